This design comes from an exercise in tuning for small area, a short achievable clock period and few clock cycles per item on the open sky130 flow, not from production work. At most, simulation tests tie the RTL to the original design; equivalence was not proved. The runs stand in the order in which they began. Some may have run side by side, so a run need not build on the results above it, and the first need not be the original design. Not every run is shown, and edits may drop behaviour that the tests do not exercise. Function not checked in runs 1 to 6, 9, 10, 17, 18 and 24: the RTL went through the layout flow alone.

==> design/flow/run.sh <==
#!/bin/bash
# synth_recipe.tcl (not shown) runs the flow's synth.tcl, then flattens the netlist and writes it again
# the make line also repeats each setting of config.mk as NAME=value (left out here)
make -C /OpenROAD-flow-scripts/flow DESIGN_CONFIG=/design/flow/config.mk WORK_HOME=/design/flow/orfs CLKGATE_MAP_FILE= SYNTH_SCRIPT=/design/flow/synth_recipe.tcl finish
==> design/flow/config.mk <==
export PLATFORM = sky130hd
export DESIGN_NAME = ascii_arith_command_interpreter
export DESIGN_NICKNAME = ascii_arith_command_interpreter
export VERILOG_FILES = /design/flow/design.v
export SDC_FILE = /design/flow/constraint.sdc
export NUM_CORES = 4
export LEC_CHECK = 0
export CAP_MARGIN = 20
export CORE_MARGIN = 2
export CORE_UTILIZATION = 40
export SLEW_MARGIN = 20
==> design/flow/constraint.sdc <==
create_clock -name core_clock -period 10.0 [get_ports {clock}]
set_input_delay 2.0000 -clock core_clock [delete_from_list [all_inputs] [get_ports {clock}]]
set_output_delay 2.0000 -clock core_clock [all_outputs]
set_load 0.01 [all_outputs]
==> design/flow/design.v <==
package aaci_pkg;
   localparam logic [1:0] CMD_ADD = 2'd0;
   localparam logic [1:0] CMD_SUB = 2'd1;
   localparam logic [1:0] CMD_MUL = 2'd2;
   localparam logic [1:0] CMD_BYE = 2'd3;
   localparam logic [2:0] ST_OK       = 3'd0;
   localparam logic [2:0] ST_BAD_CMD  = 3'd1;
   localparam logic [2:0] ST_FEW_ARGS = 3'd2;
   localparam logic [2:0] ST_MANY     = 3'd3;
   localparam logic [2:0] ST_BAD_IN   = 3'd4;
   localparam logic [2:0] ST_BYE      = 3'd5;
   localparam logic [2:0] ST_OVERFLOW = 3'd6;
endpackage
module ascii_arith_command_interpreter (
   input  logic        clock,
   input  logic        reset,
   input  logic        req_valid,
   output logic        req_ready,
   input  logic [7:0]  req_byte_req,
   output logic        rsp_valid,
   input  logic        rsp_ready,
   output logic [2:0]  rsp_status,
   output logic [31:0] rsp_value
);
   localparam logic [1:0] CMD_ADD = 2'd0;
   localparam logic [1:0] CMD_SUB = 2'd1;
   localparam logic [1:0] CMD_MUL = 2'd2;
   localparam logic [1:0] CMD_BYE = 2'd3;
   localparam logic [2:0] ST_OK       = 3'd0;
   localparam logic [2:0] ST_BAD_CMD  = 3'd1;
   localparam logic [2:0] ST_FEW_ARGS = 3'd2;
   localparam logic [2:0] ST_MANY     = 3'd3;
   localparam logic [2:0] ST_BAD_IN   = 3'd4;
   localparam logic [2:0] ST_BYE      = 3'd5;
   localparam logic [2:0] ST_OVERFLOW = 3'd6;
   logic        v_ff;
   logic [7:0]  b_ff;
   logic        ign_ff;       
   logic [7:0]  len_ff;       
   logic [3:0]  pos_ff;       
   logic [1:0]  cmd_ff;       
   logic        alive_ff;     
   logic        nul_ff;
   logic [2:0]  spc_ff;       
   logic        badin_ff;     
   logic        lastsp_ff;    
   logic [31:0] r_ff, t_ff;
   logic        rv_ff;
   logic [2:0]  st_ff;
   logic is_nl, is_sp, is_dig, is_nul, len_full, hold, go, lend;
   logic spc0, first, mul, sub, word_end_ok;
   logic [3:0] name_len;
   logic [7:0] name_chr;
   logic [2:0] status;
   logic [3:0] d;
   assign is_nl    = b_ff == 8'd10;
   assign is_sp    = b_ff == 8'd32;
   assign is_nul   = b_ff == 8'd0;
   assign is_dig   = b_ff[7:4] == 4'h3 && (!b_ff[3] || b_ff[2:1] == 2'b00);
   assign len_full = &len_ff;
   assign d        = b_ff[3:0];
   assign hold      = rv_ff && (is_nl || is_sp || len_full);
   assign go        = v_ff && !hold;
   assign req_ready = !(v_ff && hold);
   assign lend      = go && !ign_ff && (is_nl || len_full);
   assign spc0  = spc_ff == 3'd0;
   assign first = spc_ff == 3'd1;
   assign mul   = cmd_ff == CMD_MUL;
   assign sub   = cmd_ff == CMD_SUB;
   always_comb begin
      unique case (cmd_ff)
         CMD_ADD: name_len = 4'd3;
         CMD_SUB: name_len = 4'd8;
         CMD_MUL: name_len = 4'd8;
         default: name_len = 4'd3;
      endcase
      name_chr = 8'd0;
      unique case (cmd_ff)
         CMD_ADD: case (pos_ff)
            4'd1: name_chr = "d";
            4'd2: name_chr = "d";
            default: ;
         endcase
         CMD_SUB: case (pos_ff)
            4'd1: name_chr = "u";
            4'd2: name_chr = "b";
            4'd3: name_chr = "t";
            4'd4: name_chr = "r";
            4'd5: name_chr = "a";
            4'd6: name_chr = "c";
            4'd7: name_chr = "t";
            default: ;
         endcase
         CMD_MUL: case (pos_ff)
            4'd1: name_chr = "u";
            4'd2: name_chr = "l";
            4'd3: name_chr = "t";
            4'd4: name_chr = "i";
            4'd5: name_chr = "p";
            4'd6: name_chr = "l";
            4'd7: name_chr = "y";
            default: ;
         endcase
         default: case (pos_ff)
            4'd1: name_chr = "y";
            4'd2: name_chr = "e";
            default: ;
         endcase
      endcase
   end
   assign word_end_ok = alive_ff && pos_ff == name_len;
   always_comb begin
      if (nul_ff)
         status = ST_BAD_CMD;
      else if (spc_ff == 3'd5)
         status = ST_MANY;
      else if (spc0 ? !word_end_ok : !alive_ff)
         status = ST_BAD_CMD;
      else if (cmd_ff == CMD_BYE)
         status = ST_BYE;
      else if (spc_ff < 3'd2)
         status = ST_FEW_ARGS;
      else if (badin_ff || lastsp_ff)
         status = ST_BAD_IN;
      else
         status = ST_OK;
      if (!is_nl)
         status = ST_OVERFLOW;
   end
   logic        g0, g1, g2, g3, neg, esub;
   logic [31:0] x0, x1, x2, x3, e, sum;
   assign neg  = !first && !mul;
   assign esub = !first && sub;
   assign g0   = !first && (!mul || d[0]);
   assign g1   = !first && mul && d[1];
   assign g2   = !first && mul && d[2];
   assign g3   = !first && (!mul || d[3]);
   always_comb begin
      x0 = (t_ff & {32{g0}}) ^ {32{neg}};
      x1 = ({t_ff[30:0], 1'b0} & {32{g1}}) | (esub ? 32'hFFFF_FFF0 : 32'd0);
      x2 = {t_ff[29:0], 2'b0} & {32{g2}};
      x3 = ({t_ff[28:0], 3'b0} & {32{g3}}) ^ {32{neg}};
      if (first)     e = {28'd0, d};
      else if (mul)  e = 32'd0;
      else if (sub)  e = {27'd0, 5'({1'b0, ~d} + 5'd3)};
      else           e = {27'd0, 5'({1'b0, d} + 5'd2)};
      sum = {r_ff[28:0], 3'b0} + {r_ff[30:0], 1'b0} + x0 + x1 + x2 + x3 + e;
   end
   always_ff @(posedge clock) begin
      if (req_ready) begin
         b_ff <= req_byte_req;
      end
   end
   always_ff @(posedge clock) begin
      if (reset) begin
         v_ff      <= 1'b0;
         rv_ff     <= 1'b0;
         ign_ff    <= 1'b0;
         len_ff    <= '0;
         pos_ff    <= '0;
         cmd_ff    <= CMD_ADD;
         alive_ff  <= 1'b1;
         nul_ff    <= 1'b0;
         spc_ff    <= '0;
         badin_ff  <= 1'b0;
         lastsp_ff <= 1'b0;
      end else begin
         if (req_ready) begin
            v_ff <= req_valid;
         end
         if (rsp_ready) begin
            rv_ff <= 1'b0;
         end
         if (go) begin
            if (ign_ff) begin
               ign_ff <= !is_nl;
            end else if (lend) begin
               rv_ff     <= 1'b1;
               ign_ff    <= !is_nl;
               len_ff    <= '0;
               pos_ff    <= '0;
               cmd_ff    <= CMD_ADD;
               alive_ff  <= 1'b1;
               nul_ff    <= 1'b0;
               spc_ff    <= '0;
               badin_ff  <= 1'b0;
               lastsp_ff <= 1'b0;
            end else begin
               len_ff    <= len_ff + 8'd1;
               lastsp_ff <= is_sp;
               if (is_nul) begin
                  nul_ff <= 1'b1;
               end
               if (is_sp) begin
                  if (spc0) begin
                     alive_ff <= word_end_ok;
                  end else if (lastsp_ff) begin
                     badin_ff <= 1'b1;
                  end
                  if (spc_ff != 3'd5) begin
                     spc_ff <= spc_ff + 3'd1;
                  end
               end else if (spc0) begin
                  pos_ff <= pos_ff + 4'd1;
                  if (pos_ff == 4'd0) begin
                     alive_ff <= alive_ff && (b_ff == "a" || b_ff == "s" || b_ff == "m" || b_ff == "b");
                     cmd_ff   <= b_ff[4] ? CMD_SUB : b_ff[3] ? CMD_MUL : b_ff[1] ? CMD_BYE : CMD_ADD;
                  end else if (pos_ff >= name_len || b_ff != name_chr) begin
                     alive_ff <= 1'b0;
                  end
               end else if (!is_dig) begin
                  badin_ff <= 1'b1;
               end
            end
         end
      end
   end
   always_ff @(posedge clock) begin
      if (lend) begin
         st_ff <= status;
      end
   end
   always_ff @(posedge clock) begin
      if (go && !ign_ff) begin
         if (lend) begin
            if (status != ST_OK) begin
               r_ff <= '0;
            end
         end else if (is_sp) begin
            if (spc0) begin
               r_ff <= '0;
            end else if (spc_ff != 3'd5) begin
               t_ff <= r_ff;
               if (mul) begin
                  r_ff <= '0;
               end
            end
         end else if (is_dig && !spc0) begin
            r_ff <= sum;
         end
      end
   end
   assign rsp_valid  = rv_ff;
   assign rsp_status = st_ff;
   assign rsp_value  = r_ff;
endmodule
==> qor.yml, run 1 <==
status: "finished clean"
floorplan.core_area_um2: 25000
report.final.hold_viol_count: 0
hpwl_um: 18500
crit_path_max_fanout: 24
rr_worst_depth: 23
critical_path.reg2reg.startpoint: "cmd_ff[0]"
skew_pair_late_insertion_delay_ps: 370
syn-mean-instance-area_um2: 9.53
routabilityCongestion: 0.815
tritoncts: "done"
layout-drive-gt1-share_pct: 4.77
floorplan.die_area_um2: 26500
min-delay-path-class: "reg2reg"
synth_compound_gate_area_share_pct: 13.4
setup.reg_to_reg.worst_slack_ps: 2540
synth.lib_cells_used.distinct: 67
main_combinational_cell_family_by_area_after_synthesis: "adder cells"
cts.hold.buffers_added: 0
post-route-worst-setup-slack_ps: 2540
unrepaired_setup_endpoints_after_global_routing: "no"
route.antenna.remaining_nets: 0
timing_worst_setup_path_type: "reg2reg"
cts_repair_resized_insts: 0
synth_async_sr_flop_share_pct: 0
max-clock-path-buffers: 2
drt_iter0_drc: 427
globalRoute.totalOverflow: 0
first_pass_iters: 4
nFillCells: 2438
synth_area_um2: 10100
synth_fa_ha_area_share_pct: 33.0
fin_crit_sh_pct: 74.6
synth.yosys.warnings: 1
worstMarginPinSlew_ps: 1090
antenna-diode-count: 0
finalCoreUtilization_pct: 44.9
avgRoutedWirePerCell_um: 16.9
cts_made_buffers: 9
timing.rr.end: "r_ff[30]"
grt_pass1_vias: 7742
synth_simple_gate_area_share_pct: 13.7
flip_flop_cell_with_the_highest_count_after_synthesis: "edfxtp_1"
postSynthCellCount: 1058
place_ws_ps: 2580
max_slew_headroom_pct: 27.6
clkSinkCount: 99
tot_gr_track_use_pct: 19.5
grt_max_degree: 33
fmax_mhz: 134
clk_pin_slew_ps: 90
num_io_pins: 49
post_synth_xor_area_fraction_pct: 3.99
min-delay-start: "badin_ff"
syn2layout_area_growth_pct: 11.2
timing.final.crit_period_ps: 7460
num-nets-final: 1292
crit_arrival_ps: 7680
setup.worst_path.end_class: "flop"
route.detailed.drc: 0
yosys-mux-area-fraction_pct: 0.707
fin_worst_skew_ps: 14.6
cts_htree_levels: 3
yosys-top-cells-area: "fa_1 (24%), edfxtp_1 (22%), ha_1 (9.4%)"
floorplan.rows: 58
antenna_found_initial: 0
maxCapViolations: 0
routed-via-count: 7442
holdPathStages: 2
initial_core_util_pct: 40.4
route.final.wire_length_um: 24100
synth_top_area_share_pct: 23.6
via_per_inst: 5.24
crit_required_ps: 10220
finalSetupTns_ps: 0
syn-num-nets: 1265
root_buffer: "clkbuf_16"
synth-edff-count: 75
post-synth-top-area-cell: "fa_1"
synth_seq_area_share_pct: 27.1
die-height_um: 163
timing.critical_path.from_type: "flop"
final-setup-viol-count: 0
io_buffer_count: 48
worstHoldEndpoint: "badin_ff"
grt_pass1_wl_um: 40200
fp.dieW_um: 163
number_of_register_bits_inferred_by_synthesis: 99
cts.repair_timing.setup_buffer_count: 0
maxSlewViolCount: 0
[metal layers]
metal	track usage (%)	part of all wire, %	vias to the layer above
li1	-	-	3560
met1	27.0	46	3665
met2	32.1	47	200
met3	2.95	4.6	17
met4	4.79	1.4	0
met5	0	0	-
[synth_stat cells, drive strengths merged (2+ instances only)]
cell     instances
inv            166
fa             119
a21oi           94
nor2            94
nand2           80
ha              76
edfxtp          75
o21ai           34
xnor2           33
clkbuf          24
dfxtp           24
nor3            20
and2            17
buf             17
a21o            16
nand3           16
o21a            14
xor2            13
nor2b           11
a211oi           9
nand4            9
or2              7
mux2i            6
nand2b           6
nor3b            6
o21bai           6
a31oi            5
nor4             5
o22ai            5
a2111oi          4
and3             4
and3b            4
or3              4
nand3b           3
o31ai            3
a21boi           2
a221oi           2
a41oi            2
and4             2
o211ai           2
o311a            2
[through the flow]
stage / cells / instance area, µm² / hold slack [ps]
after floorplan: 1058 / 10100 / 437
after global placement: 1404 / 10900 / 448
after detailed placement: 1404 / 10900 / 466
after CTS: 1420 / 11200 / 488
after global routing: 1420 / 11200 / 524
final: 1420 / 11200 / 487
[cell type report]
type                            instances  area (µm²)  share of cell area [%]
Timing Repair Buffer                   57         548                    4.89
Clock buffer                            9         225                    2.01
Inverter                              167         627                    5.59
Multi-Input combinational cell        751        6580                    58.6
Clock inverter                          7        93.8                   0.836
Sequential cell                        99        2730                    24.4
Tap cell                              330         413                    3.68
[cells by family after synthesis]
kind of cell,Yosys count
AOI/OAI and AO/OA,211
xor gates and xnor gates,46
adders and majority gates,195
buffers and inverters,208
DFF,99
muxes,7
and+or+nand+nor,292
[worst max-delay path, stage by stage (launching register included)]
cell and delay, ps:
dfxtp_1 350, inv_1 100, ha_1 880, inv_2 240
nor3_2 640, buf_4 400, a21o_1 180, fa_1 400
inv_1 90, fa_1 400, fa_1 490, inv_1 50
fa_1 480, ha_1 190, inv_1 60, fa_1 370
nor2b_1 190, o31ai_1 130, a21oi_1 490, o211ai_2 220
a21oi_1 280, a2111oi_4 100, a2111oi_0 400, o21bai_1 170
[worst max-delay path by stage]
stage	startpoint	endpoint	cells after the start
after floorplan	spc_ff[1]	r_ff[30]	24
after global placement	cmd_ff[0]	r_ff[30]	23
after detailed placement	cmd_ff[0]	r_ff[30]	23
after CTS	cmd_ff[0]	r_ff[30]	23
after global routing	cmd_ff[0]	r_ff[30]	22
final	cmd_ff[0]	r_ff[30]	23
[cell usage in the layout (no fill, tap or decap), types with 6 or more instances in the layout]
master / synthesis / layout
a211oi_1: 7 / 7
a21o_1: 16 / 16
a21oi_1: 92 / 92
and2_1: 17 / 17
buf_4: 1 / 9
clkbuf_16: 0 / 9
clkdlybuf4s50_1: 0 / 48
dfxtp_1: 24 / 24
edfxtp_1: 75 / 75
fa_1: 119 / 119
ha_1: 76 / 76
inv_1: 165 / 165
mux2i_1: 6 / 6
nand2_1: 80 / 80
nand2b_1: 6 / 6
nand3_1: 16 / 16
nand4_1: 9 / 9
nor2_1: 93 / 93
nor2b_1: 11 / 11
nor3_1: 20 / 16
o21a_1: 14 / 14
o21ai_0: 34 / 33
o21bai_1: 6 / 6
or2_2: 7 / 7
xnor2_1: 33 / 33
xor2_1: 13 / 13
[registers in the layout, summed over array words and instances, names as in the netlist, 2 cells and up]
signal and count:
pos_ff 4, st_ff 3, cmd_ff 2, r_ff 32, b_ff 8, len_ff 8, t_ff 32, spc_ff 3
Power of run 1 is not shown: the default activity estimate is doubtful for this run.
==> inputs of run 2 (changes only) <==
--- a/design/flow/design.v
+++ b/design/flow/design.v
@@ -128,22 +128,33 @@
          status = ST_OVERFLOW;
    end
-   logic        g0, g1, g2, g3, neg, esub;
-   logic [31:0] x0, x1, x2, x3, e, sum;
-   assign neg  = !first && !mul;
-   assign esub = !first && sub;
-   assign g0   = !first && (!mul || d[0]);
-   assign g1   = !first && mul && d[1];
-   assign g2   = !first && mul && d[2];
-   assign g3   = !first && (!mul || d[3]);
+   logic        ps2, ps4, ps8, qs1, qs2, qsn;
+   logic [31:0] p, q, e, sum;
    always_comb begin
-      x0 = (t_ff & {32{g0}}) ^ {32{neg}};
-      x1 = ({t_ff[30:0], 1'b0} & {32{g1}}) | (esub ? 32'hFFFF_FFF0 : 32'd0);
-      x2 = {t_ff[29:0], 2'b0} & {32{g2}};
-      x3 = ({t_ff[28:0], 3'b0} & {32{g3}}) ^ {32{neg}};
-      if (first)     e = {28'd0, d};
-      else if (mul)  e = 32'd0;
-      else if (sub)  e = {27'd0, 5'({1'b0, ~d} + 5'd3)};
-      else           e = {27'd0, 5'({1'b0, d} + 5'd2)};
-      sum = {r_ff[28:0], 3'b0} + {r_ff[30:0], 1'b0} + x0 + x1 + x2 + x3 + e;
+      ps2 = 1'b0; ps4 = 1'b0; ps8 = 1'b0; qs1 = 1'b0; qs2 = 1'b0; qsn = 1'b0;
+      if (first) begin
+         e = {28'd0, d};
+      end else if (mul) begin
+         unique case (d)
+            4'd1: qs1 = 1'b1;
+            4'd2: ps2 = 1'b1;
+            4'd3: begin ps2 = 1'b1; qs1 = 1'b1; end
+            4'd4: ps4 = 1'b1;
+            4'd5: begin ps4 = 1'b1; qs1 = 1'b1; end
+            4'd6: begin ps4 = 1'b1; qs2 = 1'b1; end
+            4'd7: begin ps8 = 1'b1; qs1 = 1'b1; qsn = 1'b1; end
+            4'd8: ps8 = 1'b1;
+            4'd9: begin ps8 = 1'b1; qs1 = 1'b1; end
+            default: ;
+         endcase
+         e = {31'd0, qsn};
+      end else begin
+         ps8 = 1'b1;
+         qs1 = 1'b1;
+         e = sub ? 32'd9 - {28'd0, d} : 32'd9 + {28'd0, d};
+      end
+      p = ({t_ff[30:0], 1'b0} & {32{ps2}}) | ({t_ff[29:0], 2'b0} & {32{ps4}})
+        | ({t_ff[28:0], 3'b0} & {32{ps8}});
+      q = ((t_ff & {32{qs1}}) | ({t_ff[30:0], 1'b0} & {32{qs2}})) ^ {32{qsn}};
+      sum = {r_ff[28:0], 3'b0} + {r_ff[30:0], 1'b0} + p + q + e;
    end
    always_ff @(posedge clock) begin
@@ -231,5 +242,5 @@
                r_ff <= '0;
             end else if (spc_ff != 3'd5) begin
-               t_ff <= r_ff;
+               t_ff <= mul ? r_ff : ~r_ff;
                if (mul) begin
                   r_ff <= '0;
==> run 2 against run 1 <==
Against the previous run:
- critical path depth is 4 lower
- cell count is 3.4% lower
- highest routed layer unchanged
- via count is 2.6% lower
- core utilization is 0.060 points higher
- global-route usage is 1.2 points lower
==> qor.yml, run 2 <==
tot_gr_track_use_pct: 18.2  # -1.2 points
clkSinkCount: 105  # +6.1%
hpwl_um: 17300  # -6.8%
tritoncts: "done"
route.antenna.remaining_nets: 0  # unchanged
synth_compound_gate_area_share_pct: 16.3  # +2.8 points
postSynthCellCount: 1021  # -3.5%
root_buffer: "clkbuf_16"
syn-mean-instance-area_um2: 9.60  # +0.72%
number_of_register_bits_inferred_by_synthesis: 105  # +6.1%
critical-path-max-stage-delay_ps: 980  # +100 ps
io_buffer_count: 48  # unchanged
final_common_cell: "inv_1"
synth_top_cells_by_count: "inv_1 (185), fa_1 (89), nor2_1 (81)"
path_delay_family: "adder cells"
synth-edff-count: 75  # unchanged
layout-drive-gt1-share_pct: 3.91  # -0.86 points
antenna-diode-count: 0  # unchanged
globalRoute.totalOverflow: 0  # unchanged
fin_worst_skew_ps: 16.9  # +2.33 ps
yosys-top-cells-area: "edfxtp_1 (23%), fa_1 (18%), inv_1 (7.1%)"
max-clock-path-buffers: 2  # unchanged
floorplan.die_area_um2: 25800  # -2.7%
final-setup-viol-count: 0  # unchanged
antenna_found_initial: 1  # +1
flip_flop_cell_with_the_highest_count_after_synthesis: "edfxtp_1"
crit_arrival_ps: 6970  # -710 ps
crit_path_max_fanout: 48  # +100%
cts.hold.buffers_added: 0  # unchanged
grt_max_degree: 49  # +48%
clk_pin_slew_ps: 90  # about the same
routabilityCongestion: 0.920  # +13%
cts_made_buffers: 9  # unchanged
setup.worst_path.end_class: "flop"
yosys-mux-area-fraction_pct: 0.727  # +0.020 points
grt_pass1_vias: 7232  # -6.6%
maxCapViolations: 0  # unchanged
cts_htree_levels: 3  # unchanged
synth_seq_area_share_pct: 29.1  # +2.0 points
routed-via-count: 7247  # -2.6%
critical_path.n_buffers_inverters: 5  # -1
fin_crit_sh_pct: 68.5  # -6.1 points
drt_iter0_drc: 560  # +31%
main_combinational_cell_family_by_area_after_synthesis: "adder cells"
min-delay-path-class: "reg2reg"
timing.final.crit_period_ps: 6850  # -612 ps
synth_top_area_share_pct: 23.0  # -0.65 points
crit_required_ps: 10120  # -100 ps
synth_async_sr_flop_share_pct: 0  # unchanged
unrepaired_setup_endpoints_after_global_routing: "no"
maxSlewViolCount: 0  # unchanged
route.detailed.drc: 0  # unchanged
num_io_pins: 49  # unchanged
syn-num-nets: 1174  # -7.2%
timing.critical_path.from_type: "flop"
leading_cell_type_by_number_of_instances_after_synthesis: "inv_1"
synth.yosys.warnings: 1  # unchanged
synth_simple_gate_area_share_pct: 10.6  # -3.1 points
floorplan.rows: 57  # -1.7%
via_per_inst: 5.28  # +0.79%
fp.dieW_um: 161  # -1.4%
avgRoutedWirePerCell_um: 16.6  # -2.1%
die-height_um: 161  # -1.4%
first_pass_iters: 8  # +4
syn2layout_area_growth_pct: 11.0
grt_pass1_wl_um: 37600  # -6.5%
floorplan.core_area_um2: 24200  # -3.2%
mostFrequentLayoutCells: "inv_1 (185), fa_1 (89), nor2_1 (80), edfxtp_1 (75), xnor2_1 (74)"
initial_core_util_pct: 40.6  # +0.15 points
finalSetupTns_ps: 0  # unchanged
timing_worst_setup_path_type: "reg2reg"
crit_chain: "inv_1 -> ha_2 -> buf_4 -> and3_1 -> a222oi_1 -> fa_1 -> inv_1 -> fa_1 -> inv_1 -> fa_1 -> inv_1 -> fa_1 -> a21o_1 -> a221o_1 -> a22oi_1 -> a31oi_1 -> a311oi_1 -> xor2_1 -> nor2_1"
synth_area_um2: 9800  # -2.8%
synth_fa_ha_area_share_pct: 24.8  # -8.2 points
status: "finished clean"
cts.repair_timing.setup_buffer_count: 0  # unchanged
skew_pair_late_insertion_delay_ps: 370  # about the same
max_slew_headroom_pct: 28.9  # +1.3 points
cts_repair_resized_insts: 0  # unchanged
worstMarginPinSlew_ps: 1070  # -19.6 ps
post_synth_xor_area_fraction_pct: 9.34  # +5.3 points
route.final.wire_length_um: 22800  # -5.4%
post-synth-top-area-cell: "edfxtp_1"
report.final.hold_viol_count: 0  # unchanged
fmax_mhz: 146  # +8.9%
synth.lib_cells_used.distinct: 69  # +3.0%
worst_path_max_delay_cell: "and3_1"
num-nets-final: 1196  # -7.4%
reg_top3: "r_ff x32, t_ff x32"
run 2: cell families after synthesis:
group / count (synthesis)
AO/OA/AOI/OAI: 226
multiplexers: 7
adder cells (fa/ha/maj): 141
AND/OR/NAND/NOR: 206
flip-flops: 105
XOR/XNOR: 103
buffers and inverters: 233
run 2: path summary, 6_finish.rpt:
| check | start | end | slack, ps | cells past startpoint |
|---|---|---|---|---|
| max | cmd_ff[0] | r_ff[23] | 3150 | 19 |
| min | badin_ff | badin_ff | 460 | 2 |
| max reg2reg | cmd_ff[0] | r_ff[23] | 3150 | 19 |
| min reg2reg | badin_ff | badin_ff | 460 | 2 |
run 2: area by class of cell:
class                   instances  area [µm²]
flip-flops and latches        105        2850
multi-input cells             683        6070
repair buffers                 57         546
clock inverters                 7        78.8
well taps                     324         405
fillers                      2249       13300
inverters                     187         702
clock buffers                   9         225
run 2: per-stage QoR:
step	hold slack [ps]	worst slack (ps)	std cells	cell area (µm²)	utilization, %
2_1_floorplan	425	4490	1021	9800	-
3_3_place_gp	438	3320	1355	10600	43.7
3_5_place_dp	451	3210	1355	10600	43.7
4_1_cts	464	3190	1371	10900	45.0
5_1_grt	486	2680	1372	10900	45.0
6_report	465	3150	1372	10900	45.0
run 2: worst reg2reg max path: stages, from the launching register on:
cell      delay (ps)
dfxtp_1          340
inv_1            100
ha_2             170
buf_4            530
and3_1          1020
a222oi_1         260
fa_1             550
inv_1             50
fa_1             520
inv_1             50
fa_1             520
inv_1             70
fa_1             450
a21o_1           220
a221o_1          350
a22oi_1          490
a31oi_1          300
a311oi_1         370
xor2_1           170
nor2_1            50
run 2: layer usage:
| metal | track usage (%) | up-vias | routed length [µm] |
|---|---|---|---|
| met2 | 29.6 | 150 | 10600 |
| met1 | 25.9 | 3546 | 11200 |
| li1 | - | 3538 | - |
| met3 | 2.87 | 13 | 790 |
| met5 | 0 | - | 0 |
| met4 | 4.05 | 0 | 174 |
Power of run 2 is not shown: the default activity estimate is doubtful for this run.
==> inputs of run 3 (changes only) <==
==> design/flow/flow/run.sh (new file) <==
#!/bin/bash
# Standard layout; each tool's output goes to a log file in this folder.
bash standard.sh > standard.log 2>&1
==> design/flow/standard.sh (new file) <==
#!/bin/bash
# synth_recipe.tcl (not shown) runs the flow's synth.tcl, then flattens the netlist and writes it again
# the make line also repeats each setting of config.mk as NAME=value (left out here)
make -C /OpenROAD-flow-scripts/flow DESIGN_CONFIG=/design/flow/config.mk WORK_HOME=/design/flow/orfs CLKGATE_MAP_FILE= SYNTH_SCRIPT=/design/flow/synth_recipe.tcl "${@:-finish}"
removed: design/flow/run.sh
==> run 3 against run 2 <==
Against the previous run:
- hold slack unchanged
- register-to-register slack about the same
- via count unchanged
- still clean
- highest routed layer unchanged
- critical path type unchanged
- worst setup slack unchanged
==> qor.yml, run 3 <==
route.antenna.remaining_nets: 0  # unchanged
layout-drive-gt1-share_pct: 3.91  # unchanged
synth_top_cells_by_count: "inv_1 (185), fa_1 (89), nor2_1 (81)"
synth.lib_cells_used.distinct: 69  # unchanged
cts.hold.buffers_added: 0  # unchanged
timing.final.crit_period_ps: 6850  # unchanged
routed-via-count: 7247  # unchanged
number_of_register_bits_inferred_by_synthesis: 105  # unchanged
fin_worst_skew_ps: 16.9  # unchanged
maxSlewViolCount: 0  # unchanged
setup.worst_path.end_class: "flop"
finalSetupTns_ps: 0  # unchanged
max-clock-path-buffers: 2  # unchanged
cts_made_buffers: 9  # unchanged
synth-edff-count: 75  # unchanged
crit_arrival_ps: 6970  # about the same
antenna_found_initial: 1  # unchanged
crit_path_max_fanout: 48  # unchanged
clk_pin_slew_ps: 90  # about the same
io_buffer_count: 48  # unchanged
timing.rr.end: "r_ff[23]"
floorplan.core_area_um2: 24200  # unchanged
hpwl_um: 17300  # unchanged
timing_worst_setup_path_type: "reg2reg"
critical-path-max-stage-delay_ps: 980  # about the same
floorplan.rows: 57  # unchanged
root_buffer: "clkbuf_16"
timing.critical_path.from_type: "flop"
synth_top_area_share_pct: 23.0  # unchanged
floorplan.die_area_um2: 25800  # unchanged
fin_crit_sh_pct: 68.5  # unchanged
globalRoute.totalOverflow: 0  # unchanged
first_pass_iters: 8  # unchanged
mostFrequentLayoutCells: "inv_1 (185), fa_1 (89), nor2_1 (80), edfxtp_1 (75), xnor2_1 (74)"
cts_repair_resized_insts: 0  # unchanged
avgRoutedWirePerCell_um: 16.6  # unchanged
antenna-diode-count: 0  # unchanged
clkSinkCount: 105  # unchanged
top_layer_used: "met4"
worst_hold_margin_ps: 465  # unchanged
setup.reg_to_reg.worst_slack_ps: 3150  # about the same
grt_max_degree: 49  # unchanged
cts.repair_timing.setup_buffer_count: 0  # unchanged
post-synth-top-area-cell: "edfxtp_1"
yosys-top-cells-area: "edfxtp_1 (23%), fa_1 (18%), inv_1 (7.1%)"
postSynthCellCount: 1021  # unchanged
critPathLaunch: "cmd_ff[0]"
leading_cell_type_by_number_of_instances_after_synthesis: "inv_1"
min-delay-path-class: "reg2reg"
initial_core_util_pct: 40.6  # unchanged
route.detailed.drc: 0  # unchanged
worst_path_max_delay_cell: "and3_1"
reg_top3: "r_ff x32, t_ff x32"
wirelength_met1_um: 11200  # unchanged
max_slew_headroom_pct: 28.9  # unchanged
syn-mean-instance-area_um2: 9.60  # unchanged
maxCapViolations: 0  # unchanged
synth_area_um2: 9800  # unchanged
nFillCells: 2249  # unchanged
grt_pass1_wl_um: 37600  # unchanged
syn2layout_area_growth_pct: 11.0  # unchanged
final-setup-viol-count: 0  # unchanged
synth_async_sr_flop_share_pct: 0  # unchanged
post-route-worst-setup-slack_ps: 3150  # unchanged
flip_flop_cell_with_the_highest_count_after_synthesis: "edfxtp_1"
fp.dieW_um: 161  # unchanged
worst-path-stages: 19  # unchanged
crit_required_ps: 10120  # about the same
cts_htree_levels: 3  # unchanged
skew_pair_late_insertion_delay_ps: 370  # about the same
synth_seq_area_share_pct: 29.1  # unchanged
critical_path.n_buffers_inverters: 5  # unchanged
crit_chain: "inv_1 -> ha_2 -> buf_4 -> and3_1 -> a222oi_1 -> fa_1 -> inv_1 -> fa_1 -> inv_1 -> fa_1 -> inv_1 -> fa_1 -> a21o_1 -> a221o_1 -> a22oi_1 -> a31oi_1 -> a311oi_1 -> xor2_1 -> nor2_1"
path_delay_family: "adder cells"
place_ws_ps: 3210  # unchanged
critical_path.reg2reg.startpoint: "cmd_ff[0]"
unrepaired_setup_endpoints_after_global_routing: "no"
met2_wirelength_um: 10600  # unchanged
tot_gr_track_use_pct: 18.2  # unchanged
status: "finished clean"
route.final.wire_length_um: 22800  # unchanged
routabilityCongestion: 0.920  # unchanged
drt_iter0_drc: 560  # unchanged
worstSetupEndpoint: "r_ff[23]"
via_per_inst: 5.28  # unchanged
synth.yosys.warnings: 1  # unchanged
report.final.hold_viol_count: 0  # unchanged
final_common_cell: "inv_1"
met3_length_um: 790  # unchanged
rr_worst_depth: 19  # unchanged
die-height_um: 161  # unchanged
grt_pass1_vias: 7232  # unchanged
tritoncts: "done"
fmax_mhz: 146  # unchanged
worstMarginPinSlew_ps: 1070  # unchanged
num_io_pins: 49  # unchanged
syn-num-nets: 1174  # unchanged
num-nets-final: 1196  # unchanged
run 3: layer usage:
layer	vias to the layer above	global-route usage (%)
met5	-	0
met4	0	4.05
met3	13	2.87
met2	150	29.6
met1	3546	25.9
li1	3538	-
run 3: final cells by class:
| class | instances | area [µm²] | area share (%) |
|---|---|---|---|
| sequential | 105 | 2850 | 26.2 |
| timing repair buffer | 57 | 546 | 5.01 |
| tap | 324 | 405 | 3.73 |
| multi-input combinational | 683 | 6070 | 55.8 |
| inverter | 187 | 702 | 6.45 |
| clock inverter | 7 | 78.8 | 0.725 |
| clock buffer | 9 | 225 | 2.07 |
run 3: worst reg2reg max path: stages (launching register included):
cell and delay [ps]:
dfxtp_1 340, inv_1 100, ha_2 170, buf_4 530, and3_1 1020, a222oi_1 260, fa_1 550, inv_1 50
fa_1 520, inv_1 50, fa_1 520, inv_1 70, fa_1 450, a21o_1 220, a221o_1 350, a22oi_1 490
a31oi_1 300, a311oi_1 370, xor2_1 170, nor2_1 50
run 3: through the flow:
stage | cell area, µm² | std cells | utilization [%]
after CTS | 10900 | 1371 | 45.0
final | 10900 | 1372 | 45.0
after floorplan | 9800 | 1021 | -
after global placement | 10600 | 1355 | 43.7
after detailed placement | 10600 | 1355 | 43.7
after global routing | 10900 | 1372 | 45.0
run 3: logic make-up (layout without fill, tap and decap cells):
| family | count (synthesis) | count (layout) | synth area share, % |
|---|---|---|---|
| buf+inv | 233 | 260 | 9.12 |
| xor+xnor | 103 | 103 | 9.34 |
| fa+ha+maj | 141 | 141 | 24.8 |
| mux | 7 | 7 | 0.727 |
| flops | 105 | 105 | 29.1 |
| simple gates | 206 | 206 | 10.6 |
| compound gates | 226 | 226 | 16.3 |
run 3: worst min path at each step:
stage	start	end	slack [ps]	depth (start not counted)
floorplan	badin_ff	badin_ff	430	2
global placement	badin_ff	badin_ff	440	2
detailed placement	badin_ff	badin_ff	450	2
CTS	badin_ff	badin_ff	460	2
global route	badin_ff	badin_ff	490	2
finish	badin_ff	badin_ff	460	2
Power of run 3 is not shown: the default activity estimate is doubtful for this run.
==> inputs of run 4 (changes only) <==
==> design/flow/run.sh (new file) <==
#!/bin/bash
# synth_recipe.tcl (not shown) runs the flow's synth.tcl, then flattens the netlist and writes it again
# the make line also repeats each setting of config.mk as NAME=value (left out here)
make -C /OpenROAD-flow-scripts/flow DESIGN_CONFIG=/design/flow/config.mk WORK_HOME=/design/flow/orfs CLKGATE_MAP_FILE= SYNTH_SCRIPT=/design/flow/synth_recipe.tcl finish
--- a/design/flow/config.mk
+++ b/design/flow/config.mk
@@ -9,3 +9,4 @@
 export CORE_MARGIN = 2
 export CORE_UTILIZATION = 40
+export SETUP_SLACK_MARGIN = 5
 export SLEW_MARGIN = 20
removed: design/flow/flow/run.sh
removed: design/flow/standard.sh
==> run 4 against run 3 <==
Against the previous run:
- still clean
- synthesized cell count is the same
- sequential share of layout area shrank 1.9 points
- fmax grew 35%
- register-to-register slack gained 1800 ps
- design area grew 8.4%
- first-iteration DRC count grew 13%
- die area is the same
- critical path depth is the same
- wire length grew 16%
- non-clock buffer count grew 39
- critical path type unchanged
- highest routed layer unchanged
==> qor.yml, run 4 <==
max_slew_headroom_pct: 35.9  # +7.0 points
first_pass_iters: 7  # -1
report.final.hold_viol_count: 0  # unchanged
post-synth-top-area-cell: "edfxtp_1"
io_buffer_count: 48  # unchanged
synth_fa_ha_area_share_pct: 24.8  # unchanged
setup.worst_path.end_class: "flop"
synth_area_um2: 9800  # unchanged
syn-mean-instance-area_um2: 9.60  # unchanged
finalSetupTns_ps: 0  # unchanged
mostFrequentLayoutCells: "inv_1 (178), fa_1 (85), nor2_1 (78), edfxtp_1 (75), xnor2_1 (73)"
reg_top3: "r_ff x32, t_ff x32"
floorplan.rows: 57  # unchanged
fp.dieW_um: 161  # unchanged
final_common_cell: "inv_1"
hpwl_um: 17500  # +1.5%
drt_iter0_drc: 632  # +13%
yosys-top-cells-area: "edfxtp_1 (23%), fa_1 (18%), inv_1 (7.1%)"
min-delay-path-class: "reg2reg"
crit_required_ps: 10200  # +80 ps
floorplan.die_area_um2: 25800  # unchanged
yosys-mux-area-fraction_pct: 0.727  # unchanged
initial_core_util_pct: 40.6  # unchanged
synth_async_sr_flop_share_pct: 0  # unchanged
synth.lib_cells_used.distinct: 69  # unchanged
antenna-diode-count: 0  # unchanged
status: "finished clean"
synth_seq_area_share_pct: 29.1  # unchanged
clkSinkCount: 105  # unchanged
grt_max_degree: 33  # -33%
route.antenna.remaining_nets: 0  # unchanged
synth_top_area_share_pct: 23.0  # unchanged
root_buffer: "clkbuf_16"
num_io_pins: 49  # unchanged
tot_gr_track_use_pct: 20.8  # +2.5 points
route.final.wire_length_um: 26300  # +16%
timing_worst_setup_path_type: "reg2reg"
avgRoutedWirePerCell_um: 18.5  # +12%
postSynthCellCount: 1021  # unchanged
number_of_register_bits_inferred_by_synthesis: 105  # unchanged
grt_pass1_vias: 7893  # +9.1%
grt_pass1_wl_um: 42700  # +14%
maxSlewViolCount: 0  # unchanged
timing.critical_path.from_type: "flop"
syn2layout_area_growth_pct: 20.3
max-clock-path-buffers: 2  # unchanged
globalRoute.totalOverflow: 0  # unchanged
worstMarginPinSlew_ps: 959  # -107 ps
num-nets-final: 1242  # +3.8%
cts_htree_levels: 3  # unchanged
route.detailed.drc: 0  # unchanged
setup.reg_to_reg.worst_slack_ps: 4930  # +1780 ps
crit_arrival_ps: 5270  # -1700 ps
die-height_um: 161  # unchanged
syn-num-nets: 1174  # unchanged
routabilityCongestion: 0.868  # -5.7%
maxCapViolations: 0  # unchanged
layout-drive-gt1-share_pct: 14.0  # +10 points
fin_crit_sh_pct: 50.7  # -18 points
synth_compound_gate_area_share_pct: 16.3  # unchanged
leading_cell_type_by_number_of_instances_after_synthesis: "inv_1"
final-setup-viol-count: 0  # unchanged
post_synth_xor_area_fraction_pct: 9.34  # unchanged
synth-edff-count: 75  # unchanged
cts_made_buffers: 9  # unchanged
skew_pair_late_insertion_delay_ps: 360  # about the same
crit_path_max_fanout: 9  # -81%
flip_flop_cell_with_the_highest_count_after_synthesis: "edfxtp_1"
synth_simple_gate_area_share_pct: 10.6  # unchanged
floorplan.core_area_um2: 24200  # unchanged
via_per_inst: 5.39  # +2.1%
fmax_mhz: 197  # +35%
routed-via-count: 7644  # +5.5%
synth.yosys.warnings: 1  # unchanged
antenna_found_initial: 0  # -1
unrepaired_setup_endpoints_after_global_routing: "yes"
tritoncts: "done"
fin_worst_skew_ps: 8.61  # -8.30 ps
synth_top_cells_by_count: "inv_1 (185), fa_1 (89), nor2_1 (81)"
timing.final.crit_period_ps: 5070  # -1780 ps
main_combinational_cell_family_by_area_after_synthesis: "adder cells"
finalCoreUtilization_pct: 48.8  # +3.8 points
clk_pin_slew_ps: 80  # about the same
run 4: cell families (layout without fill, tap and decap cells):
kind of cell,Yosys count,count (layout)
AND/OR/NAND/NOR,206,211
AO/OA/AOI/OAI,226,228
XOR/XNOR,103,103
multiplexers,7,7
adder cells (fa/ha/maj),141,141
buffers and inverters,233,299
flip-flops,105,105
run 4: per-stage QoR:
stage | cells | area [µm²] | hold WS [ps] | worst slack [ps]
after floorplan | 1021 | 9950 | 425 | 4950
after global placement | 1354 | 10600 | 435 | 3630
after detailed placement | 1354 | 10600 | 439 | 3530
after CTS | 1401 | 11500 | 452 | 4920
after global routing | 1418 | 11800 | 481 | 4730
final | 1418 | 11800 | 449 | 4930
run 4: layer usage:
metal	track usage, %	wire length (µm)	vias to the layer above
met3	3.07	1560	38
met5	0	0	-
li1	-	-	3643
met4	5.12	524	0
met1	29.7	12100	3716
met2	33.2	12100	247
run 4: repair_timing:
action / in CTS / in global routing
pin swaps: 29 / 39
setup buffers: 23 / 16
resized for setup: 50 / 44
gates cloned: 8 / 1
hold buffers: 0 / 0
endpoints found under the setup margin: 28 / 22
run 4: worst paths after layout:
| check | endpoint | start | depth (start not counted) |
|---|---|---|---|
| worst max-delay path | r_ff[24] | spc_ff[1] | 19 |
| worst min-delay path | badin_ff | badin_ff | 2 |
| worst max register to register | r_ff[24] | spc_ff[1] | 19 |
| worst min register to register | badin_ff | badin_ff | 2 |
run 4: final cells by class:
class,instances,area [µm²]
fill,2189,12400
multi-input combinational,690,6550
sequential,105,2860
timing repair buffer,96,966
inverter,187,708
tap,324,405
clock buffer,9,225
clock inverter,7,81.3
run 4: critical path, stage by stage (launching register included):
cell      delay, ps
dfxtp_2         340
inv_2            50
ha_4            190
nand2b_4        160
and3_4          300
a222oi_1        140
fa_1            490
inv_1            50
fa_1            540
inv_1            60
fa_1            540
inv_1            40
ha_1            410
nand4_1         250
nor3b_4         270
o211ai_1        160
nand3_4         160
a31oi_4         110
or4b_1          490
a31oi_1         150
Power of run 4 is not shown: the default activity estimate is doubtful for this run.
==> inputs of run 5 (changes only) <==
==> design/flow/design.v (replaced) <==
package aaci_pkg;
   localparam logic [1:0] CMD_ADD = 2'd0;
   localparam logic [1:0] CMD_SUB = 2'd1;
   localparam logic [1:0] CMD_MUL = 2'd2;
   localparam logic [1:0] CMD_BYE = 2'd3;
   localparam logic [2:0] ST_OK       = 3'd0;
   localparam logic [2:0] ST_BAD_CMD  = 3'd1;
   localparam logic [2:0] ST_FEW_ARGS = 3'd2;
   localparam logic [2:0] ST_MANY     = 3'd3;
   localparam logic [2:0] ST_BAD_IN   = 3'd4;
   localparam logic [2:0] ST_BYE      = 3'd5;
   localparam logic [2:0] ST_OVERFLOW = 3'd6;
endpackage
module ascii_arith_command_interpreter (
   input  logic        clock,
   input  logic        reset,
   input  logic        req_valid,
   output logic        req_ready,
   input  logic [7:0]  req_byte_req,
   output logic        rsp_valid,
   input  logic        rsp_ready,
   output logic [2:0]  rsp_status,
   output logic [31:0] rsp_value
);
   localparam logic [1:0] CMD_ADD = 2'd0;
   localparam logic [1:0] CMD_SUB = 2'd1;
   localparam logic [1:0] CMD_MUL = 2'd2;
   localparam logic [1:0] CMD_BYE = 2'd3;
   localparam logic [2:0] ST_OK       = 3'd0;
   localparam logic [2:0] ST_BAD_CMD  = 3'd1;
   localparam logic [2:0] ST_FEW_ARGS = 3'd2;
   localparam logic [2:0] ST_MANY     = 3'd3;
   localparam logic [2:0] ST_BAD_IN   = 3'd4;
   localparam logic [2:0] ST_BYE      = 3'd5;
   localparam logic [2:0] ST_OVERFLOW = 3'd6;
   localparam logic [1:0] M_FIRST = 2'd0;
   localparam logic [1:0] M_ADD   = 2'd1;
   localparam logic [1:0] M_SUB   = 2'd2;
   localparam logic [1:0] M_MUL   = 2'd3;
   logic        v_ff, v_in, rr_ff, rr_in;
   logic [7:0]  b_ff, b_in;
   logic        ign_ff, ign_in;        
   logic [7:0]  len_ff, len_in;        
   logic        full_ff, full_in;      
   logic [3:0]  pos_ff, pos_in;        
   logic [1:0]  cmd_ff, cmd_in;        
   logic        alive_ff, alive_in;    
   logic        nul_ff, nul_in;
   logic [2:0]  spc_ff, spc_in;        
   logic        badin_ff, badin_in;    
   logic        lastsp_ff, lastsp_in;  
   logic [31:0] r_ff, t_ff, sum;
   logic        rv_ff, rv_in;
   logic [2:0]  st_ff;
   logic [1:0]  mode_ff, mode_in;      
   logic        ps2_ff, ps4_ff, ps8_ff, qs1_ff, qs2_ff, qsn_ff;
   logic is_nl, is_sp, is_dig, is_nul, go, lend, spc0, word_end_ok;
   logic [3:0] name_len;
   logic [7:0] name_chr;
   logic [2:0] status;
   assign is_nl  = b_ff == 8'd10;
   assign is_sp  = b_ff == 8'd32;
   assign is_nul = b_ff == 8'd0;
   assign is_dig = b_ff[7:4] == 4'h3 && (!b_ff[3] || b_ff[2:1] == 2'b00);
   assign req_ready = rr_ff;
   assign go        = v_ff && rr_ff;
   assign lend      = go && !ign_ff && (is_nl || full_ff);
   assign spc0      = spc_ff == 3'd0;
   always_comb begin
      unique case (cmd_ff)
         CMD_ADD: name_len = 4'd3;
         CMD_SUB: name_len = 4'd8;
         CMD_MUL: name_len = 4'd8;
         default: name_len = 4'd3;
      endcase
      name_chr = 8'd0;
      unique case (cmd_ff)
         CMD_ADD: case (pos_ff)
            4'd1: name_chr = "d";
            4'd2: name_chr = "d";
            default: ;
         endcase
         CMD_SUB: case (pos_ff)
            4'd1: name_chr = "u";
            4'd2: name_chr = "b";
            4'd3: name_chr = "t";
            4'd4: name_chr = "r";
            4'd5: name_chr = "a";
            4'd6: name_chr = "c";
            4'd7: name_chr = "t";
            default: ;
         endcase
         CMD_MUL: case (pos_ff)
            4'd1: name_chr = "u";
            4'd2: name_chr = "l";
            4'd3: name_chr = "t";
            4'd4: name_chr = "i";
            4'd5: name_chr = "p";
            4'd6: name_chr = "l";
            4'd7: name_chr = "y";
            default: ;
         endcase
         default: case (pos_ff)
            4'd1: name_chr = "y";
            4'd2: name_chr = "e";
            default: ;
         endcase
      endcase
   end
   assign word_end_ok = alive_ff && pos_ff == name_len;
   always_comb begin
      if (nul_ff)
         status = ST_BAD_CMD;
      else if (spc_ff == 3'd5)
         status = ST_MANY;
      else if (spc0 ? !word_end_ok : !alive_ff)
         status = ST_BAD_CMD;
      else if (cmd_ff == CMD_BYE)
         status = ST_BYE;
      else if (spc_ff < 3'd2)
         status = ST_FEW_ARGS;
      else if (badin_ff || lastsp_ff)
         status = ST_BAD_IN;
      else
         status = ST_OK;
      if (!is_nl)
         status = ST_OVERFLOW;
   end
   always_comb begin
      ign_in    = ign_ff;
      len_in    = len_ff;
      pos_in    = pos_ff;
      cmd_in    = cmd_ff;
      alive_in  = alive_ff;
      nul_in    = nul_ff;
      spc_in    = spc_ff;
      badin_in  = badin_ff;
      lastsp_in = lastsp_ff;
      rv_in     = rv_ff && !rsp_ready;
      if (go) begin
         if (ign_ff) begin
            ign_in = !is_nl;
         end else if (lend) begin
            rv_in     = 1'b1;
            ign_in    = !is_nl;
            len_in    = '0;
            pos_in    = '0;
            cmd_in    = CMD_ADD;
            alive_in  = 1'b1;
            nul_in    = 1'b0;
            spc_in    = '0;
            badin_in  = 1'b0;
            lastsp_in = 1'b0;
         end else begin
            len_in    = len_ff + 8'd1;
            lastsp_in = is_sp;
            if (is_nul) begin
               nul_in = 1'b1;
            end
            if (is_sp) begin
               if (spc0) begin
                  alive_in = word_end_ok;
               end else if (lastsp_ff) begin
                  badin_in = 1'b1;
               end
               if (spc_ff != 3'd5) begin
                  spc_in = spc_ff + 3'd1;
               end
            end else if (spc0) begin
               pos_in = pos_ff + 4'd1;
               if (pos_ff == 4'd0) begin
                  alive_in = alive_ff && (b_ff == "a" || b_ff == "s" || b_ff == "m" || b_ff == "b");
                  cmd_in   = b_ff[4] ? CMD_SUB : b_ff[3] ? CMD_MUL : b_ff[1] ? CMD_BYE : CMD_ADD;
               end else if (pos_ff >= name_len || b_ff != name_chr) begin
                  alive_in = 1'b0;
               end
            end else if (!is_dig) begin
               badin_in = 1'b1;
            end
         end
      end
      full_in = len_in == 8'd255;
      v_in  = rr_ff ? req_valid : v_ff;
      b_in  = rr_ff ? req_byte_req : b_ff;
      rr_in = !(v_in && rv_in && (b_in == 8'd10 || b_in == 8'd32 || full_in));
      if (spc_in == 3'd1)
         mode_in = M_FIRST;
      else if (cmd_in == CMD_MUL)
         mode_in = M_MUL;
      else if (cmd_in == CMD_SUB)
         mode_in = M_SUB;
      else
         mode_in = M_ADD;
   end
   function automatic logic [11:0] slots(input logic [1:0] m, input logic [3:0] d);
      logic [4:0] v, r;
      logic a2, p2, a1, p1;
      logic [2:0] n;
      unique case (m)
         M_FIRST: v = {1'b0, d};
         M_ADD:   v = 5'd9 + {1'b0, d};
         M_SUB:   v = 5'd9 - {1'b0, d};
         default: v = {4'd0, d == 4'd7};
      endcase
      a2 = v >= 5'd4;
      p2 = v >= 5'd8;
      r  = v - (a2 ? 5'd4 : 5'd0) - (p2 ? 5'd4 : 5'd0);
      a1 = r >= 5'd2;
      p1 = r >= 5'd4;
      r  = r - (a1 ? 5'd2 : 5'd0) - (p1 ? 5'd2 : 5'd0);
      n  = r[2:0];
      slots = {2'b00, a2, p2, a1, p1, n >= 3'd1, n >= 3'd2, n >= 3'd3, n >= 3'd4,
               n >= 3'd5, n >= 3'd6};
   endfunction
   function automatic logic [5:0] selects(input logic [1:0] m, input logic [3:0] d);
      logic ps2, ps4, ps8, qs1, qs2, qsn;
      ps2 = 1'b0; ps4 = 1'b0; ps8 = 1'b0; qs1 = 1'b0; qs2 = 1'b0; qsn = 1'b0;
      unique case (m)
         M_FIRST: ;
         M_MUL: unique case (d)
            4'd1: qs1 = 1'b1;
            4'd2: ps2 = 1'b1;
            4'd3: begin ps2 = 1'b1; qs1 = 1'b1; end
            4'd4: ps4 = 1'b1;
            4'd5: begin ps4 = 1'b1; qs1 = 1'b1; end
            4'd6: begin ps4 = 1'b1; qs2 = 1'b1; end
            4'd7: begin ps8 = 1'b1; qs1 = 1'b1; qsn = 1'b1; end
            4'd8: ps8 = 1'b1;
            4'd9: begin ps8 = 1'b1; qs1 = 1'b1; end
            default: ;
         endcase
         default: begin
            ps8 = 1'b1;
            qs1 = 1'b1;
         end
      endcase
      selects = {ps2, ps4, ps8, qs1, qs2, qsn};
   endfunction
   logic [11:0] sl;
   logic [31:0] opa, opb, opp, opq, s1, c1, s2, c2;
   assign sl = slots(mode_ff, b_ff[3:0]);
   always_comb begin
      opa = {r_ff[28:0], sl[9], sl[7], sl[5]};
      opb = {r_ff[30:0], sl[4]};
      opp = ({t_ff[30:0], 1'b0} & {32{ps2_ff}}) | ({t_ff[29:0], 2'b0} & {32{ps4_ff}})
          | ({t_ff[28:0], 3'b0} & {32{ps8_ff}}) | {29'd0, sl[8], sl[6], sl[3]};
      opq = ((t_ff & {32{qs1_ff}}) | ({t_ff[30:0], 1'b0} & {32{qs2_ff}})) ^ {32{qsn_ff}};
      s1  = opa ^ opb ^ opp;
      c1  = (opa & opb) | (opa & opp) | (opb & opp);
      s2  = s1 ^ {c1[30:0], sl[2]} ^ opq;
      c2  = (s1 & {c1[30:0], sl[2]}) | (s1 & opq) | ({c1[30:0], sl[2]} & opq);
      sum = s2 + {c2[30:0], sl[1]} + {31'd0, sl[0]};
   end
   always_ff @(posedge clock) begin
      if (rr_ff) begin
         b_ff <= req_byte_req;
      end
   end
   always_ff @(posedge clock) begin
      if (reset) begin
         v_ff      <= 1'b0;
         rr_ff     <= 1'b1;
         rv_ff     <= 1'b0;
         ign_ff    <= 1'b0;
         len_ff    <= '0;
         full_ff   <= 1'b0;
         pos_ff    <= '0;
         cmd_ff    <= CMD_ADD;
         alive_ff  <= 1'b1;
         nul_ff    <= 1'b0;
         spc_ff    <= '0;
         badin_ff  <= 1'b0;
         lastsp_ff <= 1'b0;
      end else begin
         v_ff      <= v_in;
         rr_ff     <= rr_in;
         rv_ff     <= rv_in;
         ign_ff    <= ign_in;
         len_ff    <= len_in;
         full_ff   <= full_in;
         pos_ff    <= pos_in;
         cmd_ff    <= cmd_in;
         alive_ff  <= alive_in;
         nul_ff    <= nul_in;
         spc_ff    <= spc_in;
         badin_ff  <= badin_in;
         lastsp_ff <= lastsp_in;
      end
   end
   always_ff @(posedge clock) begin
      mode_ff <= mode_in;
      {ps2_ff, ps4_ff, ps8_ff, qs1_ff, qs2_ff, qsn_ff} <= selects(mode_in, b_in[3:0]);
   end
   always_ff @(posedge clock) begin
      if (lend) begin
         st_ff <= status;
      end
   end
   always_ff @(posedge clock) begin
      if (go && !ign_ff) begin
         if (lend) begin
            if (status != ST_OK) begin
               r_ff <= '0;
            end
         end else if (is_sp) begin
            if (spc0) begin
               r_ff <= '0;
            end else if (spc_ff != 3'd5) begin
               t_ff <= (cmd_ff == CMD_MUL) ? r_ff : ~r_ff;
               if (cmd_ff == CMD_MUL) begin
                  r_ff <= '0;
               end
            end
         end else if (is_dig && !spc0) begin
            r_ff <= sum;
         end
      end
   end
   assign rsp_valid  = rv_ff;
   assign rsp_status = st_ff;
   assign rsp_value  = r_ff;
endmodule
==> design/flow/flow/run.sh (new file) <==
#!/bin/bash
# Standard layout with a deeper setup repair target; tool output goes to standard.log here.
bash standard.sh SETUP_SLACK_MARGIN=7 finish > standard.log 2>&1
==> design/flow/standard.sh (new file) <==
#!/bin/bash
# synth_recipe.tcl (not shown) runs the flow's synth.tcl, then flattens the netlist and writes it again
# the make line also repeats each setting of config.mk as NAME=value (left out here)
make -C /OpenROAD-flow-scripts/flow DESIGN_CONFIG=/design/flow/config.mk WORK_HOME=/design/flow/orfs CLKGATE_MAP_FILE= SYNTH_SCRIPT=/design/flow/synth_recipe.tcl "${@:-finish}"
--- a/design/flow/config.mk
+++ b/design/flow/config.mk
@@ -9,4 +9,3 @@
 export CORE_MARGIN = 2
 export CORE_UTILIZATION = 40
-export SETUP_SLACK_MARGIN = 5
 export SLEW_MARGIN = 20
removed: design/flow/run.sh
==> run 5 against run 4 <==
Against the previous run:
- register-to-register slack got worse by 440 ps
- die area decreased by 7.1%
- area after synthesis decreased by 7.3%
- clock skew increased by 3.8 ps
- global-route usage decreased by 0.78 points
- still clean on timing, DRC and antenna
- worst setup slack got worse by 440 ps
- highest routed layer unchanged
- critical path depth increased by 4
- clock-buffer cell count unchanged
- cell count decreased by 4.4%
- fmax decreased by 7.9%
- wire length decreased by 10%
- first-iteration DRC count decreased by 13%
==> qor.yml, run 5 <==
cts_made_buffers: 9  # unchanged
initial_core_util_pct: 40.4  # -0.15 points
cts.hold.buffers_added: 0  # unchanged
synth_async_sr_flop_share_pct: 0  # unchanged
timing_worst_setup_path_type: "reg2reg"
clk_pin_slew_ps: 90  # about the same
synth_top_area_share_pct: 22.1  # -0.84 points
gr-usage-met3_pct: 2.52  # -0.55 points
crit_path_max_fanout: 5  # -4
globalRoute.totalOverflow: 0  # unchanged
root_buffer: "clkbuf_16"
nFillCells: 1990  # -9.1%
avgRoutedWirePerCell_um: 17.5  # -5.9%
layout-drive-gt1-share_pct: 28.1  # +14 points
status: "finished clean"
synth.lib_cells_used.distinct: 78  # +13%
drt_iter0_drc: 552  # -13%
timing.final.crit_period_ps: 5510  # +436 ps
grt.busiest_layer: "met2"
antenna_found_initial: 0  # unchanged
max_slew_headroom_pct: 26.0  # -9.9 points
grt_pass1_vias: 7540  # -4.5%
postSynthCellCount: 921  # -9.8%
skew_pair_late_insertion_delay_ps: 370  # about the same
stdcell_count: 1355  # -4.4%
finalCoreUtilization_pct: 52.2  # +3.4 points
min-delay-path-class: "reg2reg"
floorplan.core_area_um2: 22500  # -6.9%
report.final.hold_viol_count: 0  # unchanged
synth_area_um2: 9090  # -7.3%
grt_pass1_wl_um: 38600  # -9.7%
worstMarginPinSlew_ps: 1110  # +150 ps
synth_top_cells_by_count: "xnor2_1 (87), nor2_1 (78), inv_1 (75)"
final_common_cell: "xnor2_1"
finalSetupTns_ps: 0  # unchanged
reg_top3: "r_ff x32, t_ff x32"
cts_htree_levels: 3  # unchanged
fin_crit_sh_pct: 55.1  # +4.4 points
maxCapViolations: 0  # unchanged
max-clock-path-buffers: 2  # unchanged
syn2layout_area_growth_pct: 29.3
tot_gr_track_use_pct: 20.0  # -0.78 points
fin_worst_skew_ps: 12.4  # +3.82 ps
first_pass_iters: 9  # +2
grt_util_met2_pct: 33.4  # +0.19 points
crit_arrival_ps: 5630  # +360 ps
crit_required_ps: 10130  # -70 ps
setup.worst_path.end_class: "flop"
synth_seq_area_share_pct: 31.4  # +2.3 points
clkSinkCount: 109  # +3.8%
final-setup-viol-count: 0  # unchanged
leading_cell_type_by_number_of_instances_after_synthesis: "xnor2_1"
tritoncts: "done"
grt_max_degree: 33  # unchanged
antenna-diode-count: 0  # unchanged
io_buffer_count: 48  # unchanged
fp.dieW_um: 155  # -3.6%
routed-via-count: 7485  # -2.1%
floorplan.rows: 55  # -3.5%
num_io_pins: 49  # unchanged
timing.critical_path.from_type: "flop"
worst_hold_margin_ps: 493  # +43.9 ps
die-height_um: 155  # -3.6%
floorplan.die_area_um2: 24000  # -7.1%
grtUsageMet1_pct: 26.8  # -2.8 points
syn-mean-instance-area_um2: 9.87  # +2.8%
unrepaired_setup_endpoints_after_global_routing: "yes"
number_of_register_bits_inferred_by_synthesis: 109  # +3.8%
synth-edff-count: 67  # -11%
route.antenna.remaining_nets: 0  # unchanged
routabilityCongestion: 0.845  # -2.6%
route.final.wire_length_um: 23700  # -10%
synth.yosys.warnings: 1  # unchanged
fmax_mhz: 182  # -7.9%
yosys-top-cells-area: "edfxtp_1 (22%), fa_1 (14%), dfxtp_1 (9.2%)"
mostFrequentLayoutCells: "xnor2_1 (83), buf_6 (76), buf_4 (75), nor2_1 (74), inv_1 (68)"
via_per_inst: 5.52  # +2.5%
post-synth-top-area-cell: "edfxtp_1"
route.detailed.drc: 0  # unchanged
place_inst: 1222  # -9.7%
num-nets-final: 1194  # -3.9%
flip_flop_cell_with_the_highest_count_after_synthesis: "edfxtp_1"
maxSlewViolCount: 0  # unchanged
syn-num-nets: 1050  # -11%
hpwl_um: 15800  # -9.9%
[run 5: changes by cell type after synthesis, moves of 8 or more]
cell / delta
clkbuf_1: +15
nand2_1: +33
dfxtp_1: +12
xor2_1: -10
buf_2: -10
nor3_1: +18
buf_1: -10
a21oi_1: -9
xnor2_1: +13
inv_1: -110
fa_1: -26
edfxtp_1: -8
[run 5: final timing paths]
path,from,end,slack (ps),cells past startpoint
max,b_ff[1],r_ff[30],4490,23
min,len_ff[1],len_ff[1],490,2
max reg2reg,b_ff[1],r_ff[30],4490,23
min reg2reg,len_ff[1],len_ff[1],490,2
[run 5: logic make-up after synthesis]
| group | after synthesis | share of synthesized area [%] |
|---|---|---|
| DFF | 109 | 31.4 |
| muxes | 12 | 1.39 |
| xor gates and xnor gates | 105 | 10.1 |
| adders and majority gates | 117 | 21.3 |
| AOI/OAI and AO/OA | 224 | 18.2 |
| buffers and inverters | 116 | 4.98 |
| and+or+nand+nor | 238 | 12.6 |
[run 5: critical path, cell delays in order (launching register included)]
cell and delay [ps]:
dfxtp_4 380, buf_4 140, ha_2 200, a21oi_2 190, o22ai_2 150, or2_4 270, buf_6 120, fa_2 340
inv_2 80, ha_4 140, nand2_4 40, nor2_4 130, nand2_2 70, fa_1 520, fa_1 450, fa_2 400
a211oi_2 290, o21ai_2 80, a311o_1 340, a21oi_2 260, o41ai_4 100, a311oi_2 300, xor2_1 190, nor2_1 60
[run 5: stage by stage]
| step | setup WS [ps] | area, µm² |
|---|---|---|
| floorplan | 4700 | 9200 |
| global placement | 4370 | 9940 |
| detailed placement | 4210 | 9970 |
| CTS | 4430 | 11300 |
| global route | 4240 | 11800 |
| finish | 4490 | 11800 |
[run 5: repair_timing]
action / CTS / global route
setup endpoints to repair: 133 / 90
setup buffers: 88 / 29
pin swaps: 46 / 66
resized for setup: 252 / 79
hold endpoints to repair: 0 / 0
[run 5: routing by layer]
metal	part of all wire, %	vias up
met5	0	-
met4	2.0	0
met3	4.1	23
met2	48	185
met1	46	3688
li1	-	3589
[run 5: area by class of cell]
class	count	area, µm²	area share (%)
inverter	75	290	2.47
tap	285	357	3.03
clock inverter	7	57.6	0.490
multi-input combinational	696	6320	53.8
timing repair buffer	174	1620	13.8
sequential	109	2870	24.5
clock buffer	9	225	1.92
Power of run 5 is not shown: the default activity estimate is doubtful for this run.
==> inputs of run 6 (changes only) <==
==> design/flow/run.sh (new file) <==
#!/bin/bash
# synth_recipe.tcl (not shown) runs the flow's synth.tcl, then flattens the netlist and writes it again
# the make line also repeats each setting of config.mk as NAME=value (left out here)
make -C /OpenROAD-flow-scripts/flow DESIGN_CONFIG=/design/flow/config.mk WORK_HOME=/design/flow/orfs CLKGATE_MAP_FILE= SYNTH_SCRIPT=/design/flow/synth_recipe.tcl finish
--- a/design/flow/config.mk
+++ b/design/flow/config.mk
@@ -9,3 +9,4 @@
 export CORE_MARGIN = 2
 export CORE_UTILIZATION = 40
+export SETUP_SLACK_MARGIN = 5
 export SLEW_MARGIN = 20
removed: design/flow/flow/run.sh
removed: design/flow/standard.sh
==> run 6 against run 5 <==
Against the previous run:
- first-iteration DRC count up 3.1%
- worst setup slack gained 110 ps
- fmax grew 2.0%
- critical path type unchanged
- clock-buffer cell count is 4 higher
- sequential share of layout area grew 2.3 points
- design area is 8.9% lower
- core utilization shrank 4.6 points
- non-clock buffer count down 87
- cell count is 6.4% lower
- largest cell class unchanged
- global-route usage is 0.66 points lower
- still clean
==> qor.yml, run 6 <==
routabilityCongestion: 0.838  # -0.82%
synth-edff-count: 67  # unchanged
flip_flop_cell_with_the_highest_count_after_synthesis: "edfxtp_1"
timing.critical_path.from_type: "flop"
number_of_register_bits_inferred_by_synthesis: 109  # unchanged
crit_path_max_fanout: 3  # -2
clkSinkCount: 109  # unchanged
postSynthCellCount: 921  # unchanged
finalSetupTns_ps: 0  # unchanged
setup.reg_to_reg.worst_slack_ps: 4600  # +110 ps
register_area_um2: 2870  # -0.30%
synth_async_sr_flop_share_pct: 0  # unchanged
synth_area_um2: 9090  # unchanged
final-setup-viol-count: 0  # unchanged
report.final.hold_viol_count: 0  # unchanged
hpwl_um: 15800  # -0.13%
via_per_inst: 5.59  # +1.2%
tritoncts: "done"
globalRoute.totalOverflow: 0  # unchanged
cts_made_buffers: 9  # unchanged
post-synth-top-area-cell: "edfxtp_1"
max-clock-path-buffers: 2  # unchanged
avgRoutedWirePerCell_um: 17.6  # +0.92%
status: "finished clean"
tot_gr_track_use_pct: 19.3  # -0.66 points
num_io_pins: 49  # unchanged
io_buffer_count: 48  # unchanged
cts_htree_levels: 3  # unchanged
synth_top_cells_by_count: "xnor2_1 (87), nor2_1 (78), inv_1 (75)"
grt_pass1_vias: 7147  # -5.2%
fp.dieW_um: 155  # unchanged
fmax_mhz: 185  # +2.0%
timing_worst_setup_path_type: "reg2reg"
holdPathStages: 2  # unchanged
maxCapViolations: 0  # unchanged
gr-usage-met3_pct: 2.86  # +0.34 points
max_slew_headroom_pct: 29.1  # +3.1 points
floorplan.die_area_um2: 24000  # unchanged
mostFrequentLayoutCells: "xnor2_1 (83), nor2_1 (76), inv_1 (70), edfxtp_1 (67), fa_1 (61)"
unrepaired_setup_endpoints_after_global_routing: "yes"
root_buffer: "clkbuf_16"
skew_pair_late_insertion_delay_ps: 360  # about the same
grt_pass1_wl_um: 37300  # -3.4%
crit_arrival_ps: 5520  # -110 ps
critPathLaunch: "b_ff[2]"
min-delay-start: "badin_ff"
crit_required_ps: 10120  # about the same
maxSlewViolCount: 0  # unchanged
worstHoldEndpoint: "badin_ff"
place_inst: 1223  # +0.082%
route.detailed.drc: 0  # unchanged
num-nets-final: 1107  # -7.3%
grt_max_degree: 33  # unchanged
grt.busiest_layer: "met2"
fin_worst_skew_ps: 10.5  # -1.96 ps
drt_iter0_drc: 569  # +3.1%
routed-via-count: 7089  # -5.3%
synth.lib_cells_used.distinct: 78  # unchanged
grtUsageMet1_pct: 26.6  # -0.28 points
clk_pin_slew_ps: 80  # about the same
leading_cell_type_by_number_of_instances_after_synthesis: "xnor2_1"
syn-mean-instance-area_um2: 9.87  # unchanged
timing.rr.end: "r_ff[30]"
multi_input_area_um2: 6100  # -3.6%
timing.final.crit_period_ps: 5400  # -106 ps
first_pass_iters: 9  # unchanged
critical_path.reg2reg.startpoint: "b_ff[2]"
syn-num-nets: 1050  # unchanged
synth.yosys.warnings: 1  # unchanged
worstMarginPinSlew_ps: 1060  # -46.2 ps
synth_seq_area_share_pct: 31.4  # unchanged
fin_crit_sh_pct: 54.0  # -1.1 points
syn2layout_area_growth_pct: 17.8
route.antenna.remaining_nets: 0  # unchanged
initial_core_util_pct: 40.4  # unchanged
setup.worst_path.end_class: "flop"
route.final.wire_length_um: 22300  # -5.6%
floorplan.rows: 55  # unchanged
rr_worst_depth: 25  # +8.7%
worst_hold_margin_ps: 487  # -5.94 ps
min-delay-path-class: "reg2reg"
floorplan.core_area_um2: 22500  # unchanged
synth_top_area_share_pct: 22.1  # unchanged
die-height_um: 155  # unchanged
final_common_cell: "xnor2_1"
nFillCells: 2115  # +6.3%
reg_top3: "r_ff x32, t_ff x32"
yosys-top-cells-area: "edfxtp_1 (22%), fa_1 (14%), dfxtp_1 (9.2%)"
antenna-diode-count: 0  # unchanged
stdcell_count: 1268  # -6.4%
layout-drive-gt1-share_pct: 13.5  # -15 points
antenna_found_initial: 0  # unchanged
grt_util_met2_pct: 32.2  # -1.3 points
==> run 6: through the flow <==
| stage | instance area, µm² | setup WS, ps | utilization, % |
|---|---|---|---|
| after floorplan | 9170 | 4700 | - |
| after CTS | 10500 | 4470 | 46.8 |
| final | 10700 | 4600 | 47.6 |
| after global routing | 10700 | 4390 | 47.6 |
| after global placement | 9930 | 4370 | 44.1 |
| after detailed placement | 9940 | 4220 | 44.2 |
==> run 6: worst max-delay path: stages (launching register included) <==
cell and delay, ps:
dfxtp_4 370, inv_4 60, ha_4 120, inv_2 40, ha_4 250, nand2_2 50
o21ai_2 90, o22ai_2 100, or2_4 250, inv_2 60, nand2_2 60, fa_2 560
nand2_4 50, nor2_4 100, nand2_2 70, fa_1 520, fa_1 450, fa_2 380
a211oi_2 280, o21ai_2 90, a311o_1 340, a21oi_2 250, o41ai_4 110, a311oi_2 280
xor2_1 170, nor2_1 60
==> run 6: worst max path at each step <==
stage | endpoint | slack, ps
after floorplan | r_ff[30] | 4700
after global placement | r_ff[18] | 4370
after detailed placement | r_ff[18] | 4220
after CTS | r_ff[30] | 4470
after global routing | r_ff[28] | 4390
final | r_ff[30] | 4600
==> run 6: cells by family (layout without fill, tap and decap cells) <==
kind of cell | after synthesis | count (layout) | share of synthesized area [%]
flops | 109 | 109 | 31.4
xor+xnor | 105 | 105 | 10.1
mux | 12 | 12 | 1.39
compound gates | 224 | 224 | 18.2
buf+inv | 116 | 178 | 4.98
simple gates | 238 | 238 | 12.6
fa+ha+maj | 117 | 117 | 21.3
==> run 6: per-layer routing <==
metal | vias to the layer above | wire [µm]
li1 | 3408 | -
met3 | 22 | 946
met5 | - | 0
met1 | 3474 | 10500
met2 | 185 | 10600
met4 | 0 | 333
==> run 6: what timing repair did <==
item	in CTS	in global routing
gates cloned	0	0
pin swaps	39	42
setup buffers	22	7
endpoints found under the setup margin	25	27
resized for setup	34	22
hold buffers	0	0
==> run 6: cell type report <==
cell class | instances | area share [%]
Clock inverter | 3 | 0.421
Multi-Input combinational cell | 696 | 57.0
Clock buffer | 13 | 2.34
Inverter | 75 | 2.68
Tap cell | 285 | 3.33
Sequential cell | 109 | 26.8
Timing Repair Buffer | 87 | 7.50
Power of run 6 is not shown: the default activity estimate is doubtful for this run.
==> inputs of run 7 (changes only) <==
--- a/design/flow/design.v
+++ b/design/flow/design.v
@@ -53,5 +53,5 @@
    logic        rv_ff, rv_in;
    logic [2:0]  st_ff;
-   logic [1:0]  mode_ff, mode_in;      
+   logic [1:0]  mode_in;               
    logic        ps2_ff, ps4_ff, ps8_ff, qs1_ff, qs2_ff, qsn_ff;
    logic is_nl, is_sp, is_dig, is_nul, go, lend, spc0, word_end_ok;
@@ -237,7 +237,7 @@
       selects = {ps2, ps4, ps8, qs1, qs2, qsn};
    endfunction
-   logic [11:0] sl;
+   logic [11:0] sl;                    
    logic [31:0] opa, opb, opp, opq, s1, c1, s2, c2;
-   assign sl = slots(mode_ff, b_ff[3:0]);
+   logic [32:0] sum33;
    always_comb begin
       opa = {r_ff[28:0], sl[9], sl[7], sl[5]};
@@ -250,5 +250,6 @@
       s2  = s1 ^ {c1[30:0], sl[2]} ^ opq;
       c2  = (s1 & {c1[30:0], sl[2]}) | (s1 & opq) | ({c1[30:0], sl[2]} & opq);
-      sum = s2 + {c2[30:0], sl[1]} + {31'd0, sl[0]};
+      sum33 = {s2, sl[0]} + {c2[30:0], sl[1], 1'b1};
+      sum   = sum33[32:1];
    end
    always_ff @(posedge clock) begin
@@ -289,5 +290,5 @@
    end
    always_ff @(posedge clock) begin
-      mode_ff <= mode_in;
+      sl <= slots(mode_in, b_in[3:0]);
       {ps2_ff, ps4_ff, ps8_ff, qs1_ff, qs2_ff, qsn_ff} <= selects(mode_in, b_in[3:0]);
    end
==> design/flow/flow/run.sh (new file) <==
#!/bin/bash
# Standard layout with a deeper setup repair target; tool output goes to standard.log here.
bash standard.sh SETUP_SLACK_MARGIN=6.5 finish > standard.log 2>&1
==> design/flow/standard.sh (new file) <==
#!/bin/bash
# synth_recipe.tcl (not shown) runs the flow's synth.tcl, then flattens the netlist and writes it again
# the make line also repeats each setting of config.mk as NAME=value (left out here)
make -C /OpenROAD-flow-scripts/flow DESIGN_CONFIG=/design/flow/config.mk WORK_HOME=/design/flow/orfs CLKGATE_MAP_FILE= SYNTH_SCRIPT=/design/flow/synth_recipe.tcl "${@:-finish}"
--- a/design/flow/config.mk
+++ b/design/flow/config.mk
@@ -9,4 +9,3 @@
 export CORE_MARGIN = 2
 export CORE_UTILIZATION = 40
-export SETUP_SLACK_MARGIN = 5
 export SLEW_MARGIN = 20
removed: design/flow/run.sh
==> run 7 against run 6 <==
Against the previous run:
- largest cell class unchanged
- sequential share of layout area shrank 3.0 points
- design area up 20%
- non-clock buffer count up 94
- synthesized cell count increased by 8.5%
- clock skew fell by 0.56 ps
==> qor.yml, run 7 <==
status: "finished clean"
number_of_register_bits_inferred_by_synthesis: 117  # +7.3%
unrepaired_setup_endpoints_after_global_routing: "yes"
worstHoldEndpoint: "lastsp_ff"
synth.yosys.warnings: 1  # unchanged
stdcell_area_um2: 12800  # +20%
timing.rr.end: "r_ff[24]"
clk_pin_slew_ps: 60  # -20 ps
flip_flop_cell_with_the_highest_count_after_synthesis: "edfxtp_1"
num_io_pins: 49  # unchanged
syn-num-nets: 1131  # +7.7%
antenna-diode-count: 0  # unchanged
synth_area_um2: 9860  # +8.5%
globalRoute.totalOverflow: 0  # unchanged
worstMarginPinSlew_ps: 704  # -360 ps
grt_pass1_wl_um: 43300  # +16%
routed-via-count: 8092  # +14%
syn-mean-instance-area_um2: 9.87  # about the same
root_buffer: "clkbuf_16"
min-delay-path-class: "reg2reg"
maxSlewViolCount: 0  # unchanged
holdPathStages: 2  # unchanged
grt_max_degree: 42  # +27%
synth_async_sr_flop_share_pct: 0  # unchanged
die-height_um: 161  # +4.0%
crit_required_ps: 10160  # +40 ps
io_buffer_count: 48  # unchanged
clkSinkCount: 117  # +7.3%
setup.worst_path.end_class: "flop"
report.final.hold_viol_count: 0  # unchanged
synth_top_cells_by_count: "xnor2_1 (81), nor2_1 (71), edfxtp_1 (67)"
initial_core_util_pct: 40.7  # +0.27 points
crit_path_max_fanout: 6  # +3
register_area_um2: 3040  # +6.2%
max_slew_headroom_pct: 53.1  # +24 points
maxCapViolations: 0  # unchanged
setup.reg_to_reg.worst_slack_ps: 5830  # +1240 ps
floorplan.rows: 57  # +3.6%
final-setup-viol-count: 0  # unchanged
timing_worst_setup_path_type: "reg2reg"
tot_gr_track_use_pct: 20.7  # +1.4 points
postSynthCellCount: 999  # +8.5%
reg_top3: "r_ff x32, t_ff x32, sl x10"
fin_crit_sh_pct: 41.7  # -12 points
yosys-top-cells-area: "edfxtp_1 (20%), fa_1 (13%), dfxtp_1 (10%)"
leading_cell_type_by_number_of_instances_after_synthesis: "xnor2_1"
timing.critical_path.from_type: "flop"
post-synth-top-area-cell: "edfxtp_1"
detailed_place.area_um2: 10600  # +6.6%
timing.final.crit_period_ps: 4170  # -1240 ps
via_per_inst: 5.56  # -0.52%
multi_input_area_um2: 6860  # +13%
max-clock-path-buffers: 2  # unchanged
route.antenna.remaining_nets: 0  # unchanged
critical_path.reg2reg.startpoint: "ps4_ff"
floorplan.core_area_um2: 24200  # +7.8%
fmax_mhz: 240  # +30%
fp.dieW_um: 161  # +4.0%
cts_made_buffers: 17  # +8
first_pass_iters: 6  # -3
antenna_found_initial: 0  # unchanged
finalSetupTns_ps: 0  # unchanged
synth.lib_cells_used.distinct: 81  # +3.8%
hpwl_um: 16600  # +5.3%
synth-edff-count: 67  # unchanged
cts_htree_levels: 4  # +1
synth_top_area_share_pct: 20.4  # -1.7 points
final_common_cell: "buf_4"
syn2layout_area_growth_pct: 29.9
synth_seq_area_share_pct: 30.6  # -0.82 points
fin_worst_skew_ps: 9.92  # -0.556 ps
grt_pass1_vias: 8326  # +16%
skew_pair_late_insertion_delay_ps: 420  # +60 ps
drt_iter0_drc: 692  # +22%
route.detailed.drc: 0  # unchanged
worst_hold_margin_ps: 471  # -15.5 ps
crit_arrival_ps: 4320  # -1200 ps
route.final.wire_length_um: 26300  # +18%
num-nets-final: 1250  # +13%
rr_worst_depth: 13  # -48%
cts.hold.buffers_added: 0  # unchanged
min-delay-start: "lastsp_ff"
floorplan.die_area_um2: 25900  # +8.2%
nFillCells: 2162  # +2.2%
mostFrequentLayoutCells: "buf_4 (112), xnor2_1 (79), nor2_1 (68), edfxtp_1 (67), inv_1 (63)"
routabilityCongestion: 0.822  # -1.9%
avgRoutedWirePerCell_um: 18.1  # +2.8%
tritoncts: "done"
layout-drive-gt1-share_pct: 26.7  # +13 points
[run 7: cell count changes after synthesis, moves of 8 or more]
cell     change
nand2_1     -12
dfxtp_1      +8
o21ai_0      +9
and3_1       +8
buf_4       +33
inv_1        -9
[run 7: worst max-delay path: stages (launching register included)]
cell      delay (ps)
dfxtp_4          390
buf_8            150
a222oi_1         330
inv_1            100
fa_1             470
fa_1             570
ha_4             230
a211o_1          360
o221ai_4         240
a211oi_2         120
o41a_1           480
a31oi_1          230
xor2_1           170
nor2_1            60
[run 7: metrics by stage]
stage	std cells	setup slack, ps	utilization [%]
global route	1455	5670	52.8
floorplan	999	5620	-
finish	1455	5830	52.8
detailed placement	1301	4860	43.7
CTS	1431	5840	51.4
global placement	1301	4940	43.7
[run 7: worst max path at each step]
stage                                from        to  cells after the start
after detailed placement  req_byte_req[2]     sl[3]                     16
final                              ps4_ff  r_ff[24]                     13
after global routing               ps4_ff  r_ff[26]                     14
after global placement    req_byte_req[0]     sl[3]                     16
after CTS                         t_ff[0]  r_ff[30]                     13
after floorplan           req_byte_req[2]     sl[3]                     15
[run 7: final cells by class]
cell class | count | share of cell area [%]
Multi-Input combinational cell | 734 | 53.6
Clock inverter | 11 | 0.840
Timing Repair Buffer | 181 | 12.6
Sequential cell | 117 | 23.7
Clock buffer | 21 | 4.01
Inverter | 67 | 2.07
Tap cell | 324 | 3.16
[run 7: kinds of logic (layout without fill, tap and decap cells)]
group                      Yosys count  count (layout)  synth area share (%)
and+or+nand+nor                    253             253                  13.3
AOI/OAI and AO/OA                  240             240                  17.3
DFF                                117             117                  30.6
adders and majority gates          120             120                  20.0
buffers and inverters              148             280                  7.63
muxes                               15              15                  1.70
xor gates and xnor gates           106             106                  9.49
[run 7: repair_timing]
| action | CTS | global route |
|---|---|---|
| gates resized for setup | 137 | 35 |
| hold endpoints to repair | 0 | 0 |
| cloned | 1 | 0 |
| endpoints found under the setup margin | 62 | 41 |
| pin swaps | 66 | 52 |
| setup buffers | 97 | 23 |
[run 7: per-layer routing]
metal | global-route usage (%) | up-vias | wire length [µm]
met4 | 6.53 | 0 | 405
met5 | 0 | - | 0
met3 | 3.80 | 36 | 1400
met1 | 26.4 | 3990 | 11300
li1 | - | 3832 | -
met2 | 35.8 | 234 | 13300
Testbench counts for the RTL of run 7, summed over its fixed seeds: cycles 85,220, lines 3,200.
Power of run 7 is not shown: the default activity estimate is doubtful for this run.
==> inputs of run 8 (changes only) <==
==> design/flow/run.sh (new file) <==
#!/bin/bash
# synth_recipe.tcl (not shown) runs the flow's synth.tcl, then flattens the netlist and writes it again
# the make line also repeats each setting of config.mk as NAME=value (left out here)
make -C /OpenROAD-flow-scripts/flow DESIGN_CONFIG=/design/flow/config.mk WORK_HOME=/design/flow/orfs CLKGATE_MAP_FILE= SYNTH_SCRIPT=/design/flow/synth_recipe.tcl finish
--- a/design/flow/config.mk
+++ b/design/flow/config.mk
@@ -9,3 +9,4 @@
 export CORE_MARGIN = 2
 export CORE_UTILIZATION = 40
+export SETUP_SLACK_MARGIN = 5
 export SLEW_MARGIN = 20
removed: design/flow/flow/run.sh
removed: design/flow/standard.sh
==> run 8 against run 7 <==
Against the previous run:
- synthesized cell count unchanged
- clock-buffer cell count up 2
- clock skew up 2.0 ps
- fmax down 12%
- non-clock buffer count shrank 113
- cell count is 7.8% lower
- core utilization fell by 7.3 points
- hold slack improved by 5.6 ps
- critical path type is now in2reg
- critical endpoint is now sl[3]
- largest cell class unchanged
==> qor.yml, run 8 <==
die-height_um: 161  # unchanged
floorplan.core_area_um2: 24200  # unchanged
crit_path_max_fanout: 7  # +1
synth.lib_cells_used.distinct: 81  # unchanged
grt_max_degree: 42  # unchanged
route.final.wire_length_um: 22900  # -13%
crit_required_ps: 10300  # +140 ps
route.detailed.drc: 0  # unchanged
fin_crit_sh_pct: 47.4  # +5.8 points
first_pass_iters: 8  # +2
maxSlewViolCount: 0  # unchanged
worstMarginPinSlew_ps: 1010  # +301 ps
report.final.hold_viol_count: 0  # unchanged
synth_seq_area_share_pct: 30.6  # unchanged
finalSetupTns_ps: 0  # unchanged
postSynthCellCount: 999  # unchanged
grt_pass1_vias: 7401  # -11%
fmax_mhz: 211  # -12%
final-setup-viol-count: 0  # unchanged
synth-edff-count: 67  # unchanged
via_per_inst: 5.50  # -1.1%
antenna-diode-count: 0  # unchanged
initial_core_util_pct: 40.7  # unchanged
post-synth-top-area-cell: "edfxtp_1"
synth_async_sr_flop_share_pct: 0  # unchanged
cts_htree_levels: 4  # unchanged
reg_top3: "r_ff x32, t_ff x32, sl x10"
status: "finished clean"
maxCapViolations: 0  # unchanged
globalRoute.totalOverflow: 0  # unchanged
worst_hold_margin_ps: 477  # +5.59 ps
fin_worst_skew_ps: 12.0  # +2.03 ps
syn-mean-instance-area_um2: 9.87  # unchanged
max_slew_headroom_pct: 32.8  # -20 points
yosys-top-cells-area: "edfxtp_1 (20%), fa_1 (13%), dfxtp_1 (10%)"
root_buffer: "clkbuf_16"
leading_cell_type_by_number_of_instances_after_synthesis: "xnor2_1"
floorplan.rows: 57  # unchanged
final_common_cell: "xnor2_1"
tot_gr_track_use_pct: 18.3  # -2.5 points
flip_flop_cell_with_the_highest_count_after_synthesis: "edfxtp_1"
tritoncts: "done"
synth_area_um2: 9860  # unchanged
num_io_pins: 49  # unchanged
drt_iter0_drc: 611  # -12%
synth_top_cells_by_count: "xnor2_1 (81), nor2_1 (71), edfxtp_1 (67)"
skew_pair_late_insertion_delay_ps: 430  # about the same
syn2layout_area_growth_pct: 11.9
number_of_register_bits_inferred_by_synthesis: 117  # unchanged
avgRoutedWirePerCell_um: 17.0  # -5.9%
floorplan.die_area_um2: 25900  # unchanged
unrepaired_setup_endpoints_after_global_routing: "no"
routabilityCongestion: 0.877  # +6.7%
max-clock-path-buffers: 2  # unchanged
grtUsageMet1_pct: 24.5  # -1.9 points
mostFrequentLayoutCells: "xnor2_1 (80), nor2_1 (70), edfxtp_1 (67), inv_1 (63), fa_1 (63)"
gr-usage-met3_pct: 3.47  # -0.33 points
min-delay-path-class: "reg2reg"
grt.busiest_layer: "met2"
antenna_found_initial: 0  # unchanged
timing_worst_setup_path_type: "in2reg"
clk_pin_slew_ps: 60  # about the same
timing.critical_path.from_type: "input port"
synth.yosys.warnings: 1  # unchanged
clkSinkCount: 117  # unchanged
setup.worst_path.end_class: "flop"
num-nets-final: 1137  # -9.0%
syn-num-nets: 1131  # unchanged
cts_made_buffers: 17  # unchanged
io_buffer_count: 48  # unchanged
grt_pass1_wl_um: 38100  # -12%
crit_arrival_ps: 5040  # +720 ps
route.antenna.remaining_nets: 0  # unchanged
synth_top_area_share_pct: 20.4  # unchanged
timing.final.crit_period_ps: 4740  # +576 ps
grt_util_met2_pct: 30.6  # -5.2 points
routed-via-count: 7383  # -8.8%
fp.dieW_um: 161  # unchanged
layout-drive-gt1-share_pct: 8.55  # -18 points
hpwl_um: 16300  # -1.9%
[run 8: metrics by stage]
stage                     utilization (%)  area (µm²)  setup slack (ps)  std cells
after floorplan                         -        9860              5080        999
after detailed placement             42.7       10300              4180       1302
after global routing                 45.5       11000              5000       1342
final                                45.5       11000              5260       1342
after global placement               42.7       10300              4310       1302
after CTS                            45.1       10900              5020       1335
[run 8: path summary, 6_finish.rpt]
check / cells past startpoint / endpoint / startpoint / slack (ps)
setup / recovery: 16 / sl[3] / req_byte_req[1] / 5260
hold / removal: 2 / lastsp_ff / lastsp_ff / 480
setup reg to reg: 13 / r_ff[30] / ps4_ff / 5420
hold reg to reg: 2 / lastsp_ff / lastsp_ff / 480
[run 8: per-layer routing]
layer / routed length [µm] / part of all wire [%]
met1: 10400 / 45
met2: 11100 / 49
met3: 1170 / 5.1
met4: 200 / 0.88
met5: 0 / 0
[run 8: timing repair]
item | 4_1_cts | 5_1_grt
hold buffers | 0 | 0
setup buffers | 1 | 7
resized for setup | 6 | 13
endpoints found under the setup margin | 6 | 6
pin swaps | 1 | 4
[run 8: cell families (layout without fill, tap and decap cells)]
kind of cell               count (synthesis)  in the layout  synth area share [%]
and+or+nand+nor                          253            253                  13.3
AOI/OAI and AO/OA                        240            240                  17.3
buffers and inverters                    148            167                  7.63
adders and majority gates                120            120                  20.0
DFF                                      117            117                  30.6
xor gates and xnor gates                 106            106                  9.49
muxes                                     15             15                  1.70
[run 8: layout make-up]
type,instances,area [µm²]
repair buffers,68,631
clock inverters,9,61.3
multi-input cells,734,6160
clock buffers,23,509
inverters,67,256
well taps,324,405
flip-flops and latches,117,3020
fillers,2338,13200
[run 8: worst max-delay path: stages]
cell and delay (ps):
clkdlybuf4s50_1 440, mux2i_4 250, inv_4 90, ha_1 230, a21oi_1 130, o21ai_1 110
a311oi_2 290, o21ai_1 100, o21ai_0 100, o21ai_1 110, nand2b_1 160, ha_1 300
ha_1 230, xnor2_2 150, xnor2_2 240, o21ai_1 100
Power of run 8 is not shown: the default activity estimate is doubtful for this run.
==> inputs of run 9 (changes only) <==
--- a/design/flow/design.v
+++ b/design/flow/design.v
@@ -53,5 +53,5 @@
    logic        rv_ff, rv_in;
    logic [2:0]  st_ff;
-   logic [1:0]  mode_in;               
+   logic [1:0]  mode_ff, mode_in;      
    logic        ps2_ff, ps4_ff, ps8_ff, qs1_ff, qs2_ff, qsn_ff;
    logic is_nl, is_sp, is_dig, is_nul, go, lend, spc0, word_end_ok;
@@ -193,24 +193,4 @@
          mode_in = M_ADD;
    end
-   function automatic logic [11:0] slots(input logic [1:0] m, input logic [3:0] d);
-      logic [4:0] v, r;
-      logic a2, p2, a1, p1;
-      logic [2:0] n;
-      unique case (m)
-         M_FIRST: v = {1'b0, d};
-         M_ADD:   v = 5'd9 + {1'b0, d};
-         M_SUB:   v = 5'd9 - {1'b0, d};
-         default: v = {4'd0, d == 4'd7};
-      endcase
-      a2 = v >= 5'd4;
-      p2 = v >= 5'd8;
-      r  = v - (a2 ? 5'd4 : 5'd0) - (p2 ? 5'd4 : 5'd0);
-      a1 = r >= 5'd2;
-      p1 = r >= 5'd4;
-      r  = r - (a1 ? 5'd2 : 5'd0) - (p1 ? 5'd2 : 5'd0);
-      n  = r[2:0];
-      slots = {2'b00, a2, p2, a1, p1, n >= 3'd1, n >= 3'd2, n >= 3'd3, n >= 3'd4,
-               n >= 3'd5, n >= 3'd6};
-   endfunction
    function automatic logic [5:0] selects(input logic [1:0] m, input logic [3:0] d);
       logic ps2, ps4, ps8, qs1, qs2, qsn;
@@ -237,18 +217,37 @@
       selects = {ps2, ps4, ps8, qs1, qs2, qsn};
    endfunction
-   logic [11:0] sl;                    
+   logic [3:0]  d;
+   logic        first, add, sub, mul;
+   logic        a2, a1, a0, b0, p2, p1, p0, x0, y0, ci;
    logic [31:0] opa, opb, opp, opq, s1, c1, s2, c2;
    logic [32:0] sum33;
+   assign d     = b_ff[3:0];
+   assign first = mode_ff == M_FIRST;
+   assign add   = mode_ff == M_ADD;
+   assign sub   = mode_ff == M_SUB;
+   assign mul   = mode_ff == M_MUL;
+   always_comb begin
+      a2 = ((first || add) && (d[2] || d[3])) || (sub && !d[2] && !d[3]);
+      a1 = ((first || add) && (d[1] || d[3])) || (sub && !d[1] && !d[3]);
+      a0 = ((first || add) && d[0]) || (sub && !d[0]) || (mul && d == 4'd7);
+      b0 = add || (sub && !d[3]) || (first && d[3]);
+      x0 = b0;
+      p2 = add;
+      p1 = add;
+      p0 = add;
+      y0 = add && d[3];
+      ci = add && d[3];
+   end
    always_comb begin
-      opa = {r_ff[28:0], sl[9], sl[7], sl[5]};
-      opb = {r_ff[30:0], sl[4]};
+      opa = {r_ff[28:0], a2, a1, a0};
+      opb = {r_ff[30:0], b0};
       opp = ({t_ff[30:0], 1'b0} & {32{ps2_ff}}) | ({t_ff[29:0], 2'b0} & {32{ps4_ff}})
-          | ({t_ff[28:0], 3'b0} & {32{ps8_ff}}) | {29'd0, sl[8], sl[6], sl[3]};
+          | ({t_ff[28:0], 3'b0} & {32{ps8_ff}}) | {29'd0, p2, p1, p0};
       opq = ((t_ff & {32{qs1_ff}}) | ({t_ff[30:0], 1'b0} & {32{qs2_ff}})) ^ {32{qsn_ff}};
       s1  = opa ^ opb ^ opp;
       c1  = (opa & opb) | (opa & opp) | (opb & opp);
-      s2  = s1 ^ {c1[30:0], sl[2]} ^ opq;
-      c2  = (s1 & {c1[30:0], sl[2]}) | (s1 & opq) | ({c1[30:0], sl[2]} & opq);
-      sum33 = {s2, sl[0]} + {c2[30:0], sl[1], 1'b1};
+      s2  = s1 ^ {c1[30:0], x0} ^ opq;
+      c2  = (s1 & {c1[30:0], x0}) | (s1 & opq) | ({c1[30:0], x0} & opq);
+      sum33 = {s2, ci} + {c2[30:0], y0, 1'b1};
       sum   = sum33[32:1];
    end
@@ -290,5 +289,5 @@
    end
    always_ff @(posedge clock) begin
-      sl <= slots(mode_in, b_in[3:0]);
+      mode_ff <= mode_in;
       {ps2_ff, ps4_ff, ps8_ff, qs1_ff, qs2_ff, qsn_ff} <= selects(mode_in, b_in[3:0]);
    end
==> run 9 against run 8 <==
Against the previous run:
- still clean on timing, DRC and antenna
- non-clock buffer count shrank 10
- wire length shrank 0.92%
- clock skew grew 1.2 ps
- hold slack lost 25 ps
- global-route usage grew 1.0 points
- synthesized cell count shrank 5.5%
- design area shrank 7.6%
- via count shrank 2.9%
- area after synthesis shrank 6.8%
- die area shrank 6.7%
- critical path type is now reg2reg
- critical endpoint is now r_ff[24]
==> qor.yml, run 9 <==
report.final.hold_viol_count: 0  # unchanged
globalRoute.totalOverflow: 0  # unchanged
maxCapViolations: 0  # unchanged
routed-via-count: 7171  # -2.9%
syn-num-nets: 1065  # -5.8%
leading_cell_type_by_number_of_instances_after_synthesis: "inv_1"
detailed_place.area_um2: 9900  # -4.3%
synth.lib_cells_used.distinct: 81  # unchanged
fp.dieW_um: 156  # -3.4%
hpwl_um: 16300  # +0.24%
tritoncts: "done"
clk_pin_slew_ps: 80  # +20 ps
first_pass_iters: 6  # -2
num_io_pins: 49  # unchanged
clkSinkCount: 109  # -6.8%
max_slew_headroom_pct: 21.6  # -11 points
timing.final.crit_period_ps: 4720  # -21.5 ps
initial_core_util_pct: 40.7  # about the same
floorplan.rows: 55  # -3.5%
min-delay-path-class: "reg2reg"
finalSetupTns_ps: 0  # unchanged
worst_path_max_delay_cell: "dfxtp_1"
timing_worst_setup_path_type: "reg2reg"
cts_htree_levels: 3  # -1
critical_path.reg2reg.startpoint: "ps8_ff"
worst_hold_margin_ps: 452  # -24.5 ps
final_common_cell: "inv_1"
critical-path-max-stage-delay_ps: 1110  # +670 ps
max-clock-path-buffers: 2  # unchanged
crit_path_max_fanout: 29  # +22
root_buffer: "clkbuf_16"
via_per_inst: 5.72  # +3.9%
syn2layout_area_growth_pct: 11.0
die-height_um: 156  # -3.4%
synth-edff-count: 67  # unchanged
critical_path.n_buffers_inverters: 1  # -1
flip_flop_cell_with_the_highest_count_after_synthesis: "edfxtp_1"
critPathLaunch: "ps8_ff"
final-setup-viol-count: 0  # unchanged
mostFrequentLayoutCells: "inv_1 (85), nor2_1 (76), xnor2_1 (75), edfxtp_1 (67), fa_1 (60)"
avgRoutedWirePerCell_um: 18.1  # +6.0%
gr-usage-met3_pct: 2.67  # -0.80 points
grt.busiest_layer: "met2"
crit_path_frequent_cell: "fa_1"
route.detailed.drc: 0  # unchanged
fin_crit_sh_pct: 47.2  # -0.22 points
unrepaired_setup_endpoints_after_global_routing: "no"
fmax_mhz: 212  # +0.46%
io_buffer_count: 48  # unchanged
tot_gr_track_use_pct: 19.3  # +1.0 points
grt_util_met2_pct: 32.7  # +2.1 points
synth.yosys.warnings: 1  # unchanged
synth_area_um2: 9190  # -6.8%
timing.critical_path.from_type: "flop"
routabilityCongestion: 0.877  # about the same
crit_arrival_ps: 4930  # -110 ps
stdcell_area_um2: 10200  # -7.6%
floorplan.die_area_um2: 24200  # -6.7%
cts_repair_resized_insts: 0  # -6
synth_async_sr_flop_share_pct: 0  # unchanged
floorplan.core_area_um2: 22600  # -6.9%
synth_top_area_share_pct: 21.9  # +1.5 points
fin_worst_skew_ps: 13.2  # +1.23 ps
route.antenna.remaining_nets: 0  # unchanged
post-route-worst-setup-slack_ps: 5280  # +21.5 ps
worstMarginPinSlew_ps: 1170  # +169 ps
route.final.wire_length_um: 22600  # -0.92%
grt_max_degree: 36  # -14%
crit_required_ps: 10210  # -90 ps
num-nets-final: 1085  # -4.6%
maxSlewViolCount: 0  # unchanged
antenna_found_initial: 0  # unchanged
cts.hold.buffers_added: 0  # unchanged
skew_pair_late_insertion_delay_ps: 360  # -70 ps
yosys-top-cells-area: "edfxtp_1 (22%), fa_1 (13%), dfxtp_1 (9.2%)"
cts_made_buffers: 9  # -8
grt_pass1_vias: 7120  # -3.8%
reg_top3: "r_ff x32, t_ff x32"
syn-mean-instance-area_um2: 9.73  # -1.4%
grtUsageMet1_pct: 26.1  # +1.6 points
cts.repair_timing.setup_buffer_count: 0  # -1
synth_seq_area_share_pct: 31.1  # +0.50 points
antenna-diode-count: 0  # unchanged
number_of_register_bits_inferred_by_synthesis: 109  # -6.8%
grt_pass1_wl_um: 37400  # -1.8%
crit_chain: "a222oi_1 -> inv_1 -> fa_1 -> fa_1 -> ha_1 -> a21o_1 -> a221o_1 -> a211oi_2 -> a211oi_1 -> o41a_4 -> o22ai_2 -> mux2i_1"
drt_iter0_drc: 695  # +14%
path_delay_family: "compound AO/OA/AOI/OAI gates"
postSynthCellCount: 944  # -5.5%
synth_top_cells_by_count: "inv_1 (85), nor2_1 (77), xnor2_1 (75)"
post-synth-top-area-cell: "edfxtp_1"
layout-drive-gt1-share_pct: 5.57  # -3.0 points
setup.worst_path.end_class: "flop"
min-delay-start: "badin_ff"
status: "finished clean"
place_ws_ps: 5330  # +1150 ps
-- run 9: cell types whose count changed in the layout (fill, tap and decap cells not counted), sizes merged, moves of 6 or more --
cell    previous run  this run
a21o              21        14
a21oi             44        50
a31oi             12         6
buf               20        10
clkbuf            23        10
dfxtp             50        42
ha                57        49
inv               73        87
nor2              72        78
o21ai             36        30
xnor2             82        75
-- run 9: logic make-up (layout without fill, tap and decap cells) --
| group | count (synthesis) | count (layout) | share of synthesized area [%] |
|---|---|---|---|
| and+or+nand+nor | 244 | 244 | 13.3 |
| AOI/OAI and AO/OA | 228 | 228 | 18.5 |
| buffers and inverters | 134 | 159 | 5.69 |
| adders and majority gates | 110 | 110 | 19.9 |
| DFF | 109 | 109 | 31.1 |
| xor gates and xnor gates | 102 | 102 | 9.72 |
| muxes | 17 | 17 | 1.92 |
-- run 9: metrics by stage --
stage	util, %	cells
finish	45.2	1254
global route	45.2	1254
CTS	45.1	1253
detailed placement	43.9	1237
global placement	43.9	1237
floorplan	-	944
-- run 9: layout make-up --
type                       count  area, µm²
clock buffer                  10        229
clock inverter                 6       46.3
fill                        2177      12400
inverter                      85        319
multi-input combinational    701       5830
sequential                   109       2850
tap                          285        357
timing repair buffer          58        568
-- run 9: final timing paths --
path	endpoint	slack (ps)	depth (start not counted)
min	badin_ff	450	2
max	r_ff[24]	5280	12
max reg2reg	r_ff[24]	5280	12
min reg2reg	badin_ff	450	2
-- run 9: layer usage --
metal / routed length [µm] / up-vias
li1: - / 3438
met1: 10300 / 3493
met2: 10900 / 216
met3: 1150 / 24
met4: 297 / 0
met5: 0 / -
-- run 9: worst min-delay path, cell delays in order, from the launching register on --
cell and delay (ps):
dfxtp_1 310, inv_1 50, a21oi_1 50
Power of run 9 is not shown: the default activity estimate is doubtful for this run.
==> inputs of run 10 (changes only) <==
==> design/flow/flow/run.sh (new file) <==
#!/bin/bash
# Standard layout with a deeper setup repair target; tool output goes to standard.log here.
bash standard.sh SETUP_SLACK_MARGIN=7 finish > standard.log 2>&1
==> design/flow/standard.sh (new file) <==
#!/bin/bash
# synth_recipe.tcl (not shown) runs the flow's synth.tcl, then flattens the netlist and writes it again
# the make line also repeats each setting of config.mk as NAME=value (left out here)
make -C /OpenROAD-flow-scripts/flow DESIGN_CONFIG=/design/flow/config.mk WORK_HOME=/design/flow/orfs CLKGATE_MAP_FILE= SYNTH_SCRIPT=/design/flow/synth_recipe.tcl "${@:-finish}"
--- a/design/flow/config.mk
+++ b/design/flow/config.mk
@@ -9,4 +9,3 @@
 export CORE_MARGIN = 2
 export CORE_UTILIZATION = 40
-export SETUP_SLACK_MARGIN = 5
 export SLEW_MARGIN = 20
removed: design/flow/run.sh
==> run 10 against run 9 <==
Against the previous run:
- via count increased by 8.3%
- worst setup slack improved by 530 ps
- critical endpoint is now r_ff[25]
- hold slack better by 0.73 ps
- fmax up 13%
- still clean
- critical path type unchanged
==> qor.yml, run 10 <==
status: "finished clean"
rr_worst_depth: 15  # +3
fin_worst_skew_ps: 10.2  # -2.96 ps
tritoncts: "done"
fmax_mhz: 239  # +13%
fin_crit_sh_pct: 41.9  # -5.3 points
max_slew_headroom_pct: 42.0  # +20 points
initial_core_util_pct: 40.7  # unchanged
critical_path.reg2reg.startpoint: "t_ff[5]"
grt_max_degree: 36  # unchanged
cts_made_buffers: 9  # unchanged
drt_iter0_drc: 638  # -8.2%
num_io_pins: 49  # unchanged
hpwl_um: 16600  # +1.6%
timing.final.crit_period_ps: 4190  # -528 ps
number_of_register_bits_inferred_by_synthesis: 109  # unchanged
floorplan.core_area_um2: 22600  # unchanged
synth_compound_gate_area_share_pct: 18.5  # unchanged
crit_arrival_ps: 4320  # -610 ps
die-height_um: 156  # unchanged
synth_top_cells_by_count: "inv_1 (85), nor2_1 (77), xnor2_1 (75)"
synth_top_area_share_pct: 21.9  # unchanged
post-synth-top-area-cell: "edfxtp_1"
synth-edff-count: 67  # unchanged
fp.dieW_um: 156  # unchanged
final-setup-viol-count: 0  # unchanged
synth.lib_cells_used.distinct: 81  # unchanged
clkSinkCount: 109  # unchanged
timing.critical_path.from_type: "flop"
io_buffer_count: 48  # unchanged
synth_async_sr_flop_share_pct: 0  # unchanged
unrepaired_setup_endpoints_after_global_routing: "yes"
grt_pass1_wl_um: 40900  # +9.2%
route.antenna.remaining_nets: 0  # unchanged
syn-mean-instance-area_um2: 9.73  # unchanged
syn-num-nets: 1065  # unchanged
crit_path_max_fanout: 5  # -83%
reg_top3: "r_ff x32, t_ff x32"
routed-via-count: 7768  # +8.3%
critPathLaunch: "t_ff[5]"
min-delay-path-class: "reg2reg"
flip_flop_cell_with_the_highest_count_after_synthesis: "edfxtp_1"
cts.hold.buffers_added: 0  # unchanged
min-delay-start: "badin_ff"
synth_simple_gate_area_share_pct: 13.3  # unchanged
worst_path_max_delay_cell: "fa_1"
crit_chain: "a222oi_1 -> inv_1 -> fa_1 -> inv_2 -> fa_1 -> inv_2 -> ha_4 -> buf_6 -> a211o_1 -> a21oi_2 -> o211ai_2 -> a31oi_4 -> nor2_4 -> and3_4 -> or3_1"
synth.yosys.warnings: 1  # unchanged
synth_fa_ha_area_share_pct: 19.9  # unchanged
route.detailed.drc: 0  # unchanged
tot_gr_track_use_pct: 21.2  # +1.9 points
finalSetupTns_ps: 0  # unchanged
synth_area_um2: 9190  # unchanged
multi_input_area_um2: 6410  # +10%
critical-path-max-stage-delay_ps: 520  # -590 ps
setup.worst_path.end_class: "flop"
crit_required_ps: 10130  # -80 ps
avgRoutedWirePerCell_um: 18.5  # +2.3%
main_combinational_cell_family_by_area_after_synthesis: "adder cells"
routabilityCongestion: 0.864  # -1.5%
root_buffer: "clkbuf_16"
antenna-diode-count: 0  # unchanged
first_pass_iters: 9  # +3
clk_pin_slew_ps: 80  # about the same
skew_pair_late_insertion_delay_ps: 370  # about the same
synth_seq_area_share_pct: 31.1  # unchanged
floorplan.rows: 55  # unchanged
worstMarginPinSlew_ps: 861  # -314 ps
leading_cell_type_by_number_of_instances_after_synthesis: "inv_1"
maxCapViolations: 0  # unchanged
nFillCells: 2029  # -6.8%
num-nets-final: 1203  # +11%
grt_pass1_vias: 7855  # +10%
yosys-mux-area-fraction_pct: 1.92  # unchanged
globalRoute.totalOverflow: 0  # unchanged
cts_htree_levels: 3  # unchanged
mostFrequentLayoutCells: "buf_4 (84), inv_1 (77), xnor2_1 (72), nor2_1 (72), edfxtp_1 (67)"
report.final.hold_viol_count: 0  # unchanged
timing_worst_setup_path_type: "reg2reg"
holdPathStages: 2  # unchanged
antenna_found_initial: 0  # unchanged
floorplan.die_area_um2: 24200  # unchanged
yosys-top-cells-area: "edfxtp_1 (22%), fa_1 (13%), dfxtp_1 (9.2%)"
postSynthCellCount: 944  # unchanged
route.final.wire_length_um: 25300  # +12%
register_area_um2: 2880  # +0.83%
via_per_inst: 5.66  # -0.99%
post_synth_xor_area_fraction_pct: 9.72  # unchanged
layout-drive-gt1-share_pct: 27.8  # +22 points
syn2layout_area_growth_pct: 29.0
final_common_cell: "buf_4"
max-clock-path-buffers: 2  # unchanged
maxSlewViolCount: 0  # unchanged
run 10: logic make-up after synthesis:
family,count (synthesis)
mux,17
flops,109
buf+inv,134
compound gates,228
xor+xnor,102
simple gates,244
fa+ha+maj,110
run 10: timing repair:
action,CTS,global route
resized for setup,242,91
gates cloned,1,0
setup buffers,84,34
setup endpoints to repair,124,124
pin swaps,33,32
run 10: through the flow:
stage	hold WS [ps]	util [%]	setup slack, ps	instance area (µm²)	cells
6_report	453	52.5	5810	11900	1372
5_1_grt	499	52.5	5600	11900	1372
4_1_cts	454	50.3	5860	11300	1338
2_1_floorplan	425	-	6070	9380	944
3_5_place_dp	442	44.4	5410	10000	1237
3_3_place_gp	436	44.4	5540	10000	1237
run 10: worst max-delay path, delay by kind of cell (launching register included):
kind | cells | cell delay [ps]
flops | 1 | 480
fa+ha+maj | 3 | 1240
buf+inv | 4 | 290
compound gates | 5 | 1310
simple gates | 3 | 620
run 10: per-layer routing:
layer | vias to the layer above | track usage (%) | part of all wire, %
met2 | 228 | 36.6 | 50
met3 | 41 | 3.03 | 4.6
met1 | 3817 | 27.3 | 43
li1 | 3682 | - | -
met4 | 0 | 7.21 | 2.4
met5 | - | 0 | 0
run 10: final cells by class:
| type | count | area share [%] |
|---|---|---|
| well taps | 285 | 3.01 |
| inverters | 85 | 2.71 |
| multi-input cells | 702 | 54.1 |
| flip-flops and latches | 109 | 24.3 |
| clock buffers | 9 | 1.90 |
| clock inverters | 7 | 0.591 |
| repair buffers | 175 | 13.4 |
run 10: worst paths after layout:
check,end,slack [ps]
worst max-delay path,r_ff[25],5810
worst min-delay path,badin_ff,450
worst max register to register,r_ff[25],5810
worst min register to register,badin_ff,450
Power of run 10 is not shown: the default activity estimate is doubtful for this run.
==> inputs of run 11 (changes only) <==
--- a/design/flow/design.v
+++ b/design/flow/design.v
@@ -50,5 +50,6 @@
    logic        badin_ff, badin_in;    
    logic        lastsp_ff, lastsp_in;  
-   logic [31:0] r_ff, t_ff, sum;
+   logic [31:0] rs_ff, t_ff, sum;
+   logic [31:1] rc_ff;
    logic        rv_ff, rv_in;
    logic [2:0]  st_ff;
@@ -219,7 +220,6 @@
    logic [3:0]  d;
    logic        first, add, sub, mul;
-   logic        a2, a1, a0, b0, p2, p1, p0, x0, y0, ci;
-   logic [31:0] opa, opb, opp, opq, s1, c1, s2, c2;
-   logic [32:0] sum33;
+   logic        k3, a2, a1, a0, b0, x0, p2, p1, p0;
+   logic [31:0] o1, o2, o3, o4, opp, opq, s1, c1, s2, c2, s3, c3, s4, c4;
    assign d     = b_ff[3:0];
    assign first = mode_ff == M_FIRST;
@@ -228,27 +228,31 @@
    assign mul   = mode_ff == M_MUL;
    always_comb begin
-      a2 = ((first || add) && (d[2] || d[3])) || (sub && !d[2] && !d[3]);
-      a1 = ((first || add) && (d[1] || d[3])) || (sub && !d[1] && !d[3]);
+      k3 = (first || add) && d[3];
+      a2 = ((first || add) && d[2]) || (sub && !d[2] && !d[3]);
+      a1 = ((first || add) && d[1]) || (sub && !d[1] && !d[3]);
       a0 = ((first || add) && d[0]) || (sub && !d[0]) || (mul && d == 4'd7);
-      b0 = add || (sub && !d[3]) || (first && d[3]);
+      b0 = add || (sub && !d[3]);
       x0 = b0;
       p2 = add;
       p1 = add;
       p0 = add;
-      y0 = add && d[3];
-      ci = add && d[3];
    end
    always_comb begin
-      opa = {r_ff[28:0], a2, a1, a0};
-      opb = {r_ff[30:0], b0};
+      o1  = {rs_ff[28:0], a2, a1, a0};
+      o2  = {rs_ff[30:0], b0};
+      o3  = {rc_ff[28:1], k3, 3'd0};
+      o4  = {rc_ff[30:1], 2'd0};
       opp = ({t_ff[30:0], 1'b0} & {32{ps2_ff}}) | ({t_ff[29:0], 2'b0} & {32{ps4_ff}})
           | ({t_ff[28:0], 3'b0} & {32{ps8_ff}}) | {29'd0, p2, p1, p0};
       opq = ((t_ff & {32{qs1_ff}}) | ({t_ff[30:0], 1'b0} & {32{qs2_ff}})) ^ {32{qsn_ff}};
-      s1  = opa ^ opb ^ opp;
-      c1  = (opa & opb) | (opa & opp) | (opb & opp);
-      s2  = s1 ^ {c1[30:0], x0} ^ opq;
-      c2  = (s1 & {c1[30:0], x0}) | (s1 & opq) | ({c1[30:0], x0} & opq);
-      sum33 = {s2, ci} + {c2[30:0], y0, 1'b1};
-      sum   = sum33[32:1];
+      s1  = o1 ^ o2 ^ o3;
+      c1  = (o1 & o2) | (o1 & o3) | (o2 & o3);
+      s2  = s1 ^ {c1[30:0], x0} ^ o4;
+      c2  = (s1 & {c1[30:0], x0}) | (s1 & o4) | ({c1[30:0], x0} & o4);
+      s3  = s2 ^ {c2[30:0], 1'b0} ^ opp;
+      c3  = (s2 & {c2[30:0], 1'b0}) | (s2 & opp) | ({c2[30:0], 1'b0} & opp);
+      s4  = s3 ^ {c3[30:0], 1'b0} ^ opq;
+      c4  = (s3 & {c3[30:0], 1'b0}) | (s3 & opq) | ({c3[30:0], 1'b0} & opq);
+      sum = rs_ff + {rc_ff[31:1], 1'b0};
    end
    always_ff @(posedge clock) begin
@@ -300,18 +304,19 @@
       if (go && !ign_ff) begin
          if (lend) begin
-            if (status != ST_OK) begin
-               r_ff <= '0;
-            end
+            t_ff <= (status == ST_OK) ? sum : '0;
          end else if (is_sp) begin
             if (spc0) begin
-               r_ff <= '0;
+               rs_ff <= '0;
+               rc_ff <= '0;
             end else if (spc_ff != 3'd5) begin
-               t_ff <= (cmd_ff == CMD_MUL) ? r_ff : ~r_ff;
+               t_ff <= (cmd_ff == CMD_MUL) ? sum : ~sum;
                if (cmd_ff == CMD_MUL) begin
-                  r_ff <= '0;
+                  rs_ff <= '0;
+                  rc_ff <= '0;
                end
             end
          end else if (is_dig && !spc0) begin
-            r_ff <= sum;
+            rs_ff <= s4;
+            rc_ff <= c4[30:0];
          end
       end
@@ -319,4 +324,4 @@
    assign rsp_valid  = rv_ff;
    assign rsp_status = st_ff;
-   assign rsp_value  = r_ff;
+   assign rsp_value  = t_ff;
 endmodule
==> run 11 against run 10 <==
Against the previous run:
- via count grew 21%
- critical path depth shrank 9
- worst setup slack gained 1100 ps
- die area grew 29%
- core utilization shrank 3.8 points
- still clean on timing, DRC and antenna
- critical path type is now in2reg
- highest routed layer unchanged
- fmax grew 34%
- cell count grew 24%
- sequential share of layout area grew 2.2 points
- clock-buffer cell count grew 11
- wire length grew 29%
- synthesized cell count grew 25%
==> qor.yml, run 11 <==
crit_chain: "clkdlybuf4s15_1 -> mux2_4 -> or4_4 -> a211oi_2 -> a31oi_1 -> or3b_1"
avgRoutedWirePerCell_um: 19.1  # +3.6%
status: "finished clean"
synth_compound_gate_area_share_pct: 13.9  # -4.6 points
main_combinational_cell_family_by_area_after_synthesis: "adder cells"
synth_simple_gate_area_share_pct: 13.2  # about the same
cts_htree_levels: 4  # +1
grt.busiest_layer: "met2"
grt_util_met2_pct: 35.3  # -1.3 points
maxSlewViolCount: 0  # unchanged
reg_top3: "rs_ff x32, t_ff x32, rc_ff x31"
layout-drive-gt1-share_pct: 21.2  # -6.6 points
timing_worst_setup_path_type: "in2reg"
worstMarginPinSlew_ps: 897  # +36.8 ps
antenna_found_initial: 0  # unchanged
grt_max_degree: 69  # +92%
synth_area_um2: 12000  # +30%
cts_made_buffers: 17  # +8
timing.final.crit_period_ps: 3130  # -1060 ps
nFillCells: 2733  # +35%
root_buffer: "clkbuf_16"
floorplan.die_area_um2: 31300  # +29%
number_of_register_bits_inferred_by_synthesis: 140  # +28%
final-setup-viol-count: 0  # unchanged
unrepaired_setup_endpoints_after_global_routing: "yes"
report.final.hold_viol_count: 0  # unchanged
fmax_mhz: 320  # +34%
synth_async_sr_flop_share_pct: 0  # unchanged
crit_required_ps: 10330  # +200 ps
worst_path_max_delay_cell: "or4_4"
cts.hold.buffers_added: 0  # unchanged
grt_pass1_wl_um: 51800  # +27%
clk_pin_slew_ps: 70  # about the same
mostFrequentLayoutCells: "inv_1 (158), fa_1 (110), edfxtp_1 (98), buf_4 (93), nor2_1 (77)"
synth_top_area_share_pct: 24.6  # +2.7 points
grtUsageMet1_pct: 28.8  # +1.5 points
fin_crit_sh_pct: 31.3  # -11 points
grt_pass1_vias: 9526  # +21%
drt_iter0_drc: 813  # +27%
path_delay_family: "simple AND/OR/NAND/NOR gates"
die-height_um: 177  # +14%
max_slew_headroom_pct: 40.2  # -1.8 points
min-delay-start: "badin_ff"
postSynthCellCount: 1182  # +25%
maxCapViolations: 0  # unchanged
synth-edff-count: 98  # +46%
via_per_inst: 5.50  # -2.8%
critical-path-max-stage-delay_ps: 430  # -90 ps
crit_path_max_fanout: 2  # -3
min-delay-path-class: "reg2reg"
num_io_pins: 49  # unchanged
skew_pair_late_insertion_delay_ps: 450  # +80 ps
fp.dieW_um: 177  # +14%
routabilityCongestion: 0.833  # -3.7%
critPathLaunch: "req_byte_req[0]"
floorplan.rows: 63  # +15%
gr-usage-met3_pct: 4.21  # +1.2 points
synth_top_cells_by_count: "inv_1 (165), fa_1 (118), edfxtp_1 (98)"
synth.lib_cells_used.distinct: 72  # -11%
yosys-top-cells-area: "edfxtp_1 (25%), fa_1 (20%), dfxtp_1 (7.0%)"
hpwl_um: 21000  # +26%
critical_path.reg2reg.startpoint: "rs_ff[2]"
synth.yosys.warnings: 1  # unchanged
io_buffer_count: 48  # unchanged
post_synth_xor_area_fraction_pct: 6.88  # -2.8 points
fin_worst_skew_ps: 14.2  # +3.94 ps
syn-mean-instance-area_um2: 10.1  # +4.0%
max-clock-path-buffers: 2  # unchanged
routed-via-count: 9399  # +21%
antenna-diode-count: 0  # unchanged
num-nets-final: 1488  # +24%
synth_fa_ha_area_share_pct: 25.3  # +5.4 points
route.final.wire_length_um: 32700  # +29%
tritoncts: "done"
final_common_cell: "inv_1"
clkSinkCount: 140  # +28%
finalSetupTns_ps: 0  # unchanged
leading_cell_type_by_number_of_instances_after_synthesis: "inv_1"
initial_core_util_pct: 40.5  # -0.22 points
yosys-mux-area-fraction_pct: 2.11  # +0.19 points
syn2layout_area_growth_pct: 20.2
setup.worst_path.end_class: "flop"
route.detailed.drc: 0  # unchanged
worst_hold_margin_ps: 476  # +22.8 ps
timing.critical_path.from_type: "input port"
tot_gr_track_use_pct: 21.4  # +0.24 points
floorplan.core_area_um2: 29600  # +31%
route.antenna.remaining_nets: 0  # unchanged
crit_arrival_ps: 3460  # -860 ps
post-synth-top-area-cell: "edfxtp_1"
flip_flop_cell_with_the_highest_count_after_synthesis: "edfxtp_1"
critical_path.n_buffers_inverters: 1  # -3
first_pass_iters: 6  # -3
syn-num-nets: 1365  # +28%
globalRoute.totalOverflow: 0  # unchanged
synth_seq_area_share_pct: 31.6  # +0.57 points
==> run 11: cell types whose count changed after synthesis, sizes merged, moves of 8 or more <==
cell	previous run	this run
nor3	26	16
edfxtp	67	98
and2	3	71
fa	60	118
nand2	49	60
inv	85	165
xor2	27	19
==> run 11: kinds of logic after synthesis <==
group | after synthesis
simple gates | 305
compound gates | 233
buf+inv | 215
fa+ha+maj | 171
flops | 140
xor+xnor | 94
mux | 24
==> run 11: worst register-to-register path: stages, from the launching register on <==
cell and delay [ps]:
edfxtp_1 490, buf_6 170, fa_2 560, inv_2 40
fa_2 530, fa_1 400, inv_1 70, fa_1 390
and2_1 140
==> run 11: layout make-up <==
type / instances / area, µm² / area share (%)
Tap cell: 390 / 488 / 3.39
Clock buffer: 20 / 478 / 3.32
Sequential cell: 140 / 3810 / 26.5
Clock inverter: 12 / 98.8 / 0.687
Inverter: 165 / 619 / 4.31
Timing Repair Buffer: 150 / 1120 / 7.80
Multi-Input combinational cell: 831 / 7770 / 54.0
==> run 11: repair_timing <==
| item | in CTS | in global routing |
|---|---|---|
| setup buffers | 63 | 31 |
| gates resized for setup | 206 | 58 |
| pin swaps | 13 | 40 |
| setup endpoints to repair | 181 | 110 |
| cloned | 5 | 0 |
==> run 11: worst paths after layout <==
check	slack [ps]	to	depth (start not counted)
max	6870	rr_ff	6
min	480	badin_ff	2
max reg2reg	6960	rs_ff[5]	8
min reg2reg	480	badin_ff	2
==> run 11: per-stage QoR <==
step	std cells	util [%]	instance area, µm²	setup WS (ps)
CTS	1676	47.0	13900	6820
floorplan	1182	-	12000	6570
detailed placement	1576	43.3	12800	6060
global placement	1576	43.3	12800	6070
finish	1708	48.7	14400	6870
global route	1708	48.7	14400	6830
==> run 11: per-layer routing <==
layer | up-vias | share of wire, %
met5 | - | 0
met4 | 0 | 1.5
met3 | 37 | 5.7
met2 | 313 | 49
met1 | 4736 | 44
li1 | 4313 | -
Testbench counts for the RTL of run 11, summed over its fixed seeds: cycles 85,220, lines 3,200.
Power of run 11 is not shown: the default activity estimate is doubtful for this run.
==> inputs of run 12 (changes only) <==
==> design/flow/flow/run.sh (replaced) <==
#!/bin/bash
# Standard layout with a deeper setup repair target; tool output goes to standard.log here.
bash standard.sh SETUP_SLACK_MARGIN=6.6 finish > standard.log 2>&1
--- a/design/flow/config.mk
+++ b/design/flow/config.mk
@@ -8,4 +8,4 @@
 export CAP_MARGIN = 20
 export CORE_MARGIN = 2
-export CORE_UTILIZATION = 40
+export CORE_UTILIZATION = 55
 export SLEW_MARGIN = 20
==> run 12 against run 11 <==
Against the previous run:
- die area shrank 27%
- hold slack worse by 8.6 ps
- sequential cell count unchanged
- critical path depth did not move
- design area fell by 4.7%
- sequential share of layout area grew 1.2 points
- wire length down 6.7%
- via count fell by 4.6%
- clock-buffer cell count grew 5
- critical path type unchanged
- highest routed layer unchanged
==> qor.yml, run 12 <==
status: "finished clean"
skew_pair_late_insertion_delay_ps: 430  # -20 ps
fp.dieW_um: 151  # -14%
timing_worst_setup_path_type: "in2reg"
crit_arrival_ps: 3670  # +210 ps
synth_async_sr_flop_share_pct: 0  # unchanged
globalRoute.totalOverflow: 0  # unchanged
layout-drive-gt1-share_pct: 10.2  # -11 points
synth-edff-count: 98  # unchanged
synth.lib_cells_used.distinct: 72  # unchanged
max-clock-path-buffers: 2  # unchanged
initial_core_util_pct: 56.6  # +16 points
grt_pass1_vias: 9145  # -4.0%
cts.hold.buffers_added: 0  # unchanged
drt_iter0_drc: 838  # +3.1%
crit_path_max_fanout: 2  # unchanged
critical_path.reg2reg.startpoint: "b_ff[3]"
tritoncts: "done"
leading_cell_type_by_number_of_instances_after_synthesis: "inv_1"
floorplan.core_area_um2: 21200  # -28%
hpwl_um: 21100  # +0.66%
maxCapViolations: 0  # unchanged
crit_required_ps: 10310  # -20 ps
via_per_inst: 5.84  # +6.1%
grtUsageMet1_pct: 39.0  # +10 points
routabilityCongestion: 0.859  # +3.1%
syn-num-nets: 1365  # unchanged
route.antenna.remaining_nets: 0  # unchanged
floorplan.die_area_um2: 23000  # -27%
routed-via-count: 8963  # -4.6%
syn2layout_area_growth_pct: 14.5
synth_top_cells_by_count: "inv_1 (165), fa_1 (118), edfxtp_1 (98)"
max_slew_headroom_pct: 36.6  # -3.5 points
avgRoutedWirePerCell_um: 19.9  # +3.8%
worstMarginPinSlew_ps: 950  # +52.9 ps
grt_util_met2_pct: 45.3  # +10 points
maxSlewViolCount: 0  # unchanged
final-setup-viol-count: 0  # unchanged
setup.worst_path.end_class: "flop"
synth_top_area_share_pct: 24.6  # unchanged
root_buffer: "clkbuf_16"
final_common_cell: "inv_1"
fmax_mhz: 298  # -6.8%
clkSinkCount: 140  # unchanged
num-nets-final: 1430  # -3.9%
route.detailed.drc: 0  # unchanged
unrepaired_setup_endpoints_after_global_routing: "no"
timing.final.crit_period_ps: 3360  # +230 ps
critPathLaunch: "req_byte_req[2]"
antenna_found_initial: 0  # unchanged
gr-usage-met3_pct: 5.96  # +1.7 points
cts_htree_levels: 4  # unchanged
cts_made_buffers: 17  # unchanged
timing.critical_path.from_type: "input port"
min-delay-path-class: "reg2reg"
nFillCells: 1765  # -35%
finalSetupTns_ps: 0  # unchanged
antenna-diode-count: 0  # unchanged
io_buffer_count: 48  # unchanged
min-delay-start: "alive_ff"
syn-mean-instance-area_um2: 10.1  # unchanged
fin_worst_skew_ps: 7.06  # -7.10 ps
grt.busiest_layer: "met2"
synth_area_um2: 12000  # unchanged
number_of_register_bits_inferred_by_synthesis: 140  # unchanged
grt_max_degree: 68  # -1.4%
die-height_um: 151  # -14%
postSynthCellCount: 1182  # unchanged
mostFrequentLayoutCells: "inv_1 (164), fa_1 (118), edfxtp_1 (98), nor2_1 (79), xnor2_1 (75)"
flip_flop_cell_with_the_highest_count_after_synthesis: "edfxtp_1"
route.final.wire_length_um: 30500  # -6.7%
tot_gr_track_use_pct: 28.2  # +6.7 points
first_pass_iters: 9  # +3
post-synth-top-area-cell: "edfxtp_1"
synth_seq_area_share_pct: 31.6  # unchanged
num_io_pins: 49  # unchanged
reg_top3: "rs_ff x32, t_ff x32, rc_ff x31"
synth.yosys.warnings: 1  # unchanged
grt_pass1_wl_um: 49100  # -5.2%
clk_pin_slew_ps: 60  # about the same
fin_crit_sh_pct: 33.6  # +2.3 points
report.final.hold_viol_count: 0  # unchanged
yosys-top-cells-area: "edfxtp_1 (25%), fa_1 (20%), dfxtp_1 (7.0%)"
floorplan.rows: 53  # -16%
-- run 12: cell counts after synthesis --
No cell type changed its count.
-- run 12: timing repair --
action,in CTS,in global routing
setup buffers,38,2
setup endpoints to repair,38,61
gates resized for setup,29,16
pin swaps,4,3
-- run 12: path summary, 6_finish.rpt --
path                                 end  slack [ps]  cells after the start
worst max-delay path               rr_ff        6640                      6
worst min-delay path            alive_ff         470                      1
worst max register to register  rs_ff[3]        6680                      9
worst min register to register  alive_ff         470                      1
-- run 12: cell families (layout without fill, tap and decap cells) --
group	Yosys count	after routing	share of synthesized area [%]
mux	24	24	2.11
simple gates	305	305	13.2
compound gates	233	233	13.9
buf+inv	215	293	6.93
fa+ha+maj	171	171	25.3
flops	140	140	31.6
xor+xnor	94	94	6.88
-- run 12: metal layers --
layer | share of wire [%] | up-vias
met5 | 0 | -
met4 | 2.0 | 0
met3 | 6.1 | 39
met2 | 47 | 296
met1 | 45 | 4435
li1 | - | 4193
-- run 12: per-stage QoR --
step                util, %  hold slack (ps)  cell area, µm²  instances  setup slack, ps
CTS                    64.4              465           13600       1532             6480
global route           64.8              499           13700       1535             6600
finish                 64.8              467           13700       1535             6640
global placement       59.9              445           12700       1462             5920
detailed placement     59.9              452           12700       1462             5930
floorplan                 -              431           12000       1182             6570
-- run 12: layout make-up --
type                    count  area, µm²  area share [%]
clock buffers              25        561            4.09
clock inverters             7       68.8           0.502
inverters                 165        619            4.52
multi-input cells         827       7450            54.3
flip-flops and latches    140       3800            27.7
well taps                 275        344            2.51
repair buffers             96        868            6.34
-- run 12: critical path, stage by stage --
cell             delay, ps
clkdlybuf4s15_1        190
mux2_4                 290
or4_4                  500
a211oi_4               290
a31oi_1                 60
or3b_1                 340
Power of run 12 is not shown: the default activity estimate is doubtful for this run.
==> inputs of run 13 (changes only) <==
--- a/design/flow/design.v
+++ b/design/flow/design.v
@@ -221,5 +221,5 @@
    logic        first, add, sub, mul;
    logic        k3, a2, a1, a0, b0, x0, p2, p1, p0;
-   logic [31:0] o1, o2, o3, o4, opp, opq, s1, c1, s2, c2, s3, c3, s4, c4;
+   logic [31:0] o1, o2, o3, o4, opp, opq, s1, c1, s2, c2, s3, c3, s4, c4, x1, x2, x3;
    assign d     = b_ff[3:0];
    assign first = mode_ff == M_FIRST;
@@ -246,12 +246,19 @@
           | ({t_ff[28:0], 3'b0} & {32{ps8_ff}}) | {29'd0, p2, p1, p0};
       opq = ((t_ff & {32{qs1_ff}}) | ({t_ff[30:0], 1'b0} & {32{qs2_ff}})) ^ {32{qsn_ff}};
-      s1  = o1 ^ o2 ^ o3;
-      c1  = (o1 & o2) | (o1 & o3) | (o2 & o3);
-      s2  = s1 ^ {c1[30:0], x0} ^ o4;
-      c2  = (s1 & {c1[30:0], x0}) | (s1 & o4) | ({c1[30:0], x0} & o4);
-      s3  = s2 ^ {c2[30:0], 1'b0} ^ opp;
-      c3  = (s2 & {c2[30:0], 1'b0}) | (s2 & opp) | ({c2[30:0], 1'b0} & opp);
-      s4  = s3 ^ {c3[30:0], 1'b0} ^ opq;
-      c4  = (s3 & {c3[30:0], 1'b0}) | (s3 & opq) | ({c3[30:0], 1'b0} & opq);
+      for (int i = 0; i < 32; i++) begin
+         {c1[i], s1[i]} = 2'(o1[i]) + 2'(o2[i]) + 2'(o3[i]);
+      end
+      x1 = {c1[30:0], x0};
+      for (int i = 0; i < 32; i++) begin
+         {c2[i], s2[i]} = 2'(s1[i]) + 2'(x1[i]) + 2'(o4[i]);
+      end
+      x2 = {c2[30:0], 1'b0};
+      for (int i = 0; i < 32; i++) begin
+         {c3[i], s3[i]} = 2'(s2[i]) + 2'(x2[i]) + 2'(opp[i]);
+      end
+      x3 = {c3[30:0], 1'b0};
+      for (int i = 0; i < 32; i++) begin
+         {c4[i], s4[i]} = 2'(s3[i]) + 2'(x3[i]) + 2'(opq[i]);
+      end
       sum = rs_ff + {rc_ff[31:1], 1'b0};
    end
==> design/flow/flow/run.sh (replaced) <==
#!/bin/bash
# Standard layout with a deeper setup repair target; tool output goes to standard.log here.
bash standard.sh SETUP_SLACK_MARGIN=7.5 finish > standard.log 2>&1
--- a/design/flow/config.mk
+++ b/design/flow/config.mk
@@ -8,4 +8,4 @@
 export CAP_MARGIN = 20
 export CORE_MARGIN = 2
-export CORE_UTILIZATION = 55
+export CORE_UTILIZATION = 40
 export SLEW_MARGIN = 20
==> run 13 against run 12 <==
Against the previous run:
- still clean
- cell count is 10% higher
- register-to-register slack better by 410 ps
- clock-buffer cell count decreased by 7
- sequential cell count stayed put
- area after synthesis shrank 4.3%
- hold slack worse by 13 ps
- non-clock buffer count increased by 150
- wire length increased by 11%
- critical path type is now reg2out
- critical endpoint is now rsp_value[4]
- highest routed layer unchanged
==> qor.yml, run 13 <==
worstMarginPinSlew_ps: 662  # -289 ps
drt_iter0_drc: 1047  # +25%
route.antenna.remaining_nets: 0  # unchanged
io_buffer_count: 48  # unchanged
grt_max_degree: 64  # -5.9%
leading_cell_type_by_number_of_instances_after_synthesis: "nor2_1"
hpwl_um: 20400  # -3.6%
tot_gr_track_use_pct: 22.3  # -5.9 points
timing.final.crit_period_ps: 3110  # -254 ps
flip_flop_cell_with_the_highest_count_after_synthesis: "edfxtp_1"
crit_arrival_ps: 1110  # -2560 ps
floorplan.die_area_um2: 30000  # +31%
clk_pin_slew_ps: 70  # about the same
fp.dieW_um: 173  # +14%
status: "finished clean"
root_buffer: "clkbuf_16"
fin_worst_skew_ps: 15.0  # +7.98 ps
post-synth-top-area-cell: "edfxtp_1"
fmax_mhz: 322  # +8.2%
antenna-diode-count: 0  # unchanged
cts_htree_levels: 4  # unchanged
max-clock-path-buffers: 2  # unchanged
synth-edff-count: 98  # unchanged
synth_seq_area_share_pct: 33.0  # +1.4 points
layout-drive-gt1-share_pct: 40.6  # +30 points
antenna_found_initial: 0  # unchanged
crit_required_ps: 8000  # -2310 ps
worst_path_max_delay_cell: "edfxtp_1"
min-delay-path-class: "reg2reg"
timing.critical_path.from_type: "flop"
syn-mean-instance-area_um2: 10.5  # +4.0%
crit_path_max_fanout: 2  # unchanged
maxSlewViolCount: 0  # unchanged
first_pass_iters: 6  # -3
final-setup-viol-count: 0  # unchanged
report.final.hold_viol_count: 0  # unchanged
crit_chain: "buf_2"
fin_crit_sh_pct: 31.1  # -2.5 points
critical_path.n_buffers_inverters: 1  # unchanged
route.final.wire_length_um: 33800  # +11%
route.detailed.drc: 0  # unchanged
initial_core_util_pct: 40.9  # -16 points
floorplan.core_area_um2: 28000  # +32%
num_io_pins: 49  # unchanged
reg_top3: "rs_ff x32, t_ff x32, rc_ff x31"
synth.lib_cells_used.distinct: 71  # -1.4%
mostFrequentLayoutCells: "buf_4 (163), edfxtp_1 (98), nor2_1 (95), inv_1 (73)"
skew_pair_late_insertion_delay_ps: 450  # +20 ps
timing_worst_setup_path_type: "reg2out"
syn-num-nets: 1271  # -6.9%
number_of_register_bits_inferred_by_synthesis: 140  # unchanged
cts.hold.buffers_added: 0  # unchanged
num-nets-final: 1486  # +3.9%
synth_top_cells_by_count: "nor2_1 (128), fa_1 (118), edfxtp_1 (98)"
synth_async_sr_flop_share_pct: 0  # unchanged
avgRoutedWirePerCell_um: 20.0  # +0.39%
setup.reg_to_reg.worst_slack_ps: 7090  # +410 ps
syn2layout_area_growth_pct: 35.8
floorplan.rows: 61  # +15%
globalRoute.totalOverflow: 0  # unchanged
critical-path-max-stage-delay_ps: 480  # -20 ps
unrepaired_setup_endpoints_after_global_routing: "yes"
final_common_cell: "buf_4"
max_slew_headroom_pct: 55.9  # +19 points
grt_pass1_wl_um: 52800  # +7.4%
postSynthCellCount: 1088  # -8.0%
routabilityCongestion: 0.910  # +6.0%
path_delay_family: "flip-flops"
cts_made_buffers: 17  # unchanged
die-height_um: 173  # +14%
synth.yosys.warnings: 1  # unchanged
synth_top_area_share_pct: 25.7  # +1.1 points
maxCapViolations: 0  # unchanged
synth_area_um2: 11500  # -4.3%
finalSetupTns_ps: 0  # unchanged
setup.worst_path.end_class: "output pin"
grt_pass1_vias: 9587  # +4.8%
nFillCells: 2362  # +34%
routed-via-count: 9413  # +5.0%
via_per_inst: 5.56  # -4.8%
yosys-top-cells-area: "edfxtp_1 (26%), fa_1 (21%), dfxtp_1 (7.3%)"
clkSinkCount: 140  # unchanged
tritoncts: "done"
run 13: cell count changes in the layout (fill, tap and decap cells not counted), moves of 25 or more:
cell	previous run	this run
buf_6	0	31
inv_1	164	73
buf_4	47	163
xor2_1	19	44
ha_1	53	28
and2_1	70	4
fa_2	0	59
buf_2	0	37
fa_1	118	59
xnor2_1	75	49
run 13: final timing paths:
kind	from	end	cells after the start
max	t_ff[4]	rsp_value[4]	1
min	badin_ff	badin_ff	2
max reg2reg	rc_ff[16]	t_ff[27]	11
min reg2reg	badin_ff	badin_ff	2
run 13: metal layers:
layer	GRT usage (%)	vias up	routed length [µm]
met2	37.8	395	17100
met3	4.56	65	2370
met4	6.64	0	846
li1	-	4279	-
met1	28.9	4674	13500
met5	0	-	0
run 13: through the flow:
stage / util (%) / hold WS, ps / setup WS (ps) / cell area (µm²) / instances
3_5_place_dp: 45.0 / 447 / 6110 / 12600 / 1469
4_1_cts: 52.0 / 459 / 6890 / 14600 / 1638
2_1_floorplan: - / 423 / 6850 / 11800 / 1088
3_3_place_gp: 45.0 / 441 / 6250 / 12600 / 1469
5_1_grt: 55.5 / 500 / 6870 / 15600 / 1694
6_report: 55.5 / 454 / 6890 / 15600 / 1694
run 13: cell families (layout without fill, tap and decap cells):
group / count (synthesis) / count (layout) / synth area share, %
AND/OR/NAND/NOR: 281 / 282 / 11.8
AO/OA/AOI/OAI: 232 / 234 / 14.3
adder cells (fa/ha/maj): 171 / 171 / 26.4
buffers and inverters: 143 / 368 / 4.93
flip-flops: 140 / 140 / 33.0
XOR/XNOR: 100 / 100 / 7.65
multiplexers: 21 / 21 / 1.89
run 13: area by class of cell:
type | count | area (µm²) | area share (%)
multi-input combinational | 808 | 8350 | 53.7
sequential | 140 | 3820 | 24.5
timing repair buffer | 246 | 1990 | 12.8
tap | 378 | 473 | 3.04
clock buffer | 18 | 450 | 2.90
inverter | 90 | 350 | 2.25
clock inverter | 14 | 121 | 0.780
run 13: what timing repair did:
item	in CTS	in global routing
gates cloned	3	3
setup buffers	134	53
resized for setup	309	148
endpoints found under the setup margin	260	218
pin swaps	96	86
Testbench counts for the RTL of run 13, summed over its fixed seeds: cycles 85,220, lines 3,200.
Power of run 13 is not shown: the default activity estimate is doubtful for this run.
==> inputs of run 14 (changes only) <==
==> design/flow/flow/run.sh (replaced) <==
#!/bin/bash
# Standard layout with a deeper setup repair target; tool output goes to standard.log here.
bash standard.sh SETUP_SLACK_MARGIN=7 finish > standard.log 2>&1
==> run 14 against run 13 <==
Against the previous run:
- critical path depth unchanged
- highest routed layer unchanged
- largest cell class unchanged
- synthesized cell count unchanged
- die area unchanged
- global-route usage down 1.8 points
- core utilization down 7.9 points
- area after synthesis unchanged
- sequential cell count unchanged
- non-clock buffer count down 131
- wire length down 12%
- design area down 14%
- fmax up 0.65%
- critical endpoint is now rsp_value[29]
==> qor.yml, run 14 <==
first_pass_iters: 5  # -1
synth.yosys.warnings: 1  # unchanged
critical_path.n_buffers_inverters: 1  # unchanged
routed-via-count: 8668  # -7.9%
setup.worst_path.end_class: "output pin"
die-height_um: 173  # unchanged
post-route-worst-setup-slack_ps: 6910  # +19.9 ps
via_per_inst: 5.55  # about the same
status: "finished clean"
critical-path-max-stage-delay_ps: 470  # about the same
initial_core_util_pct: 40.9  # unchanged
grt_pass1_vias: 8823  # -8.0%
grt_max_degree: 67  # +4.7%
synth.lib_cells_used.distinct: 71  # unchanged
floorplan.core_area_um2: 28000  # unchanged
path_delay_family: "flip-flops"
multi_input_area_um2: 7340  # -12%
crit_arrival_ps: 1090  # -20 ps
fp.dieW_um: 173  # unchanged
synth_seq_area_share_pct: 33.0  # unchanged
clk_pin_slew_ps: 60  # about the same
globalRoute.totalOverflow: 0  # unchanged
antenna_found_initial: 0  # unchanged
register_area_um2: 3800  # -0.36%
final_common_cell: "nor2_1"
crit_required_ps: 8000  # about the same
layout-drive-gt1-share_pct: 17.2  # -23 points
timing.critical_path.from_type: "flop"
flip_flop_cell_with_the_highest_count_after_synthesis: "edfxtp_1"
mostFrequentLayoutCells: "nor2_1 (127), fa_1 (116), edfxtp_1 (98), inv_1 (88), buf_4 (62)"
crit_chain: "buf_2"
tritoncts: "done"
drt_iter0_drc: 781  # -25%
antenna-diode-count: 0  # unchanged
synth_async_sr_flop_share_pct: 0  # unchanged
syn2layout_area_growth_pct: 16.5
routabilityCongestion: 0.844  # -7.2%
met2_wirelength_um: 14100  # -17%
synth_top_area_share_pct: 25.7  # unchanged
leading_cell_type_by_number_of_instances_after_synthesis: "nor2_1"
route.detailed.drc: 0  # unchanged
maxSlewViolCount: 0  # unchanged
root_buffer: "clkbuf_16"
post-synth-top-area-cell: "edfxtp_1"
reg_top3: "rs_ff x32, t_ff x32, rc_ff x31"
worst_path_max_delay_cell: "edfxtp_1"
place_ws_ps: 6240  # +135 ps
final-setup-viol-count: 0  # unchanged
route.antenna.remaining_nets: 0  # unchanged
max-clock-path-buffers: 2  # unchanged
finalSetupTns_ps: 0  # unchanged
tot_gr_track_use_pct: 20.5  # -1.8 points
maxCapViolations: 0  # unchanged
floorplan.rows: 61  # unchanged
grt_pass1_wl_um: 48500  # -8.1%
max_slew_headroom_pct: 53.5  # -2.4 points
yosys-top-cells-area: "edfxtp_1 (26%), fa_1 (21%), dfxtp_1 (7.3%)"
route.final.wire_length_um: 29800  # -12%
synth-edff-count: 98  # unchanged
report.final.hold_viol_count: 0  # unchanged
syn-num-nets: 1271  # unchanged
io_buffer_count: 48  # unchanged
met3_length_um: 1880  # -21%
floorplan.die_area_um2: 30000  # unchanged
cts_made_buffers: 17  # unchanged
synth_top_cells_by_count: "nor2_1 (128), fa_1 (118), edfxtp_1 (98)"
wirelength_met1_um: 13100  # -3.0%
cts_htree_levels: 4  # unchanged
hpwl_um: 20200  # -0.83%
avgRoutedWirePerCell_um: 19.1  # -4.4%
crit_path_max_fanout: 2  # unchanged
clkSinkCount: 140  # unchanged
num_io_pins: 49  # unchanged
cts.hold.buffers_added: 0  # unchanged
syn-mean-instance-area_um2: 10.5  # unchanged
top_layer_used: "met4"
synth_area_um2: 11500  # unchanged
fmax_mhz: 324  # +0.65%
number_of_register_bits_inferred_by_synthesis: 140  # unchanged
worstMarginPinSlew_ps: 696  # +34.6 ps
min-delay-path-class: "reg2reg"
fin_crit_sh_pct: 30.9  # -0.20 points
num-nets-final: 1353  # -9.0%
timing.final.crit_period_ps: 3090  # -19.9 ps
postSynthCellCount: 1088  # unchanged
skew_pair_late_insertion_delay_ps: 440  # about the same
unrepaired_setup_endpoints_after_global_routing: "yes"
nFillCells: 2609  # +10%
fin_worst_skew_ps: 10.6  # -4.45 ps
timing_worst_setup_path_type: "reg2out"
## run 14: timing repair
action	4_1_cts	5_1_grt
setup buffers	38	20
gates cloned	1	0
pin swaps	6	31
setup endpoints to repair	112	85
resized for setup	184	43
## run 14: final cells by class
cell class / instances / area share [%]
Sequential cell: 140 / 28.5
Timing Repair Buffer: 115 / 6.30
Clock buffer: 17 / 3.19
Clock inverter: 15 / 0.937
Multi-Input combinational cell: 806 / 55.0
Tap cell: 378 / 3.54
Inverter: 90 / 2.57
## run 14: per-layer routing
| layer | vias up | track usage [%] |
|---|---|---|
| li1 | 3997 | - |
| met5 | - | 0 |
| met3 | 46 | 3.97 |
| met1 | 4308 | 27.8 |
| met4 | 0 | 6.67 |
| met2 | 317 | 33.1 |
## run 14: cell families (layout without fill, tap and decap cells)
group	Yosys count	count (layout)	synth area share [%]
AOI/OAI and AO/OA	232	233	14.3
DFF	140	140	33.0
buffers and inverters	143	237	4.93
xor gates and xnor gates	100	100	7.65
adders and majority gates	171	171	26.4
muxes	21	21	1.89
and+or+nand+nor	281	281	11.8
## run 14: final timing paths
kind / start / slack (ps) / depth (start not counted) / end
worst max-delay path: t_ff[29] / 6910 / 1 / rsp_value[29]
worst min-delay path: badin_ff / 450 / 2 / badin_ff
worst min register to register: badin_ff / 450 / 2 / badin_ff
worst max register to register: rs_ff[19] / 7010 / 7 / rs_ff[20]
## run 14: through the flow
| step | area (µm²) | hold slack [ps] | cells | utilization, % |
|---|---|---|---|---|
| 2_1_floorplan | 11500 | 426 | 1088 | - |
| 3_3_place_gp | 12300 | 442 | 1470 | 43.9 |
| 3_5_place_dp | 12300 | 455 | 1470 | 43.9 |
| 4_1_cts | 13100 | 464 | 1541 | 46.6 |
| 5_1_grt | 13400 | 504 | 1561 | 47.7 |
| 6_report | 13400 | 455 | 1561 | 47.7 |
Power of run 14 is not shown: the default activity estimate is doubtful for this run.
==> inputs of run 15 (changes only) <==
--- a/design/flow/config.mk
+++ b/design/flow/config.mk
@@ -9,3 +9,5 @@
 export CORE_MARGIN = 2
 export CORE_UTILIZATION = 40
+export CTS_BUF_LIST = sky130_fd_sc_hd__clkbuf_8
+export CTS_CLUSTER_SIZE = 30
 export SLEW_MARGIN = 20
==> run 15 against run 14 <==
Against the previous run:
- wire length grew 1.5%
- area after synthesis did not move
- die area is the same
- cell count is 1.2% higher
- design area decreased by 0.17%
- still clean
- sequential cell count did not move
- synthesized cell count is the same
- worst setup slack worse by 41 ps
- core utilization decreased by 0.080 points
- critical path depth stayed put
==> qor.yml, run 15 <==
skew_pair_late_insertion_delay_ps: 480  # +40 ps
max-clock-path-buffers: 2  # unchanged
cts_made_buffers: 17  # unchanged
max_slew_headroom_pct: 52.7  # -0.79 points
synth_area_um2: 11500  # unchanged
synth_top_area_share_pct: 25.7  # unchanged
timing_worst_setup_path_type: "reg2out"
synth_top_cells_by_count: "nor2_1 (128), fa_1 (118), edfxtp_1 (98)"
unrepaired_setup_endpoints_after_global_routing: "yes"
grt_pass1_vias: 8790  # -0.37%
path_delay_family: "flip-flops"
floorplan.die_area_um2: 30000  # unchanged
grt_pass1_wl_um: 48500  # about the same
floorplan.rows: 61  # unchanged
fmax_mhz: 320  # -1.3%
mostFrequentLayoutCells: "nor2_1 (127), fa_1 (116), edfxtp_1 (98), inv_1 (89), buf_4 (76)"
yosys-top-cells-area: "edfxtp_1 (26%), fa_1 (21%), dfxtp_1 (7.3%)"
crit_arrival_ps: 1130  # +40 ps
crit_chain: "buf_2"
final_common_cell: "nor2_1"
final-setup-viol-count: 0  # unchanged
maxSlewViolCount: 0  # unchanged
tritoncts: "done"
die-height_um: 173  # unchanged
nFillCells: 2631  # +0.84%
critical_path.n_buffers_inverters: 1  # unchanged
fp.dieW_um: 173  # unchanged
route.final.wire_length_um: 30200  # +1.5%
reg_top3: "rs_ff x32, t_ff x32, rc_ff x31"
syn-mean-instance-area_um2: 10.5  # unchanged
route.antenna.remaining_nets: 0  # unchanged
antenna-diode-count: 0  # unchanged
synth.yosys.warnings: 1  # unchanged
synth.lib_cells_used.distinct: 71  # unchanged
initial_core_util_pct: 40.9  # unchanged
synth-edff-count: 98  # unchanged
num-nets-final: 1371  # +1.3%
syn2layout_area_growth_pct: 16.4
min-delay-path-class: "reg2reg"
floorplan.core_area_um2: 28000  # unchanged
postSynthCellCount: 1088  # unchanged
fin_worst_skew_ps: 14.6  # +4.03 ps
syn-num-nets: 1271  # unchanged
synth_seq_area_share_pct: 33.0  # unchanged
clkSinkCount: 140  # unchanged
first_pass_iters: 8  # +3
maxCapViolations: 0  # unchanged
critical-path-max-stage-delay_ps: 470  # about the same
synth_async_sr_flop_share_pct: 0  # unchanged
avgRoutedWirePerCell_um: 19.1  # +0.30%
cts_htree_levels: 4  # unchanged
timing.final.crit_period_ps: 3130  # +40.6 ps
worst_hold_margin_ps: 458  # +3.34 ps
routed-via-count: 8670  # +0.023%
worst_path_max_delay_cell: "edfxtp_1"
layout-drive-gt1-share_pct: 18.4  # +1.2 points
drt_iter0_drc: 841  # +7.7%
finalSetupTns_ps: 0  # unchanged
root_buffer: "clkbuf_8"
setup.worst_path.end_class: "output pin"
timing.critical_path.from_type: "flop"
via_per_inst: 5.49  # -1.1%
crit_required_ps: 8000  # about the same
tot_gr_track_use_pct: 20.4  # -0.047 points
hpwl_um: 20200  # unchanged
clk_pin_slew_ps: 90  # +30 ps
worstMarginPinSlew_ps: 709  # +13.2 ps
fin_crit_sh_pct: 31.3  # +0.41 points
post-synth-top-area-cell: "edfxtp_1"
antenna_found_initial: 0  # unchanged
status: "finished clean"
routabilityCongestion: 0.844  # unchanged
crit_path_max_fanout: 2  # unchanged
globalRoute.totalOverflow: 0  # unchanged
report.final.hold_viol_count: 0  # unchanged
grt_max_degree: 67  # unchanged
number_of_register_bits_inferred_by_synthesis: 140  # unchanged
leading_cell_type_by_number_of_instances_after_synthesis: "nor2_1"
num_io_pins: 49  # unchanged
route.detailed.drc: 0  # unchanged
cts.hold.buffers_added: 0  # unchanged
flip_flop_cell_with_the_highest_count_after_synthesis: "edfxtp_1"
io_buffer_count: 48  # unchanged
==> run 15: cell types whose count changed in the layout (fill, tap and decap cells not counted), sizes merged <==
| cell | previous run | this run |
|---|---|---|
| buf | 105 | 122 |
| clkdlybuf4s15 | 1 | 2 |
| dlygate4sd2 | 1 | 0 |
| dlymetal6s2s | 2 | 3 |
==> run 15: timing repair <==
item                       4_1_cts  5_1_grt
gates resized for setup        177       55
setup endpoints to repair      112      127
pin swaps                        6       40
cloned                           1        0
setup buffers                   41       35
==> run 15: final timing paths <==
path	startpoint	to	slack [ps]	depth (start not counted)
max	t_ff[11]	rsp_value[11]	6870	1
min	badin_ff	badin_ff	460	2
max reg2reg	rs_ff[18]	rs_ff[19]	7010	7
min reg2reg	badin_ff	badin_ff	460	2
==> run 15: cell families after synthesis <==
| family | share of synthesized area, % |
|---|---|
| muxes | 1.89 |
| AOI/OAI and AO/OA | 14.3 |
| and+or+nand+nor | 11.8 |
| DFF | 33.0 |
| adders and majority gates | 26.4 |
| buffers and inverters | 4.93 |
| xor gates and xnor gates | 7.65 |
==> run 15: layout make-up <==
cell class / count / area [µm²] / share of cell area [%]
multi-input cells: 806 / 7360 / 55.2
flip-flops and latches: 140 / 3800 / 28.5
repair buffers: 133 / 992 / 7.44
well taps: 378 / 473 / 3.55
inverters: 90 / 343 / 2.57
clock buffers: 17 / 234 / 1.76
clock inverters: 15 / 125 / 0.939
==> run 15: per-stage QoR <==
step | utilization (%) | worst slack, ps | area (µm²) | instances
2_1_floorplan | - | 6850 | 11500 | 1088
3_3_place_gp | 43.9 | 6380 | 12300 | 1470
3_5_place_dp | 43.9 | 6240 | 12300 | 1470
4_1_cts | 46.0 | 6840 | 12900 | 1544
5_1_grt | 47.6 | 6830 | 13300 | 1579
6_report | 47.6 | 6870 | 13300 | 1579
==> run 15: per-layer routing <==
metal / vias to the layer above / global-route usage, % / part of all wire, %
met5: - / 0 / 0
met4: 0 / 5.54 / 1.6
met3: 34 / 4.01 / 5.6
met2: 294 / 33.3 / 48
met1: 4313 / 27.9 / 45
li1: 4029 / - / -
Power of run 15 is not shown: the default activity estimate is doubtful for this run.
==> inputs of run 16 (changes only) <==
--- a/design/flow/config.mk
+++ b/design/flow/config.mk
@@ -9,5 +9,4 @@
 export CORE_MARGIN = 2
 export CORE_UTILIZATION = 40
-export CTS_BUF_LIST = sky130_fd_sc_hd__clkbuf_8
 export CTS_CLUSTER_SIZE = 30
 export SLEW_MARGIN = 20
==> run 16 against run 15 <==
Against the previous run:
- critical path type unchanged
- critical endpoint is now rsp_value[29]
- hold slack worse by 3.3 ps
- design area is 0.17% higher
- register-to-register slack barely moved
- wire length down 1.4%
- highest routed layer unchanged
- still clean
- area after synthesis did not move
- synthesized cell count did not move
==> qor.yml, run 16 <==
num_io_pins: 49  # unchanged
antenna_found_initial: 0  # unchanged
floorplan.die_area_um2: 30000  # unchanged
grt_pass1_vias: 8823  # +0.38%
root_buffer: "clkbuf_16"
post-synth-top-area-cell: "edfxtp_1"
route.detailed.drc: 0  # unchanged
crit_path_max_fanout: 2  # unchanged
hpwl_um: 20200  # unchanged
synth_top_area_share_pct: 25.7  # unchanged
finalSetupTns_ps: 0  # unchanged
num-nets-final: 1353  # -1.3%
gr-usage-met3_pct: 3.97  # -0.044 points
tritoncts: "done"
grtUsageMet1_pct: 27.8  # -0.099 points
holdPathStages: 2  # unchanged
worstSetupEndpoint: "rsp_value[29]"
first_pass_iters: 5  # -3
worstMarginPinSlew_ps: 696  # -13.2 ps
finalCoreUtilization_pct: 47.7  # +0.080 points
min-delay-path-class: "reg2reg"
report.final.hold_viol_count: 0  # unchanged
syn-num-nets: 1271  # unchanged
flip_flop_cell_with_the_highest_count_after_synthesis: "edfxtp_1"
fmax_mhz: 324  # +1.3%
floorplan.rows: 61  # unchanged
synth_seq_area_share_pct: 33.0  # unchanged
avgRoutedWirePerCell_um: 19.1  # -0.30%
setup.reg_to_reg.worst_slack_ps: 7010  # about the same
critical_path.reg2reg.startpoint: "rs_ff[19]"
crit_required_ps: 8000  # about the same
via_per_inst: 5.55  # +1.1%
crit_arrival_ps: 1090  # -40 ps
maxCapViolations: 0  # unchanged
timing.critical_path.from_type: "flop"
reg_top3: "rs_ff x32, t_ff x32, rc_ff x31"
unrepaired_setup_endpoints_after_global_routing: "yes"
leading_cell_type_by_number_of_instances_after_synthesis: "nor2_1"
status: "finished clean"
timing.rr.end: "rs_ff[20]"
postSynthCellCount: 1088  # unchanged
routabilityCongestion: 0.844  # unchanged
clk_pin_slew_ps: 60  # -30 ps
timing_worst_setup_path_type: "reg2out"
grt.busiest_layer: "met2"
setup.worst_path.end_class: "output pin"
syn2layout_area_growth_pct: 16.5
fin_crit_sh_pct: 30.9  # -0.41 points
fin_worst_skew_ps: 10.6  # -4.03 ps
synth_top_cells_by_count: "nor2_1 (128), fa_1 (118), edfxtp_1 (98)"
synth_area_um2: 11500  # unchanged
tot_gr_track_use_pct: 20.5  # +0.047 points
clkSinkCount: 140  # unchanged
io_buffer_count: 48  # unchanged
rr_worst_depth: 7  # unchanged
route.final.wire_length_um: 29800  # -1.4%
crit_chain: "buf_2"
drt_iter0_drc: 781  # -7.1%
synth-edff-count: 98  # unchanged
grt_util_met2_pct: 33.1  # -0.22 points
cts.hold.buffers_added: 0  # unchanged
layout-drive-gt1-share_pct: 17.2  # -1.2 points
critPathLaunch: "t_ff[29]"
number_of_register_bits_inferred_by_synthesis: 140  # unchanged
grt_max_degree: 67  # unchanged
skew_pair_late_insertion_delay_ps: 440  # -40 ps
antenna-diode-count: 0  # unchanged
final_common_cell: "nor2_1"
path_delay_family: "flip-flops"
route.antenna.remaining_nets: 0  # unchanged
yosys-top-cells-area: "edfxtp_1 (26%), fa_1 (21%), dfxtp_1 (7.3%)"
synth.lib_cells_used.distinct: 71  # unchanged
synth.yosys.warnings: 1  # unchanged
die-height_um: 173  # unchanged
maxSlewViolCount: 0  # unchanged
mostFrequentLayoutCells: "nor2_1 (127), fa_1 (116), edfxtp_1 (98), inv_1 (88), buf_4 (62)"
timing.final.crit_period_ps: 3090  # -40.6 ps
critical_path.n_buffers_inverters: 1  # unchanged
final-setup-viol-count: 0  # unchanged
max_slew_headroom_pct: 53.5  # +0.79 points
grt_pass1_wl_um: 48500  # about the same
synth_async_sr_flop_share_pct: 0  # unchanged
cts_made_buffers: 17  # unchanged
initial_core_util_pct: 40.9  # unchanged
syn-mean-instance-area_um2: 10.5  # unchanged
worst_path_max_delay_cell: "edfxtp_1"
cts_htree_levels: 4  # unchanged
globalRoute.totalOverflow: 0  # unchanged
max-clock-path-buffers: 2  # unchanged
worst-path-stages: 1  # unchanged
nFillCells: 2609  # -0.84%
critical-path-max-stage-delay_ps: 470  # about the same
fp.dieW_um: 173  # unchanged
routed-via-count: 8668  # -0.023%
floorplan.core_area_um2: 28000  # unchanged
## run 16: worst register-to-register path: cells and delay by family (launching register included)
| kind | cells | cell delay, ps |
|---|---|---|
| simple gates | 1 | 40 |
| fa+ha+maj | 4 | 1990 |
| buf+inv | 2 | 220 |
| flops | 1 | 480 |
## run 16: routing by layer
layer  share of wire (%)  vias to the layer above  wire (µm)
met5                   0                        -          0
met4                 2.1                        0        638
met3                 6.3                       46       1880
met2                  47                      317      14100
met1                  44                     4308      13100
li1                    -                     3997          -
## run 16: per-stage QoR
stage	hold WS [ps]	std cells	instance area [µm²]	worst slack, ps
after floorplan	426	1088	11500	6850
after global placement	442	1470	12300	6380
after detailed placement	455	1470	12300	6240
after CTS	464	1541	13100	6890
after global routing	504	1561	13400	6880
final	455	1561	13400	6910
## run 16: how the worst min path moves through the flow
| stage | start | to |
|---|---|---|
| 2_1_floorplan | badin_ff | badin_ff |
| 3_3_place_gp | badin_ff | badin_ff |
| 3_5_place_dp | badin_ff | badin_ff |
| 4_1_cts | badin_ff | badin_ff |
| 5_1_grt | badin_ff | badin_ff |
| 6_report | badin_ff | badin_ff |
## run 16: timing repair
action                     4_1_cts  5_1_grt
hold endpoints to repair         0        0
setup endpoints to repair      112       85
gates cloned                     1        0
setup buffers                   38       20
pin swaps                        6       31
gates resized for setup        184       43
## run 16: layout make-up
class | count | area (µm²) | area share (%)
Multi-Input combinational cell | 806 | 7340 | 55.0
Tap cell | 378 | 473 | 3.54
Timing Repair Buffer | 115 | 841 | 6.30
Inverter | 90 | 343 | 2.57
Clock inverter | 15 | 125 | 0.937
Clock buffer | 17 | 425 | 3.19
Sequential cell | 140 | 3800 | 28.5
## run 16: kinds of logic (layout without fill, tap and decap cells)
group,after synthesis,after routing,synth area share [%]
buffers and inverters,143,237,4.93
xor gates and xnor gates,100,100,7.65
and+or+nand+nor,281,281,11.8
adders and majority gates,171,171,26.4
muxes,21,21,1.89
AOI/OAI and AO/OA,232,233,14.3
DFF,140,140,33.0
Power of run 16 is not shown: the default activity estimate is doubtful for this run.
==> inputs of run 17 (changes only) <==
--- a/design/flow/design.v
+++ b/design/flow/design.v
@@ -255,9 +255,9 @@
       x2 = {c2[30:0], 1'b0};
       for (int i = 0; i < 32; i++) begin
-         {c3[i], s3[i]} = 2'(s2[i]) + 2'(x2[i]) + 2'(opp[i]);
+         {c3[i], s3[i]} = 2'(s2[i]) + 2'(x2[i]) + 2'(opq[i]);
       end
       x3 = {c3[30:0], 1'b0};
       for (int i = 0; i < 32; i++) begin
-         {c4[i], s4[i]} = 2'(s3[i]) + 2'(x3[i]) + 2'(opq[i]);
+         {c4[i], s4[i]} = 2'(s3[i]) + 2'(x3[i]) + 2'(opp[i]);
       end
       sum = rs_ff + {rc_ff[31:1], 1'b0};
--- a/design/flow/config.mk
+++ b/design/flow/config.mk
@@ -9,4 +9,3 @@
 export CORE_MARGIN = 2
 export CORE_UTILIZATION = 40
-export CTS_CLUSTER_SIZE = 30
 export SLEW_MARGIN = 20
==> run 17 against run 16 <==
Against the previous run:
- still clean on timing, DRC and antenna
- register-to-register slack gained 40 ps
- critical path depth did not move
- clock skew up 4.4 ps
- fmax down 2.8%
- cell count up 4.2%
- non-clock buffer count grew 23
- wire length up 6.0%
- worst setup slack worse by 88 ps
==> qor.yml, run 17 <==
status: "finished clean"
syn-mean-instance-area_um2: 10.3  # -1.9%
postSynthCellCount: 1125  # +3.4%
unrepaired_setup_endpoints_after_global_routing: "yes"
root_buffer: "clkbuf_16"
fmax_mhz: 315  # -2.8%
path_delay_family: "flip-flops"
synth_seq_area_share_pct: 32.5  # -0.48 points
via_per_inst: 5.58  # +0.44%
cts_made_buffers: 17  # unchanged
number_of_register_bits_inferred_by_synthesis: 140  # unchanged
mostFrequentLayoutCells: "nor2_1 (133), fa_1 (116), edfxtp_1 (98), inv_1 (86), buf_4 (84)"
avgRoutedWirePerCell_um: 19.4  # +1.7%
report.final.hold_viol_count: 0  # unchanged
cts_htree_levels: 4  # unchanged
nFillCells: 2603  # -0.23%
final-setup-viol-count: 0  # unchanged
leading_cell_type_by_number_of_instances_after_synthesis: "nor2_1"
fin_crit_sh_pct: 31.7  # +0.88 points
critical_path.n_buffers_inverters: 1  # unchanged
worstMarginPinSlew_ps: 935  # +239 ps
routabilityCongestion: 0.808  # -4.3%
skew_pair_late_insertion_delay_ps: 440  # about the same
crit_path_max_fanout: 4  # +2
route.detailed.drc: 0  # unchanged
floorplan.rows: 62  # +1.6%
die-height_um: 174  # +0.72%
fin_worst_skew_ps: 15.0  # +4.39 ps
clk_pin_slew_ps: 80  # +20 ps
max_slew_headroom_pct: 37.7  # -16 points
synth.lib_cells_used.distinct: 71  # unchanged
maxSlewViolCount: 0  # unchanged
num-nets-final: 1413  # +4.4%
finalSetupTns_ps: 0  # unchanged
grt_max_degree: 35  # -48%
layout-drive-gt1-share_pct: 19.8  # +2.6 points
tot_gr_track_use_pct: 21.3  # +0.81 points
clkSinkCount: 140  # unchanged
worst_path_max_delay_cell: "edfxtp_1"
flip_flop_cell_with_the_highest_count_after_synthesis: "edfxtp_1"
synth_top_cells_by_count: "nor2_1 (135), fa_1 (118), edfxtp_1 (98)"
antenna-diode-count: 0  # unchanged
worst_hold_margin_ps: 450  # -4.55 ps
first_pass_iters: 6  # +1
setup.worst_path.end_class: "output pin"
max-clock-path-buffers: 2  # unchanged
floorplan.die_area_um2: 30400  # +1.4%
crit_arrival_ps: 1170  # +80 ps
grt_pass1_wl_um: 50600  # +4.3%
syn-num-nets: 1308  # +2.9%
synth_area_um2: 11600  # +1.5%
io_buffer_count: 48  # unchanged
timing.final.crit_period_ps: 3170  # +87.8 ps
reg_top3: "rs_ff x32, t_ff x32, rc_ff x31"
stdcell_count: 1627  # +4.2%
antenna_found_initial: 0  # unchanged
num_io_pins: 49  # unchanged
yosys-top-cells-area: "edfxtp_1 (25%), fa_1 (20%), dfxtp_1 (7.2%)"
maxCapViolations: 0  # unchanged
syn2layout_area_growth_pct: 19.6
post-synth-top-area-cell: "edfxtp_1"
tritoncts: "done"
timing.critical_path.from_type: "flop"
place_inst: 1511  # +2.8%
min-delay-path-class: "reg2reg"
synth_top_area_share_pct: 25.3  # -0.38 points
floorplan.core_area_um2: 28600  # +2.2%
cts.hold.buffers_added: 0  # unchanged
final_common_cell: "nor2_1"
initial_core_util_pct: 40.6  # -0.28 points
route.antenna.remaining_nets: 0  # unchanged
timing_worst_setup_path_type: "reg2out"
synth-edff-count: 98  # unchanged
drt_iter0_drc: 869  # +11%
hpwl_um: 21100  # +4.3%
fp.dieW_um: 174  # +0.72%
crit_required_ps: 8000  # about the same
grt_pass1_vias: 9234  # +4.7%
route.final.wire_length_um: 31600  # +6.0%
routed-via-count: 9074  # +4.7%
crit_chain: "buf_2"
globalRoute.totalOverflow: 0  # unchanged
synth.yosys.warnings: 1  # unchanged
critical-path-max-stage-delay_ps: 530  # +60 ps
synth_async_sr_flop_share_pct: 0  # unchanged
==> run 17: final cells by class <==
| class | count | area (µm²) | share of cell area [%] |
|---|---|---|---|
| inverters | 89 | 339 | 2.44 |
| clock inverters | 14 | 138 | 0.990 |
| clock buffers | 18 | 450 | 3.24 |
| flip-flops and latches | 140 | 3810 | 27.4 |
| well taps | 384 | 480 | 3.46 |
| repair buffers | 138 | 1060 | 7.64 |
| multi-input cells | 844 | 7620 | 54.8 |
==> run 17: metal layers <==
metal,track usage (%),routed length [µm]
met1,28.2,13700
met2,34.9,15000
met3,4.05,2070
met4,7.56,810
met5,0,0
==> run 17: timing repair <==
action                                  in CTS  in global routing
pin swaps                                   10                 38
setup buffers                               51                 30
gates cloned                                 1                  1
endpoints found under the setup margin     139                103
gates resized for setup                    184                 68
==> run 17: cells by family (layout without fill, tap and decap cells) <==
group | count (synthesis) | after routing | share of synthesized area [%]
buffers and inverters | 142 | 259 | 4.78
AND/OR/NAND/NOR | 312 | 313 | 13.0
flip-flops | 140 | 140 | 32.5
AO/OA/AOI/OAI | 243 | 243 | 14.5
multiplexers | 21 | 21 | 1.92
adder cells (fa/ha/maj) | 171 | 171 | 26.0
XOR/XNOR | 96 | 96 | 7.23
==> run 17: metrics by stage <==
step	utilization (%)	instance area, µm²	worst slack (ps)
floorplan	-	11600	6850
detailed placement	43.5	12400	6330
global route	48.6	13900	6790
finish	48.6	13900	6830
global placement	43.5	12400	6390
CTS	46.7	13400	6810
==> run 17: path summary, 6_finish.rpt <==
path / end / depth (start not counted) / slack, ps / startpoint
max: rsp_value[30] / 1 / 6830 / t_ff[30]
min: badin_ff / 2 / 450 / badin_ff
max reg2reg: rs_ff[7] / 7 / 7050 / rs_ff[4]
min reg2reg: badin_ff / 2 / 450 / badin_ff
Power of run 17 is not shown: the default activity estimate is doubtful for this run.
==> inputs of run 18 (changes only) <==
--- a/design/flow/config.mk
+++ b/design/flow/config.mk
@@ -8,4 +8,4 @@
 export CAP_MARGIN = 20
 export CORE_MARGIN = 2
-export CORE_UTILIZATION = 40
+export CORE_UTILIZATION = 50
 export SLEW_MARGIN = 20
==> run 18 against run 17 <==
Against the previous run:
- die area fell by 20%
- design area fell by 1.2%
- cell count fell by 6.1%
- sequential share of layout area rose by 0.28 points
- critical path type unchanged
- non-clock buffer count did not move
- via count fell by 1.1%
- global-route usage rose by 4.9 points
- area after synthesis did not move
- still clean
- clock-buffer cell count fell by 1
- core utilization rose by 12 points
- wire length fell by 1.8%
==> qor.yml, run 18 <==
flip_flop_cell_with_the_highest_count_after_synthesis: "edfxtp_1"
synth_simple_gate_area_share_pct: 13.0  # unchanged
fp.dieW_um: 156  # -10%
floorplan.die_area_um2: 24500  # -20%
reg_top3: "rs_ff x32, t_ff x32, rc_ff x31"
post_synth_xor_area_fraction_pct: 7.23  # unchanged
final-setup-viol-count: 0  # unchanged
leading_cell_type_by_number_of_instances_after_synthesis: "nor2_1"
tritoncts: "done"
clk_pin_slew_ps: 60  # -20 ps
via_per_inst: 5.88  # +5.4%
critPathLaunch: "t_ff[11]"
layout-drive-gt1-share_pct: 20.0  # +0.26 points
mostFrequentLayoutCells: "nor2_1 (134), fa_1 (115), edfxtp_1 (98), inv_1 (86), buf_4 (85)"
worstSetupEndpoint: "rsp_value[11]"
min-delay-path-class: "reg2reg"
synth_seq_area_share_pct: 32.5  # unchanged
worst_path_max_delay_cell: "edfxtp_1"
skew_pair_late_insertion_delay_ps: 430  # about the same
synth_fa_ha_area_share_pct: 26.0  # unchanged
routed-via-count: 8973  # -1.1%
floorplan.rows: 55  # -11%
yosys-top-cells-area: "edfxtp_1 (25%), fa_1 (20%), dfxtp_1 (7.2%)"
critical_path.reg2reg.startpoint: "rs_ff[4]"
syn-mean-instance-area_um2: 10.3  # unchanged
timing.rr.end: "rs_ff[5]"
avgRoutedWirePerCell_um: 20.3  # +4.6%
clkSinkCount: 140  # unchanged
syn2layout_area_growth_pct: 18.2
crit_path_max_fanout: 2  # -2
main_combinational_cell_family_by_area_after_synthesis: "adder cells"
die-height_um: 156  # -10%
timing.critical_path.from_type: "flop"
num-nets-final: 1412  # -0.071%
hpwl_um: 20200  # -4.1%
report.final.hold_viol_count: 0  # unchanged
grt_max_degree: 62  # +77%
yosys-mux-area-fraction_pct: 1.92  # unchanged
multi_input_area_um2: 7640  # +0.23%
maxCapViolations: 0  # unchanged
synth_top_cells_by_count: "nor2_1 (135), fa_1 (118), edfxtp_1 (98)"
setup.reg_to_reg.worst_slack_ps: 7050  # about the same
num_io_pins: 49  # unchanged
synth_area_um2: 11600  # unchanged
max_slew_headroom_pct: 39.2  # +1.5 points
grt_pass1_vias: 8896  # -3.7%
crit_chain: "buf_2"
synth_async_sr_flop_share_pct: 0  # unchanged
synth_compound_gate_area_share_pct: 14.5  # unchanged
io_buffer_count: 48  # unchanged
synth-edff-count: 98  # unchanged
rr_worst_depth: 7  # unchanged
register_area_um2: 3810  # -0.16%
syn-num-nets: 1308  # unchanged
nFillCells: 1954  # -25%
tot_gr_track_use_pct: 26.2  # +4.9 points
crit_required_ps: 8000  # about the same
antenna-diode-count: 0  # unchanged
timing_worst_setup_path_type: "reg2out"
max-clock-path-buffers: 2  # unchanged
grt_pass1_wl_um: 49200  # -2.8%
cts_htree_levels: 4  # unchanged
fin_crit_sh_pct: 30.5  # -1.2 points
finalSetupTns_ps: 0  # unchanged
floorplan.core_area_um2: 22700  # -21%
timing.final.crit_period_ps: 3050  # -119 ps
crit_arrival_ps: 1050  # -120 ps
root_buffer: "clkbuf_16"
synth.lib_cells_used.distinct: 71  # unchanged
path_delay_family: "flip-flops"
route.antenna.remaining_nets: 0  # unchanged
status: "finished clean"
drt_iter0_drc: 852  # -2.0%
postSynthCellCount: 1125  # unchanged
post-synth-top-area-cell: "edfxtp_1"
antenna_found_initial: 0  # unchanged
unrepaired_setup_endpoints_after_global_routing: "yes"
globalRoute.totalOverflow: 0  # unchanged
synth_top_area_share_pct: 25.3  # unchanged
maxSlewViolCount: 0  # unchanged
synth.yosys.warnings: 1  # unchanged
critical-path-max-stage-delay_ps: 450  # -80 ps
route.detailed.drc: 0  # unchanged
final_common_cell: "nor2_1"
setup.worst_path.end_class: "output pin"
worstMarginPinSlew_ps: 913  # -22.7 ps
fmax_mhz: 327  # +3.9%
first_pass_iters: 10  # +4
cts_made_buffers: 17  # unchanged
critical_path.n_buffers_inverters: 1  # unchanged
routabilityCongestion: 0.858  # +6.1%
fin_worst_skew_ps: 12.5  # -2.45 ps
worst-path-stages: 1  # unchanged
initial_core_util_pct: 51.2  # +11 points
route.final.wire_length_um: 31000  # -1.8%
number_of_register_bits_inferred_by_synthesis: 140  # unchanged
[run 18: what timing repair did]
| action | CTS | global route |
|---|---|---|
| pin swaps | 7 | 55 |
| cloned | 0 | 1 |
| endpoints found under the setup margin | 140 | 120 |
| resized for setup | 179 | 68 |
| setup buffers | 44 | 37 |
| endpoints found under the hold margin | 0 | 0 |
| hold buffers | 0 | 0 |
[run 18: stage by stage]
stage	cells	util [%]	hold WS [ps]	setup slack [ps]	cell area, µm²
4_1_cts	1489	58.0	457	6930	13200
5_1_grt	1527	60.5	480	6920	13700
3_3_place_gp	1413	54.3	441	6360	12300
3_5_place_dp	1413	54.3	447	6340	12300
6_report	1527	60.5	457	6950	13700
2_1_floorplan	1125	-	426	6850	11600
[run 18: kinds of logic (layout without fill, tap and decap cells)]
| group | count (synthesis) | in the layout |
|---|---|---|
| AO/OA/AOI/OAI | 243 | 243 |
| flip-flops | 140 | 140 |
| AND/OR/NAND/NOR | 312 | 312 |
| multiplexers | 21 | 21 |
| buffers and inverters | 142 | 259 |
| XOR/XNOR | 96 | 96 |
| adder cells (fa/ha/maj) | 171 | 171 |
[run 18: layout make-up]
cell class                      instances  area share (%)
Inverter                               89            2.47
Timing Repair Buffer                  138            7.45
Multi-Input combinational cell        843            55.6
Sequential cell                       140            27.7
Clock buffer                           17            3.10
Clock inverter                         15            1.11
Tap cell                              285            2.59
[run 18: layer usage]
| metal | share of wire [%] | vias to the layer above | track usage [%] |
|---|---|---|---|
| li1 | - | 4187 | - |
| met3 | 5.3 | 19 | 4.71 |
| met1 | 47 | 4500 | 37.9 |
| met4 | 1.1 | 0 | 7.78 |
| met2 | 47 | 267 | 40.4 |
| met5 | 0 | - | 0 |
[run 18: worst min path at each step]
stage / depth (start not counted) / slack (ps) / start / to
3_5_place_dp: 2 / 450 / badin_ff / badin_ff
3_3_place_gp: 2 / 440 / badin_ff / badin_ff
4_1_cts: 2 / 460 / badin_ff / badin_ff
2_1_floorplan: 2 / 430 / badin_ff / badin_ff
5_1_grt: 2 / 480 / badin_ff / badin_ff
6_report: 2 / 460 / badin_ff / badin_ff
Power of run 18 is not shown: the default activity estimate is doubtful for this run.
==> inputs of run 19 (changes only) <==
--- a/design/flow/design.v
+++ b/design/flow/design.v
@@ -255,9 +255,9 @@
       x2 = {c2[30:0], 1'b0};
       for (int i = 0; i < 32; i++) begin
-         {c3[i], s3[i]} = 2'(s2[i]) + 2'(x2[i]) + 2'(opq[i]);
+         {c3[i], s3[i]} = 2'(s2[i]) + 2'(x2[i]) + 2'(opp[i]);
       end
       x3 = {c3[30:0], 1'b0};
       for (int i = 0; i < 32; i++) begin
-         {c4[i], s4[i]} = 2'(s3[i]) + 2'(x3[i]) + 2'(opp[i]);
+         {c4[i], s4[i]} = 2'(s3[i]) + 2'(x3[i]) + 2'(opq[i]);
       end
       sum = rs_ff + {rc_ff[31:1], 1'b0};
==> design/flow/flow/run.sh (replaced) <==
#!/bin/bash
# Standard layout with a deeper setup repair target; tool output goes to standard.log here.
bash standard.sh SETUP_SLACK_MARGIN=6.9 finish > standard.log 2>&1
--- a/design/flow/config.mk
+++ b/design/flow/config.mk
@@ -8,4 +8,4 @@
 export CAP_MARGIN = 20
 export CORE_MARGIN = 2
-export CORE_UTILIZATION = 50
+export CORE_UTILIZATION = 40
 export SLEW_MARGIN = 20
==> run 19 against run 18 <==
Against the previous run:
- sequential cell count unchanged
- critical path depth stayed put
- non-clock buffer count decreased by 36
- critical path type unchanged
- critical endpoint is now rsp_value[29]
==> qor.yml, run 19 <==
grtUsageMet1_pct: 28.1  # -9.8 points
drt_iter0_drc: 837  # -1.8%
route.final.wire_length_um: 29700  # -4.3%
reg_top3: "rs_ff x32, t_ff x32, rc_ff x31"
worstMarginPinSlew_ps: 1000  # +90.5 ps
worst_path_max_delay_cell: "edfxtp_1"
root_buffer: "clkbuf_16"
floorplan.die_area_um2: 30000  # +23%
gr-usage-met3_pct: 2.70  # -2.0 points
via_per_inst: 5.57  # -5.2%
fp.dieW_um: 173  # +11%
timing_worst_setup_path_type: "reg2out"
critical_path.n_buffers_inverters: 1  # unchanged
path_delay_family: "flip-flops"
grt_pass1_vias: 8686  # -2.4%
timing.final.crit_period_ps: 3080  # +25.5 ps
critPathLaunch: "t_ff[29]"
grt.busiest_layer: "met2"
synth_async_sr_flop_share_pct: 0  # unchanged
avgRoutedWirePerCell_um: 19.2  # -5.7%
worst-path-stages: 1  # unchanged
layout-drive-gt1-share_pct: 14.0  # -6.0 points
floorplan.rows: 61  # +11%
worst_hold_margin_ps: 487  # +29.9 ps
timing.critical_path.from_type: "flop"
syn2layout_area_growth_pct: 14.5
skew_pair_late_insertion_delay_ps: 430  # about the same
cts_made_buffers: 17  # unchanged
crit_path_max_fanout: 2  # unchanged
clkSinkCount: 140  # unchanged
cts_htree_levels: 4  # unchanged
leading_cell_type_by_number_of_instances_after_synthesis: "nor2_1"
floorplan.core_area_um2: 28000  # +23%
synth.lib_cells_used.distinct: 71  # unchanged
stdcell_area_um2: 13100  # -4.6%
synth.yosys.warnings: 1  # unchanged
critical_path.reg2reg.startpoint: "rs_ff[16]"
flip_flop_cell_with_the_highest_count_after_synthesis: "edfxtp_1"
max-clock-path-buffers: 2  # unchanged
timing.rr.end: "rs_ff[17]"
fin_worst_skew_ps: 14.6  # +2.11 ps
first_pass_iters: 7  # -3
rr_worst_depth: 7  # unchanged
setup.reg_to_reg.worst_slack_ps: 6970  # -80 ps
postSynthCellCount: 1088  # -3.3%
syn-num-nets: 1271  # -2.8%
io_buffer_count: 48  # unchanged
crit_required_ps: 8000  # about the same
synth_seq_area_share_pct: 33.0  # +0.48 points
maxCapViolations: 0  # unchanged
routed-via-count: 8631  # -3.8%
synth-edff-count: 98  # unchanged
fmax_mhz: 325  # -0.83%
crit_chain: "buf_2"
final_common_cell: "nor2_1"
grt_max_degree: 64  # +3.2%
unrepaired_setup_endpoints_after_global_routing: "yes"
crit_arrival_ps: 1080  # +30 ps
report.final.hold_viol_count: 0  # unchanged
status: "finished clean"
tot_gr_track_use_pct: 20.4  # -5.8 points
worstSetupEndpoint: "rsp_value[29]"
cts.hold.buffers_added: 0  # unchanged
final-setup-viol-count: 0  # unchanged
synth_top_area_share_pct: 25.7  # +0.38 points
fin_crit_sh_pct: 30.8  # +0.25 points
synth_area_um2: 11500  # -1.5%
detailed_place.area_um2: 12300  # -0.43%
routabilityCongestion: 0.848  # -1.2%
min-delay-path-class: "reg2reg"
route.detailed.drc: 0  # unchanged
route.antenna.remaining_nets: 0  # unchanged
num-nets-final: 1341  # -5.0%
synth_top_cells_by_count: "nor2_1 (128), fa_1 (118), edfxtp_1 (98)"
mostFrequentLayoutCells: "nor2_1 (128), fa_1 (118), edfxtp_1 (98), inv_1 (89), xnor2_1 (55)"
initial_core_util_pct: 40.9  # -10 points
hpwl_um: 20100  # -0.43%
finalSetupTns_ps: 0  # unchanged
syn-mean-instance-area_um2: 10.5  # +1.9%
setup.worst_path.end_class: "output pin"
die-height_um: 173  # +11%
critical-path-max-stage-delay_ps: 470  # +20 ps
antenna-diode-count: 0  # unchanged
grt_util_met2_pct: 33.8  # -6.6 points
globalRoute.totalOverflow: 0  # unchanged
max_slew_headroom_pct: 33.1  # -6.0 points
post-synth-top-area-cell: "edfxtp_1"
finalCoreUtilization_pct: 46.8  # -14 points
clk_pin_slew_ps: 70  # about the same
num_io_pins: 49  # unchanged
number_of_register_bits_inferred_by_synthesis: 140  # unchanged
tritoncts: "done"
grt_pass1_wl_um: 48600  # -1.1%
maxSlewViolCount: 0  # unchanged
yosys-top-cells-area: "edfxtp_1 (26%), fa_1 (21%), dfxtp_1 (7.3%)"
antenna_found_initial: 0  # unchanged
==> run 19: changes by cell type in the layout (fill, tap and decap cells not counted), moves of 7 or more <==
cell | previous run | this run
ha_2 | 10 | 0
o21ai_0 | 42 | 35
buf_4 | 85 | 54
ha_1 | 39 | 53
dfxtp_1 | 31 | 38
nand3_1 | 27 | 14
==> run 19: area by class of cell <==
class	count	area (µm²)
Clock inverter	14	109
Timing Repair Buffer	102	714
Inverter	90	343
Fill cell	2617	14900
Multi-Input combinational cell	807	7250
Clock buffer	18	429
Sequential cell	140	3790
Tap cell	378	473
==> run 19: metal layers <==
layer / vias up / part of all wire, % / wire length [µm]
met5: - / 0 / 0
met4: 0 / 1.6 / 466
met3: 40 / 5.6 / 1660
met2: 312 / 48 / 14300
met1: 4291 / 45 / 13200
li1: 3988 / - / -
==> run 19: logic make-up after synthesis <==
kind of cell    share of synthesized area [%]
xor+xnor                                 7.65
flops                                    33.0
mux                                      1.89
compound gates                           14.3
simple gates                             11.8
fa+ha+maj                                26.4
buf+inv                                  4.93
==> run 19: what timing repair did <==
item,in CTS,in global routing
pin swaps,4,4
resized for setup,150,22
gates cloned,1,1
endpoints found under the setup margin,89,40
setup buffers,36,9
==> run 19: worst min-delay path by stage <==
stage | from | cells past startpoint | to | slack (ps)
finish | badin_ff | 2 | badin_ff | 490
global route | badin_ff | 2 | badin_ff | 490
CTS | badin_ff | 2 | badin_ff | 470
detailed placement | badin_ff | 2 | badin_ff | 460
global placement | badin_ff | 2 | badin_ff | 440
floorplan | badin_ff | 2 | badin_ff | 430
==> run 19: metrics by stage <==
stage / std cells / setup WS, ps
final: 1549 / 6920
after global routing: 1549 / 6830
after CTS: 1539 / 6900
after detailed placement: 1470 / 6230
after global placement: 1470 / 6360
after floorplan: 1088 / 6840
Testbench counts for the RTL of run 19, summed over its fixed seeds: cycles 85,220, lines 3,200.
Power of run 19 is not shown: the default activity estimate is doubtful for this run.
==> inputs of run 20 (changes only) <==
==> design/flow/flow/run.sh (replaced) <==
#!/bin/bash
# Standard layout with a deeper setup repair target; tool output goes to standard.log here.
bash standard.sh SETUP_SLACK_MARGIN=7 finish > standard.log 2>&1
--- a/design/flow/config.mk
+++ b/design/flow/config.mk
@@ -8,4 +8,4 @@
 export CAP_MARGIN = 20
 export CORE_MARGIN = 2
-export CORE_UTILIZATION = 40
+export CORE_UTILIZATION = 50
 export SLEW_MARGIN = 20
==> run 20 against run 19 <==
Against the previous run:
- still clean
- worst setup slack improved by 16 ps
- global-route usage increased by 5.7 points
- clock-buffer cell count decreased by 1
- register-to-register slack improved by 20 ps
- sequential cell count unchanged
- area after synthesis unchanged
- fmax increased by 0.51%
- hold slack got worse by 34 ps
- sequential share of layout area decreased by 0.52 points
- die area decreased by 20%
- non-clock buffer count increased by 30
- critical endpoint is now rsp_value[28]
- largest cell class unchanged
==> qor.yml, run 20 <==
status: "finished clean"
worstSetupEndpoint: "rsp_value[28]"
io_buffer_count: 48  # unchanged
path_delay_family: "flip-flops"
via_per_inst: 5.89  # +5.8%
rr_worst_depth: 7  # unchanged
synth_top_area_share_pct: 25.7  # unchanged
critPathLaunch: "t_ff[28]"
number_of_register_bits_inferred_by_synthesis: 140  # unchanged
clk_pin_slew_ps: 70  # about the same
timing.rr.end: "rs_ff[5]"
clkSinkCount: 140  # unchanged
fin_crit_sh_pct: 30.6  # -0.16 points
timing.critical_path.from_type: "flop"
route.final.wire_length_um: 30500  # +2.8%
maxSlewViolCount: 0  # unchanged
yosys-top-cells-area: "edfxtp_1 (26%), fa_1 (21%), dfxtp_1 (7.3%)"
root_buffer: "clkbuf_16"
finalSetupTns_ps: 0  # unchanged
final-setup-viol-count: 0  # unchanged
syn2layout_area_growth_pct: 16.8
routed-via-count: 8752  # +1.4%
floorplan.rows: 55  # -9.8%
synth.yosys.warnings: 1  # unchanged
max_slew_headroom_pct: 37.1  # +4.0 points
routabilityCongestion: 0.887  # +4.6%
floorplan.die_area_um2: 24100  # -20%
fmax_mhz: 326  # +0.51%
post-synth-top-area-cell: "edfxtp_1"
initial_core_util_pct: 50.7  # +9.9 points
grt_pass1_wl_um: 48600  # about the same
synth_async_sr_flop_share_pct: 0  # unchanged
cts_htree_levels: 4  # unchanged
postSynthCellCount: 1088  # unchanged
syn-mean-instance-area_um2: 10.5  # unchanged
fp.dieW_um: 155  # -10%
route.antenna.remaining_nets: 0  # unchanged
crit_required_ps: 8000  # about the same
antenna_found_initial: 0  # unchanged
num-nets-final: 1370  # +2.2%
route.detailed.drc: 0  # unchanged
synth_seq_area_share_pct: 33.0  # unchanged
antenna-diode-count: 0  # unchanged
maxCapViolations: 0  # unchanged
tritoncts: "done"
synth_area_um2: 11500  # unchanged
die-height_um: 155  # -10%
tot_gr_track_use_pct: 26.1  # +5.7 points
first_pass_iters: 6  # -1
reg_top3: "rs_ff x32, t_ff x32, rc_ff x31"
crit_path_max_fanout: 2  # unchanged
grt_max_degree: 66  # +3.1%
setup.worst_path.end_class: "output pin"
synth-edff-count: 98  # unchanged
synth.lib_cells_used.distinct: 71  # unchanged
hpwl_um: 20300  # +0.98%
skew_pair_late_insertion_delay_ps: 440  # about the same
timing.final.crit_period_ps: 3060  # -15.8 ps
synth_top_cells_by_count: "nor2_1 (128), fa_1 (118), edfxtp_1 (98)"
cts_made_buffers: 17  # unchanged
cts.hold.buffers_added: 0  # unchanged
mostFrequentLayoutCells: "nor2_1 (127), fa_1 (116), edfxtp_1 (98), inv_1 (89), buf_4 (81)"
flip_flop_cell_with_the_highest_count_after_synthesis: "edfxtp_1"
num_io_pins: 49  # unchanged
drt_iter0_drc: 784  # -6.3%
worstMarginPinSlew_ps: 943  # -60.3 ps
avgRoutedWirePerCell_um: 20.5  # +7.2%
globalRoute.totalOverflow: 0  # unchanged
layout-drive-gt1-share_pct: 18.3  # +4.3 points
report.final.hold_viol_count: 0  # unchanged
crit_arrival_ps: 1060  # -20 ps
critical_path.n_buffers_inverters: 1  # unchanged
syn-num-nets: 1271  # unchanged
critical_path.reg2reg.startpoint: "rs_ff[2]"
unrepaired_setup_endpoints_after_global_routing: "yes"
floorplan.core_area_um2: 22600  # -19%
max-clock-path-buffers: 2  # unchanged
leading_cell_type_by_number_of_instances_after_synthesis: "nor2_1"
final_common_cell: "nor2_1"
timing_worst_setup_path_type: "reg2out"
grt_pass1_vias: 8635  # -0.59%
min-delay-path-class: "reg2reg"
fin_worst_skew_ps: 18.4  # +3.79 ps
critical-path-max-stage-delay_ps: 460  # about the same
crit_chain: "buf_2"
worst-path-stages: 1  # unchanged
worst_path_max_delay_cell: "edfxtp_1"
setup.reg_to_reg.worst_slack_ps: 6990  # +20 ps
[run 20: metal layers]
layer	vias to the layer above	GRT usage (%)	share of wire, %
li1	4035	-	-
met1	4382	38.0	46
met2	305	42.0	48
met3	30	3.57	5.1
met4	0	5.77	1.3
met5	-	0	0
[run 20: kinds of logic (layout without fill, tap and decap cells)]
logic type | Yosys count | after routing | share of synthesized area, %
simple gates | 281 | 281 | 11.8
flops | 140 | 140 | 33.0
fa+ha+maj | 171 | 171 | 26.4
mux | 21 | 21 | 1.89
buf+inv | 143 | 254 | 4.93
xor+xnor | 100 | 100 | 7.65
compound gates | 232 | 233 | 14.3
[run 20: worst min-delay path by stage]
stage | slack [ps] | cells after the start | to | from
after detailed placement | 450 | 2 | badin_ff | badin_ff
after CTS | 460 | 2 | badin_ff | badin_ff
after floorplan | 430 | 2 | badin_ff | badin_ff
after global placement | 440 | 2 | badin_ff | badin_ff
final | 450 | 2 | badin_ff | badin_ff
after global routing | 500 | 2 | badin_ff | badin_ff
[run 20: worst reg2reg max path: cells and delay by family (launching register included)]
kind                     cells  cell delay [ps]
flip-flops                   1              460
AND/OR/NAND/NOR              1               50
buffers and inverters        2              230
adder cells (fa/ha/maj)      4             2020
[run 20: metrics by stage]
stage | setup slack (ps) | cells | hold WS [ps] | util, % | cell area [µm²]
6_report | 6940 | 1485 | 454 | 59.3 | 13400
5_1_grt | 6880 | 1485 | 497 | 59.3 | 13400
4_1_cts | 6920 | 1455 | 456 | 57.7 | 13000
3_5_place_dp | 5920 | 1375 | 445 | 53.9 | 12200
3_3_place_gp | 6090 | 1375 | 437 | 53.9 | 12200
2_1_floorplan | 6850 | 1088 | 426 | - | 11500
[run 20: timing repair]
action | 4_1_cts | 5_1_grt
gates cloned | 1 | 0
resized for setup | 182 | 37
setup buffers | 47 | 30
pin swaps | 9 | 41
endpoints found under the setup margin | 127 | 130
[run 20: final cells by class]
cell class                      instances  area [µm²]
Clock buffer                           17         425
Clock inverter                         15         161
Fill cell                            1918        9200
Inverter                               90         343
Multi-Input combinational cell        806        7350
Sequential cell                       140        3800
Tap cell                              285         357
Timing Repair Buffer                  132         941
Power of run 20 is not shown: the default activity estimate is doubtful for this run.
==> inputs of run 21 (changes only) <==
==> design/flow/flow/run.sh (replaced) <==
#!/bin/bash
bash standard.sh SETUP_SLACK_MARGIN=6.8 finish > standard.log 2>&1
--- a/design/flow/config.mk
+++ b/design/flow/config.mk
@@ -8,4 +8,4 @@
 export CAP_MARGIN = 20
 export CORE_MARGIN = 2
-export CORE_UTILIZATION = 50
+export CORE_UTILIZATION = 40
 export SLEW_MARGIN = 20
==> run 21 against run 20 <==
Against the previous run:
- synthesized cell count did not move
- sequential cell count unchanged
- non-clock buffer count is 32 lower
- register-to-register slack better by 20 ps
- hold slack improved by 6.4 ps
- critical path type unchanged
- critical endpoint is now rsp_value[26]
- highest routed layer unchanged
==> qor.yml, run 21 <==
synth_seq_area_share_pct: 33.0  # unchanged
crit_chain: "dlygate4sd2_1"
worst-path-stages: 1  # unchanged
maxSlewViolCount: 0  # unchanged
synth_top_cells_by_count: "nor2_1 (128), fa_1 (118), edfxtp_1 (98)"
antenna-diode-count: 0  # unchanged
worst_path_max_delay_cell: "edfxtp_1"
fmax_mhz: 315  # -3.4%
avgRoutedWirePerCell_um: 19.0  # -7.5%
worstSetupEndpoint: "rsp_value[26]"
num-nets-final: 1339  # -2.3%
routabilityCongestion: 0.865  # -2.5%
maxCapViolations: 0  # unchanged
via_per_inst: 5.51  # -6.4%
unrepaired_setup_endpoints_after_global_routing: "no"
status: "finished clean"
critical_path.reg2reg.startpoint: "cmd_ff[0]"
drt_iter0_drc: 909  # +16%
synth.yosys.warnings: 1  # unchanged
setup.reg_to_reg.worst_slack_ps: 7010  # +20 ps
report.final.hold_viol_count: 0  # unchanged
number_of_register_bits_inferred_by_synthesis: 140  # unchanged
path_delay_family: "flip-flops"
reg_top3: "rs_ff x32, t_ff x32, rc_ff x31"
timing.critical_path.from_type: "flop"
min-delay-path-class: "reg2reg"
synth_area_um2: 11500  # unchanged
layout-drive-gt1-share_pct: 10.7  # -7.6 points
tritoncts: "done"
synth-edff-count: 98  # unchanged
cts_htree_levels: 4  # unchanged
num_io_pins: 49  # unchanged
globalRoute.totalOverflow: 0  # unchanged
grt_max_degree: 64  # -3.0%
timing.rr.end: "t_ff[30]"
cts_made_buffers: 17  # unchanged
wirelength_met1_um: 13300  # -5.4%
skew_pair_late_insertion_delay_ps: 440  # about the same
routed-via-count: 8531  # -2.5%
met2_wirelength_um: 14100  # -3.2%
mostFrequentLayoutCells: "nor2_1 (128), fa_1 (118), edfxtp_1 (98), inv_1 (89), xnor2_1 (55)"
met3_length_um: 1510  # -1.7%
timing_worst_setup_path_type: "reg2out"
synth.lib_cells_used.distinct: 71  # unchanged
root_buffer: "clkbuf_16"
top_layer_used: "met4"
critPathLaunch: "t_ff[26]"
grt_pass1_vias: 8723  # +1.0%
crit_arrival_ps: 1170  # +110 ps
setup.worst_path.end_class: "output pin"
rr_worst_depth: 12  # +5
post-synth-top-area-cell: "edfxtp_1"
synth_async_sr_flop_share_pct: 0  # unchanged
fin_crit_sh_pct: 31.7  # +1.1 points
antenna_found_initial: 0  # unchanged
synth_top_area_share_pct: 25.7  # unchanged
syn-mean-instance-area_um2: 10.5  # unchanged
final_common_cell: "nor2_1"
io_buffer_count: 48  # unchanged
floorplan.core_area_um2: 28000  # +24%
fp.dieW_um: 173  # +11%
critical-path-max-stage-delay_ps: 430  # -30 ps
postSynthCellCount: 1088  # unchanged
floorplan.die_area_um2: 30000  # +24%
clkSinkCount: 140  # unchanged
crit_path_max_fanout: 2  # unchanged
flip_flop_cell_with_the_highest_count_after_synthesis: "edfxtp_1"
finalSetupTns_ps: 0  # unchanged
worstMarginPinSlew_ps: 1060  # +115 ps
cts.hold.buffers_added: 0  # unchanged
crit_required_ps: 8000  # about the same
syn-num-nets: 1271  # unchanged
die-height_um: 173  # +11%
critical_path.n_buffers_inverters: 1  # unchanged
yosys-top-cells-area: "edfxtp_1 (26%), fa_1 (21%), dfxtp_1 (7.3%)"
route.detailed.drc: 0  # unchanged
grt_pass1_wl_um: 48400  # -0.51%
initial_core_util_pct: 40.9  # -9.9 points
max_slew_headroom_pct: 29.4  # -7.8 points
route.final.wire_length_um: 29400  # -3.7%
route.antenna.remaining_nets: 0  # unchanged
max-clock-path-buffers: 2  # unchanged
leading_cell_type_by_number_of_instances_after_synthesis: "nor2_1"
final-setup-viol-count: 0  # unchanged
floorplan.rows: 61  # +11%
timing.final.crit_period_ps: 3170  # +108 ps
fin_worst_skew_ps: 13.3  # -5.10 ps
tot_gr_track_use_pct: 20.2  # -5.9 points
clk_pin_slew_ps: 70  # about the same
first_pass_iters: 8  # +2
hpwl_um: 19900  # -1.8%
syn2layout_area_growth_pct: 15.7
==> run 21: cell counts after synthesis <==
Identical to the previous run, type by type.
==> run 21: cells by family after synthesis <==
logic type	after synthesis	share of synthesized area (%)
simple gates	281	11.8
mux	21	1.89
buf+inv	143	4.93
compound gates	232	14.3
xor+xnor	100	7.65
flops	140	33.0
fa+ha+maj	171	26.4
==> run 21: what timing repair did <==
action                     CTS  global route
pin swaps                    4             2
gates resized for setup     61            20
setup buffers               36             7
cloned                       1             1
setup endpoints to repair   82            64
==> run 21: cell type report <==
cell class / count / area (µm²)
multi-input combinational: 807 / 7230
timing repair buffer: 100 / 846
tap: 378 / 473
inverter: 90 / 343
clock buffer: 17 / 425
fill: 2575 / 14800
clock inverter: 15 / 145
sequential: 140 / 3790
==> run 21: metrics by stage <==
step           utilization (%)  instance area (µm²)  hold WS, ps  setup WS (ps)  instances
6_report                  47.3                13300          460           6830       1547
5_1_grt                   47.3                13300          479           6790       1547
4_1_cts                   46.8                13100          454           6640       1539
3_5_place_dp              43.8                12300          442           6230       1470
3_3_place_gp              43.8                12300          437           6280       1470
2_1_floorplan                -                11500          426           6800       1088
==> run 21: worst min-delay path by stage <==
stage               slack, ps  startpoint        to  depth (start not counted)
floorplan                 430    badin_ff  badin_ff                          2
global placement          440    badin_ff  badin_ff                          2
detailed placement        440    badin_ff  badin_ff                          2
CTS                       450    badin_ff  badin_ff                          2
global route              480    badin_ff  badin_ff                          2
finish                    460    badin_ff  badin_ff                          2
==> run 21: routing by layer <==
metal / up-vias / track usage, %
li1: 3976 / -
met1: 4233 / 27.8
met2: 282 / 33.1
met3: 40 / 3.51
met4: 0 / 5.58
met5: - / 0
Power of run 21 is not shown: the default activity estimate is doubtful for this run.
==> inputs of run 22 (changes only) <==
==> design/flow/flow/run.sh (replaced) <==
#!/bin/bash
# Standard layout with a deeper setup repair target; tool output goes to standard.log here.
bash standard.sh SETUP_SLACK_MARGIN=6.9 finish > standard.log 2>&1
--- a/design/flow/config.mk
+++ b/design/flow/config.mk
@@ -9,3 +9,5 @@
 export CORE_MARGIN = 2
 export CORE_UTILIZATION = 40
+export CTS_CLUSTER_DIAMETER = 150
+export CTS_CLUSTER_SIZE = 40
 export SLEW_MARGIN = 20
==> run 22 against run 21 <==
Against the previous run:
- still clean
- clock-buffer cell count up 1
- core utilization fell by 0.50 points
- worst setup slack better by 92 ps
- critical endpoint is now rsp_value[29]
==> qor.yml, run 22 <==
floorplan.core_area_um2: 28000  # unchanged
main_combinational_cell_family_by_area_after_synthesis: "adder cells"
num_io_pins: 49  # unchanged
layout-drive-gt1-share_pct: 14.0  # +3.3 points
yosys-mux-area-fraction_pct: 1.89  # unchanged
timing.critical_path.from_type: "flop"
routed-via-count: 8631  # +1.2%
grt_util_met2_pct: 33.8  # +0.62 points
route.final.wire_length_um: 29700  # +1.0%
clkSinkCount: 140  # unchanged
grt_pass1_vias: 8686  # -0.42%
multi_input_area_um2: 7250  # +0.29%
synth.lib_cells_used.distinct: 71  # unchanged
route.detailed.drc: 0  # unchanged
synth_fa_ha_area_share_pct: 26.4  # unchanged
floorplan.die_area_um2: 30000  # unchanged
grt.busiest_layer: "met2"
unrepaired_setup_endpoints_after_global_routing: "yes"
crit_path_max_fanout: 2  # unchanged
cts_htree_levels: 4  # unchanged
routabilityCongestion: 0.848  # -2.0%
num-nets-final: 1341  # +0.15%
max_slew_headroom_pct: 33.1  # +3.7 points
route.antenna.remaining_nets: 0  # unchanged
fmax_mhz: 325  # +3.0%
post-synth-top-area-cell: "edfxtp_1"
initial_core_util_pct: 40.9  # unchanged
synth_top_area_share_pct: 25.7  # unchanged
status: "finished clean"
reg_top3: "rs_ff x32, t_ff x32, rc_ff x31"
stdcell_count: 1549  # +0.13%
root_buffer: "clkbuf_16"
finalSetupTns_ps: 0  # unchanged
mostFrequentLayoutCells: "nor2_1 (128), fa_1 (118), edfxtp_1 (98), inv_1 (89), xnor2_1 (55)"
avgRoutedWirePerCell_um: 19.2  # +0.88%
final-setup-viol-count: 0  # unchanged
timing_worst_setup_path_type: "reg2out"
synth_compound_gate_area_share_pct: 14.3  # unchanged
timing.final.crit_period_ps: 3080  # -92.2 ps
synth_top_cells_by_count: "nor2_1 (128), fa_1 (118), edfxtp_1 (98)"
clk_pin_slew_ps: 70  # about the same
crit_arrival_ps: 1080  # -90 ps
min-delay-path-class: "reg2reg"
grtUsageMet1_pct: 28.1  # +0.33 points
flip_flop_cell_with_the_highest_count_after_synthesis: "edfxtp_1"
grt_max_degree: 64  # unchanged
critical_path.n_buffers_inverters: 1  # unchanged
die-height_um: 173  # unchanged
synth_area_um2: 11500  # unchanged
syn-mean-instance-area_um2: 10.5  # unchanged
worstMarginPinSlew_ps: 1000  # -55.0 ps
maxCapViolations: 0  # unchanged
critical-path-max-stage-delay_ps: 470  # +40 ps
crit_chain: "buf_2"
via_per_inst: 5.57  # +1.0%
syn2layout_area_growth_pct: 14.5
globalRoute.totalOverflow: 0  # unchanged
hpwl_um: 20100  # +0.87%
antenna_found_initial: 0  # unchanged
cts_made_buffers: 17  # unchanged
antenna-diode-count: 0  # unchanged
first_pass_iters: 7  # -1
number_of_register_bits_inferred_by_synthesis: 140  # unchanged
worst_path_max_delay_cell: "edfxtp_1"
maxSlewViolCount: 0  # unchanged
synth_seq_area_share_pct: 33.0  # unchanged
drt_iter0_drc: 837  # -7.9%
tot_gr_track_use_pct: 20.4  # +0.15 points
register_area_um2: 3790  # about the same
fin_crit_sh_pct: 30.8  # -0.92 points
final_common_cell: "nor2_1"
synth_async_sr_flop_share_pct: 0  # unchanged
grt_pass1_wl_um: 48600  # +0.50%
nFillCells: 2617  # +1.6%
postSynthCellCount: 1088  # unchanged
crit_required_ps: 8000  # about the same
io_buffer_count: 48  # unchanged
path_delay_family: "flip-flops"
synth.yosys.warnings: 1  # unchanged
leading_cell_type_by_number_of_instances_after_synthesis: "nor2_1"
max-clock-path-buffers: 2  # unchanged
post_synth_xor_area_fraction_pct: 7.65  # unchanged
place_inst: 1470  # unchanged
tritoncts: "done"
finalCoreUtilization_pct: 46.8  # -0.50 points
syn-num-nets: 1271  # unchanged
synth-edff-count: 98  # unchanged
synth_simple_gate_area_share_pct: 11.8  # unchanged
skew_pair_late_insertion_delay_ps: 430  # about the same
setup.worst_path.end_class: "output pin"
floorplan.rows: 61  # unchanged
gr-usage-met3_pct: 2.70  # -0.81 points
fp.dieW_um: 173  # unchanged
fin_worst_skew_ps: 14.6  # +1.31 ps
report.final.hold_viol_count: 0  # unchanged
yosys-top-cells-area: "edfxtp_1 (26%), fa_1 (21%), dfxtp_1 (7.3%)"
run 22: cell counts after synthesis:
Identical to the previous run, type by type.
run 22: path summary, 6_finish.rpt:
| path | start | to | slack [ps] | cells past startpoint |
|---|---|---|---|---|
| worst max-delay path | t_ff[29] | rsp_value[29] | 6920 | 1 |
| worst min-delay path | badin_ff | badin_ff | 490 | 2 |
| worst max register to register | rs_ff[16] | rs_ff[17] | 6970 | 7 |
| worst min register to register | badin_ff | badin_ff | 490 | 2 |
run 22: area by class of cell:
type	instances	share of cell area (%)
multi-input combinational	807	55.3
sequential	140	28.9
timing repair buffer	102	5.45
tap	378	3.61
clock buffer	18	3.27
inverter	90	2.61
clock inverter	14	0.830
run 22: logic make-up (layout without fill, tap and decap cells):
kind of cell / after synthesis / after routing
simple gates: 281 / 281
xor+xnor: 100 / 100
flops: 140 / 140
buf+inv: 143 / 224
compound gates: 232 / 234
mux: 21 / 21
fa+ha+maj: 171 / 171
run 22: through the flow:
stage | instance area [µm²] | hold WS [ps] | setup WS [ps]
2_1_floorplan | 11500 | 426 | 6840
3_3_place_gp | 12300 | 436 | 6360
3_5_place_dp | 12300 | 462 | 6230
4_1_cts | 13000 | 471 | 6900
5_1_grt | 13100 | 488 | 6830
6_report | 13100 | 487 | 6920
run 22: timing repair:
item / CTS / global route
setup buffers: 36 / 9
hold buffers: 0 / 0
cloned: 1 / 1
setup endpoints to repair: 89 / 40
gates resized for setup: 150 / 22
pin swaps: 4 / 4
run 22: metal layers:
layer | wire length, µm | part of all wire (%)
met5 | 0 | 0
met4 | 466 | 1.6
met3 | 1660 | 5.6
met2 | 14300 | 48
met1 | 13200 | 45
Power of run 22 is not shown: the default activity estimate is doubtful for this run.
==> inputs of run 23 (changes only) <==
==> design/flow/flow/run.sh (replaced) <==
#!/bin/bash
# The standard layout, with the setup repair aiming for 6.9 ns of slack at the 10 ns clock
# (a 3.1 ns path target, about what the output paths allow) instead of none, so repair_timing
# works towards the period the design can reach.  Each tool's output goes to standard.log here.
bash standard.sh SETUP_SLACK_MARGIN=6.9 finish > standard.log 2>&1
--- a/design/flow/config.mk
+++ b/design/flow/config.mk
@@ -9,5 +9,3 @@
 export CORE_MARGIN = 2
 export CORE_UTILIZATION = 40
-export CTS_CLUSTER_DIAMETER = 150
-export CTS_CLUSTER_SIZE = 40
 export SLEW_MARGIN = 20
==> run 23 against run 22 <==
Against the previous run:
- cell count did not move
- worst setup slack did not move
- sequential share of layout area did not move
- via count did not move
- critical path type unchanged
- largest cell class unchanged
==> qor.yml, run 23 <==
die-height_um: 173  # unchanged
critical-path-max-stage-delay_ps: 470  # about the same
antenna-diode-count: 0  # unchanged
grt_max_degree: 64  # unchanged
route.detailed.drc: 0  # unchanged
root_buffer: "clkbuf_16"
postSynthCellCount: 1088  # unchanged
multi_input_area_um2: 7250  # unchanged
crit_arrival_ps: 1080  # about the same
post-synth-top-area-cell: "edfxtp_1"
antenna_found_initial: 0  # unchanged
min-delay-path-class: "reg2reg"
timing_worst_setup_path_type: "reg2out"
max-clock-path-buffers: 2  # unchanged
avgRoutedWirePerCell_um: 19.2  # unchanged
worstMarginPinSlew_ps: 1000  # unchanged
yosys-top-cells-area: "edfxtp_1 (26%), fa_1 (21%), dfxtp_1 (7.3%)"
drt_iter0_drc: 837  # unchanged
io_buffer_count: 48  # unchanged
layout-drive-gt1-share_pct: 14.0  # unchanged
path_delay_family: "flip-flops"
worst-path-stages: 1  # unchanged
final-setup-viol-count: 0  # unchanged
floorplan.core_area_um2: 28000  # unchanged
grt_pass1_wl_um: 48600  # unchanged
fmax_mhz: 325  # unchanged
leading_cell_type_by_number_of_instances_after_synthesis: "nor2_1"
initial_core_util_pct: 40.9  # unchanged
mostFrequentLayoutCells: "nor2_1 (128), fa_1 (118), edfxtp_1 (98), inv_1 (89), xnor2_1 (55)"
routabilityCongestion: 0.848  # unchanged
timing.critical_path.from_type: "flop"
number_of_register_bits_inferred_by_synthesis: 140  # unchanged
reg_top3: "rs_ff x32, t_ff x32, rc_ff x31"
tot_gr_track_use_pct: 20.4  # unchanged
synth.yosys.warnings: 1  # unchanged
cts_htree_levels: 4  # unchanged
nFillCells: 2617  # unchanged
clk_pin_slew_ps: 70  # about the same
floorplan.die_area_um2: 30000  # unchanged
final_common_cell: "nor2_1"
floorplan.rows: 61  # unchanged
timing.final.crit_period_ps: 3080  # unchanged
num-nets-final: 1341  # unchanged
synth.lib_cells_used.distinct: 71  # unchanged
first_pass_iters: 7  # unchanged
syn-mean-instance-area_um2: 10.5  # unchanged
maxSlewViolCount: 0  # unchanged
syn-num-nets: 1271  # unchanged
maxCapViolations: 0  # unchanged
globalRoute.totalOverflow: 0  # unchanged
skew_pair_late_insertion_delay_ps: 430  # about the same
synth_seq_area_share_pct: 33.0  # unchanged
crit_required_ps: 8000  # about the same
route.antenna.remaining_nets: 0  # unchanged
worst_hold_margin_ps: 487  # unchanged
syn2layout_area_growth_pct: 14.5  # unchanged
setup.worst_path.end_class: "output pin"
rr_worst_depth: 7  # unchanged
via_per_inst: 5.57  # unchanged
synth-edff-count: 98  # unchanged
route.final.wire_length_um: 29700  # unchanged
synth_top_area_share_pct: 25.7  # unchanged
num_io_pins: 49  # unchanged
critical_path.n_buffers_inverters: 1  # unchanged
fp.dieW_um: 173  # unchanged
flip_flop_cell_with_the_highest_count_after_synthesis: "edfxtp_1"
synth_area_um2: 11500  # unchanged
synth_async_sr_flop_share_pct: 0  # unchanged
hpwl_um: 20100  # unchanged
report.final.hold_viol_count: 0  # unchanged
clkSinkCount: 140  # unchanged
cts_made_buffers: 17  # unchanged
crit_path_max_fanout: 2  # unchanged
finalSetupTns_ps: 0  # unchanged
worst_path_max_delay_cell: "edfxtp_1"
crit_chain: "buf_2"
max_slew_headroom_pct: 33.1  # unchanged
register_area_um2: 3790  # unchanged
routed-via-count: 8631  # unchanged
unrepaired_setup_endpoints_after_global_routing: "yes"
synth_top_cells_by_count: "nor2_1 (128), fa_1 (118), edfxtp_1 (98)"
grt_pass1_vias: 8686  # unchanged
fin_worst_skew_ps: 14.6  # unchanged
status: "finished clean"
fin_crit_sh_pct: 30.8  # unchanged
tritoncts: "done"
holdPathStages: 2  # unchanged
-- run 23: per-stage QoR --
| step | area (µm²) | utilization, % | setup slack, ps | instances |
|---|---|---|---|---|
| finish | 13100 | 46.8 | 6920 | 1549 |
| detailed placement | 12300 | 43.8 | 6230 | 1470 |
| global placement | 12300 | 43.8 | 6360 | 1470 |
| floorplan | 11500 | - | 6840 | 1088 |
| CTS | 13000 | 46.4 | 6900 | 1539 |
| global route | 13100 | 46.8 | 6830 | 1549 |
-- run 23: cells by family after synthesis --
family / Yosys count / share of synthesized area, %
flops: 140 / 33.0
compound gates: 232 / 14.3
simple gates: 281 / 11.8
mux: 21 / 1.89
buf+inv: 143 / 4.93
fa+ha+maj: 171 / 26.4
xor+xnor: 100 / 7.65
-- run 23: final timing paths --
check	startpoint	to	slack, ps
worst max-delay path	t_ff[29]	rsp_value[29]	6920
worst min-delay path	badin_ff	badin_ff	490
worst max register to register	rs_ff[16]	rs_ff[17]	6970
worst min register to register	badin_ff	badin_ff	490
-- run 23: what timing repair did --
action	CTS	global route
resized for setup	150	22
hold buffers	0	0
setup buffers	36	9
pin swaps	4	4
setup endpoints to repair	89	40
cloned	1	1
-- run 23: layer usage --
metal | global-route usage [%] | part of all wire [%] | up-vias
li1 | - | - | 3988
met3 | 2.70 | 5.6 | 40
met2 | 33.8 | 48 | 312
met4 | 5.79 | 1.6 | 0
met1 | 28.1 | 45 | 4291
met5 | 0 | 0 | -
-- run 23: final cells by class --
type / instances / share of cell area, %
clock buffer: 18 / 3.27
clock inverter: 14 / 0.830
tap: 378 / 3.61
timing repair buffer: 102 / 5.45
sequential: 140 / 28.9
multi-input combinational: 807 / 55.3
inverter: 90 / 2.61
Power of run 23 is not shown: the default activity estimate is doubtful for this run.
==> inputs of run 24 (changes only) <==
--- a/design/flow/design.v
+++ b/design/flow/design.v
@@ -55,5 +55,5 @@
    logic [2:0]  st_ff;
    logic [1:0]  mode_ff, mode_in;      
-   logic        ps2_ff, ps4_ff, ps8_ff, qs1_ff, qs2_ff, qsn_ff;
+   logic        p2_sel, p4_sel, p8_sel, q1_sel, q2_sel, qn_sel;    
    logic is_nl, is_sp, is_dig, is_nul, go, lend, spc0, word_end_ok;
    logic [3:0] name_len;
@@ -223,4 +223,5 @@
    logic [31:0] o1, o2, o3, o4, opp, opq, s1, c1, s2, c2, s3, c3, s4, c4, x1, x2, x3;
    assign d     = b_ff[3:0];
+   assign {p2_sel, p4_sel, p8_sel, q1_sel, q2_sel, qn_sel} = selects(mode_ff, d);
    assign first = mode_ff == M_FIRST;
    assign add   = mode_ff == M_ADD;
@@ -243,7 +244,7 @@
       o3  = {rc_ff[28:1], k3, 3'd0};
       o4  = {rc_ff[30:1], 2'd0};
-      opp = ({t_ff[30:0], 1'b0} & {32{ps2_ff}}) | ({t_ff[29:0], 2'b0} & {32{ps4_ff}})
-          | ({t_ff[28:0], 3'b0} & {32{ps8_ff}}) | {29'd0, p2, p1, p0};
-      opq = ((t_ff & {32{qs1_ff}}) | ({t_ff[30:0], 1'b0} & {32{qs2_ff}})) ^ {32{qsn_ff}};
+      opp = ({t_ff[30:0], 1'b0} & {32{p2_sel}}) | ({t_ff[29:0], 2'b0} & {32{p4_sel}})
+          | ({t_ff[28:0], 3'b0} & {32{p8_sel}}) | {29'd0, p2, p1, p0};
+      opq = ((t_ff & {32{q1_sel}}) | ({t_ff[30:0], 1'b0} & {32{q2_sel}})) ^ {32{qn_sel}};
       for (int i = 0; i < 32; i++) begin
          {c1[i], s1[i]} = 2'(o1[i]) + 2'(o2[i]) + 2'(o3[i]);
@@ -301,5 +302,4 @@
    always_ff @(posedge clock) begin
       mode_ff <= mode_in;
-      {ps2_ff, ps4_ff, ps8_ff, qs1_ff, qs2_ff, qsn_ff} <= selects(mode_in, b_in[3:0]);
    end
    always_ff @(posedge clock) begin
==> run 24 against run 23 <==
Against the previous run:
- still clean on timing, DRC and antenna
- worst setup slack got worse by 2.3 ps
- clock-buffer cell count rose by 5
- area after synthesis rose by 1.1%
- wire length rose by 0.85%
- design area rose by 2.8%
- register-to-register slack improved by 30 ps
- via count rose by 2.4%
- critical path depth did not move
- global-route usage fell by 0.26 points
- largest cell class unchanged
==> qor.yml, run 24 <==
grt_max_degree: 64  # unchanged
hpwl_um: 20700  # +2.9%
avgRoutedWirePerCell_um: 18.7  # -2.3%
first_pass_iters: 11  # +4
fmax_mhz: 324  # about the same
routed-via-count: 8835  # +2.4%
reg_top3: "rs_ff x32, t_ff x32, rc_ff x31"
post-synth-top-area-cell: "edfxtp_1"
fin_worst_skew_ps: 17.0  # +2.40 ps
globalRoute.totalOverflow: 0  # unchanged
top_layer_used: "met4"
clkSinkCount: 140  # unchanged
root_buffer: "clkbuf_16"
grt_pass1_wl_um: 48100  # -1.1%
finalSetupTns_ps: 0  # unchanged
worstMarginPinSlew_ps: 893  # -110 ps
maxSlewViolCount: 0  # unchanged
cts_made_buffers: 17  # unchanged
report.final.hold_viol_count: 0  # unchanged
synth-edff-count: 98  # unchanged
drt_iter0_drc: 849  # +1.4%
critical-path-max-stage-delay_ps: 470  # about the same
unrepaired_setup_endpoints_after_global_routing: "yes"
number_of_register_bits_inferred_by_synthesis: 140  # unchanged
min-delay-path-class: "reg2reg"
clk_pin_slew_ps: 60  # about the same
tot_gr_track_use_pct: 20.1  # -0.26 points
worst_path_max_delay_cell: "edfxtp_1"
timing.final.crit_period_ps: 3080  # +2.33 ps
setup.worst_path.end_class: "output pin"
crit_chain: "buf_2"
syn2layout_area_growth_pct: 16.5
layout-drive-gt1-share_pct: 15.7  # +1.7 points
status: "finished clean"
max_slew_headroom_pct: 40.4  # +7.3 points
timing.critical_path.from_type: "flop"
syn-mean-instance-area_um2: 10.4  # -1.6%
final-setup-viol-count: 0  # unchanged
stdcell_area_um2: 13500  # +2.8%
synth_async_sr_flop_share_pct: 0  # unchanged
initial_core_util_pct: 40.4  # -0.45 points
synth_seq_area_share_pct: 32.7  # -0.35 points
route.final.wire_length_um: 29900  # +0.85%
path_delay_family: "flip-flops"
floorplan.rows: 62  # +1.6%
flip_flop_cell_with_the_highest_count_after_synthesis: "edfxtp_1"
tritoncts: "done"
cts_htree_levels: 4  # unchanged
fp.dieW_um: 174  # +0.52%
synth.yosys.warnings: 1  # unchanged
synth_top_cells_by_count: "nor2_1 (143), fa_1 (118), edfxtp_1 (98)"
met2_wirelength_um: 14400  # +0.55%
crit_required_ps: 8000  # about the same
max-clock-path-buffers: 2  # unchanged
synth_area_um2: 11600  # +1.1%
io_buffer_count: 48  # unchanged
critical_path.n_buffers_inverters: 1  # unchanged
route.detailed.drc: 0  # unchanged
crit_path_max_fanout: 2  # unchanged
antenna_found_initial: 0  # unchanged
die-height_um: 174  # +0.52%
final_common_cell: "nor2_1"
floorplan.core_area_um2: 28600  # +2.2%
floorplan.die_area_um2: 30300  # +1.0%
skew_pair_late_insertion_delay_ps: 440  # about the same
num-nets-final: 1385  # +3.3%
mostFrequentLayoutCells: "nor2_1 (141), fa_1 (117), edfxtp_1 (98), inv_1 (82), xnor2_1 (77)"
timing_worst_setup_path_type: "reg2out"
via_per_inst: 5.53  # -0.84%
crit_arrival_ps: 1080  # about the same
num_io_pins: 49  # unchanged
maxCapViolations: 0  # unchanged
wirelength_met1_um: 13700  # +3.8%
synth.lib_cells_used.distinct: 75  # +5.6%
route.antenna.remaining_nets: 0  # unchanged
syn-num-nets: 1300  # +2.3%
antenna-diode-count: 0  # unchanged
routabilityCongestion: 0.817  # -3.6%
met3_length_um: 1420  # -15%
yosys-top-cells-area: "edfxtp_1 (25%), fa_1 (20%), dfxtp_1 (7.3%)"
detailed_place.area_um2: 12400  # +1.3%
postSynthCellCount: 1117  # +2.7%
fin_crit_sh_pct: 30.8  # about the same
synth_top_area_share_pct: 25.4  # -0.27 points
grt_pass1_vias: 8734  # +0.55%
leading_cell_type_by_number_of_instances_after_synthesis: "nor2_1"
==> run 24: cell count changes in the layout (fill, tap and decap cells not counted), sizes merged, moves of 8 or more <==
cell	change
nand2	+12
nor2	+15
inv	-8
buf	+20
xor2	-28
xnor2	+23
==> run 24: worst paths after layout <==
path | start | cells past startpoint | slack (ps) | endpoint
worst max register to register | rs_ff[26] | 10 | 7000 | rs_ff[31]
worst min register to register | lastsp_ff | 2 | 470 | lastsp_ff
worst max-delay path | t_ff[3] | 1 | 6920 | rsp_value[3]
worst min-delay path | lastsp_ff | 2 | 470 | lastsp_ff
==> run 24: kinds of logic (layout without fill, tap and decap cells) <==
family / count (synthesis) / in the layout / synth area share (%)
flip-flops: 140 / 140 / 32.7
adder cells (fa/ha/maj): 171 / 171 / 26.1
buffers and inverters: 139 / 236 / 4.72
XOR/XNOR: 96 / 96 / 7.38
AND/OR/NAND/NOR: 325 / 325 / 13.3
multiplexers: 22 / 22 / 1.97
AO/OA/AOI/OAI: 224 / 225 / 13.8
==> run 24: repair_timing <==
action                     in CTS  in global routing
cloned                          0                  1
setup buffers                  49                 14
pin swaps                       5                 17
gates resized for setup       152                 25
setup endpoints to repair      91                 40
hold buffers                    0                  0
==> run 24: layout make-up <==
class	instances	area, µm²
Clock buffer	23	522
Fill cell	2651	15100
Timing Repair Buffer	121	901
Inverter	83	312
Sequential cell	140	3800
Clock inverter	9	66.3
Tap cell	384	480
Multi-Input combinational cell	839	7410
==> run 24: worst reg2reg max path: cells and delay by family, from the launching register on <==
kind | cells | cell delay (ps)
flops | 1 | 470
simple gates | 1 | 50
xor+xnor | 5 | 820
buf+inv | 1 | 50
fa+ha+maj | 3 | 1340
==> run 24: metal layers <==
layer	up-vias	track usage [%]
met3	35	3.19
met2	283	32.7
li1	4108	-
met4	0	5.39
met5	-	0
met1	4409	28.1
==> run 24: stage by stage <==
| stage | util, % | setup slack, ps | hold slack (ps) | instances |
|---|---|---|---|---|
| after floorplan | - | 6850 | 441 | 1117 |
| after global placement | 43.3 | 6290 | 455 | 1502 |
| after detailed placement | 43.4 | 6280 | 464 | 1503 |
| after CTS | 46.4 | 6870 | 473 | 1584 |
| after global routing | 47.1 | 6880 | 512 | 1599 |
| final | 47.1 | 6920 | 474 | 1599 |
Power of run 24 is not shown: the default activity estimate is doubtful for this run.
==> inputs of run 25 (changes only) <==
--- a/design/flow/design.v
+++ b/design/flow/design.v
@@ -55,5 +55,5 @@
    logic [2:0]  st_ff;
    logic [1:0]  mode_ff, mode_in;      
-   logic        p2_sel, p4_sel, p8_sel, q1_sel, q2_sel, qn_sel;    
+   logic        ps2_ff, ps4_ff, ps8_ff, qs1_ff, qs2_ff, qsn_ff;
    logic is_nl, is_sp, is_dig, is_nul, go, lend, spc0, word_end_ok;
    logic [3:0] name_len;
@@ -223,5 +223,4 @@
    logic [31:0] o1, o2, o3, o4, opp, opq, s1, c1, s2, c2, s3, c3, s4, c4, x1, x2, x3;
    assign d     = b_ff[3:0];
-   assign {p2_sel, p4_sel, p8_sel, q1_sel, q2_sel, qn_sel} = selects(mode_ff, d);
    assign first = mode_ff == M_FIRST;
    assign add   = mode_ff == M_ADD;
@@ -244,7 +243,7 @@
       o3  = {rc_ff[28:1], k3, 3'd0};
       o4  = {rc_ff[30:1], 2'd0};
-      opp = ({t_ff[30:0], 1'b0} & {32{p2_sel}}) | ({t_ff[29:0], 2'b0} & {32{p4_sel}})
-          | ({t_ff[28:0], 3'b0} & {32{p8_sel}}) | {29'd0, p2, p1, p0};
-      opq = ((t_ff & {32{q1_sel}}) | ({t_ff[30:0], 1'b0} & {32{q2_sel}})) ^ {32{qn_sel}};
+      opp = ({t_ff[30:0], 1'b0} & {32{ps2_ff}}) | ({t_ff[29:0], 2'b0} & {32{ps4_ff}})
+          | ({t_ff[28:0], 3'b0} & {32{ps8_ff}}) | {29'd0, p2, p1, p0};
+      opq = ((t_ff & {32{qs1_ff}}) | ({t_ff[30:0], 1'b0} & {32{qs2_ff}})) ^ {32{qsn_ff}};
       for (int i = 0; i < 32; i++) begin
          {c1[i], s1[i]} = 2'(o1[i]) + 2'(o2[i]) + 2'(o3[i]);
@@ -302,4 +301,5 @@
    always_ff @(posedge clock) begin
       mode_ff <= mode_in;
+      {ps2_ff, ps4_ff, ps8_ff, qs1_ff, qs2_ff, qsn_ff} <= selects(mode_in, b_in[3:0]);
    end
    always_ff @(posedge clock) begin
--- a/design/flow/config.mk
+++ b/design/flow/config.mk
@@ -8,4 +8,4 @@
 export CAP_MARGIN = 20
 export CORE_MARGIN = 2
-export CORE_UTILIZATION = 40
+export CORE_UTILIZATION = 45
 export SLEW_MARGIN = 20
==> run 25 against run 24 <==
Against the previous run:
- cell count down 5.7%
- synthesized cell count down 2.6%
- core utilization is 5.4 points higher
- critical path depth unchanged
- sequential share of layout area grew 0.61 points
- die area is 12% lower
==> qor.yml, run 25 <==
status: "finished clean"
worstMarginPinSlew_ps: 1050  # +154 ps
finalSetupTns_ps: 0  # unchanged
postSynthCellCount: 1088  # -2.6%
layout-drive-gt1-share_pct: 15.4  # -0.36 points
antenna_found_initial: 0  # unchanged
timing.rr.end: "t_ff[30]"
synth_area_um2: 11500  # -1.1%
crit_arrival_ps: 1080  # about the same
grt_pass1_wl_um: 48900  # +1.8%
yosys-top-cells-area: "edfxtp_1 (26%), fa_1 (21%), dfxtp_1 (7.3%)"
grt_max_degree: 67  # +4.7%
worst_path_max_delay_cell: "edfxtp_1"
holdPathStages: 2  # unchanged
post-synth-top-area-cell: "edfxtp_1"
met2_wirelength_um: 14200  # -1.3%
maxCapViolations: 0  # unchanged
path_delay_family: "flip-flops"
critical-path-max-stage-delay_ps: 470  # about the same
max-clock-path-buffers: 2  # unchanged
floorplan.die_area_um2: 26700  # -12%
stdcell_count: 1508  # -5.7%
max_slew_headroom_pct: 30.1  # -10 points
root_buffer: "clkbuf_16"
min-delay-start: "badin_ff"
syn-num-nets: 1271  # -2.2%
critical_path.reg2reg.startpoint: "b_ff[4]"
final_common_cell: "nor2_1"
initial_core_util_pct: 45.6  # +5.2 points
mostFrequentLayoutCells: "nor2_1 (127), fa_1 (117), edfxtp_1 (98), inv_1 (89), buf_4 (59)"
crit_required_ps: 8000  # about the same
wirelength_met1_um: 13700  # about the same
synth_seq_area_share_pct: 33.0  # +0.35 points
antenna-diode-count: 0  # unchanged
grt_pass1_vias: 8902  # +1.9%
cts.hold.buffers_added: 0  # unchanged
top_layer_used: "met4"
cts_htree_levels: 4  # unchanged
route.antenna.remaining_nets: 0  # unchanged
syn-mean-instance-area_um2: 10.5  # +1.6%
worstHoldEndpoint: "badin_ff"
reg_top3: "rs_ff x32, t_ff x32, rc_ff x31"
route.detailed.drc: 0  # unchanged
skew_pair_late_insertion_delay_ps: 440  # about the same
synth.lib_cells_used.distinct: 71  # -5.3%
num-nets-final: 1348  # -2.7%
crit_path_max_fanout: 2  # unchanged
timing.final.crit_period_ps: 3080  # -4.03 ps
tot_gr_track_use_pct: 23.9  # +3.8 points
synth_top_cells_by_count: "nor2_1 (128), fa_1 (118), edfxtp_1 (98)"
floorplan.core_area_um2: 25100  # -12%
synth_async_sr_flop_share_pct: 0  # unchanged
fmax_mhz: 325  # +0.13%
setup.worst_path.end_class: "output pin"
via_per_inst: 5.77  # +4.5%
route.final.wire_length_um: 30100  # +0.48%
num_io_pins: 49  # unchanged
routed-via-count: 8705  # -1.5%
syn2layout_area_growth_pct: 15.2
place_inst: 1420  # -5.5%
die-height_um: 164  # -6.1%
hpwl_um: 20300  # -1.9%
clk_pin_slew_ps: 60  # about the same
maxSlewViolCount: 0  # unchanged
first_pass_iters: 6  # -5
routabilityCongestion: 0.867  # +6.2%
critical_path.n_buffers_inverters: 1  # unchanged
fin_crit_sh_pct: 30.8  # -0.040 points
cts_made_buffers: 17  # unchanged
timing.critical_path.from_type: "flop"
synth.yosys.warnings: 1  # unchanged
leading_cell_type_by_number_of_instances_after_synthesis: "nor2_1"
fp.dieW_um: 164  # -6.1%
crit_chain: "buf_2"
timing_worst_setup_path_type: "reg2out"
globalRoute.totalOverflow: 0  # unchanged
floorplan.rows: 58  # -6.5%
number_of_register_bits_inferred_by_synthesis: 140  # unchanged
avgRoutedWirePerCell_um: 19.9  # +6.5%
report.final.hold_viol_count: 0  # unchanged
met3_length_um: 1570  # +11%
tritoncts: "done"
min-delay-path-class: "reg2reg"
synth-edff-count: 98  # unchanged
drt_iter0_drc: 886  # +4.4%
unrepaired_setup_endpoints_after_global_routing: "yes"
synth_top_area_share_pct: 25.7  # +0.27 points
flip_flop_cell_with_the_highest_count_after_synthesis: "edfxtp_1"
rr_worst_depth: 8  # -2
setup.reg_to_reg.worst_slack_ps: 6990  # about the same
clkSinkCount: 140  # unchanged
final-setup-viol-count: 0  # unchanged
fin_worst_skew_ps: 18.8  # +1.80 ps
io_buffer_count: 48  # unchanged
worst-path-stages: 1  # unchanged
run 25: cell count changes after synthesis, moves of 5 or more:
cell / delta
nand2_1: -13
nand4_1: +5
inv_1: +6
nor2b_1: -5
xor2_1: +28
a211o_1: +5
nor2_1: -15
a21o_1: +7
a22oi_1: +5
nor4_1: -6
xnor2_1: -23
run 25: per-layer routing:
metal  global-route usage (%)  vias to the layer above
met5                        0                        -
met4                     6.34                        0
met3                     4.24                       43
met2                     38.8                      302
met1                     33.2                     4349
li1                         -                     4011
run 25: worst register-to-register path, cell delays in order (launching register included):
cell      delay, ps
dfxtp_1         390
or4_4           610
o31ai_4         410
nand2_4         220
nand2_2         470
o21ai_4         190
o21ai_0         290
a22oi_1         150
o211ai_1        110
run 25: cell families after synthesis:
family | after synthesis | synth area share, %
AND/OR/NAND/NOR | 281 | 11.8
flip-flops | 140 | 33.0
XOR/XNOR | 100 | 7.65
adder cells (fa/ha/maj) | 171 | 26.4
AO/OA/AOI/OAI | 232 | 14.3
buffers and inverters | 143 | 4.93
multiplexers | 21 | 1.89
run 25: area by class of cell:
type | instances | area (µm²)
sequential | 140 | 3800
multi-input combinational | 807 | 7290
timing repair buffer | 109 | 777
inverter | 90 | 343
clock inverter | 12 | 95.1
tap | 330 | 413
fill | 2316 | 11900
clock buffer | 20 | 479
run 25: per-stage QoR:
step	utilization, %	hold WS, ps	worst slack, ps	area, µm²
final	52.6	470	6920	13200
after global routing	52.6	497	6790	13200
after CTS	51.8	478	6670	13000
after detailed placement	48.6	469	6290	12200
after global placement	48.6	437	6310	12200
after floorplan	-	426	6840	11500
run 25: worst max-delay path by stage:
| stage | start | endpoint | slack [ps] |
|---|---|---|---|
| after floorplan | req_byte_req[4] | rr_ff | 6840 |
| after global placement | req_byte_req[2] | rr_ff | 6310 |
| after detailed placement | req_byte_req[2] | rr_ff | 6290 |
| after CTS | rr_ff | req_ready | 6670 |
| after global routing | b_ff[4] | t_ff[30] | 6790 |
| final | t_ff[4] | rsp_value[4] | 6920 |
run 25: what timing repair did:
item                       CTS  global route
setup endpoints to repair  137            80
gates cloned                 1             1
pin swaps                    4             5
setup buffers               38            16
resized for setup          159            27
Testbench counts for the RTL of run 25, summed over its fixed seeds: cycles 85,220, lines 3,200.
Power of run 25 is not shown: the default activity estimate is doubtful for this run.
==> inputs of run 26 (changes only) <==
--- a/design/flow/config.mk
+++ b/design/flow/config.mk
@@ -8,4 +8,5 @@
 export CAP_MARGIN = 20
 export CORE_MARGIN = 2
-export CORE_UTILIZATION = 45
+export CORE_UTILIZATION = 40
+export PLACE_DENSITY = 0.75
 export SLEW_MARGIN = 20
==> run 26 against run 25 <==
Against the previous run:
- critical path type unchanged
- hold slack got worse by 5.1 ps
- still clean
- core utilization fell by 5.4 points
- area after synthesis did not move
- fmax rose by 0.10%
- critical endpoint is now rsp_value[28]
- register-to-register slack got worse by 20 ps
==> qor.yml, run 26 <==
status: "finished clean"
hpwl_um: 19500  # -3.9%
max-clock-path-buffers: 2  # unchanged
critical_path.n_buffers_inverters: 1  # unchanged
syn-num-nets: 1271  # unchanged
postSynthCellCount: 1088  # unchanged
grt_pass1_vias: 8908  # +0.067%
fin_crit_sh_pct: 30.8  # -0.032 points
io_buffer_count: 48  # unchanged
yosys-top-cells-area: "edfxtp_1 (26%), fa_1 (21%), dfxtp_1 (7.3%)"
rr_worst_depth: 9  # +1
timing.critical_path.from_type: "flop"
maxCapViolations: 0  # unchanged
synth_top_cells_by_count: "nor2_1 (128), fa_1 (118), edfxtp_1 (98)"
root_buffer: "clkbuf_16"
flip_flop_cell_with_the_highest_count_after_synthesis: "edfxtp_1"
route.final.wire_length_um: 28800  # -4.3%
cts_made_buffers: 17  # unchanged
synth_top_area_share_pct: 25.7  # unchanged
synth_area_um2: 11500  # unchanged
post-route-worst-setup-slack_ps: 6920  # +3.17 ps
post-synth-top-area-cell: "edfxtp_1"
holdPathStages: 2  # unchanged
antenna-diode-count: 0  # unchanged
worst_path_max_delay_cell: "edfxtp_1"
setup.worst_path.end_class: "output pin"
grt_pass1_wl_um: 46500  # -5.1%
stdcell_count: 1554  # +3.1%
worst_hold_margin_ps: 465  # -5.09 ps
critical-path-max-stage-delay_ps: 460  # about the same
synth_seq_area_share_pct: 33.0  # unchanged
fmax_mhz: 325  # +0.10%
path_delay_family: "flip-flops"
number_of_register_bits_inferred_by_synthesis: 140  # unchanged
unrepaired_setup_endpoints_after_global_routing: "yes"
report.final.hold_viol_count: 0  # unchanged
cts.hold.buffers_added: 0  # unchanged
globalRoute.totalOverflow: 0  # unchanged
final_common_cell: "nor2_1"
finalSetupTns_ps: 0  # unchanged
nFillCells: 2502  # +8.0%
cts_htree_levels: 4  # unchanged
max_slew_headroom_pct: 23.0  # -7.1 points
tritoncts: "done"
fin_worst_skew_ps: 11.8  # -7.04 ps
clk_pin_slew_ps: 60  # about the same
floorplan.rows: 61  # +5.2%
tot_gr_track_use_pct: 19.4  # -4.5 points
die-height_um: 173  # +5.9%
timing_worst_setup_path_type: "reg2out"
via_per_inst: 5.67  # -1.8%
worst-path-stages: 1  # unchanged
crit_required_ps: 8000  # about the same
timing.final.crit_period_ps: 3080  # -3.17 ps
initial_core_util_pct: 40.9  # -4.7 points
route.detailed.drc: 0  # unchanged
drt_iter0_drc: 1083  # +22%
antenna_found_initial: 0  # unchanged
avgRoutedWirePerCell_um: 18.5  # -7.2%
first_pass_iters: 8  # +2
floorplan.core_area_um2: 28000  # +12%
min-delay-path-class: "reg2reg"
grt_max_degree: 67  # unchanged
num-nets-final: 1346  # -0.15%
fp.dieW_um: 173  # +5.9%
maxSlewViolCount: 0  # unchanged
crit_arrival_ps: 1080  # about the same
leading_cell_type_by_number_of_instances_after_synthesis: "nor2_1"
synth-edff-count: 98  # unchanged
syn2layout_area_growth_pct: 15.4
synth.yosys.warnings: 1  # unchanged
route.antenna.remaining_nets: 0  # unchanged
final-setup-viol-count: 0  # unchanged
floorplan.die_area_um2: 30000  # +12%
skew_pair_late_insertion_delay_ps: 440  # about the same
mostFrequentLayoutCells: "nor2_1 (127), fa_1 (117), edfxtp_1 (98), inv_1 (89), buf_4 (59)"
register_area_um2: 3790  # about the same
worstMarginPinSlew_ps: 1150  # +108 ps
layout-drive-gt1-share_pct: 15.4  # +0.026 points
routabilityCongestion: 0.859  # -0.93%
synth_async_sr_flop_share_pct: 0  # unchanged
synth.lib_cells_used.distinct: 71  # unchanged
place_inst: 1469  # +3.5%
syn-mean-instance-area_um2: 10.5  # unchanged
num_io_pins: 49  # unchanged
clkSinkCount: 140  # unchanged
multi_input_area_um2: 7290  # about the same
reg_top3: "rs_ff x32, t_ff x32, rc_ff x31"
place_ws_ps: 6100  # -186 ps
routed-via-count: 8808  # +1.2%
crit_path_max_fanout: 2  # unchanged
crit_chain: "buf_2"
run 26: cell types whose count changed in the layout (fill, tap and decap cells not counted), sizes merged:
cell and delta:
buf -3, clkbuf +6, clkdlybuf4s15 -1, clkdlybuf4s50 -1, clkinv +6, dlygate4sd2 -1, inv -7, o21ai -1
run 26: repair_timing:
item / 4_1_cts / 5_1_grt
pin swaps: 4 / 8
cloned: 0 / 1
gates resized for setup: 153 / 37
setup endpoints to repair: 105 / 61
setup buffers: 37 / 15
run 26: cell families after synthesis:
| logic type | count (synthesis) | synth area share [%] |
|---|---|---|
| flops | 140 | 33.0 |
| mux | 21 | 1.89 |
| compound gates | 232 | 14.3 |
| buf+inv | 143 | 4.93 |
| simple gates | 281 | 11.8 |
| xor+xnor | 100 | 7.65 |
| fa+ha+maj | 171 | 26.4 |
run 26: area by class of cell:
class / instances / share of cell area, %
multi-input cells: 806 / 55.2
repair buffers: 108 / 5.68
well taps: 378 / 3.58
clock buffers: 21 / 3.65
clock inverters: 11 / 0.606
flip-flops and latches: 140 / 28.7
inverters: 90 / 2.59
run 26: through the flow:
stage,instance area (µm²),util [%]
after floorplan,11500,-
after global placement,12300,43.8
after detailed placement,12300,43.8
after CTS,13100,46.6
after global routing,13200,47.2
final,13200,47.2
run 26: path summary, 6_finish.rpt:
| kind | startpoint | to | slack, ps |
|---|---|---|---|
| worst max-delay path | t_ff[28] | rsp_value[28] | 6920 |
| worst min register to register | badin_ff | badin_ff | 460 |
| worst max register to register | rs_ff[18] | t_ff[31] | 6970 |
| worst min-delay path | badin_ff | badin_ff | 460 |
run 26: layer usage:
metal	GRT usage [%]	up-vias	part of all wire (%)
li1	-	3999	-
met1	25.0	4361	42
met2	32.4	388	48
met3	4.28	60	7.2
met4	6.29	0	2.5
met5	0	-	0
Power of run 26 is not shown: the default activity estimate is doubtful for this run.

==> static timing again, ports no longer ideal <==
In the flow no input, the clock included, has a driving cell. The finished layouts below were timed again as built, in two steps.
Step 1 sets driving cells, clkbuf_16 on the clock port and buf_2 on the other inputs (assumed; they add their load-dependent delay and slew).
Step 2 also shifts input and output timing later by t, the mid clock arrival at the registers, as if the neighbouring blocks saw the same clock.
Three values: no drivers, after step 1, after step 2; two values: the first two.
| run | t (ns) | setup WS [ns] | pins driven straight from the clock port |
|---|---|---|---|
| run 1 | 0.414 | 2.538 / 2.538 / 2.538 | 1 |
| run 2 | 0.409 | 3.149 / 3.149 / 3.149 | 1 |
| run 3 | 0.409 | 3.149 / 3.149 / 3.149 | 1 |
| run 4 | 0.400 | 4.930 / 4.930 / 4.930 | 1 |
| run 5 | 0.413 | 4.494 / 4.494 / 4.494 | 1 |
| run 6 | 0.403 | 4.600 / 4.600 / 4.600 | 1 |
| run 7 | 0.466 | 5.835 / 5.835 / 5.433 | 1 |
| run 8 | 0.466 | 5.259 / 5.277 / 4.811 | 1 |
| run 9 | 0.399 | 5.281 / 5.281 / 5.281 | 1 |
| run 10 | 0.416 | 5.809 / 5.809 / 5.809 | 1 |
| run 11 | 0.488 | 6.871 / 6.857 / 6.401 | 1 |
| run 12 | 0.472 | 6.641 / 6.594 / 6.190 | 1 |
| run 13 | 0.491 | 6.895 / 6.844 / 6.574 | 1 |
| run 14 | 0.486 | 6.915 / 6.864 / 6.568 | 1 |
| run 15 | 0.517 | 6.874 / 6.827 / 6.568 | 1 |
| run 16 | 0.486 | 6.915 / 6.864 / 6.568 | 1 |
| run 17 | 0.478 | 6.827 / 6.777 / 6.627 | 1 |
| run 18 | 0.478 | 6.945 / 6.895 / 6.581 | 1 |
| run 19 | 0.477 | 6.920 / 6.869 / 6.495 | 1 |
| run 20 | 0.477 | 6.936 / 6.888 / 6.601 | 1 |
| run 21 | 0.482 | 6.828 / 6.776 / 6.428 | 1 |
| run 22 | 0.477 | 6.920 / 6.869 / 6.495 | 1 |
| run 23 | 0.477 | 6.920 / 6.869 / 6.495 | 1 |
| run 24 | 0.479 | 6.918 / 6.867 / 6.509 | 1 |
| run 25 | 0.484 | 6.922 / 6.869 / 6.493 | 1 |
| run 26 | 0.479 | 6.925 / 6.877 / 6.501 | 1 |
After both steps setup and hold are still met in every run listed. For run 11, which loses most, drivers alone change the setup slack by -0.014 ns; drivers and shift together by -0.470 ns.
